Background: an optimization exercise with open tools, aiming at small area. Do not read the settings as production practice. Where RTL was checked, it was by simulation tests only, not by an equivalence proof against the original. Order is by start time. A run may have started before the one above it ended, and the first run may already hold edits. Some runs may be left out. An edit can pass the tests and still lose a function that they never use. The RTL of runs 15 and 16 was laid out without a check of its function. Power figures rest on the tool's default switching activity, not on a simulated workload.

[design/flow/run.sh]
#!/bin/bash
# synth_recipe.tcl (not shown) runs the flow's synth.tcl, then flattens the netlist and writes it again
# the make line also repeats each setting of config.mk as NAME=value (left out here)
make -C /OpenROAD-flow-scripts/flow DESIGN_CONFIG=/design/flow/config.mk WORK_HOME=/design/flow/orfs CLKGATE_MAP_FILE= SYNTH_SCRIPT=/design/flow/synth_recipe.tcl finish
[design/flow/config.mk]
export PLATFORM = sky130hd
export DESIGN_NAME = perf_snapshot_unit
export DESIGN_NICKNAME = perf_snapshot_unit
export VERILOG_FILES = /design/flow/design.v
export SDC_FILE = /design/flow/constraint.sdc
export NUM_CORES = 4
export LEC_CHECK = 0
export CAP_MARGIN = 20
export CORE_MARGIN = 2
export CORE_UTILIZATION = 40
export SLEW_MARGIN = 20
[design/flow/constraint.sdc]
create_clock -name core_clock -period 6.0 [get_ports {clk}]
set_input_delay 1.2000 -clock core_clock [delete_from_list [all_inputs] [get_ports {clk}]]
set_output_delay 1.2000 -clock core_clock [all_outputs]
set_load 0.01 [all_outputs]
[design/flow/design.v]
module perf_snapshot_unit #(
  parameter int CNT_W = 32
) (
  input  logic             clk,
  input  logic             rst_n,
  input  logic             snap_req,
  input  logic             delta_mode,
  input  logic [CNT_W-1:0] hits,
  input  logic [CNT_W-1:0] misses,
  input  logic [CNT_W-1:0] evictions,
  input  logic [CNT_W-1:0] dirty_evictions,
  input  logic [CNT_W-1:0] predictor_hits,
  input  logic [CNT_W-1:0] predictor_misses,
  input  logic [CNT_W-1:0] stale_events,
  output logic             out_valid,
  input  logic             out_ready,
  output logic [CNT_W-1:0] out_data,
  output logic             out_last,
  output logic [2:0]       out_index,
  output logic             busy,
  output logic [7:0]       drop_count
);
  typedef enum logic [1:0] {IDLE, HDR, DATA} state_t;
  state_t state, state_nx;
  logic [2:0] idx, idx_nx;
  logic [6:0][CNT_W-1:0] cur, prev, pay;
  logic [15:0] seq, hdr_seq;
  logic delta_q, accept, xfer;
  assign cur = {stale_events, predictor_misses, predictor_hits, dirty_evictions,
                evictions, misses, hits};
  assign xfer = out_valid && out_ready;
  assign accept = snap_req && (state == IDLE || (out_last && out_ready));
  always_comb begin
    state_nx = state;
    idx_nx = idx;
    if (accept) begin
      state_nx = HDR;
      idx_nx = 3'd0;
    end else if (xfer) begin
      state_nx = (idx == 3'd7) ? IDLE : DATA;
      idx_nx = idx + 3'd1;
    end
  end
  always_comb begin
    out_valid = state != IDLE;
    busy = state != IDLE;
    out_index = idx;
    out_last = state == DATA && idx == 3'd7;
    out_data = state == HDR ? {8'hA5, 4'd7, 3'b000, delta_q, hdr_seq} :
               state == DATA ? pay[idx - 3'd1] : '0;
  end
  always_ff @(posedge clk or negedge rst_n) begin
    if (!rst_n) begin
      state <= IDLE;
      idx <= '0;
    end else begin
      state <= state_nx;
      idx <= idx_nx;
    end
  end
  always_ff @(posedge clk or negedge rst_n) begin
    if (!rst_n) begin
      prev <= '0;
      pay <= '0;
      seq <= '0;
      hdr_seq <= '0;
      delta_q <= 1'b0;
      drop_count <= '0;
    end else begin
      if (accept) begin
        for (int i = 0; i < 7; i++) pay[i] <= delta_mode ? cur[i] - prev[i] : cur[i];
        prev <= cur;
        delta_q <= delta_mode;
        hdr_seq <= seq;
        seq <= seq + 16'd1;
      end else if (snap_req && drop_count != 8'hFF) begin
        drop_count <= drop_count + 8'd1;
      end
    end
  end
endmodule
==> results of run 1 <==
## per-stage QoR
stage          utilization (%)  worst slack (ns)  hold WS (ns)  power [mW]  cell area, um2
3_5_place_dp             44.71             1.409        0.4599       19.39           37240
3_3_place_gp             44.71             1.453        0.4577       19.29           37240
2_1_floorplan                -             1.684        0.4331       14.92           33500
5_1_grt                  47.10            0.4640        0.4818       25.09           39230
4_1_cts                  47.09            0.7055        0.4709       23.25           39220
6_report                 47.10            0.6392        0.4741       23.37           39230
## logic make-up (layout without fill, tap and decap cells)
kind of cell    Yosys count  after routing  synth area share [%]
compound gates         1289           1289                 23.50
simple gates           1130           1130                 14.82
flops                   494            494                 36.90
buf+inv                 481            689                 5.415
fa+ha+maj               229            229                 8.709
xor+xnor                198            198                 5.198
mux                     173            173                 5.460
other cells               0              2                     0
## flip-flops by register name, summed over array words and instances, names as in the netlist
register    cells
delta_q         1
hdr_seq        16
idx             3
state           2
pay           224
prev          224
seq            16
drop_count      8
## power by group
group / switching, mW / internal, mW / total, mW
clock network: 1.51 / 2.23 / 3.74
logic: 7.95 / 5.60 / 13.5
registers: 1.23 / 4.85 / 6.08
## final timing paths
| kind | endpoint | slack (ns) | depth (start not counted) |
|---|---|---|---|
| setup reg to reg | pay[57]$_DFFE_PN0P_ | 2.58 | 9 |
| min in group asynchronous | prev[11]$_DFFE_PN0P_ | 0.52 | 1 |
| hold reg to reg | seq[15]$_DFFE_PN0P_ | 0.47 | 1 |
| setup / recovery | out_data[2] | 0.64 | 8 |
| max in group asynchronous | prev[165]$_DFFE_PN0P_ | 4.18 | 2 |
| hold / removal | seq[15]$_DFFE_PN0P_ | 0.47 | 1 |
## layout by cell type, fill, tap and decap left out, types with 35 or more instances in the layout
cell / netlist / layout
sky130_fd_sc_hd__a221oi_1: 35 / 35
sky130_fd_sc_hd__clkdlybuf4s50_1: 0 / 272
sky130_fd_sc_hd__dfrtp_1: 494 / 494
sky130_fd_sc_hd__xnor2_1: 125 / 124
sky130_fd_sc_hd__clkbuf_16: 0 / 60
sky130_fd_sc_hd__ha_1: 222 / 221
sky130_fd_sc_hd__and3_1: 79 / 78
sky130_fd_sc_hd__xor2_1: 72 / 72
sky130_fd_sc_hd__a21o_1: 118 / 118
sky130_fd_sc_hd__nand3_1: 58 / 57
sky130_fd_sc_hd__mux2_2: 66 / 66
sky130_fd_sc_hd__o21ai_0: 455 / 455
sky130_fd_sc_hd__nor2_1: 200 / 199
sky130_fd_sc_hd__a21oi_1: 332 / 332
sky130_fd_sc_hd__inv_1: 276 / 275
sky130_fd_sc_hd__mux2i_1: 104 / 104
sky130_fd_sc_hd__o21a_1: 35 / 35
sky130_fd_sc_hd__o21ai_1: 53 / 53
sky130_fd_sc_hd__nand2_1: 620 / 619
## area by class of cell
type / count / area share [%]
Multi-Input combinational cell: 3019 / 49.39
Sequential cell: 494 / 31.51
Tap cell: 1080 / 3.444
Timing Repair Buffer: 307 / 7.932
Clock inverter: 18 / 0.6666
Antenna cell: 2 / 0.01276
Inverter: 276 / 2.647
Clock buffer: 88 / 4.401
## worst max-delay path: stages (launching register included)
cell,delay [ns]
sky130_fd_sc_hd__dfrtp_1,0.45
sky130_fd_sc_hd__inv_1,0.10
sky130_fd_sc_hd__ha_4,0.59
sky130_fd_sc_hd__nor2b_2,0.68
sky130_fd_sc_hd__buf_4,0.36
sky130_fd_sc_hd__a221oi_1,0.20
sky130_fd_sc_hd__a21oi_1,0.20
sky130_fd_sc_hd__a32o_1,0.34
sky130_fd_sc_hd__clkdlybuf4s50_1,0.59
## metal layers
metal  track usage, %  vias to the layer above
li1                 -                    14310
met1            35.56                    14000
met2            41.16                      913
met3            6.165                      149
met4            6.720                        0
met5                0                        -
==> run notes, run 1 <==
# TYPE chip_impl_metric gauge
chip_impl_metric{name="ctsHoldBuffers",unit=""} 0
chip_impl_info{name="crit_path_start_kind",value="flip-flop"} 1
chip_impl_metric{name="synth_edf_count",unit=""} 0
chip_impl_info{name="ys.flop_type",value="sky130_fd_sc_hd__dfrtp_1"} 1
chip_impl_metric{name="routedLengthMet1",unit="mm"} 50.00
chip_impl_metric{name="cp_max_fo",unit=""} 36
chip_impl_metric{name="final_layout_size_suffix_gt1_share",unit="%"} 5.973
chip_impl_metric{name="nNetsFinal",unit=""} 4615
chip_impl_metric{name="post_cts_buffers",unit=""} 0
chip_impl_metric{name="max_clock_freq",unit="GHz"} 0.1865
chip_impl_metric{name="synthesis.yosys.warnings",unit=""} 1
chip_impl_metric{name="grt_first_pass_wirelength",unit="mm"} 171.7
chip_impl_metric{name="max-cap-violations",unit=""} 0
chip_impl_info{name="critical_path.startpoint",value="idx[1]$_DFFE_PN0P_"} 1
chip_impl_metric{name="final-instance-count-excl-fill",unit=""} 5284
chip_impl_metric{name="antenna_found_initial",unit=""} 3
chip_impl_metric{name="route.detailed.vias_per_inst",unit=""} 5.560
chip_impl_metric{name="cts_max_path_buffers",unit=""} 3
chip_impl_metric{name="multi_input_area",unit="mm2"} 0.01937
chip_impl_metric{name="synth_largest_type_area_fraction",unit="%"} 36.90
chip_impl_metric{name="setup_total_negative_slack",unit="ns"} 0
chip_impl_metric{name="grt_util_all_layers",unit="%"} 25.97
chip_impl_metric{name="detailroute.wirelength.met2",unit="mm"} 50.68
chip_impl_metric{name="htree_levels",unit=""} 2
chip_impl_metric{name="tritoncts.num_buffers",unit=""} 59
chip_impl_metric{name="drt-initial-drc-count",unit=""} 2568
chip_impl_metric{name="asyncSetResetFlopFracSynth",unit="%"} 100.0
chip_impl_metric{name="final_weighted_congestion_in_routability_driven_placement",unit=""} 0.9948
chip_impl_info{name="outcome",value="timing/DRC/antenna clean"} 1
chip_impl_info{name="grt_setup_unrepaired",value="no"} 1
chip_impl_metric{name="initial_core_util",unit="%"} 40.23
chip_impl_metric{name="peakVddDrop",unit="mV"} 0.4505
chip_impl_metric{name="hpwl",unit="mm"} 85.45
chip_impl_metric{name="synth_cell_types",unit=""} 92
chip_impl_metric{name="row_count",unit=""} 106
chip_impl_metric{name="syn_nets",unit=""} 4452
chip_impl_metric{name="leakagePower",unit="nW"} 17.95
chip_impl_metric{name="drt-wirelength-per-cell",unit="um"} 21.41
chip_impl_metric{name="die_height",unit="um"} 293.4
chip_impl_metric{name="tightest_slew",unit="ns"} 0.9787
chip_impl_info{name="yosys-top-cells-area",value="sky130_fd_sc_hd__dfrtp_1 (37%), sky130_fd_sc_hd__ha_1 (8.3%), sky130_fd_sc_hd__nand2_1 (6.9%), sky130_fd_sc_hd__o21ai_0 (6.8%), sky130_fd_sc_hd__a21oi_1 (5.0%)"} 1
chip_impl_metric{name="floorplan.die_area",unit="mm2"} 0.08609
chip_impl_metric{name="first_global_vias",unit=""} 27720
chip_impl_info{name="synth_largest_area_cell",value="sky130_fd_sc_hd__dfrtp_1"} 1
chip_impl_metric{name="maxSlewViolCount",unit=""} 0
chip_impl_metric{name="met3_wirelength",unit="mm"} 9.341
chip_impl_metric{name="finalHoldViolations",unit=""} 0
chip_impl_metric{name="finalClockSkew",unit="ns"} 0.02216
chip_impl_metric{name="mappedNetlistArea",unit="mm2"} 0.03350
chip_impl_metric{name="globalRoute.totalOverflow",unit=""} 0
chip_impl_metric{name="ios",unit=""} 275
chip_impl_metric{name="finalSetupViolCount",unit=""} 0
chip_impl_metric{name="worst_ep_required_time",unit="ns"} 4.80
chip_impl_info{name="cts_tree",value="built"} 1
chip_impl_metric{name="worstPathArrival",unit="ns"} 4.16
chip_impl_metric{name="portBuffers",unit=""} 274
chip_impl_info{name="yosys-top-cells-count",value="sky130_fd_sc_hd__nand2_1 (620), sky130_fd_sc_hd__dfrtp_1 (494), sky130_fd_sc_hd__o21ai_0 (455)"} 1
chip_impl_metric{name="tritoncts_num_sinks",unit=""} 494
chip_impl_metric{name="period_share",unit="%"} 89.35
chip_impl_metric{name="route.detailed.drc",unit=""} 0
chip_impl_info{name="regToRegStartpoint",value="idx[0]$_DFFE_PN0P_"} 1
chip_impl_metric{name="power_per_cell_area",unit="mW/mm2"} 595.7
chip_impl_metric{name="core_region_area",unit="mm2"} 0.08329
chip_impl_metric{name="floorplan_die_width",unit="um"} 293.4
chip_impl_metric{name="largest_net_degree_at_the_start_of_global_routing",unit=""} 175
chip_impl_info{name="critical_path_class",value="flip-flop to output port"} 1
chip_impl_metric{name="slew_headroom",unit="%"} 34.44
chip_impl_metric{name="cts_repair_resize_count",unit=""} 0
chip_impl_info{name="worst_setup_path_end_kind",value="output port"} 1
chip_impl_info{name="clock-root-buffer",value="sky130_fd_sc_hd__clkbuf_16"} 1
chip_impl_metric{name="finalWirelength",unit="mm"} 113.1
chip_impl_info{name="highest_layer",value="met4"} 1
chip_impl_metric{name="vias",unit=""} 29380
chip_impl_metric{name="synth_sequential_area_ratio",unit="%"} 36.90
chip_impl_info{name="holdCritStartpoint",value="seq[15]$_DFFE_PN0P_"} 1
chip_impl_metric{name="postSynthAreaPerCell",unit="um2"} 8.388
chip_impl_info{name="worstHoldPathType",value="flip-flop to flip-flop"} 1
chip_impl_metric{name="period_minus_slack",unit="ns"} 5.361
chip_impl_metric{name="post_synth_inst_count",unit=""} 3994
chip_impl_metric{name="area_growth",unit="%"} 17.10
chip_impl_info{name="yosys.cell_count.top_type",value="sky130_fd_sc_hd__nand2_1"} 1
chip_impl_metric{name="drtAntennaViolNets",unit=""} 0
chip_impl_metric{name="area_occupied_by_registers",unit="mm2"} 0.01236
chip_impl_metric{name="clkLatencyLatePin",unit="ns"} 0.64
chip_impl_metric{name="post-place-cells",unit=""} 5176
chip_impl_metric{name="fill_cells",unit=""} 8147
chip_impl_metric{name="detailedRoute.firstPassIterationCount",unit=""} 8
chip_impl_metric{name="ys_ff_latch",unit=""} 494
chip_impl_metric{name="worst_setup_hold_path_clk_slew",unit="ns"} 0.06
==> run 2, diff against run 1 <==
==> design/flow/design.v (replaced) <==
module perf_snapshot_unit #(
  parameter int CNT_W = 32
) (
  input  logic             clk,
  input  logic             rst_n,
  input  logic             snap_req,
  input  logic             delta_mode,
  input  logic [CNT_W-1:0] hits,
  input  logic [CNT_W-1:0] misses,
  input  logic [CNT_W-1:0] evictions,
  input  logic [CNT_W-1:0] dirty_evictions,
  input  logic [CNT_W-1:0] predictor_hits,
  input  logic [CNT_W-1:0] predictor_misses,
  input  logic [CNT_W-1:0] stale_events,
  output logic             out_valid,
  input  logic             out_ready,
  output logic [CNT_W-1:0] out_data,
  output logic             out_last,
  output logic [2:0]       out_index,
  output logic             busy,
  output logic [7:0]       drop_count
);
  logic [6:0][CNT_W-1:0] cur, cap, old;
  logic valid_q, first_n, zold, delta_q, accept, xfer, sub_en;
  logic [2:0] idx;
  logic [15:0] seq;
  logic [CNT_W-1:0] a_word, b_word;
  assign cur = {stale_events, predictor_misses, predictor_hits, dirty_evictions,
                evictions, misses, hits};
  assign xfer = valid_q && out_ready;
  assign accept = snap_req && (!valid_q || (idx == 3'd7 && out_ready));
  always_ff @(posedge clk or negedge rst_n) begin
    if (!rst_n) begin
      valid_q <= 1'b0;
      first_n <= 1'b0;
      drop_count <= '0;
    end else begin
      if (accept) begin
        valid_q <= 1'b1;
        first_n <= 1'b1;
      end else begin
        if (xfer && idx == 3'd7) valid_q <= 1'b0;
        if (snap_req && drop_count != 8'hFF) drop_count <= drop_count + 8'd1;
      end
    end
  end
  always_ff @(posedge clk) begin
    if (accept) begin
      cap <= cur;
      old <= cap;
      zold <= !first_n;
      delta_q <= delta_mode;
      seq <= first_n ? seq + 16'd1 : 16'd0;
      idx <= 3'd0;
    end else if (xfer) begin
      idx <= idx + 3'd1;
    end
  end
  assign sub_en = delta_q && !zold;
  logic [7:0] sel;
  always_comb begin
    for (int k = 0; k < 8; k++) sel[k] = idx == 3'(k);
    a_word = {8'hA5, 4'd7, 3'b000, delta_q, seq} & {CNT_W{sel[0]}};
    b_word = '0;
    for (int k = 0; k < 7; k++) begin
      a_word = a_word | (cap[k] & {CNT_W{sel[k+1]}});
      b_word = b_word | (old[k] & {CNT_W{sel[k+1] & sub_en}});
    end
  end
  assign out_valid = valid_q;
  assign busy = valid_q;
  assign out_index = idx;
  assign out_last = valid_q && idx == 3'd7;
  assign out_data = a_word - b_word;
endmodule
==> run notes, run 2 <==
# TYPE chip_impl_metric gauge
chip_impl_info{name="yosys-top-cells-count",value="sky130_fd_sc_hd__edfxtp_1 (466), sky130_fd_sc_hd__a22oi_1 (87), sky130_fd_sc_hd__a222oi_1 (71)"} 1
chip_impl_info{name="regToRegStartpoint",value="idx[0]$_SDFFE_PP0P_"} 1
chip_impl_info{name="worst_setup_path_end_kind",value="output port"} 1
chip_impl_metric{name="finalWirelength",unit="mm"} 54.82
chip_impl_metric{name="synth_cell_types",unit=""} 58
chip_impl_info{name="worstHoldPathType",value="flip-flop to flip-flop"} 1
chip_impl_metric{name="power_per_cell_area",unit="mW/mm2"} 557.7
chip_impl_metric{name="worst_setup_hold_path_clk_slew",unit="ns"} 0.06
chip_impl_metric{name="ys_ff_latch",unit=""} 479
chip_impl_metric{name="grt_first_pass_wirelength",unit="mm"} 79.36
chip_impl_metric{name="fraction_of_the_mapped_netlist_area_in_simple_logic_gates",unit="%"} 5.387
chip_impl_info{name="grt_setup_unrepaired",value="no"} 1
chip_impl_metric{name="die_height",unit="um"} 223.0
chip_impl_metric{name="tritoncts_num_sinks",unit=""} 479
chip_impl_metric{name="route.detailed.drc",unit=""} 0
chip_impl_info{name="ys.flop_type",value="sky130_fd_sc_hd__edfxtp_1"} 1
chip_impl_metric{name="total_power",unit="mW"} 13.84
chip_impl_info{name="path_cells",value="ha_1 -> ha_2 -> inv_1 -> nor2_4 -> buf_4 -> a222oi_1 -> and3_1 -> ha_1 -> a21oi_2 -> nand2_1 -> o211a_1 -> o31a_1 -> nand2b_1 -> xor2_2 -> clkdlybuf4s50_1"} 1
chip_impl_metric{name="tightest_slew",unit="ns"} 1.048
chip_impl_metric{name="grt_util_all_layers",unit="%"} 21.69
chip_impl_metric{name="finalClockSkew",unit="ns"} 0.01838
chip_impl_metric{name="largest_net_degree_at_the_start_of_global_routing",unit=""} 128
chip_impl_metric{name="mappedNetlistArea",unit="mm2"} 0.01918
chip_impl_info{name="critical_path.startpoint",value="idx[0]$_SDFFE_PP0P_"} 1
chip_impl_metric{name="worstPathArrival",unit="ns"} 4.65
chip_impl_info{name="yosys.cell_count.top_type",value="sky130_fd_sc_hd__edfxtp_1"} 1
chip_impl_info{name="layout.cells.most_common",value="sky130_fd_sc_hd__edfxtp_1"} 1
chip_impl_info{name="final_cell_mix",value="sky130_fd_sc_hd__edfxtp_1 (466), sky130_fd_sc_hd__clkdlybuf4s50_1 (259), sky130_fd_sc_hd__a22oi_1 (87)"} 1
chip_impl_metric{name="floorplan.die_area",unit="mm2"} 0.04973
chip_impl_metric{name="complex_gate_fraction_of_the_synthesized_area",unit="%"} 12.41
chip_impl_metric{name="cpPeakStageDelay",unit="ns"} 0.59
chip_impl_info{name="synth_largest_area_cell",value="sky130_fd_sc_hd__edfxtp_1"} 1
chip_impl_metric{name="clkLatencyLatePin",unit="ns"} 0.59
chip_impl_metric{name="period_share",unit="%"} 97.54
chip_impl_metric{name="finish.utilization",unit="%"} 52.18
chip_impl_metric{name="drtAntennaViolNets",unit=""} 0
chip_impl_info{name="outcome",value="timing/DRC/antenna clean"} 1
chip_impl_metric{name="drt-initial-drc-count",unit=""} 1583
chip_impl_metric{name="antenna_found_initial",unit=""} 0
chip_impl_metric{name="final_weighted_congestion_in_routability_driven_placement",unit=""} 0.8647
chip_impl_metric{name="area_growth",unit="%"} 29.34
chip_impl_info{name="cts_tree",value="built"} 1
chip_impl_metric{name="peakVddDrop",unit="mV"} 0.4607
chip_impl_metric{name="slew_headroom",unit="%"} 29.95
chip_impl_metric{name="tritoncts.num_buffers",unit=""} 50
chip_impl_metric{name="route.detailed.vias_per_inst",unit=""} 5.759
chip_impl_metric{name="max_clock_freq",unit="GHz"} 0.1709
chip_impl_metric{name="row_count",unit=""} 80
chip_impl_metric{name="synthMuxAreaShare",unit="%"} 1.363
chip_impl_metric{name="drt-wirelength-per-cell",unit="um"} 25.70
chip_impl_metric{name="final_layout_size_suffix_gt1_share",unit="%"} 11.86
chip_impl_metric{name="ios",unit=""} 275
chip_impl_info{name="holdCritStartpoint",value="cap[144]$_DFFE_PP_"} 1
chip_impl_info{name="largestRegisters",value="cap (224), old (224), seq (16)"} 1
chip_impl_metric{name="worst_ep_required_time",unit="ns"} 4.80
chip_impl_metric{name="vias",unit=""} 12290
chip_impl_metric{name="syn_nets",unit=""} 1427
chip_impl_metric{name="synth_sequential_area_ratio",unit="%"} 74.56
chip_impl_info{name="yosys-top-cells-area",value="sky130_fd_sc_hd__edfxtp_1 (73%), sky130_fd_sc_hd__a222oi_1 (3.7%), sky130_fd_sc_hd__a22oi_1 (3.4%), sky130_fd_sc_hd__ha_1 (2.5%), sky130_fd_sc_hd__dfrtp_1 (1.3%)"} 1
chip_impl_metric{name="max-cap-violations",unit=""} 0
chip_impl_metric{name="period_minus_slack",unit="ns"} 5.852
chip_impl_info{name="crit_path_start_kind",value="flip-flop"} 1
chip_impl_info{name="timing.critical_path.slowest_stage_cell",value="sky130_fd_sc_hd__clkdlybuf4s50_1"} 1
chip_impl_metric{name="leakagePower",unit="nW"} 8.257
chip_impl_metric{name="cts_max_path_buffers",unit=""} 3
chip_impl_metric{name="cp_max_fo",unit=""} 11
chip_impl_metric{name="post_synth_inst_count",unit=""} 1158
chip_impl_info{name="clock-root-buffer",value="sky130_fd_sc_hd__clkbuf_16"} 1
chip_impl_metric{name="hpwl",unit="mm"} 38.31
chip_impl_metric{name="first_global_vias",unit=""} 12590
chip_impl_metric{name="r2r_setup_slack",unit="ns"} 2.70
chip_impl_metric{name="nNetsFinal",unit=""} 1752
chip_impl_metric{name="synth_xor_area_share",unit="%"} 2.146
chip_impl_metric{name="antenna-diode-count",unit=""} 0
chip_impl_metric{name="core_region_area",unit="mm2"} 0.04755
chip_impl_metric{name="synthesis.yosys.warnings",unit=""} 1
chip_impl_metric{name="synth_largest_type_area_fraction",unit="%"} 72.95
chip_impl_metric{name="detailedRoute.firstPassIterationCount",unit=""} 9
chip_impl_metric{name="initial_core_util",unit="%"} 40.35
chip_impl_info{name="crit_top_cell",value="sky130_fd_sc_hd__ha_1"} 1
chip_impl_metric{name="maxSlewViolCount",unit=""} 0
chip_impl_info{name="largest_family_of_logic_cells_by_synthesized_area",value="compound AO/OA/AOI/OAI gates"} 1
chip_impl_info{name="critical_path_class",value="flip-flop to output port"} 1
chip_impl_metric{name="globalRoute.totalOverflow",unit=""} 0
chip_impl_metric{name="synth_edf_count",unit=""} 466
chip_impl_metric{name="postSynthAreaPerCell",unit="um2"} 16.57
chip_impl_metric{name="asyncSetResetFlopFracSynth",unit="%"} 2.088
chip_impl_metric{name="htree_levels",unit=""} 2
chip_impl_metric{name="fill_cells",unit=""} 3925
chip_impl_metric{name="portBuffers",unit=""} 274
chip_impl_metric{name="finalSetupViolCount",unit=""} 0
chip_impl_metric{name="finalHoldViolations",unit=""} 0
chip_impl_metric{name="yosys.area_share.adder",unit="%"} 2.648
chip_impl_metric{name="floorplan_die_width",unit="um"} 223.0
run 2: changes by cell type after synthesis, moves of 166 or more:
cell | previous run | this run
sky130_fd_sc_hd__nand2_1 | 620 | 54
sky130_fd_sc_hd__dfrtp_1 | 494 | 10
sky130_fd_sc_hd__edfxtp_1 | 0 | 466
sky130_fd_sc_hd__o21ai_0 | 455 | 9
sky130_fd_sc_hd__a21oi_1 | 332 | 36
sky130_fd_sc_hd__inv_1 | 276 | 13
sky130_fd_sc_hd__ha_1 | 222 | 39
sky130_fd_sc_hd__nor2_1 | 200 | 34
run 2: report_power, final:
group | internal (mW) | leakage, nW | switching, mW | total, mW
logic | 2.93 | 3.14 | 3.74 | 6.67
clock network | 1.77 | 0.770 | 1.27 | 3.03
registers | 3.98 | 4.35 | 0.152 | 4.13
run 2: cells by family (layout without fill, tap and decap cells):
logic type,after synthesis,count (layout)
flip-flops,479,479
multiplexers,25,25
AND/OR/NAND/NOR,201,201
XOR/XNOR,47,47
buffers and inverters,74,434
AO/OA/AOI/OAI,292,292
adder cells (fa/ha/maj),40,40
run 2: repair_timing:
| item | 4_1_cts | 5_1_grt |
|---|---|---|
| hold buffers | 0 | 0 |
| setup buffers | 7 | 2 |
| pin swaps | 10 | 6 |
| endpoints found under the setup margin | 20 | 22 |
| gates resized for setup | 25 | 22 |
run 2: routing by layer:
metal	share of wire (%)	vias up	wire length [um]	track usage, %
met1	41	6189	22210	28.92
met3	7.8	99	4274	3.398
met4	3.1	0	1685	7.859
met2	49	561	26650	36.13
li1	-	5436	-	-
met5	0	-	0	0
run 2: path summary, 6_finish.rpt:
kind / cells past startpoint / endpoint
max: 15 / out_data[17]
min: 0 / old[144]$_DFFE_PP_
max reg2reg: 7 / cap[62]$_DFFE_PP_
min reg2reg: 0 / old[144]$_DFFE_PP_
max in group asynchronous: 1 / drop_count[4]$_DFFE_PN0P_
min in group asynchronous: 1 / drop_count[7]$_DFFE_PN0P_
run 2: per-stage QoR:
| stage | hold slack (ns) | instance area, um2 | worst slack (ns) | TNS, ns | std cells |
|---|---|---|---|---|---|
| 2_1_floorplan | 0.4204 | 19200 | -2.704 | -1236.36 | 1158 |
| 3_3_place_gp | 0.4277 | 23010 | 0.4136 | 0 | 2037 |
| 3_5_place_dp | 0.4366 | 23010 | 0.3252 | 0 | 2037 |
| 4_1_cts | 0.4491 | 24700 | 0.0005280 | 0 | 2131 |
| 5_1_grt | 0.4641 | 24810 | 0.0009042 | 0 | 2133 |
| 6_report | 0.4454 | 24810 | 0.1477 | 0 | 2133 |
run 2: cell type report:
type                            instances  area [um2]  share of cell area, %
Tap cell                              615       769.5                  3.101
Sequential cell                       479       14310                  57.68
Clock inverter                         26       261.5                  1.054
Multi-Input combinational cell        605        4791                  19.31
Inverter                               14       52.55                 0.2118
Timing Repair Buffer                  333        3312                  13.35
Clock buffer                           61        1314                  5.295
run 2: worst max-delay path: cells and delay by family, from the launching register on:
family,cells,cell delay (ns)
compound gates,4,1.19
buf+inv,3,0.89
fa+ha+maj,3,0.76
simple gates,4,0.60
flops,1,0.37
xor+xnor,1,0.26
==> run 3, diff against run 2 <==
==> design/flow/flow/run.sh (new file) <==
#!/bin/bash
# Standard layout, with port buffers of the smallest buffer cell.
export BUFFER_PORTS_ARGS="-buffer_cell sky130_fd_sc_hd__buf_1"
bash standard.sh > standard.log 2>&1
==> design/flow/standard.sh (new file) <==
#!/bin/bash
# synth_recipe.tcl (not shown) runs the flow's synth.tcl, then flattens the netlist and writes it again
# the make line also repeats each setting of config.mk as NAME=value (left out here)
make -C /OpenROAD-flow-scripts/flow DESIGN_CONFIG=/design/flow/config.mk WORK_HOME=/design/flow/orfs CLKGATE_MAP_FILE= SYNTH_SCRIPT=/design/flow/synth_recipe.tcl "${@:-finish}"
removed: design/flow/run.sh
==> run notes, run 3 <==
# TYPE chip_impl_metric gauge
chip_impl_metric{name="finalClockSkew",unit="ns"} 0.02689
chip_impl_metric{name="die_height",unit="um"} 223.0
chip_impl_metric{name="slew_headroom",unit="%"} 25.42
chip_impl_metric{name="drtAntennaViolNets",unit=""} 0
chip_impl_metric{name="initial_core_util",unit="%"} 40.35
chip_impl_metric{name="ios",unit=""} 275
chip_impl_metric{name="floorplan.die_area",unit="mm2"} 0.04973
chip_impl_info{name="crit_path_start_kind",value="flip-flop"} 1
chip_impl_info{name="timing.critical_path.slowest_stage_cell",value="sky130_fd_sc_hd__and2_1"} 1
chip_impl_info{name="outcome",value="timing/DRC/antenna clean"} 1
chip_impl_metric{name="cp_max_fo",unit=""} 17
chip_impl_metric{name="hold_ws",unit="ns"} 0.4399
chip_impl_metric{name="r2r_setup_slack",unit="ns"} 3.03
chip_impl_metric{name="synth_cell_types",unit=""} 58
chip_impl_metric{name="synthMuxAreaShare",unit="%"} 1.363
chip_impl_metric{name="grt_util_all_layers",unit="%"} 21.30
chip_impl_metric{name="finalWirelength",unit="mm"} 53.77
chip_impl_info{name="critPathCapture",value="out_data[31]"} 1
chip_impl_metric{name="synth_largest_type_area_fraction",unit="%"} 72.95
chip_impl_metric{name="leakagePower",unit="nW"} 7.382
chip_impl_info{name="critical_path.startpoint",value="idx[0]$_SDFFE_PP0P_"} 1
chip_impl_metric{name="portBuffers",unit=""} 274
chip_impl_metric{name="period_share",unit="%"} 97.27
chip_impl_metric{name="synth_edf_count",unit=""} 466
chip_impl_metric{name="ctsHoldBuffers",unit=""} 0
chip_impl_metric{name="antenna_found_initial",unit=""} 3
chip_impl_info{name="worst_setup_path_end_kind",value="output port"} 1
chip_impl_metric{name="postSynthAreaPerCell",unit="um2"} 16.57
chip_impl_info{name="critical_path_class",value="flip-flop to output port"} 1
chip_impl_metric{name="complex_gate_fraction_of_the_synthesized_area",unit="%"} 12.41
chip_impl_metric{name="first_global_vias",unit=""} 12330
chip_impl_info{name="busiest_layer",value="met2"} 1
chip_impl_metric{name="max-cap-violations",unit=""} 0
chip_impl_info{name="ys.flop_type",value="sky130_fd_sc_hd__edfxtp_1"} 1
chip_impl_metric{name="timing.reg2reg.worst_path_depth",unit=""} 6
chip_impl_metric{name="final_layout_size_suffix_gt1_share",unit="%"} 11.29
chip_impl_metric{name="syn_nets",unit=""} 1427
chip_impl_info{name="clock-root-buffer",value="sky130_fd_sc_hd__clkbuf_16"} 1
chip_impl_metric{name="route.detailed.vias_per_inst",unit=""} 5.669
chip_impl_metric{name="groute.layer.met3.usage",unit="%"} 4.570
chip_impl_metric{name="cpPeakStageDelay",unit="ns"} 0.59
chip_impl_metric{name="use_met1",unit="%"} 28.51
chip_impl_metric{name="gr-usage-met2",unit="%"} 33.66
chip_impl_metric{name="tightest_slew",unit="ns"} 1.119
chip_impl_info{name="final_cell_mix",value="sky130_fd_sc_hd__edfxtp_1 (466), sky130_fd_sc_hd__buf_1 (274), sky130_fd_sc_hd__a22oi_1 (87)"} 1
chip_impl_metric{name="period_minus_slack",unit="ns"} 5.836
chip_impl_metric{name="vias",unit=""} 12090
chip_impl_metric{name="ys_ff_latch",unit=""} 479
chip_impl_metric{name="total_power",unit="mW"} 13.01
chip_impl_metric{name="synth_xor_area_share",unit="%"} 2.146
chip_impl_info{name="worstHoldPathType",value="flip-flop to flip-flop"} 1
chip_impl_metric{name="power_per_cell_area",unit="mW/mm2"} 567.2
chip_impl_info{name="layout.cells.most_common",value="sky130_fd_sc_hd__edfxtp_1"} 1
chip_impl_info{name="path_cells",value="inv_2 -> ha_2 -> buf_4 -> and2_1 -> a22oi_1 -> o211ai_1 -> ha_1 -> a21o_1 -> a21o_1 -> a21o_1 -> a221o_1 -> a211o_1 -> a21oi_1 -> xnor2_1 -> buf_1"} 1
chip_impl_metric{name="htree_levels",unit=""} 2
chip_impl_info{name="crit_top_cell",value="sky130_fd_sc_hd__a21o_1"} 1
chip_impl_metric{name="finalHoldViolations",unit=""} 0
chip_impl_metric{name="worst_ep_required_time",unit="ns"} 4.80
chip_impl_metric{name="nNetsFinal",unit=""} 1742
chip_impl_info{name="cts_tree",value="built"} 1
chip_impl_metric{name="synth_sequential_area_ratio",unit="%"} 74.56
chip_impl_metric{name="area_growth",unit="%"} 19.56
chip_impl_metric{name="drt-wirelength-per-cell",unit="um"} 25.22
chip_impl_info{name="largest_family_of_logic_cells_by_synthesized_area",value="compound AO/OA/AOI/OAI gates"} 1
chip_impl_metric{name="worst_setup_hold_path_clk_slew",unit="ns"} 0.06
chip_impl_metric{name="yosys.area_share.adder",unit="%"} 2.648
chip_impl_metric{name="drt-initial-drc-count",unit=""} 1395
chip_impl_metric{name="fill_cells",unit=""} 4115
chip_impl_metric{name="globalRoute.totalOverflow",unit=""} 0
chip_impl_info{name="reg2reg_to",value="cap[2]$_DFFE_PP_"} 1
chip_impl_info{name="synth_largest_area_cell",value="sky130_fd_sc_hd__edfxtp_1"} 1
chip_impl_metric{name="grt_first_pass_wirelength",unit="mm"} 77.80
chip_impl_info{name="grt_setup_unrepaired",value="no"} 1
chip_impl_metric{name="clkLatencyLatePin",unit="ns"} 0.61
chip_impl_metric{name="detailedRoute.firstPassIterationCount",unit=""} 9
chip_impl_metric{name="fraction_of_the_mapped_netlist_area_in_simple_logic_gates",unit="%"} 5.387
chip_impl_metric{name="maxSlewViolCount",unit=""} 0
chip_impl_metric{name="tritoncts_num_sinks",unit=""} 479
chip_impl_info{name="yosys.cell_count.top_type",value="sky130_fd_sc_hd__edfxtp_1"} 1
chip_impl_metric{name="route.detailed.drc",unit=""} 0
chip_impl_info{name="regToRegStartpoint",value="idx[0]$_SDFFE_PP0P_"} 1
chip_impl_metric{name="worstPathArrival",unit="ns"} 4.64
chip_impl_metric{name="core_region_area",unit="mm2"} 0.04755
chip_impl_metric{name="row_count",unit=""} 80
chip_impl_metric{name="final_weighted_congestion_in_routability_driven_placement",unit=""} 0.8441
chip_impl_info{name="largestRegisters",value="cap (224), old (224), seq (16)"} 1
chip_impl_info{name="yosys-top-cells-count",value="sky130_fd_sc_hd__edfxtp_1 (466), sky130_fd_sc_hd__a22oi_1 (87), sky130_fd_sc_hd__a222oi_1 (71)"} 1
chip_impl_metric{name="tritoncts.num_buffers",unit=""} 51
chip_impl_metric{name="peakVddDrop",unit="mV"} 0.2769
chip_impl_metric{name="synthesis.yosys.warnings",unit=""} 1
chip_impl_metric{name="largest_net_degree_at_the_start_of_global_routing",unit=""} 193
chip_impl_metric{name="post_synth_inst_count",unit=""} 1158
chip_impl_metric{name="hpwl",unit="mm"} 36.90
chip_impl_metric{name="max_clock_freq",unit="GHz"} 0.1713
chip_impl_metric{name="asyncSetResetFlopFracSynth",unit="%"} 2.088
chip_impl_info{name="yosys-top-cells-area",value="sky130_fd_sc_hd__edfxtp_1 (73%), sky130_fd_sc_hd__a222oi_1 (3.7%), sky130_fd_sc_hd__a22oi_1 (3.4%), sky130_fd_sc_hd__ha_1 (2.5%), sky130_fd_sc_hd__dfrtp_1 (1.3%)"} 1
chip_impl_metric{name="finalSetupViolCount",unit=""} 0
chip_impl_metric{name="mappedNetlistArea",unit="mm2"} 0.01918
chip_impl_metric{name="cts_max_path_buffers",unit=""} 3
chip_impl_metric{name="floorplan_die_width",unit="um"} 223.0
-- run 3: cell types whose count changed in the layout (fill, tap and decap cells not counted), moves of 4 or more --
cell / previous run / this run
sky130_fd_sc_hd__dlygate4sd2_1: 9 / 0
sky130_fd_sc_hd__buf_12: 8 / 3
sky130_fd_sc_hd__clkinv_1: 9 / 13
sky130_fd_sc_hd__dlymetal6s2s_1: 6 / 0
sky130_fd_sc_hd__clkdlybuf4s50_1: 259 / 0
sky130_fd_sc_hd__buf_6: 6 / 2
sky130_fd_sc_hd__buf_1: 0 / 274
-- run 3: worst max-delay path, delay by kind of cell (launching register included) --
kind,cells,cell delay [ns]
buf+inv,3,0.57
flops,1,0.35
compound gates,8,1.68
fa+ha+maj,2,0.63
simple gates,1,0.59
xor+xnor,1,0.22
-- run 3: report_power, final --
group	switching [mW]	internal (mW)	leakage [nW]	total, mW
Sequential	0.153	3.98	4.35	4.14
Clock	1.29	1.76	0.790	3.05
Combinational	3.73	2.10	2.24	5.83
-- run 3: layout make-up --
| class | count | area (um2) | share of cell area (%) |
|---|---|---|---|
| diodes | 3 | 7.507 | 0.03273 |
| clock buffers | 61 | 1335 | 5.821 |
| clock inverters | 33 | 279.0 | 1.217 |
| inverters | 14 | 52.55 | 0.2291 |
| multi-input cells | 605 | 4751 | 20.71 |
| flip-flops and latches | 479 | 14310 | 62.38 |
| well taps | 615 | 769.5 | 3.355 |
| repair buffers | 322 | 1434 | 6.252 |
-- run 3: logic make-up (layout without fill, tap and decap cells) --
group,count (synthesis),count (layout)
DFF,479,479
AOI/OAI and AO/OA,292,292
and+or+nand+nor,201,201
buffers and inverters,74,430
xor gates and xnor gates,47,47
adders and majority gates,40,40
muxes,25,25
other,0,3
-- run 3: metrics by stage --
stage	setup slack [ns]	utilization, %	cells	instance area (um2)	setup TNS (ns)
2_1_floorplan	-2.704	-	1158	19200	-1236.36
3_3_place_gp	0.6907	44.49	2025	21150	0
3_5_place_dp	0.5645	44.49	2025	21150	0
4_1_cts	0.04422	47.96	2122	22800	0
5_1_grt	0.01014	48.24	2132	22940	0
6_report	0.1636	48.24	2132	22940	0
-- run 3: worst min path at each step --
stage | startpoint | endpoint | slack [ns] | cells past startpoint
CTS | cap[123]$_DFFE_PP_ | old[123]$_DFFE_PP_ | 0.45 | 0
floorplan | cap[145]$_DFFE_PP_ | old[145]$_DFFE_PP_ | 0.42 | 0
finish | cap[104]$_DFFE_PP_ | old[104]$_DFFE_PP_ | 0.44 | 0
global route | cap[54]$_DFFE_PP_ | old[54]$_DFFE_PP_ | 0.46 | 0
detailed placement | cap[54]$_DFFE_PP_ | old[54]$_DFFE_PP_ | 0.43 | 0
global placement | cap[219]$_DFFE_PP_ | old[219]$_DFFE_PP_ | 0.43 | 0
-- run 3: what timing repair did --
action                                 4_1_cts  5_1_grt
setup buffers                                3        7
cloned                                       0        0
resized for setup                            4       17
endpoints found under the hold margin        0        0
pin swaps                                    1        8
setup endpoints to repair                    4       15
-- run 3: metal layers --
layer  wire (um)  up-vias
met4        2104        0
met3        4233      111
li1            -     5427
met2       25080      577
met1       22350     5972
met5           0        -
==> run 4, diff against run 3 <==
==> design/flow/flow/run.sh (replaced) <==
#!/bin/bash
# Standard layout with smallest port buffers and a lighter clock tree
# (no dummy loads, clkbuf_8 leaf clusters).
export BUFFER_PORTS_ARGS="-buffer_cell sky130_fd_sc_hd__buf_1"
export CTS_ARGS="-sink_clustering_enable -repair_clock_nets -dont_use_dummy_load -buf_list {sky130_fd_sc_hd__clkbuf_8} -sink_clustering_size 20 -sink_clustering_max_diameter 60"
bash standard.sh > standard.log 2>&1
==> run notes, run 4 <==
# TYPE chip_impl_metric gauge
chip_impl_info{name="outcome",value="timing/DRC/antenna clean"} 1
chip_impl_metric{name="post_synth_inst_count",unit=""} 1158
chip_impl_metric{name="period_share",unit="%"} 97.02
chip_impl_metric{name="total_power",unit="mW"} 11.52
chip_impl_metric{name="synth_sequential_area_ratio",unit="%"} 74.56
chip_impl_metric{name="asyncSetResetFlopFracSynth",unit="%"} 2.088
chip_impl_metric{name="antenna_found_initial",unit=""} 4
chip_impl_metric{name="ys_ff_latch",unit=""} 479
chip_impl_info{name="yosys.cell_count.top_type",value="sky130_fd_sc_hd__edfxtp_1"} 1
chip_impl_info{name="yosys-top-cells-count",value="sky130_fd_sc_hd__edfxtp_1 (466), sky130_fd_sc_hd__a22oi_1 (87), sky130_fd_sc_hd__a222oi_1 (71)"} 1
chip_impl_metric{name="final-instance-count-excl-fill",unit=""} 2080
chip_impl_metric{name="mappedNetlistArea",unit="mm2"} 0.01918
chip_impl_metric{name="globalRoute.totalOverflow",unit=""} 0
chip_impl_info{name="largestRegisters",value="cap (224), old (224), seq (16)"} 1
chip_impl_info{name="critical_path.startpoint",value="idx[1]$_SDFFE_PP0P_"} 1
chip_impl_metric{name="finalHoldViolations",unit=""} 0
chip_impl_metric{name="fill_cells",unit=""} 4203
chip_impl_info{name="crit_path_start_kind",value="flip-flop"} 1
chip_impl_metric{name="core_region_area",unit="mm2"} 0.04755
chip_impl_metric{name="synth_edf_count",unit=""} 466
chip_impl_metric{name="postSynthAreaPerCell",unit="um2"} 16.57
chip_impl_metric{name="area_growth",unit="%"} 14.15
chip_impl_info{name="reg2reg_to",value="cap[99]$_DFFE_PP_"} 1
chip_impl_metric{name="hold_ws",unit="ns"} 0.3854
chip_impl_info{name="ys.flop_type",value="sky130_fd_sc_hd__edfxtp_1"} 1
chip_impl_info{name="clock-root-buffer",value="sky130_fd_sc_hd__clkbuf_8"} 1
chip_impl_metric{name="setup_total_negative_slack",unit="ns"} 0
chip_impl_metric{name="route.detailed.drc",unit=""} 0
chip_impl_metric{name="floorplan_die_width",unit="um"} 223.0
chip_impl_metric{name="leakagePower",unit="nW"} 6.883
chip_impl_info{name="final_cell_mix",value="sky130_fd_sc_hd__edfxtp_1 (466), sky130_fd_sc_hd__buf_1 (274), sky130_fd_sc_hd__a22oi_1 (87)"} 1
chip_impl_metric{name="finish.utilization",unit="%"} 46.06
chip_impl_metric{name="power_report.internal_total",unit="mW"} 6.661
chip_impl_info{name="worstHoldPathType",value="flip-flop to flip-flop"} 1
chip_impl_metric{name="drt-wirelength-per-cell",unit="um"} 25.57
chip_impl_metric{name="share_seq_of_total_power",unit="%"} 35.8
chip_impl_info{name="path_cells",value="inv_1 -> ha_4 -> a222oi_1 -> nand2_1 -> a222oi_1 -> ha_2 -> inv_1 -> fa_2 -> a21oi_2 -> o21ai_2 -> a221oi_4 -> o21ai_4 -> a41o_4 -> a2111oi_4 -> nor3_2 -> buf_1"} 1
chip_impl_metric{name="period_minus_slack",unit="ns"} 5.821
chip_impl_metric{name="maxSlewViolCount",unit=""} 0
chip_impl_metric{name="number_of_stages_on_the_worst_setup_path",unit=""} 16
chip_impl_metric{name="worst-path-buf-inv",unit=""} 3
chip_impl_metric{name="vias",unit=""} 11910
chip_impl_metric{name="initial_core_util",unit="%"} 40.35
chip_impl_info{name="worst_setup_path_end_kind",value="output port"} 1
chip_impl_metric{name="slew_headroom",unit="%"} 21.02
chip_impl_metric{name="worstPathArrival",unit="ns"} 4.62
chip_impl_info{name="layout.cells.most_common",value="sky130_fd_sc_hd__edfxtp_1"} 1
chip_impl_info{name="regToRegStartpoint",value="idx[0]$_SDFFE_PP0P_"} 1
chip_impl_metric{name="post-place-cells",unit=""} 2025
chip_impl_info{name="cts_tree",value="built"} 1
chip_impl_metric{name="detailedRoute.firstPassIterationCount",unit=""} 9
chip_impl_metric{name="synth_cell_types",unit=""} 58
chip_impl_metric{name="synthesis.yosys.warnings",unit=""} 1
chip_impl_metric{name="sw_frac_of_total",unit="%"} 42.20
chip_impl_metric{name="grt_util_all_layers",unit="%"} 21.01
chip_impl_metric{name="max-cap-violations",unit=""} 0
chip_impl_metric{name="drt-initial-drc-count",unit=""} 1359
chip_impl_metric{name="row_count",unit=""} 80
chip_impl_metric{name="tightest_slew",unit="ns"} 1.185
chip_impl_info{name="critical_path.top_delay_family",value="compound AO/OA/AOI/OAI gates"} 1
chip_impl_metric{name="finalSetupViolCount",unit=""} 0
chip_impl_metric{name="combinationalPowerShare",unit="%"} 50.8
chip_impl_metric{name="finalWorstSetupSlack",unit="ns"} 0.1788
chip_impl_metric{name="placedInstanceArea",unit="mm2"} 0.02115
chip_impl_metric{name="hpwl",unit="mm"} 36.90
chip_impl_metric{name="drtAntennaViolNets",unit=""} 0
chip_impl_metric{name="largest_net_degree_at_the_start_of_global_routing",unit=""} 193
chip_impl_metric{name="finalClockSkew",unit="ns"} 0.1101
chip_impl_metric{name="clock_power_share",unit="%"} 13.3
chip_impl_info{name="critPathCapture",value="out_data[30]"} 1
chip_impl_info{name="critical_path_class",value="flip-flop to output port"} 1
chip_impl_metric{name="timing.reg2reg.worst_path_depth",unit=""} 6
chip_impl_metric{name="cts_max_path_buffers",unit=""} 3
chip_impl_metric{name="final_weighted_congestion_in_routability_driven_placement",unit=""} 0.8441
chip_impl_metric{name="worst_setup_hold_path_clk_slew",unit="ns"} 0.11
chip_impl_metric{name="dp_slack",unit="ns"} 0.5645
chip_impl_metric{name="floorplan.die_area",unit="mm2"} 0.04973
chip_impl_info{name="yosys-top-cells-area",value="sky130_fd_sc_hd__edfxtp_1 (73%), sky130_fd_sc_hd__a222oi_1 (3.7%), sky130_fd_sc_hd__a22oi_1 (3.4%), sky130_fd_sc_hd__ha_1 (2.5%), sky130_fd_sc_hd__dfrtp_1 (1.3%)"} 1
chip_impl_info{name="grt_setup_unrepaired",value="no"} 1
chip_impl_info{name="synth_largest_area_cell",value="sky130_fd_sc_hd__edfxtp_1"} 1
chip_impl_metric{name="ios",unit=""} 275
chip_impl_metric{name="cp_max_fo",unit=""} 10
chip_impl_metric{name="clkLatencyLatePin",unit="ns"} 0.65
chip_impl_metric{name="htree_levels",unit=""} 2
chip_impl_metric{name="peakVddDrop",unit="mV"} 0.2640
chip_impl_metric{name="first_global_vias",unit=""} 12150
chip_impl_metric{name="final_layout_size_suffix_gt1_share",unit="%"} 9.993
chip_impl_metric{name="tritoncts_num_sinks",unit=""} 479
chip_impl_metric{name="power_per_cell_area",unit="mW/mm2"} 526.3
chip_impl_metric{name="finalWirelength",unit="mm"} 53.18
chip_impl_metric{name="nNetsFinal",unit=""} 1732
chip_impl_metric{name="cpPeakStageDelay",unit="ns"} 0.39
chip_impl_metric{name="r2r_setup_slack",unit="ns"} 2.97
chip_impl_metric{name="grt_first_pass_wirelength",unit="mm"} 76.65
chip_impl_metric{name="synth_largest_type_area_fraction",unit="%"} 72.95
chip_impl_metric{name="max_clock_freq",unit="GHz"} 0.1718
chip_impl_metric{name="route.detailed.vias_per_inst",unit=""} 5.724
chip_impl_info{name="timing.critical_path.slowest_stage_cell",value="sky130_fd_sc_hd__dfxtp_2"} 1
chip_impl_metric{name="ctsHoldBuffers",unit=""} 0
chip_impl_metric{name="syn_nets",unit=""} 1427
chip_impl_metric{name="tritoncts.num_buffers",unit=""} 37
chip_impl_metric{name="die_height",unit="um"} 223.0
chip_impl_metric{name="finish.instance_area",unit="mm2"} 0.02190
chip_impl_metric{name="worst_ep_required_time",unit="ns"} 4.80
chip_impl_metric{name="power_switching",unit="mW"} 4.863
chip_impl_metric{name="portBuffers",unit=""} 274
## run 4: cell types whose count changed in the layout (fill, tap and decap cells not counted), sizes merged
cell and delta:
buf +4, bufinv -4, clkbuf -24, clkinv -24, clkinvlp -2, diode +1, inv -3
## run 4: power groups by stage
stage / clock (mW) / sequential, mW / combinational [mW]
finish: 1.54 / 4.13 / 5.86
global route: 1.68 / 4.16 / 6.26
CTS: 1.59 / 4.12 / 5.69
detailed placement: 0 / 4.20 / 5.65
global placement: 0 / 4.19 / 5.64
floorplan: 0 / 4.20 / 3.55
## run 4: per-layer routing
metal	up-vias	GRT usage [%]	wire [um]	share of wire, %
met3	95	3.767	3611	6.8
li1	5357	-	-	-
met2	508	33.76	24960	47
met5	-	0	0	0
met1	5946	28.05	22560	42
met4	0	9.331	2042	3.8
## run 4: area by class of cell
| type | instances | area, um2 | share of cell area (%) |
|---|---|---|---|
| timing repair buffer | 326 | 1471 | 6.720 |
| tap | 615 | 769.5 | 3.514 |
| inverter | 14 | 52.55 | 0.2400 |
| sequential | 479 | 14310 | 65.34 |
| antenna | 4 | 10.01 | 0.04571 |
| multi-input combinational | 605 | 4777 | 21.82 |
| clock buffer | 37 | 509.2 | 2.326 |
## run 4: timing repair
action / 4_1_cts / 5_1_grt
setup endpoints to repair: 7 / 16
setup buffers: 3 / 11
gates cloned: 0 / 0
resized for setup: 4 / 26
pin swaps: 3 / 11
## run 4: cell families (layout without fill, tap and decap cells)
family / count (synthesis) / in the layout / share of synthesized area, %
fa+ha+maj: 40 / 40 / 2.648
compound gates: 292 / 292 / 12.41
other cells: 0 / 4 / 0
xor+xnor: 47 / 47 / 2.146
simple gates: 201 / 201 / 5.387
mux: 25 / 25 / 1.363
flops: 479 / 479 / 74.56
buf+inv: 74 / 377 / 1.481
## run 4: worst min-delay path by stage
stage                    endpoint               start  cells after the start  slack [ns]
6_report       old[105]$_DFFE_PP_  cap[105]$_DFFE_PP_                      0        0.39
5_1_grt        old[105]$_DFFE_PP_  cap[105]$_DFFE_PP_                      0        0.39
4_1_cts        old[105]$_DFFE_PP_  cap[105]$_DFFE_PP_                      0        0.39
3_5_place_dp    old[54]$_DFFE_PP_   cap[54]$_DFFE_PP_                      0        0.43
3_3_place_gp   old[219]$_DFFE_PP_  cap[219]$_DFFE_PP_                      0        0.43
2_1_floorplan  old[145]$_DFFE_PP_  cap[145]$_DFFE_PP_                      0        0.42
==> run 5, diff against run 4 <==
--- a/design/flow/config.mk
+++ b/design/flow/config.mk
@@ -7,5 +7,5 @@
 export LEC_CHECK = 0
 export CAP_MARGIN = 20
 export CORE_MARGIN = 2
-export CORE_UTILIZATION = 40
+export CORE_UTILIZATION = 65
 export SLEW_MARGIN = 20
==> run notes, run 5 <==
# TYPE chip_impl_metric gauge
chip_impl_metric{name="cpPeakStageDelay",unit="ns"} 0.39
chip_impl_metric{name="placedInstanceArea",unit="mm2"} 0.02087
chip_impl_metric{name="finalWirelength",unit="mm"} 46.88
chip_impl_metric{name="nNetsFinal",unit=""} 1728
chip_impl_metric{name="largest_net_degree_at_the_start_of_global_routing",unit=""} 115
chip_impl_metric{name="tightest_slew",unit="ns"} 0.9173
chip_impl_info{name="synth_largest_area_cell",value="sky130_fd_sc_hd__edfxtp_1"} 1
chip_impl_info{name="worstHoldPathType",value="flip-flop to flip-flop"} 1
chip_impl_info{name="crit_top_cell",value="sky130_fd_sc_hd__a21o_1"} 1
chip_impl_metric{name="finalClockSkew",unit="ns"} 0.05364
chip_impl_metric{name="initial_core_util",unit="%"} 66.48
chip_impl_metric{name="slew_headroom",unit="%"} 38.72
chip_impl_metric{name="final_layout_size_suffix_gt1_share",unit="%"} 8.922
chip_impl_info{name="crit_path_start_kind",value="flip-flop"} 1
chip_impl_metric{name="worst_ep_required_time",unit="ns"} 4.80
chip_impl_metric{name="postSynthAreaPerCell",unit="um2"} 16.57
chip_impl_metric{name="grt_util_all_layers",unit="%"} 29.88
chip_impl_info{name="timing.critical_path.slowest_stage_cell",value="sky130_fd_sc_hd__ha_1"} 1
chip_impl_metric{name="mappedNetlistArea",unit="mm2"} 0.01918
chip_impl_metric{name="synth_largest_type_area_fraction",unit="%"} 72.95
chip_impl_metric{name="row_count",unit=""} 62
chip_impl_info{name="clock-root-buffer",value="sky130_fd_sc_hd__clkbuf_8"} 1
chip_impl_metric{name="fill_cells",unit=""} 1856
chip_impl_metric{name="area_occupied_by_registers",unit="mm2"} 0.01431
chip_impl_metric{name="hpwl",unit="mm"} 31.34
chip_impl_info{name="path_cells",value="inv_1 -> ha_2 -> nand2_1 -> nor2_4 -> buf_4 -> a22oi_1 -> and4_1 -> ha_1 -> a21o_1 -> a21o_1 -> a21o_1 -> a221o_1 -> a211o_1 -> a21oi_1 -> xnor2_1 -> buf_1"} 1
chip_impl_metric{name="ios",unit=""} 275
chip_impl_info{name="outcome",value="timing/DRC/antenna clean"} 1
chip_impl_metric{name="cts_max_path_buffers",unit=""} 3
chip_impl_metric{name="first_global_vias",unit=""} 11780
chip_impl_metric{name="grt_first_pass_wirelength",unit="mm"} 68.38
chip_impl_metric{name="asyncSetResetFlopFracSynth",unit="%"} 2.088
chip_impl_metric{name="cp_max_fo",unit=""} 11
chip_impl_info{name="yosys.cell_count.top_type",value="sky130_fd_sc_hd__edfxtp_1"} 1
chip_impl_metric{name="total_power",unit="mW"} 11.19
chip_impl_info{name="layout.cells.most_common",value="sky130_fd_sc_hd__edfxtp_1"} 1
chip_impl_metric{name="tritoncts_num_sinks",unit=""} 479
chip_impl_metric{name="period_minus_slack",unit="ns"} 5.826
chip_impl_metric{name="ctsHoldBuffers",unit=""} 0
chip_impl_metric{name="area_growth",unit="%"} 12.17
chip_impl_metric{name="clkLatencyLatePin",unit="ns"} 0.56
chip_impl_metric{name="vias",unit=""} 12200
chip_impl_info{name="largestRegisters",value="cap (224), old (224), seq (16)"} 1
chip_impl_metric{name="floorplan.die_area",unit="mm2"} 0.03090
chip_impl_metric{name="drt-initial-drc-count",unit=""} 2110
chip_impl_metric{name="period_share",unit="%"} 97.10
chip_impl_metric{name="synth_sequential_area_ratio",unit="%"} 74.56
chip_impl_metric{name="maxSlewViolCount",unit=""} 0
chip_impl_metric{name="htree_levels",unit=""} 2
chip_impl_metric{name="tritoncts.num_buffers",unit=""} 35
chip_impl_metric{name="globalRoute.totalOverflow",unit=""} 0
chip_impl_info{name="ys.flop_type",value="sky130_fd_sc_hd__edfxtp_1"} 1
chip_impl_metric{name="synth_edf_count",unit=""} 466
chip_impl_metric{name="synth_cell_types",unit=""} 58
chip_impl_metric{name="syn_nets",unit=""} 1427
chip_impl_metric{name="power_per_cell_area",unit="mW/mm2"} 519.9
chip_impl_metric{name="max-cap-violations",unit=""} 0
chip_impl_info{name="critical_path_class",value="flip-flop to output port"} 1
chip_impl_metric{name="antenna-diode-count",unit=""} 0
chip_impl_metric{name="die_height",unit="um"} 175.8
chip_impl_info{name="yosys-top-cells-area",value="sky130_fd_sc_hd__edfxtp_1 (73%), sky130_fd_sc_hd__a222oi_1 (3.7%), sky130_fd_sc_hd__a22oi_1 (3.4%), sky130_fd_sc_hd__ha_1 (2.5%), sky130_fd_sc_hd__dfrtp_1 (1.3%)"} 1
chip_impl_info{name="grt_setup_unrepaired",value="yes"} 1
chip_impl_metric{name="finalSetupViolCount",unit=""} 0
chip_impl_metric{name="leakagePower",unit="nW"} 6.859
chip_impl_info{name="final_cell_mix",value="sky130_fd_sc_hd__edfxtp_1 (466), sky130_fd_sc_hd__buf_1 (273), sky130_fd_sc_hd__a22oi_1 (87)"} 1
chip_impl_metric{name="finalHoldViolations",unit=""} 0
chip_impl_metric{name="route.detailed.drc",unit=""} 0
chip_impl_metric{name="worst_setup_hold_path_clk_slew",unit="ns"} 0.11
chip_impl_metric{name="portBuffers",unit=""} 274
chip_impl_metric{name="multi_input_area",unit="mm2"} 0.004720
chip_impl_metric{name="route.detailed.vias_per_inst",unit=""} 6.625
chip_impl_metric{name="peakVddDrop",unit="mV"} 0.3240
chip_impl_metric{name="drt-wirelength-per-cell",unit="um"} 25.47
chip_impl_info{name="yosys-top-cells-count",value="sky130_fd_sc_hd__edfxtp_1 (466), sky130_fd_sc_hd__a22oi_1 (87), sky130_fd_sc_hd__a222oi_1 (71)"} 1
chip_impl_metric{name="final_weighted_congestion_in_routability_driven_placement",unit=""} 0.9246
chip_impl_metric{name="max_clock_freq",unit="GHz"} 0.1716
chip_impl_metric{name="antenna_found_initial",unit=""} 0
chip_impl_metric{name="synthesis.yosys.warnings",unit=""} 1
chip_impl_metric{name="floorplan_die_width",unit="um"} 175.8
chip_impl_info{name="worst_setup_path_end_kind",value="output port"} 1
chip_impl_metric{name="detailedRoute.firstPassIterationCount",unit=""} 9
chip_impl_metric{name="post_synth_inst_count",unit=""} 1158
chip_impl_metric{name="drtAntennaViolNets",unit=""} 0
chip_impl_metric{name="ys_ff_latch",unit=""} 479
chip_impl_info{name="cts_tree",value="built"} 1
chip_impl_metric{name="worstPathArrival",unit="ns"} 4.63
chip_impl_metric{name="finish.utilization",unit="%"} 74.57
chip_impl_metric{name="core_region_area",unit="mm2"} 0.02886
chip_impl_metric{name="finish.instance_area",unit="mm2"} 0.02152
-- run 5: worst max-delay path, delay by kind of cell, from the launching register on --
family / cells / cell delay, ns
buf+inv: 3 / 0.64
fa+ha+maj: 2 / 0.66
xor+xnor: 1 / 0.22
flops: 1 / 0.37
compound gates: 7 / 1.44
simple gates: 3 / 0.75
-- run 5: through the flow --
| step | TNS (ns) | instances | worst slack [ns] | hold WS [ns] |
|---|---|---|---|---|
| 2_1_floorplan | -1236.36 | 1158 | -2.704 | 0.4204 |
| 3_3_place_gp | 0 | 1793 | 0.5344 | 0.4258 |
| 3_5_place_dp | 0 | 1793 | 0.4512 | 0.4344 |
| 4_1_cts | 0 | 1828 | 0.01058 | 0.4319 |
| 5_1_grt | -0.01263 | 1841 | -0.009369 | 0.4438 |
| 6_report | 0 | 1841 | 0.1737 | 0.4282 |
-- run 5: kinds of logic (layout without fill, tap and decap cells) --
family                   after synthesis  in the layout  synth area share (%)
multiplexers                          25             25                 1.363
AND/OR/NAND/NOR                      201            201                 5.387
flip-flops                           479            479                 74.56
XOR/XNOR                              47             47                 2.146
buffers and inverters                 74            373                 1.481
adder cells (fa/ha/maj)               40             40                 2.648
AO/OA/AOI/OAI                        292            292                 12.41
-- run 5: layer usage --
layer	track usage [%]	part of all wire [%]
met5	0	0
met4	9.848	3.0
met3	6.126	12
met2	46.46	46
met1	43.17	39
-- run 5: worst paths after layout --
kind,startpoint,end,slack (ns),cells after the start
setup / recovery,idx[0]$_SDFFE_PP0P_,out_data[31],0.17,16
hold / removal,cap[79]$_DFFE_PP_,old[79]$_DFFE_PP_,0.43,0
setup reg to reg,idx[1]$_SDFFE_PP0P_,cap[56]$_DFFE_PP_,3.08,6
hold reg to reg,cap[79]$_DFFE_PP_,old[79]$_DFFE_PP_,0.43,0
max in group asynchronous,rst_n,drop_count[5]$_DFFE_PN0P_,4.93,1
min in group asynchronous,rst_n,first_n$_DFFE_PN0P_,0.61,1
-- run 5: cell type report --
type | count | share of cell area, %
Sequential cell | 479 | 66.48
Multi-Input combinational cell | 605 | 21.93
Timing Repair Buffer | 324 | 6.867
Clock buffer | 35 | 2.239
Tap cell | 384 | 2.233
Inverter | 14 | 0.2442
-- run 5: power breakdown --
group          switching (mW)  internal (mW)  total, mW
sequential              0.141           3.97       4.11
combinational            3.54           2.07       5.61
clock                   0.936          0.527       1.46
total                    4.62           6.57       11.2
-- run 5: what timing repair did --
action,CTS,global route
endpoints found under the hold margin,0,0
resized for setup,4,10
pin swaps,1,8
setup endpoints to repair,9,14
setup buffers,0,13
==> run 6, diff against run 5 <==
==> design/flow/flow/run.sh (replaced) <==
#!/bin/bash
# Standard layout with smallest port buffers and a lighter clock tree
# (no dummy loads, clkbuf_4 leaf clusters).
export BUFFER_PORTS_ARGS="-buffer_cell sky130_fd_sc_hd__buf_1"
export CTS_ARGS="-sink_clustering_enable -repair_clock_nets -dont_use_dummy_load -buf_list {sky130_fd_sc_hd__clkbuf_4 sky130_fd_sc_hd__clkbuf_8} -sink_clustering_size 10 -sink_clustering_max_diameter 40"
bash standard.sh > standard.log 2>&1
==> design/flow/config.mk (replaced) <==
export PLATFORM = sky130hd
export DESIGN_NAME = perf_snapshot_unit
export DESIGN_NICKNAME = perf_snapshot_unit
export VERILOG_FILES = /design/flow/design.v
export SDC_FILE = /design/flow/constraint.sdc
export NUM_CORES = 4
export LEC_CHECK = 0
export CAP_MARGIN = 5
export CORE_MARGIN = 2
export CORE_UTILIZATION = 70
export SLEW_MARGIN = 5
==> run notes, run 6 <==
# TYPE chip_impl_metric gauge
chip_impl_info{name="outcome",value="timing/DRC/antenna clean"} 1
chip_impl_metric{name="tritoncts_num_sinks",unit=""} 479
chip_impl_metric{name="ctsHoldBuffers",unit=""} 0
chip_impl_metric{name="finalSetupViolCount",unit=""} 0
chip_impl_metric{name="period_share",unit="%"} 98.02
chip_impl_info{name="layout.cells.most_common",value="sky130_fd_sc_hd__edfxtp_1"} 1
chip_impl_info{name="ys.flop_type",value="sky130_fd_sc_hd__edfxtp_1"} 1
chip_impl_metric{name="mappedNetlistArea",unit="mm2"} 0.01918
chip_impl_info{name="worst_setup_path_end_kind",value="output port"} 1
chip_impl_metric{name="clkLatencyLatePin",unit="ns"} 0.58
chip_impl_metric{name="worst_ep_required_time",unit="ns"} 4.80
chip_impl_metric{name="placedInstanceArea",unit="mm2"} 0.02078
chip_impl_metric{name="largest_net_degree_at_the_start_of_global_routing",unit=""} 149
chip_impl_metric{name="max_clock_freq",unit="GHz"} 0.1700
chip_impl_metric{name="ios",unit=""} 275
chip_impl_metric{name="tightest_slew",unit="ns"} 0.8604
chip_impl_metric{name="power_per_cell_area",unit="mW/mm2"} 533.5
chip_impl_metric{name="htree_levels",unit=""} 2
chip_impl_metric{name="post_synth_inst_count",unit=""} 1158
chip_impl_metric{name="leakagePower",unit="nW"} 6.952
chip_impl_metric{name="total_power",unit="mW"} 11.57
chip_impl_metric{name="finish.instance_area",unit="mm2"} 0.02168
chip_impl_metric{name="synth_edf_count",unit=""} 466
chip_impl_metric{name="synthesis.yosys.warnings",unit=""} 1
chip_impl_metric{name="synth_largest_type_area_fraction",unit="%"} 72.95
chip_impl_metric{name="dp_slack",unit="ns"} 0.5089
chip_impl_metric{name="synth_sequential_area_ratio",unit="%"} 74.56
chip_impl_metric{name="route.detailed.vias_per_inst",unit=""} 6.902
chip_impl_metric{name="antenna_found_initial",unit=""} 0
chip_impl_metric{name="synth_cell_types",unit=""} 58
chip_impl_metric{name="nNetsFinal",unit=""} 1738
chip_impl_info{name="critical_path_class",value="flip-flop to output port"} 1
chip_impl_info{name="worstHoldPathType",value="flip-flop to flip-flop"} 1
chip_impl_metric{name="row_count",unit=""} 60
chip_impl_metric{name="max-cap-violations",unit=""} 0
chip_impl_metric{name="area_growth",unit="%"} 13.02
chip_impl_metric{name="worst_setup_hold_path_clk_slew",unit="ns"} 0.06
chip_impl_metric{name="portBuffers",unit=""} 274
chip_impl_metric{name="maxSlewViolCount",unit=""} 0
chip_impl_info{name="largestRegisters",value="cap (224), old (224), seq (16)"} 1
chip_impl_metric{name="final_layout_size_suffix_gt1_share",unit="%"} 9.475
chip_impl_metric{name="worstPathArrival",unit="ns"} 4.68
chip_impl_metric{name="first_global_vias",unit=""} 12210
chip_impl_metric{name="globalRoute.totalOverflow",unit=""} 0
chip_impl_metric{name="grt_first_pass_wirelength",unit="mm"} 70.32
chip_impl_metric{name="peakVddDrop",unit="mV"} 0.3643
chip_impl_metric{name="core_region_area",unit="mm2"} 0.02695
chip_impl_metric{name="vias",unit=""} 12480
chip_impl_metric{name="hpwl",unit="mm"} 31.65
chip_impl_metric{name="cts_max_path_buffers",unit=""} 3
chip_impl_info{name="final_cell_mix",value="sky130_fd_sc_hd__edfxtp_1 (466), sky130_fd_sc_hd__buf_1 (274), sky130_fd_sc_hd__a22oi_1 (87)"} 1
chip_impl_metric{name="grt_util_all_layers",unit="%"} 33.00
chip_impl_metric{name="floorplan_die_width",unit="um"} 169.5
chip_impl_metric{name="drt-wirelength-per-cell",unit="um"} 26.27
chip_impl_metric{name="antenna-diode-count",unit=""} 0
chip_impl_metric{name="postSynthAreaPerCell",unit="um2"} 16.57
chip_impl_metric{name="asyncSetResetFlopFracSynth",unit="%"} 2.088
chip_impl_info{name="clock-root-buffer",value="sky130_fd_sc_hd__clkbuf_8"} 1
chip_impl_metric{name="syn_nets",unit=""} 1427
chip_impl_metric{name="setup_total_negative_slack",unit="ns"} 0
chip_impl_metric{name="detailedRoute.firstPassIterationCount",unit=""} 9
chip_impl_metric{name="floorplan.die_area",unit="mm2"} 0.02875
chip_impl_metric{name="finalWirelength",unit="mm"} 47.49
chip_impl_metric{name="slew_headroom",unit="%"} 42.64
chip_impl_metric{name="drt-initial-drc-count",unit=""} 2211
chip_impl_metric{name="period_minus_slack",unit="ns"} 5.881
chip_impl_metric{name="finalHoldViolations",unit=""} 0
chip_impl_metric{name="cp_max_fo",unit=""} 34
chip_impl_metric{name="ys_ff_latch",unit=""} 479
chip_impl_metric{name="initial_core_util",unit="%"} 71.18
chip_impl_metric{name="finalWorstSetupSlack",unit="ns"} 0.1190
chip_impl_info{name="cts_tree",value="built"} 1
chip_impl_info{name="yosys-top-cells-area",value="sky130_fd_sc_hd__edfxtp_1 (73%), sky130_fd_sc_hd__a222oi_1 (3.7%), sky130_fd_sc_hd__a22oi_1 (3.4%), sky130_fd_sc_hd__ha_1 (2.5%), sky130_fd_sc_hd__dfrtp_1 (1.3%)"} 1
chip_impl_metric{name="die_height",unit="um"} 169.5
chip_impl_metric{name="final_weighted_congestion_in_routability_driven_placement",unit=""} 0.9208
chip_impl_metric{name="tritoncts.num_buffers",unit=""} 56
chip_impl_metric{name="drtAntennaViolNets",unit=""} 0
chip_impl_info{name="yosys-top-cells-count",value="sky130_fd_sc_hd__edfxtp_1 (466), sky130_fd_sc_hd__a22oi_1 (87), sky130_fd_sc_hd__a222oi_1 (71)"} 1
chip_impl_metric{name="route.detailed.drc",unit=""} 0
chip_impl_metric{name="finalClockSkew",unit="ns"} 0.03054
chip_impl_info{name="synth_largest_area_cell",value="sky130_fd_sc_hd__edfxtp_1"} 1
chip_impl_info{name="crit_path_start_kind",value="flip-flop"} 1
chip_impl_info{name="yosys.cell_count.top_type",value="sky130_fd_sc_hd__edfxtp_1"} 1
[run 6: cell count changes in the layout (fill, tap and decap cells not counted), sizes merged]
cell	change
buf	-9
clkbuf	+19
[run 6: final timing paths]
path	start	end	slack, ns	cells after the start
max in group asynchronous	rst_n	drop_count[6]$_DFFE_PN0P_	4.98	1
hold reg to reg	cap[170]$_DFFE_PP_	old[170]$_DFFE_PP_	0.43	0
min in group asynchronous	rst_n	drop_count[2]$_DFFE_PN0P_	0.61	1
setup / recovery	idx[0]$_SDFFE_PP0P_	out_data[30]	0.12	15
hold / removal	cap[170]$_DFFE_PP_	old[170]$_DFFE_PP_	0.43	0
setup reg to reg	idx[2]$_SDFFE_PP0P_	cap[185]$_DFFE_PP_	2.90	5
[run 6: worst max-delay path, stage by stage, from the launching register on]
cell and delay (ns):
sky130_fd_sc_hd__dfxtp_2 0.34, sky130_fd_sc_hd__ha_1 0.23, sky130_fd_sc_hd__ha_2 0.19, sky130_fd_sc_hd__buf_4 0.34
sky130_fd_sc_hd__a222oi_1 0.48, sky130_fd_sc_hd__ha_2 0.29, sky130_fd_sc_hd__inv_1 0.06, sky130_fd_sc_hd__fa_1 0.39
sky130_fd_sc_hd__a21oi_1 0.22, sky130_fd_sc_hd__o21ai_1 0.15, sky130_fd_sc_hd__a221oi_4 0.37, sky130_fd_sc_hd__o21ai_4 0.13
sky130_fd_sc_hd__a41o_4 0.32, sky130_fd_sc_hd__a2111oi_4 0.31, sky130_fd_sc_hd__nor3_1 0.11, sky130_fd_sc_hd__buf_1 0.14
[run 6: cell type report]
| type | instances | area (um2) |
|---|---|---|
| flip-flops and latches | 479 | 14310 |
| fillers | 1464 | 5270 |
| multi-input cells | 605 | 4730 |
| repair buffers | 313 | 1395 |
| clock buffers | 56 | 770.7 |
| well taps | 341 | 426.7 |
| inverters | 14 | 52.55 |
[run 6: metrics by stage]
stage	instances	util (%)	hold slack (ns)
final	1808	80.45	0.4258
after global routing	1808	80.45	0.4260
after CTS	1801	80.08	0.4238
after detailed placement	1745	77.09	0.4301
after global placement	1745	77.09	0.4327
after floorplan	1158	-	0.4204
[run 6: what timing repair did]
item | in CTS | in global routing
setup endpoints to repair | 5 | 18
gates resized for setup | 6 | 11
pin swaps | 0 | 6
setup buffers | 0 | 7
[run 6: metal layers]
layer | GRT usage [%] | part of all wire (%)
met1 | 46.96 | 38
met2 | 52.42 | 47
met3 | 6.367 | 12
met4 | 11.22 | 3.0
met5 | 0 | 0
[run 6: report_power, final]
part	total (mW)	leakage (nW)	internal [mW]	switching, mW
registers	4.13	4.35	3.98	0.154
clock network	1.83	0.403	0.823	1.01
logic	5.60	2.20	2.05	3.56
[run 6: kinds of logic (layout without fill, tap and decap cells)]
group                    after synthesis  in the layout  share of synthesized area, %
multiplexers                          25             25                         1.363
adder cells (fa/ha/maj)               40             40                         2.648
AO/OA/AOI/OAI                        292            292                         12.41
buffers and inverters                 74            383                         1.481
XOR/XNOR                              47             47                         2.146
AND/OR/NAND/NOR                      201            201                         5.387
flip-flops                           479            479                         74.56
==> run 7, diff against run 6 <==
==> design/flow/flow/run.sh (replaced) <==
#!/bin/bash
# Standard layout with smallest port buffers and a lighter clock tree
# (no dummy loads, clkbuf_16 leaf clusters).
export BUFFER_PORTS_ARGS="-buffer_cell sky130_fd_sc_hd__buf_1"
export CTS_ARGS="-sink_clustering_enable -repair_clock_nets -dont_use_dummy_load -buf_list {sky130_fd_sc_hd__clkbuf_16} -sink_clustering_size 30 -sink_clustering_max_diameter 60"
bash standard.sh > standard.log 2>&1
==> design/flow/config.mk (replaced) <==
export PLATFORM = sky130hd
export DESIGN_NAME = perf_snapshot_unit
export DESIGN_NICKNAME = perf_snapshot_unit
export VERILOG_FILES = /design/flow/design.v
export SDC_FILE = /design/flow/constraint.sdc
export NUM_CORES = 4
export LEC_CHECK = 0
export CAP_MARGIN = 20
export CORE_MARGIN = 2
export CORE_UTILIZATION = 65
export SLEW_MARGIN = 20
==> run notes, run 7 <==
# TYPE chip_impl_metric gauge
chip_impl_info{name="outcome",value="timing/DRC/antenna clean"} 1
chip_impl_info{name="timing.critical_path.slowest_stage_cell",value="sky130_fd_sc_hd__nor2_4"} 1
chip_impl_metric{name="period_share",unit="%"} 97.55
chip_impl_metric{name="synth_sequential_area_ratio",unit="%"} 74.56
chip_impl_metric{name="nNetsFinal",unit=""} 1720
chip_impl_metric{name="share_seq_of_total_power",unit="%"} 35.1
chip_impl_metric{name="core_region_area",unit="mm2"} 0.02886
chip_impl_info{name="reg2reg_to",value="old[57]$_DFFE_PP_"} 1
chip_impl_info{name="crit_path_start_kind",value="flip-flop"} 1
chip_impl_info{name="ys.flop_type",value="sky130_fd_sc_hd__edfxtp_1"} 1
chip_impl_metric{name="drtAntennaViolNets",unit=""} 0
chip_impl_metric{name="syn_nets",unit=""} 1427
chip_impl_metric{name="hpwl",unit="mm"} 31.34
chip_impl_metric{name="floorplan.die_area",unit="mm2"} 0.03090
chip_impl_metric{name="tightest_slew",unit="ns"} 0.9125
chip_impl_metric{name="total_power",unit="mW"} 11.72
chip_impl_metric{name="worstPathArrival",unit="ns"} 4.65
chip_impl_metric{name="floorplan_die_width",unit="um"} 175.8
chip_impl_metric{name="synth_largest_type_area_fraction",unit="%"} 72.95
chip_impl_metric{name="timing.reg2reg.worst_path_depth",unit=""} 6
chip_impl_metric{name="route.detailed.vias_per_inst",unit=""} 6.641
chip_impl_metric{name="worst-path-buf-inv",unit=""} 3
chip_impl_info{name="grt_setup_unrepaired",value="no"} 1
chip_impl_info{name="worstHoldPathType",value="flip-flop to flip-flop"} 1
chip_impl_metric{name="max_clock_freq",unit="GHz"} 0.1708
chip_impl_metric{name="sw_frac_of_total",unit="%"} 40.01
chip_impl_metric{name="tritoncts_num_sinks",unit=""} 479
chip_impl_metric{name="grt_util_all_layers",unit="%"} 30.76
chip_impl_metric{name="synthesis.yosys.warnings",unit=""} 1
chip_impl_metric{name="initial_core_util",unit="%"} 66.48
chip_impl_metric{name="power_switching",unit="mW"} 4.690
chip_impl_metric{name="dp_slack",unit="ns"} 0.4512
chip_impl_metric{name="globalRoute.totalOverflow",unit=""} 0
chip_impl_info{name="yosys-top-cells-area",value="sky130_fd_sc_hd__edfxtp_1 (73%), sky130_fd_sc_hd__a222oi_1 (3.7%), sky130_fd_sc_hd__a22oi_1 (3.4%), sky130_fd_sc_hd__ha_1 (2.5%), sky130_fd_sc_hd__dfrtp_1 (1.3%)"} 1
chip_impl_metric{name="postSynthAreaPerCell",unit="um2"} 16.57
chip_impl_info{name="path_cells",value="buf_4 -> nand2_1 -> nor2_4 -> buf_4 -> a22oi_1 -> and4_1 -> ha_1 -> a21o_1 -> a21o_1 -> a21o_1 -> a221o_1 -> a211o_1 -> a21oi_1 -> xnor2_1 -> buf_1"} 1
chip_impl_metric{name="number_of_stages_on_the_worst_setup_path",unit=""} 15
chip_impl_metric{name="cp_max_fo",unit=""} 26
chip_impl_metric{name="drt-wirelength-per-cell",unit="um"} 26.10
chip_impl_metric{name="antenna-diode-count",unit=""} 0
chip_impl_metric{name="worst_setup_hold_path_clk_slew",unit="ns"} 0.07
chip_impl_metric{name="slew_headroom",unit="%"} 39.04
chip_impl_metric{name="drt-initial-drc-count",unit=""} 2178
chip_impl_metric{name="htree_levels",unit=""} 2
chip_impl_metric{name="finalSetupViolCount",unit=""} 0
chip_impl_metric{name="portBuffers",unit=""} 274
chip_impl_metric{name="finalWirelength",unit="mm"} 47.84
chip_impl_metric{name="finish.instance_area",unit="mm2"} 0.02181
chip_impl_info{name="yosys-top-cells-count",value="sky130_fd_sc_hd__edfxtp_1 (466), sky130_fd_sc_hd__a22oi_1 (87), sky130_fd_sc_hd__a222oi_1 (71)"} 1
chip_impl_metric{name="ios",unit=""} 275
chip_impl_info{name="crit_top_cell",value="sky130_fd_sc_hd__a21o_1"} 1
chip_impl_metric{name="fill_cells",unit=""} 1796
chip_impl_metric{name="combinationalPowerShare",unit="%"} 47.7
chip_impl_metric{name="worst_ep_required_time",unit="ns"} 4.80
chip_impl_metric{name="r2r_setup_slack",unit="ns"} 3.14
chip_impl_info{name="clock-root-buffer",value="sky130_fd_sc_hd__clkbuf_16"} 1
chip_impl_metric{name="period_minus_slack",unit="ns"} 5.853
chip_impl_info{name="regToRegStartpoint",value="idx[1]$_SDFFE_PP0P_"} 1
chip_impl_metric{name="finalClockSkew",unit="ns"} 0.05538
chip_impl_metric{name="cts_max_path_buffers",unit=""} 3
chip_impl_metric{name="mappedNetlistArea",unit="mm2"} 0.01918
chip_impl_metric{name="final_layout_size_suffix_gt1_share",unit="%"} 8.213
chip_impl_metric{name="row_count",unit=""} 62
chip_impl_metric{name="first_global_vias",unit=""} 12100
chip_impl_info{name="layout.cells.most_common",value="sky130_fd_sc_hd__edfxtp_1"} 1
chip_impl_info{name="largestRegisters",value="cap (224), old (224), seq (16)"} 1
chip_impl_metric{name="die_height",unit="um"} 175.8
chip_impl_metric{name="area_growth",unit="%"} 13.70
chip_impl_metric{name="finish.utilization",unit="%"} 75.58
chip_impl_metric{name="placedInstanceArea",unit="mm2"} 0.02087
chip_impl_metric{name="finalWorstSetupSlack",unit="ns"} 0.1468
chip_impl_metric{name="maxSlewViolCount",unit=""} 0
chip_impl_metric{name="synth_cell_types",unit=""} 58
chip_impl_metric{name="max-cap-violations",unit=""} 0
chip_impl_info{name="synth_largest_area_cell",value="sky130_fd_sc_hd__edfxtp_1"} 1
chip_impl_metric{name="asyncSetResetFlopFracSynth",unit="%"} 2.088
chip_impl_metric{name="leakagePower",unit="nW"} 6.979
chip_impl_metric{name="final_weighted_congestion_in_routability_driven_placement",unit=""} 0.9246
chip_impl_metric{name="ctsHoldBuffers",unit=""} 0
chip_impl_info{name="critical_path_class",value="flip-flop to output port"} 1
chip_impl_metric{name="largest_net_degree_at_the_start_of_global_routing",unit=""} 115
chip_impl_info{name="critical_path.startpoint",value="idx[2]$_SDFFE_PP0P_"} 1
chip_impl_metric{name="clkLatencyLatePin",unit="ns"} 0.53
chip_impl_metric{name="ys_ff_latch",unit=""} 479
chip_impl_metric{name="cpPeakStageDelay",unit="ns"} 0.41
chip_impl_info{name="final_cell_mix",value="sky130_fd_sc_hd__edfxtp_1 (466), sky130_fd_sc_hd__buf_1 (274), sky130_fd_sc_hd__a22oi_1 (87)"} 1
chip_impl_metric{name="vias",unit=""} 12170
chip_impl_metric{name="antenna_found_initial",unit=""} 0
chip_impl_info{name="cts_tree",value="built"} 1
chip_impl_metric{name="power_per_cell_area",unit="mW/mm2"} 537.4
chip_impl_metric{name="clock_power_share",unit="%"} 17.2
chip_impl_info{name="critPathCapture",value="out_data[31]"} 1
chip_impl_metric{name="finalHoldViolations",unit=""} 0
chip_impl_metric{name="tritoncts.num_buffers",unit=""} 34
chip_impl_metric{name="post_synth_inst_count",unit=""} 1158
chip_impl_info{name="critical_path.top_delay_family",value="compound AO/OA/AOI/OAI gates"} 1
chip_impl_metric{name="power_report.internal_total",unit="mW"} 7.032
chip_impl_metric{name="detailedRoute.firstPassIterationCount",unit=""} 9
chip_impl_metric{name="route.detailed.drc",unit=""} 0
chip_impl_metric{name="peakVddDrop",unit="mV"} 0.3287
chip_impl_metric{name="synth_edf_count",unit=""} 466
chip_impl_info{name="worst_setup_path_end_kind",value="output port"} 1
chip_impl_info{name="yosys.cell_count.top_type",value="sky130_fd_sc_hd__edfxtp_1"} 1
chip_impl_metric{name="grt_first_pass_wirelength",unit="mm"} 70.37
## run 7: power by group through the flow
stage / combinational (mW) / clock, mW / sequential, mW
after floorplan: 3.55 / 0 / 4.20
after global placement: 5.39 / 0 / 4.17
after detailed placement: 5.42 / 0 / 4.18
after CTS: 5.46 / 2.03 / 4.11
after global routing: 5.97 / 2.14 / 4.14
final: 5.59 / 2.02 / 4.12
## run 7: per-layer routing
layer / global-route usage, % / vias up / routed length (um)
met1: 43.70 / 5907 / 18390
met4: 10.78 / 0 / 1432
met3: 6.429 / 102 / 5370
met2: 48.20 / 835 / 22650
li1: - / 5329 / -
met5: 0 / - / 0
## run 7: kinds of logic (layout without fill, tap and decap cells)
family | Yosys count | after routing | share of synthesized area (%)
AOI/OAI and AO/OA | 292 | 292 | 12.41
xor gates and xnor gates | 47 | 47 | 2.146
adders and majority gates | 40 | 40 | 2.648
buffers and inverters | 74 | 365 | 1.481
DFF | 479 | 479 | 74.56
muxes | 25 | 25 | 1.363
and+or+nand+nor | 201 | 201 | 5.387
## run 7: how the worst min path moves through the flow
| stage | start | end | slack, ns | cells past startpoint |
|---|---|---|---|---|
| after floorplan | cap[145]$_DFFE_PP_ | old[145]$_DFFE_PP_ | 0.42 | 0 |
| after detailed placement | cap[51]$_DFFE_PP_ | old[51]$_DFFE_PP_ | 0.43 | 0 |
| after global placement | cap[190]$_DFFE_PP_ | old[190]$_DFFE_PP_ | 0.43 | 0 |
| after global routing | cap[93]$_DFFE_PP_ | old[93]$_DFFE_PP_ | 0.45 | 0 |
| final | cap[111]$_DFFE_PP_ | old[111]$_DFFE_PP_ | 0.43 | 0 |
| after CTS | cap[111]$_DFFE_PP_ | old[111]$_DFFE_PP_ | 0.43 | 0 |
## run 7: per-stage QoR
step,setup TNS (ns),hold WS [ns],std cells
floorplan,-1236.36,0.4204,1158
global placement,0,0.4258,1793
detailed placement,0,0.4344,1793
CTS,0,0.4303,1827
global route,0,0.4548,1833
finish,0,0.4294,1833
## run 7: what timing repair did
action | in CTS | in global routing
endpoints found under the setup margin | 5 | 12
setup buffers | 0 | 6
resized for setup | 1 | 9
pin swaps | 0 | 4
## run 7: layout make-up
cell class,instances,area (um2),share of cell area (%)
well taps,384,480.5,2.203
repair buffers,317,1405,6.442
clock buffers,34,850.8,3.901
multi-input cells,605,4716,21.62
inverters,14,52.55,0.2409
flip-flops and latches,479,14310,65.59
==> run 8, diff against run 7 <==
==> design/flow/flow/run.sh (replaced) <==
#!/bin/bash
# Standard synthesis, then its combinational logic mapped again for area
# (registers untouched); standard layout with the smallest port buffers and a
# lighter clock tree (no dummy loads, clkbuf_8 leaf clusters).
set -e
export BUFFER_PORTS_ARGS="-buffer_cell sky130_fd_sc_hd__buf_1"
export CTS_ARGS="-sink_clustering_enable -repair_clock_nets -dont_use_dummy_load -buf_list {sky130_fd_sc_hd__clkbuf_8} -sink_clustering_size 16 -sink_clustering_max_diameter 50"
R=orfs/results/sky130hd/perf_snapshot_unit/base
bash standard.sh synth > synth.log 2>&1
cp $R/1_2_yosys.v standard_synth.v
python3 flow/gen_cells.py /OpenROAD-flow-scripts/flow/platforms/sky130hd/lib/sky130_fd_sc_hd__tt_025C_1v80.lib comb_cells.v
yosys -l resyn.log -q flow/resyn.ys > /dev/null
rm -f $R/1_synth.odb $R/1_synth.sdc
bash standard.sh > standard.log 2>&1
==> design/flow/flow/gen_cells.py (new file) <==
# Writes Verilog models of the combinational cells of a liberty file, so that
# yosys can flatten an already mapped netlist and map its logic again.
import re, sys
lib = open(sys.argv[1]).read()
out = []
for c in re.split(r'\n\s*cell\s*\(', lib)[1:]:
    name = re.match(r'\s*"?(\w+)"?\s*\)', c).group(1)
    if re.search(r'\bff\s*\(|\blatch\s*\(|statetable', c):
        continue
    ins, outs = [], []
    for p, body in re.findall(r'\n\s*pin\s*\(\s*"?(\w+)"?\s*\)\s*\{(.*?)(?=\n\s*pin\s*\(|\Z)', c, re.S):
        d = re.search(r'direction\s*:\s*"?(\w+)', body)
        if not d:
            continue
        if d.group(1) == 'input':
            ins.append(p)
        elif d.group(1) == 'output':
            f = re.search(r'function\s*:\s*"([^"]*)"', body)
            if f:
                outs.append((p, f.group(1)))
    if not outs:
        continue
    s = "module %s(%s);\n" % (name, ", ".join(ins + [o for o, _ in outs]))
    for i in ins:
        s += "  input %s;\n" % i
    for o, f in outs:
        f = f.replace('!', '~').replace('*', '&').replace('+', '|')
        f = re.sub(r'(\w+)\s+(?=[\w(~])', r'\1&', f)
        s += "  output %s;\n  assign %s = %s;\n" % (o, o, f)
    out.append(s + "endmodule\n")
open(sys.argv[2], 'w').write(''.join(out))
==> design/flow/flow/resyn.abc (new file) <==
strash
&get -n
&deepsyn -T 60
&put
dch -f
map -D 3600
topo
buffer -c
upsize -c -D 3600
dnsize -c -D 3600
stime -p
==> design/flow/flow/resyn.ys (new file) <==
# Map the combinational logic of the standard synthesis again for area; the
# registers stay the standard synthesis's cells, with the same names.
read_liberty -lib /OpenROAD-flow-scripts/flow/platforms/sky130hd/lib/sky130_fd_sc_hd__tt_025C_1v80.lib
read_verilog -overwrite comb_cells.v
read_verilog orfs/results/sky130hd/perf_snapshot_unit/base/1_2_yosys.v
hierarchy -top perf_snapshot_unit
flatten
hierarchy -top perf_snapshot_unit
rename -hide w:*.* w:_*
techmap
opt -fast
opt_clean -purge
stat
abc -liberty /OpenROAD-flow-scripts/flow/platforms/sky130hd/lib/sky130_fd_sc_hd__tt_025C_1v80.lib -script flow/resyn.abc -dont_use sky130_fd_sc_hd__probe_p_8 -dont_use sky130_fd_sc_hd__probec_p_8 -dont_use sky130_fd_sc_hd__lpflow_*
splitnets
opt_clean -purge
read_liberty -lib -ignore_redef /OpenROAD-flow-scripts/flow/platforms/sky130hd/lib/sky130_fd_sc_hd__tt_025C_1v80.lib
hilomap -singleton -hicell sky130_fd_sc_hd__conb_1 HI -locell sky130_fd_sc_hd__conb_1 LO
insbuf -buf sky130_fd_sc_hd__buf_4 A X
check -assert -mapped
stat -liberty /OpenROAD-flow-scripts/flow/platforms/sky130hd/lib/sky130_fd_sc_hd__tt_025C_1v80.lib
write_verilog -noattr -nohex -nodec orfs/results/sky130hd/perf_snapshot_unit/base/1_2_yosys.v
==> run notes, run 8 <==
# TYPE chip_impl_metric gauge
chip_impl_info{name="outcome",value="finished with violations"} 1
chip_impl_info{name="reasons_for_failing_layout_checks",value="setup timing"} 1
chip_impl_metric{name="fill_cells",unit=""} 1660
chip_impl_metric{name="area_growth",unit="%"} 21.07
chip_impl_metric{name="core_region_area",unit="mm2"} 0.02886
chip_impl_info{name="cts_tree",value="built"} 1
chip_impl_metric{name="globalRoute.totalOverflow",unit=""} 0
chip_impl_metric{name="period_minus_slack",unit="ns"} 7.083
chip_impl_metric{name="portBuffers",unit=""} 274
chip_impl_metric{name="power_per_cell_area",unit="mW/mm2"} 507.8
chip_impl_metric{name="r2r_setup_slack",unit="ns"} 2.62
chip_impl_info{name="crit_path_start_kind",value="flip-flop"} 1
chip_impl_metric{name="postSynthAreaPerCell",unit="um2"} 14.78
chip_impl_metric{name="cpPeakStageDelay",unit="ns"} 0.41
chip_impl_metric{name="drtAntennaViolNets",unit=""} 0
chip_impl_metric{name="worst_setup_hold_path_clk_slew",unit="ns"} 0.10
chip_impl_info{name="reg2reg_to",value="cap[87]$_DFFE_PP_"} 1
chip_impl_metric{name="finalHoldViolations",unit=""} 0
chip_impl_metric{name="cp_max_fo",unit=""} 8
chip_impl_metric{name="first_global_vias",unit=""} 13430
chip_impl_info{name="worstHoldPathType",value="flip-flop to flip-flop"} 1
chip_impl_info{name="largestRegisters",value="cap (224), old (224), seq (16)"} 1
chip_impl_metric{name="setup_total_negative_slack",unit="ns"} -7.373
chip_impl_metric{name="area_occupied_by_registers",unit="mm2"} 0.01432
chip_impl_metric{name="max_clock_freq",unit="GHz"} 0.1412
chip_impl_metric{name="period_share",unit="%"} 118.0
chip_impl_metric{name="grt_util_all_layers",unit="%"} 33.90
chip_impl_metric{name="final-instance-count-excl-fill",unit=""} 2186
chip_impl_info{name="crit_top_cell",value="sky130_fd_sc_hd__buf_4"} 1
chip_impl_metric{name="drt-wirelength-per-cell",unit="um"} 24.02
chip_impl_metric{name="grt_first_pass_wirelength",unit="mm"} 76.85
chip_impl_metric{name="floorplan_die_width",unit="um"} 175.8
chip_impl_info{name="critical_path.startpoint",value="idx[1]$_SDFFE_PP0P_"} 1
chip_impl_metric{name="leakagePower",unit="nW"} 8.318
chip_impl_info{name="critical_path_class",value="flip-flop to output port"} 1
chip_impl_metric{name="antenna_found_initial",unit=""} 5
chip_impl_metric{name="multi_input_area",unit="mm2"} 0.004589
chip_impl_metric{name="mappedNetlistArea",unit="mm2"} 0.01917
chip_impl_metric{name="peakVddDrop",unit="mV"} 0.3331
chip_impl_metric{name="worst_ep_required_time",unit="ns"} 4.80
chip_impl_metric{name="syn_nets",unit=""} 1526
chip_impl_metric{name="post_synth_inst_count",unit=""} 1297
chip_impl_metric{name="worstPathArrival",unit="ns"} 5.88
chip_impl_metric{name="final_weighted_congestion_in_routability_driven_placement",unit=""} 1.020
chip_impl_metric{name="finalWirelength",unit="mm"} 52.51
chip_impl_metric{name="floorplan.die_area",unit="mm2"} 0.03089
chip_impl_info{name="clock-root-buffer",value="sky130_fd_sc_hd__clkbuf_8"} 1
chip_impl_metric{name="ios",unit=""} 275
chip_impl_info{name="timing.critical_path.slowest_stage_cell",value="sky130_fd_sc_hd__dfxtp_4"} 1
chip_impl_metric{name="die_height",unit="um"} 175.8
chip_impl_metric{name="finish.utilization",unit="%"} 80.45
chip_impl_metric{name="route.detailed.drc",unit=""} 0
chip_impl_metric{name="synthesis.yosys.warnings",unit=""} 1
chip_impl_metric{name="cts_max_path_buffers",unit=""} 3
chip_impl_metric{name="htree_levels",unit=""} 2
chip_impl_metric{name="slew_headroom",unit="%"} 29.49
chip_impl_metric{name="final_layout_size_suffix_gt1_share",unit="%"} 21.90
chip_impl_metric{name="hpwl",unit="mm"} 36.53
chip_impl_metric{name="route.detailed.vias_per_inst",unit=""} 6.220
chip_impl_metric{name="worst-path-buf-inv",unit=""} 27
chip_impl_metric{name="largest_net_degree_at_the_start_of_global_routing",unit=""} 134
chip_impl_metric{name="row_count",unit=""} 62
chip_impl_metric{name="initial_core_util",unit="%"} 66.45
chip_impl_metric{name="detailedRoute.firstPassIterationCount",unit=""} 8
chip_impl_info{name="worst_setup_path_end_kind",value="output port"} 1
chip_impl_metric{name="tritoncts_num_sinks",unit=""} 479
chip_impl_metric{name="finalSetupViolCount",unit=""} 12
chip_impl_metric{name="timing.reg2reg.worst_path_depth",unit=""} 7
chip_impl_metric{name="post-place-cells",unit=""} 2074
chip_impl_metric{name="dp_slack",unit="ns"} -0.3799
chip_impl_metric{name="tritoncts.num_buffers",unit=""} 41
chip_impl_info{name="regToRegStartpoint",value="idx[0]$_SDFFE_PP0P_"} 1
chip_impl_metric{name="finalWorstSetupSlack",unit="ns"} -1.083
chip_impl_metric{name="clkLatencyLatePin",unit="ns"} 0.59
chip_impl_metric{name="drt-initial-drc-count",unit=""} 1772
chip_impl_metric{name="tightest_slew",unit="ns"} 1.055
chip_impl_metric{name="finalClockSkew",unit="ns"} 0.06391
chip_impl_metric{name="vias",unit=""} 13600
chip_impl_info{name="grt_setup_unrepaired",value="yes"} 1
chip_impl_info{name="layout.cells.most_common",value="sky130_fd_sc_hd__edfxtp_1"} 1
chip_impl_metric{name="number_of_stages_on_the_worst_setup_path",unit=""} 36
chip_impl_info{name="critPathCapture",value="out_data[6]"} 1
chip_impl_metric{name="max-cap-violations",unit=""} 0
chip_impl_metric{name="nNetsFinal",unit=""} 2030
chip_impl_info{name="critical_path.top_delay_family",value="buffers and inverters"} 1
chip_impl_info{name="final_cell_mix",value="sky130_fd_sc_hd__edfxtp_1 (466), sky130_fd_sc_hd__buf_1 (260), sky130_fd_sc_hd__buf_4 (208)"} 1
chip_impl_metric{name="maxSlewViolCount",unit=""} 0
==> run 8: repair_timing <==
| action | 4_1_cts | 5_1_grt |
|---|---|---|
| setup buffers | 49 | 19 |
| gates resized for setup | 35 | 39 |
| endpoints found under the setup margin | 10 | 16 |
| hold buffers | 0 | 0 |
| pin swaps | 5 | 18 |
==> run 8: worst min-delay path by stage <==
stage	start	to	cells after the start
after floorplan	cap[130]$_DFFE_PP_	old[130]$_DFFE_PP_	0
after global placement	cap[90]$_DFFE_PP_	old[90]$_DFFE_PP_	0
after detailed placement	cap[21]$_DFFE_PP_	old[21]$_DFFE_PP_	0
after CTS	cap[9]$_DFFE_PP_	old[9]$_DFFE_PP_	0
after global routing	cap[105]$_DFFE_PP_	old[105]$_DFFE_PP_	0
final	cap[9]$_DFFE_PP_	old[9]$_DFFE_PP_	0
==> run 8: layout make-up <==
class | instances | share of cell area (%)
Sequential cell | 479 | 61.66
Multi-Input combinational cell | 692 | 19.77
Timing Repair Buffer | 498 | 12.58
Clock buffer | 41 | 2.431
Tap cell | 384 | 2.070
Inverter | 89 | 1.450
Antenna cell | 3 | 0.03234
==> run 8: metal layers <==
metal / global-route usage [%] / share of wire [%] / vias up
met5: 0 / 0.044 / -
met4: 14.63 / 4.7 / 4
met3: 5.541 / 11 / 174
met2: 53.00 / 46 / 969
met1: 48.13 / 38 / 6507
li1: - / - / 5942
==> run 8: where the power goes <==
| group | switching [mW] | leakage, nW | internal (mW) |
|---|---|---|---|
| clock network | 0.964 | 0.295 | 0.612 |
| registers | 0.230 | 4.37 | 4.15 |
| logic | 3.22 | 3.65 | 2.61 |
| total | 4.41 | 8.32 | 7.37 |
==> run 8: per-stage QoR <==
stage | power (mW) | cell area [um2] | hold WS, ns
after global placement | 8.990 | 21830 | 0.4275
after floorplan | 7.102 | 19210 | 0.4166
after detailed placement | 9.101 | 21830 | 0.4342
after CTS | 11.31 | 22900 | 0.4014
after global routing | 12.29 | 23210 | 0.4307
final | 11.79 | 23210 | 0.3999
==> run 9, diff against run 8 <==
==> design/flow/flow/resyn.abc (replaced) <==
strash
&get -n
&fraig -x
&put
scorr
dc2
dretime
strash
&get -n
&dch -f
&nf -R 1000
&put
stime -p
==> run notes, run 9 <==
# TYPE chip_impl_metric gauge
chip_impl_metric{name="detailedRoute.firstPassIterationCount",unit=""} 6
chip_impl_info{name="holdCritStartpoint",value="cap[90]$_DFFE_PP_"} 1
chip_impl_metric{name="mappedNetlistArea",unit="mm2"} 0.01866
chip_impl_info{name="cts_tree",value="built"} 1
chip_impl_metric{name="htree_levels",unit=""} 2
chip_impl_metric{name="cts_max_path_buffers",unit=""} 3
chip_impl_metric{name="antenna-diode-count",unit=""} 0
chip_impl_info{name="clock-root-buffer",value="sky130_fd_sc_hd__clkbuf_8"} 1
chip_impl_info{name="reasons_for_failing_layout_checks",value="setup timing"} 1
chip_impl_metric{name="nNetsFinal",unit=""} 1873
chip_impl_metric{name="syn_nets",unit=""} 1414
chip_impl_metric{name="post_synth_inst_count",unit=""} 1185
chip_impl_metric{name="ios",unit=""} 275
chip_impl_info{name="worstHoldPathType",value="flip-flop to flip-flop"} 1
chip_impl_info{name="worst_setup_path_end_kind",value="output port"} 1
chip_impl_metric{name="leakagePower",unit="nW"} 7.359
chip_impl_metric{name="synthesis.yosys.warnings",unit=""} 1
chip_impl_metric{name="grt_first_pass_wirelength",unit="mm"} 75.00
chip_impl_metric{name="final_layout_size_suffix_gt1_share",unit="%"} 16.50
chip_impl_metric{name="finalClockSkew",unit="ns"} 0.06571
chip_impl_metric{name="max_clock_freq",unit="GHz"} 0.1513
chip_impl_metric{name="worstPathArrival",unit="ns"} 5.41
chip_impl_metric{name="tritoncts.num_buffers",unit=""} 41
chip_impl_info{name="critical_path.top_delay_family",value="buffers and inverters"} 1
chip_impl_metric{name="route.detailed.drc",unit=""} 0
chip_impl_metric{name="route.detailed.vias_per_inst",unit=""} 6.422
chip_impl_metric{name="dp_slack",unit="ns"} -0.3899
chip_impl_metric{name="hold_path_depth",unit=""} 0
chip_impl_metric{name="die_height",unit="um"} 173.5
chip_impl_metric{name="core_region_area",unit="mm2"} 0.02847
chip_impl_metric{name="peakVddDrop",unit="mV"} 0.3386
chip_impl_info{name="final_cell_mix",value="sky130_fd_sc_hd__edfxtp_1 (466), sky130_fd_sc_hd__buf_1 (260), sky130_fd_sc_hd__buf_4 (127)"} 1
chip_impl_metric{name="finalSetupViolCount",unit=""} 14
chip_impl_metric{name="total_power",unit="mW"} 12.94
chip_impl_metric{name="area_growth",unit="%"} 20.11
chip_impl_info{name="timing.critical_path.slowest_stage_cell",value="sky130_fd_sc_hd__or3_1"} 1
chip_impl_metric{name="tightest_slew",unit="ns"} 0.7882
chip_impl_metric{name="max-cap-violations",unit=""} 0
chip_impl_metric{name="post-place-cells",unit=""} 1929
chip_impl_metric{name="drtAntennaViolNets",unit=""} 0
chip_impl_metric{name="antenna_found_initial",unit=""} 0
chip_impl_metric{name="power_per_cell_area",unit="mW/mm2"} 577.1
chip_impl_metric{name="row_count",unit=""} 62
chip_impl_metric{name="postSynthAreaPerCell",unit="um2"} 15.75
chip_impl_info{name="largestRegisters",value="cap (224), old (224), seq (16)"} 1
chip_impl_metric{name="floorplan.die_area",unit="mm2"} 0.03008
chip_impl_metric{name="globalRoute.totalOverflow",unit=""} 0
chip_impl_metric{name="finish.utilization",unit="%"} 78.74
chip_impl_metric{name="maxSlewViolCount",unit=""} 0
chip_impl_metric{name="worst-path-buf-inv",unit=""} 25
chip_impl_metric{name="hpwl",unit="mm"} 33.11
chip_impl_metric{name="portBuffers",unit=""} 274
chip_impl_metric{name="drt-wirelength-per-cell",unit="um"} 24.89
chip_impl_metric{name="drt-initial-drc-count",unit=""} 2061
chip_impl_metric{name="grt_util_all_layers",unit="%"} 33.55
chip_impl_metric{name="period_minus_slack",unit="ns"} 6.610
chip_impl_info{name="outcome",value="finished with violations"} 1
chip_impl_metric{name="finalWirelength",unit="mm"} 50.42
chip_impl_metric{name="period_share",unit="%"} 110.2
chip_impl_info{name="worstHoldEndpoint",value="old[90]$_DFFE_PP_"} 1
chip_impl_info{name="reg2reg_to",value="cap[85]$_DFFE_PP_"} 1
chip_impl_metric{name="clkLatencyLatePin",unit="ns"} 0.57
chip_impl_metric{name="finalHoldViolations",unit=""} 0
chip_impl_metric{name="initial_core_util",unit="%"} 65.56
chip_impl_info{name="grt_setup_unrepaired",value="yes"} 1
chip_impl_metric{name="r2r_setup_slack",unit="ns"} 2.68
chip_impl_info{name="crit_top_cell",value="sky130_fd_sc_hd__buf_4"} 1
chip_impl_metric{name="cpPeakStageDelay",unit="ns"} 0.41
chip_impl_info{name="layout.cells.most_common",value="sky130_fd_sc_hd__edfxtp_1"} 1
chip_impl_metric{name="final_weighted_congestion_in_routability_driven_placement",unit=""} 0.9402
chip_impl_metric{name="floorplan_die_width",unit="um"} 173.5
chip_impl_metric{name="tritoncts_num_sinks",unit=""} 479
chip_impl_metric{name="first_global_vias",unit=""} 13080
chip_impl_metric{name="finalWorstSetupSlack",unit="ns"} -0.6098
chip_impl_metric{name="worst_setup_hold_path_clk_slew",unit="ns"} 0.10
chip_impl_metric{name="final-instance-count-excl-fill",unit=""} 2026
chip_impl_metric{name="vias",unit=""} 13010
chip_impl_info{name="crit_path_start_kind",value="flip-flop"} 1
chip_impl_info{name="regToRegStartpoint",value="idx[0]$_SDFFE_PP0P_"} 1
chip_impl_info{name="critical_path_class",value="flip-flop to output port"} 1
chip_impl_metric{name="cp_max_fo",unit=""} 7
chip_impl_metric{name="worst_ep_required_time",unit="ns"} 4.80
chip_impl_metric{name="timing.reg2reg.worst_path_depth",unit=""} 8
chip_impl_metric{name="largest_net_degree_at_the_start_of_global_routing",unit=""} 143
chip_impl_metric{name="slew_headroom",unit="%"} 47.45
-- run 9: cell types whose count changed in the layout (fill, tap and decap cells not counted), moves of 16 or more --
cell,previous run,this run
sky130_fd_sc_hd__o31a_1,0,25
sky130_fd_sc_hd__a211oi_1,17,1
sky130_fd_sc_hd__nor3_1,0,27
sky130_fd_sc_hd__clkinv_1,1,21
sky130_fd_sc_hd__nand3_1,41,10
sky130_fd_sc_hd__and3_1,2,37
sky130_fd_sc_hd__inv_1,78,0
sky130_fd_sc_hd__a22o_1,5,24
sky130_fd_sc_hd__a22oi_1,95,38
sky130_fd_sc_hd__nand2_1,153,76
sky130_fd_sc_hd__a222oi_1,0,39
sky130_fd_sc_hd__buf_4,208,127
-- run 9: how the worst max path moves through the flow --
stage | from | end | cells past startpoint
floorplan | idx[1]$_SDFFE_PP0P_ | out_data[29] | 24
global placement | idx[0]$_SDFFE_PP0P_ | out_data[30] | 29
detailed placement | idx[0]$_SDFFE_PP0P_ | out_data[29] | 30
CTS | idx[0]$_SDFFE_PP0P_ | out_data[30] | 32
global route | idx[0]$_SDFFE_PP0P_ | out_data[30] | 30
finish | idx[0]$_SDFFE_PP0P_ | out_data[4] | 34
-- run 9: final cells by class --
cell class              instances  area [um2]
clock buffers                  41       564.3
fillers                      1691        6052
inverters                      24       116.4
multi-input cells             681        4712
flip-flops and latches        479       14320
well taps                     384       480.5
repair buffers                417        2230
-- run 9: per-layer routing --
| metal | share of wire [%] | vias to the layer above | GRT usage (%) | wire length (um) |
|---|---|---|---|---|
| met5 | 0 | - | 0 | 0 |
| met4 | 4.7 | 0 | 15.08 | 2375 |
| met3 | 11 | 151 | 7.500 | 5389 |
| met2 | 47 | 862 | 54.07 | 23910 |
| met1 | 37 | 6288 | 44.52 | 18750 |
| li1 | - | 5709 | - | - |
-- run 9: power by group --
part           total [mW]  internal [mW]  switching, mW  leakage, nW
clock                1.58          0.612          0.965        0.295
sequential           4.38           4.17          0.213         4.37
combinational        6.98           2.98           4.00         2.70
total                12.9           7.76           5.18         7.36
-- run 9: stage by stage --
step | hold slack (ns) | setup TNS (ns) | cell area, um2
after detailed placement | 0.4245 | -1.950 | 21060
after floorplan | 0.4168 | 0 | 18840
after global routing | 0.4258 | -8.090 | 22420
after CTS | 0.4266 | -5.556 | 22240
after global placement | 0.4217 | -0.8952 | 21060
final | 0.4249 | -5.132 | 22420
-- run 9: what timing repair did --
item	4_1_cts	5_1_grt
setup buffers	54	7
setup endpoints to repair	17	21
hold buffers	0	0
resized for setup	61	31
pin swaps	37	22
-- run 9: worst reg2reg max path: stages (launching register included) --
cell and delay, ns:
sky130_fd_sc_hd__dfxtp_4 0.36, sky130_fd_sc_hd__buf_12 0.13, sky130_fd_sc_hd__and3_4 0.19, sky130_fd_sc_hd__buf_4 0.17, sky130_fd_sc_hd__buf_4 0.51, sky130_fd_sc_hd__nand2_1 0.17, sky130_fd_sc_hd__nand2_1 0.13, sky130_fd_sc_hd__and2_4 0.53
sky130_fd_sc_hd__buf_12 0.57
==> run 10, diff against run 9 <==
==> design/flow/flow/run.sh (replaced) <==
#!/bin/bash
# Standard layout with smallest port buffers and a lighter clock tree
# (no dummy loads, clkbuf_8 leaf clusters).
export BUFFER_PORTS_ARGS="-buffer_cell sky130_fd_sc_hd__buf_1"
export CTS_ARGS="-sink_clustering_enable -repair_clock_nets -dont_use_dummy_load -buf_list {sky130_fd_sc_hd__clkbuf_8} -sink_clustering_size 16 -sink_clustering_max_diameter 50"
bash standard.sh > standard.log 2>&1
--- a/design/flow/config.mk
+++ b/design/flow/config.mk
@@ -5,7 +5,7 @@
 export SDC_FILE = /design/flow/constraint.sdc
 export NUM_CORES = 4
 export LEC_CHECK = 0
-export CAP_MARGIN = 20
+export CAP_MARGIN = 0
 export CORE_MARGIN = 2
 export CORE_UTILIZATION = 65
-export SLEW_MARGIN = 20
+export SLEW_MARGIN = 0
removed: design/flow/flow/gen_cells.py
removed: design/flow/flow/resyn.abc
removed: design/flow/flow/resyn.ys
==> run notes, run 10 <==
# TYPE chip_impl_metric gauge
chip_impl_info{name="outcome",value="timing/DRC/antenna clean"} 1
chip_impl_metric{name="detailedRoute.firstPassIterationCount",unit=""} 9
chip_impl_metric{name="worst_setup_hold_path_clk_slew",unit="ns"} 0.10
chip_impl_info{name="critical_path.top_delay_family",value="compound AO/OA/AOI/OAI gates"} 1
chip_impl_metric{name="finalHoldViolations",unit=""} 0
chip_impl_info{name="final_cell_mix",value="sky130_fd_sc_hd__edfxtp_1 (466), sky130_fd_sc_hd__buf_1 (273), sky130_fd_sc_hd__a22oi_1 (87)"} 1
chip_impl_metric{name="nNetsFinal",unit=""} 1730
chip_impl_metric{name="mappedNetlistArea",unit="mm2"} 0.01918
chip_impl_metric{name="cp_max_fo",unit=""} 15
chip_impl_metric{name="finalSetupViolCount",unit=""} 0
chip_impl_metric{name="clkLatencyLatePin",unit="ns"} 0.58
chip_impl_info{name="clock-root-buffer",value="sky130_fd_sc_hd__clkbuf_8"} 1
chip_impl_metric{name="floorplan.die_area",unit="mm2"} 0.03090
chip_impl_info{name="yosys-top-cells-count",value="sky130_fd_sc_hd__edfxtp_1 (466), sky130_fd_sc_hd__a22oi_1 (87), sky130_fd_sc_hd__a222oi_1 (71)"} 1
chip_impl_metric{name="floorplan_die_width",unit="um"} 175.8
chip_impl_metric{name="row_count",unit=""} 62
chip_impl_metric{name="cts_max_path_buffers",unit=""} 3
chip_impl_info{name="yosys-top-cells-area",value="sky130_fd_sc_hd__edfxtp_1 (73%), sky130_fd_sc_hd__a222oi_1 (3.7%), sky130_fd_sc_hd__a22oi_1 (3.4%), sky130_fd_sc_hd__ha_1 (2.5%), sky130_fd_sc_hd__dfrtp_1 (1.3%)"} 1
chip_impl_info{name="yosys.cell_count.top_type",value="sky130_fd_sc_hd__edfxtp_1"} 1
chip_impl_metric{name="synth_largest_type_area_fraction",unit="%"} 72.95
chip_impl_metric{name="route.detailed.vias_per_inst",unit=""} 6.606
chip_impl_metric{name="finalWirelength",unit="mm"} 46.94
chip_impl_metric{name="largest_net_degree_at_the_start_of_global_routing",unit=""} 115
chip_impl_metric{name="hpwl",unit="mm"} 31.34
chip_impl_metric{name="drtAntennaViolNets",unit=""} 0
chip_impl_info{name="crit_top_cell",value="sky130_fd_sc_hd__a21o_1"} 1
chip_impl_metric{name="initial_core_util",unit="%"} 66.48
chip_impl_metric{name="core_region_area",unit="mm2"} 0.02886
chip_impl_metric{name="slew_headroom",unit="%"} 38.43
chip_impl_metric{name="ctsHoldBuffers",unit=""} 0
chip_impl_info{name="ys.flop_type",value="sky130_fd_sc_hd__edfxtp_1"} 1
chip_impl_metric{name="fill_cells",unit=""} 1853
chip_impl_metric{name="worst-path-buf-inv",unit=""} 3
chip_impl_metric{name="total_power",unit="mW"} 11.26
chip_impl_metric{name="htree_levels",unit=""} 2
chip_impl_metric{name="max_clock_freq",unit="GHz"} 0.1717
chip_impl_metric{name="antenna_found_initial",unit=""} 0
chip_impl_metric{name="leakagePower",unit="nW"} 6.873
chip_impl_metric{name="cpPeakStageDelay",unit="ns"} 0.40
chip_impl_info{name="cts_tree",value="built"} 1
chip_impl_metric{name="route.detailed.drc",unit=""} 0
chip_impl_metric{name="globalRoute.totalOverflow",unit=""} 0
chip_impl_metric{name="synth_cell_types",unit=""} 58
chip_impl_info{name="grt_setup_unrepaired",value="no"} 1
chip_impl_metric{name="portBuffers",unit=""} 274
chip_impl_metric{name="syn_nets",unit=""} 1427
chip_impl_info{name="worstHoldPathType",value="flip-flop to flip-flop"} 1
chip_impl_metric{name="grt_util_all_layers",unit="%"} 30.04
chip_impl_metric{name="period_minus_slack",unit="ns"} 5.824
chip_impl_metric{name="drt-wirelength-per-cell",unit="um"} 25.47
chip_impl_metric{name="period_share",unit="%"} 97.07
chip_impl_metric{name="maxSlewViolCount",unit=""} 0
chip_impl_metric{name="vias",unit=""} 12170
chip_impl_metric{name="synth_sequential_area_ratio",unit="%"} 74.56
chip_impl_metric{name="finalClockSkew",unit="ns"} 0.05161
chip_impl_info{name="path_cells",value="ha_1 -> ha_2 -> inv_1 -> nor2_4 -> buf_4 -> a22oi_1 -> and4_1 -> ha_1 -> a21o_1 -> a21o_1 -> a21o_1 -> a221o_1 -> a211o_1 -> a21oi_1 -> xnor2_1 -> buf_1"} 1
chip_impl_info{name="timing.critical_path.slowest_stage_cell",value="sky130_fd_sc_hd__dfxtp_2"} 1
chip_impl_metric{name="tightest_slew",unit="ns"} 0.9215
chip_impl_metric{name="drt-initial-drc-count",unit=""} 2198
chip_impl_metric{name="postSynthAreaPerCell",unit="um2"} 16.57
chip_impl_metric{name="area_growth",unit="%"} 12.28
chip_impl_metric{name="max-cap-violations",unit=""} 0
chip_impl_metric{name="tritoncts.num_buffers",unit=""} 39
chip_impl_metric{name="synth_edf_count",unit=""} 466
chip_impl_info{name="largestRegisters",value="cap (224), old (224), seq (16)"} 1
chip_impl_info{name="crit_path_start_kind",value="flip-flop"} 1
chip_impl_metric{name="post_synth_inst_count",unit=""} 1158
chip_impl_metric{name="final_layout_size_suffix_gt1_share",unit="%"} 9.047
chip_impl_metric{name="worstPathArrival",unit="ns"} 4.62
chip_impl_metric{name="antenna-diode-count",unit=""} 0
chip_impl_info{name="critical_path_class",value="flip-flop to output port"} 1
chip_impl_metric{name="power_per_cell_area",unit="mW/mm2"} 522.6
chip_impl_info{name="worst_setup_path_end_kind",value="output port"} 1
chip_impl_metric{name="finish.utilization",unit="%"} 74.64
chip_impl_metric{name="peakVddDrop",unit="mV"} 0.3253
chip_impl_metric{name="grt_first_pass_wirelength",unit="mm"} 68.82
chip_impl_info{name="layout.cells.most_common",value="sky130_fd_sc_hd__edfxtp_1"} 1
chip_impl_metric{name="die_height",unit="um"} 175.8
chip_impl_metric{name="synthesis.yosys.warnings",unit=""} 1
chip_impl_metric{name="ios",unit=""} 275
chip_impl_metric{name="worst_ep_required_time",unit="ns"} 4.80
chip_impl_metric{name="ys_ff_latch",unit=""} 479
chip_impl_metric{name="tritoncts_num_sinks",unit=""} 479
chip_impl_metric{name="asyncSetResetFlopFracSynth",unit="%"} 2.088
chip_impl_info{name="synth_largest_area_cell",value="sky130_fd_sc_hd__edfxtp_1"} 1
chip_impl_metric{name="first_global_vias",unit=""} 11870
chip_impl_metric{name="final_weighted_congestion_in_routability_driven_placement",unit=""} 0.9246
[run 10: kinds of logic after synthesis]
family	after synthesis	synth area share (%)
DFF	479	74.56
AOI/OAI and AO/OA	292	12.41
and+or+nand+nor	201	5.387
buffers and inverters	74	1.481
xor gates and xnor gates	47	2.146
adders and majority gates	40	2.648
muxes	25	1.363
[run 10: metrics by stage]
step                      setup TNS, ns  cell area (um2)  hold WS, ns  std cells  setup slack, ns
after floorplan                -1236.36            19200       0.4204       1158           -2.704
after global placement                0            20870       0.4258       1793           0.5344
after detailed placement              0            20870       0.4344       1793           0.4512
after CTS                             0            21430       0.4227       1833         0.002843
after global routing                  0            21540       0.4415       1843          0.02084
final                                 0            21540       0.4320       1843           0.1758
[run 10: worst reg2reg max path, stage by stage, from the launching register on]
cell	delay, ns
sky130_fd_sc_hd__dfxtp_2	0.40
sky130_fd_sc_hd__ha_1	0.21
sky130_fd_sc_hd__ha_2	0.20
sky130_fd_sc_hd__buf_4	0.25
sky130_fd_sc_hd__a21boi_4	0.11
sky130_fd_sc_hd__nor2b_4	0.74
sky130_fd_sc_hd__buf_12	0.50
[run 10: power breakdown]
part	total (mW)	internal [mW]	switching, mW	leakage [nW]
logic	5.60	2.06	3.54	2.24
registers	4.11	3.97	0.141	4.35
clock network	1.54	0.584	0.954	0.280
total	11.3	6.62	4.64	6.87
[run 10: final timing paths]
path,start,end,slack [ns],depth (start not counted)
setup / recovery,idx[1]$_SDFFE_PP0P_,out_data[31],0.18,16
hold / removal,cap[215]$_DFFE_PP_,old[215]$_DFFE_PP_,0.43,0
setup reg to reg,idx[1]$_SDFFE_PP0P_,cap[23]$_DFFE_PP_,3.04,6
hold reg to reg,cap[215]$_DFFE_PP_,old[215]$_DFFE_PP_,0.43,0
max in group asynchronous,rst_n,drop_count[4]$_DFFE_PN0P_,4.98,1
min in group asynchronous,rst_n,first_n$_DFFE_PN0P_,0.62,1
[run 10: routing by layer]
| metal | global-route usage, % | vias up | part of all wire, % |
|---|---|---|---|
| met5 | 0 | - | 0 |
| met4 | 8.471 | 0 | 2.3 |
| met3 | 6.147 | 88 | 11 |
| met2 | 47.28 | 797 | 47 |
| met1 | 43.51 | 5943 | 39 |
| li1 | - | 5346 | - |
[run 10: final cells by class]
cell class                 count  area (um2)  area share [%]
sequential                   479       14310           66.42
multi-input combinational    605        4720           21.91
timing repair buffer         322        1444           6.703
clock buffer                  39       536.8           2.492
tap                          384       480.5           2.231
inverter                      14       52.55          0.2440
[run 10: timing repair]
action,4_1_cts,5_1_grt
setup buffers,1,10
pin swaps,2,8
resized for setup,4,10
endpoints found under the setup margin,9,13
==> run 11, diff against run 10 <==
--- a/design/flow/config.mk
+++ b/design/flow/config.mk
@@ -8,4 +8,5 @@
 export CAP_MARGIN = 0
 export CORE_MARGIN = 2
 export CORE_UTILIZATION = 65
+export PLACE_DENSITY = 0.8
 export SLEW_MARGIN = 0
==> run notes, run 11 <==
# TYPE chip_impl_metric gauge
chip_impl_metric{name="maxSlewViolCount",unit=""} 0
chip_impl_metric{name="synth_cell_types",unit=""} 58
chip_impl_metric{name="ios",unit=""} 275
chip_impl_metric{name="fill_cells",unit=""} 1780
chip_impl_info{name="worstHoldEndpoint",value="old[185]$_DFFE_PP_"} 1
chip_impl_metric{name="final_weighted_congestion_in_routability_driven_placement",unit=""} 0.9686
chip_impl_metric{name="power_per_cell_area",unit="mW/mm2"} 526.5
chip_impl_metric{name="finalWirelength",unit="mm"} 48.15
chip_impl_metric{name="slew_headroom",unit="%"} 23.37
chip_impl_info{name="grt_setup_unrepaired",value="yes"} 1
chip_impl_metric{name="timing.reg2reg.worst_path_depth",unit=""} 6
chip_impl_info{name="yosys.cell_count.top_type",value="sky130_fd_sc_hd__edfxtp_1"} 1
chip_impl_metric{name="hold_ws",unit="ns"} 0.4009
chip_impl_metric{name="vias",unit=""} 12360
chip_impl_metric{name="drt-initial-drc-count",unit=""} 2213
chip_impl_metric{name="syn_nets",unit=""} 1427
chip_impl_metric{name="grt_util_all_layers",unit="%"} 30.76
chip_impl_metric{name="mappedNetlistArea",unit="mm2"} 0.01918
chip_impl_metric{name="grt_first_pass_wirelength",unit="mm"} 70.01
chip_impl_metric{name="worst_ep_required_time",unit="ns"} 4.80
chip_impl_metric{name="cp_max_fo",unit=""} 12
chip_impl_metric{name="antenna-diode-count",unit=""} 0
chip_impl_metric{name="cpPeakStageDelay",unit="ns"} 0.43
chip_impl_info{name="largestRegisters",value="cap (224), old (224), seq (16)"} 1
chip_impl_metric{name="postSynthAreaPerCell",unit="um2"} 16.57
chip_impl_metric{name="area_growth",unit="%"} 12.42
chip_impl_metric{name="cts_max_path_buffers",unit=""} 3
chip_impl_info{name="cts_tree",value="built"} 1
chip_impl_metric{name="hold_path_depth",unit=""} 0
chip_impl_metric{name="htree_levels",unit=""} 2
chip_impl_info{name="timing.critical_path.slowest_stage_cell",value="sky130_fd_sc_hd__fa_1"} 1
chip_impl_metric{name="antenna_found_initial",unit=""} 1
chip_impl_metric{name="floorplan_die_width",unit="um"} 175.8
chip_impl_metric{name="synthesis.yosys.warnings",unit=""} 1
chip_impl_metric{name="drtAntennaViolNets",unit=""} 0
chip_impl_info{name="critical_path_class",value="flip-flop to output port"} 1
chip_impl_metric{name="core_region_area",unit="mm2"} 0.02886
chip_impl_metric{name="period_share",unit="%"} 97.19
chip_impl_info{name="synth_largest_area_cell",value="sky130_fd_sc_hd__edfxtp_1"} 1
chip_impl_metric{name="worst_setup_hold_path_clk_slew",unit="ns"} 0.10
chip_impl_info{name="regToRegStartpoint",value="idx[1]$_SDFFE_PP0P_"} 1
chip_impl_metric{name="leakagePower",unit="nW"} 6.875
chip_impl_metric{name="route.detailed.drc",unit=""} 0
chip_impl_metric{name="ys_ff_latch",unit=""} 479
chip_impl_metric{name="tritoncts.num_buffers",unit=""} 42
chip_impl_info{name="crit_path_start_kind",value="flip-flop"} 1
chip_impl_metric{name="synth_edf_count",unit=""} 466
chip_impl_metric{name="floorplan.die_area",unit="mm2"} 0.03090
chip_impl_metric{name="finalHoldViolations",unit=""} 0
chip_impl_metric{name="tightest_slew",unit="ns"} 1.149
chip_impl_info{name="yosys-top-cells-area",value="sky130_fd_sc_hd__edfxtp_1 (73%), sky130_fd_sc_hd__a222oi_1 (3.7%), sky130_fd_sc_hd__a22oi_1 (3.4%), sky130_fd_sc_hd__ha_1 (2.5%), sky130_fd_sc_hd__dfrtp_1 (1.3%)"} 1
chip_impl_metric{name="largest_net_degree_at_the_start_of_global_routing",unit=""} 218
chip_impl_info{name="holdCritStartpoint",value="cap[185]$_DFFE_PP_"} 1
chip_impl_metric{name="tritoncts_num_sinks",unit=""} 479
chip_impl_info{name="clock-root-buffer",value="sky130_fd_sc_hd__clkbuf_8"} 1
chip_impl_info{name="ys.flop_type",value="sky130_fd_sc_hd__edfxtp_1"} 1
chip_impl_metric{name="clkLatencyLatePin",unit="ns"} 0.59
chip_impl_metric{name="max_clock_freq",unit="GHz"} 0.1715
chip_impl_info{name="outcome",value="timing/DRC/antenna clean"} 1
chip_impl_metric{name="peakVddDrop",unit="mV"} 0.3597
chip_impl_metric{name="asyncSetResetFlopFracSynth",unit="%"} 2.088
chip_impl_metric{name="synth_largest_type_area_fraction",unit="%"} 72.95
chip_impl_metric{name="detailedRoute.firstPassIterationCount",unit=""} 9
chip_impl_metric{name="portBuffers",unit=""} 274
chip_impl_metric{name="ctsHoldBuffers",unit=""} 0
chip_impl_metric{name="r2r_setup_slack",unit="ns"} 3.17
chip_impl_metric{name="max-cap-violations",unit=""} 0
chip_impl_metric{name="post_synth_inst_count",unit=""} 1158
chip_impl_metric{name="row_count",unit=""} 62
chip_impl_info{name="final_cell_mix",value="sky130_fd_sc_hd__edfxtp_1 (466), sky130_fd_sc_hd__buf_1 (273), sky130_fd_sc_hd__a22oi_1 (87)"} 1
chip_impl_metric{name="worstPathArrival",unit="ns"} 4.63
chip_impl_metric{name="first_global_vias",unit=""} 12190
chip_impl_info{name="path_cells",value="inv_1 -> ha_4 -> a222oi_1 -> nand2_1 -> a222oi_1 -> ha_2 -> inv_1 -> fa_1 -> a21oi_2 -> o21ai_1 -> a221oi_4 -> o21ai_4 -> a41o_4 -> a2111oi_4 -> nor3_2 -> clkbuf_2"} 1
chip_impl_metric{name="total_power",unit="mW"} 11.35
chip_impl_info{name="worst_setup_path_end_kind",value="output port"} 1
chip_impl_metric{name="nNetsFinal",unit=""} 1728
chip_impl_metric{name="synth_sequential_area_ratio",unit="%"} 74.56
chip_impl_metric{name="final_layout_size_suffix_gt1_share",unit="%"} 8.785
chip_impl_metric{name="route.detailed.vias_per_inst",unit=""} 6.714
chip_impl_metric{name="period_minus_slack",unit="ns"} 5.831
chip_impl_metric{name="drt-wirelength-per-cell",unit="um"} 26.15
chip_impl_info{name="worstHoldPathType",value="flip-flop to flip-flop"} 1
chip_impl_info{name="yosys-top-cells-count",value="sky130_fd_sc_hd__edfxtp_1 (466), sky130_fd_sc_hd__a22oi_1 (87), sky130_fd_sc_hd__a222oi_1 (71)"} 1
chip_impl_metric{name="hpwl",unit="mm"} 32.85
chip_impl_info{name="reg2reg_to",value="cap[193]$_DFFE_PP_"} 1
chip_impl_info{name="layout.cells.most_common",value="sky130_fd_sc_hd__edfxtp_1"} 1
chip_impl_metric{name="finalClockSkew",unit="ns"} 0.05175
chip_impl_metric{name="globalRoute.totalOverflow",unit=""} 0
chip_impl_metric{name="die_height",unit="um"} 175.8
chip_impl_metric{name="initial_core_util",unit="%"} 66.48
chip_impl_metric{name="finalSetupViolCount",unit=""} 0
run 11: cell count changes in the layout (fill, tap and decap cells not counted), moves of 2 or more:
cell and delta:
sky130_fd_sc_hd__buf_4 -7, sky130_fd_sc_hd__clkbuf_8 +3, sky130_fd_sc_hd__and2_1 +2, sky130_fd_sc_hd__and2_2 -2
sky130_fd_sc_hd__buf_12 +2
run 11: power breakdown:
part	internal, mW	switching (mW)
combinational	2.05	3.57
sequential	3.98	0.159
clock	0.626	0.968
run 11: critical path: cells and delay by family (launching register included):
family,cells,cell delay (ns)
adders and majority gates,3,0.97
DFF,1,0.38
buffers and inverters,3,0.32
AOI/OAI and AO/OA,8,2.18
and+or+nand+nor,2,0.21
run 11: what timing repair did:
item | 4_1_cts | 5_1_grt
setup buffers | 0 | 8
setup endpoints to repair | 0 | 17
gates resized for setup | 0 | 12
run 11: kinds of logic after synthesis:
| group | count (synthesis) | synth area share, % |
|---|---|---|
| flip-flops | 479 | 74.56 |
| multiplexers | 25 | 1.363 |
| AO/OA/AOI/OAI | 292 | 12.41 |
| XOR/XNOR | 47 | 2.146 |
| AND/OR/NAND/NOR | 201 | 5.387 |
| buffers and inverters | 74 | 1.481 |
| adder cells (fa/ha/maj) | 40 | 2.648 |
run 11: per-stage QoR:
stage | setup TNS [ns] | instances | util, % | setup WS, ns | cell area [um2]
floorplan | -1236.36 | 1158 | - | -2.704 | 19200
global placement | 0 | 1791 | 72.34 | 0.7753 | 20880
detailed placement | 0 | 1791 | 72.34 | 0.6117 | 20880
CTS | 0 | 1833 | 74.34 | 0.007264 | 21450
global route | -0.04287 | 1841 | 74.74 | -0.02583 | 21570
finish | 0 | 1841 | 74.74 | 0.1688 | 21570
run 11: layout make-up:
cell class                      instances  area, um2  share of cell area, %
Clock buffer                           42      578.1                  2.680
Inverter                               14      52.55                 0.2437
Multi-Input combinational cell        605       4717                  21.87
Sequential cell                       479      14310                  66.34
Tap cell                              384      480.5                  2.228
Timing Repair Buffer                  317       1431                  6.637
run 11: metal layers:
metal  vias to the layer above  wire length (um)  GRT usage, %
met5                         -                 0             0
met4                         0              1820         12.71
met3                       130              6004         7.424
met2                       897             22640         48.62
met1                      5984             17690         41.75
li1                       5349                 -             -
run 11: how the worst max path moves through the flow:
stage / start / end / slack (ns)
floorplan: snap_req / first_n$_DFFE_PN0P_ / -2.70
global placement: idx[1]$_SDFFE_PP0P_ / out_data[31] / 0.78
detailed placement: idx[0]$_SDFFE_PP0P_ / out_data[19] / 0.61
CTS: idx[0]$_SDFFE_PP0P_ / out_data[19] / 0.007
global route: idx[0]$_SDFFE_PP0P_ / out_data[30] / -0.03
finish: idx[0]$_SDFFE_PP0P_ / out_data[30] / 0.17
==> run 12, diff against run 11 <==
--- a/design/flow/config.mk
+++ b/design/flow/config.mk
@@ -7,6 +7,5 @@
 export LEC_CHECK = 0
 export CAP_MARGIN = 0
 export CORE_MARGIN = 2
-export CORE_UTILIZATION = 65
-export PLACE_DENSITY = 0.8
+export CORE_UTILIZATION = 55
 export SLEW_MARGIN = 0
==> run notes, run 12 <==
# TYPE chip_impl_metric gauge
chip_impl_metric{name="cpPeakStageDelay",unit="ns"} 0.42
chip_impl_metric{name="synth_sequential_area_ratio",unit="%"} 74.56
chip_impl_metric{name="power_per_cell_area",unit="mW/mm2"} 526.5
chip_impl_metric{name="grt_util_all_layers",unit="%"} 26.85
chip_impl_metric{name="final_layout_size_suffix_gt1_share",unit="%"} 9.706
chip_impl_metric{name="drtAntennaViolNets",unit=""} 0
chip_impl_metric{name="post_synth_inst_count",unit=""} 1158
chip_impl_info{name="synth_largest_area_cell",value="sky130_fd_sc_hd__edfxtp_1"} 1
chip_impl_metric{name="nNetsFinal",unit=""} 1734
chip_impl_metric{name="fill_cells",unit=""} 2585
chip_impl_info{name="yosys-top-cells-count",value="sky130_fd_sc_hd__edfxtp_1 (466), sky130_fd_sc_hd__a22oi_1 (87), sky130_fd_sc_hd__a222oi_1 (71)"} 1
chip_impl_info{name="cts_tree",value="built"} 1
chip_impl_metric{name="total_power",unit="mW"} 11.44
chip_impl_metric{name="drt-initial-drc-count",unit=""} 1420
chip_impl_metric{name="detailedRoute.firstPassIterationCount",unit=""} 6
chip_impl_metric{name="ctsHoldBuffers",unit=""} 0
chip_impl_info{name="yosys.cell_count.top_type",value="sky130_fd_sc_hd__edfxtp_1"} 1
chip_impl_metric{name="postSynthAreaPerCell",unit="um2"} 16.57
chip_impl_metric{name="drt-wirelength-per-cell",unit="um"} 25.49
chip_impl_metric{name="floorplan.die_area",unit="mm2"} 0.03639
chip_impl_metric{name="finalHoldViolations",unit=""} 0
chip_impl_info{name="clock-root-buffer",value="sky130_fd_sc_hd__clkbuf_8"} 1
chip_impl_metric{name="finalClockSkew",unit="ns"} 0.06220
chip_impl_metric{name="antenna-diode-count",unit=""} 0
chip_impl_metric{name="cts_max_path_buffers",unit=""} 3
chip_impl_metric{name="finalSetupViolCount",unit=""} 0
chip_impl_metric{name="largest_net_degree_at_the_start_of_global_routing",unit=""} 209
chip_impl_metric{name="htree_levels",unit=""} 2
chip_impl_metric{name="grt_first_pass_wirelength",unit="mm"} 71.04
chip_impl_info{name="layout.cells.most_common",value="sky130_fd_sc_hd__edfxtp_1"} 1
chip_impl_metric{name="synthesis.yosys.warnings",unit=""} 1
chip_impl_metric{name="portBuffers",unit=""} 274
chip_impl_info{name="final_cell_mix",value="sky130_fd_sc_hd__edfxtp_1 (466), sky130_fd_sc_hd__buf_1 (272), sky130_fd_sc_hd__a22oi_1 (87)"} 1
chip_impl_metric{name="setup_total_negative_slack",unit="ns"} 0
chip_impl_metric{name="period_minus_slack",unit="ns"} 5.764
chip_impl_metric{name="worst_ep_required_time",unit="ns"} 4.80
chip_impl_info{name="yosys-top-cells-area",value="sky130_fd_sc_hd__edfxtp_1 (73%), sky130_fd_sc_hd__a222oi_1 (3.7%), sky130_fd_sc_hd__a22oi_1 (3.4%), sky130_fd_sc_hd__ha_1 (2.5%), sky130_fd_sc_hd__dfrtp_1 (1.3%)"} 1
chip_impl_metric{name="vias",unit=""} 12020
chip_impl_metric{name="finalWirelength",unit="mm"} 48.90
chip_impl_metric{name="core_region_area",unit="mm2"} 0.03446
chip_impl_metric{name="cp_max_fo",unit=""} 18
chip_impl_info{name="grt_setup_unrepaired",value="no"} 1
chip_impl_metric{name="die_height",unit="um"} 190.8
chip_impl_metric{name="worstPathArrival",unit="ns"} 4.56
chip_impl_info{name="timing.critical_path.slowest_stage_cell",value="sky130_fd_sc_hd__fa_1"} 1
chip_impl_metric{name="post-place-cells",unit=""} 1865
chip_impl_metric{name="maxSlewViolCount",unit=""} 0
chip_impl_metric{name="max-cap-violations",unit=""} 0
chip_impl_metric{name="area_growth",unit="%"} 13.25
chip_impl_metric{name="clkLatencyLatePin",unit="ns"} 0.63
chip_impl_metric{name="worst_setup_hold_path_clk_slew",unit="ns"} 0.10
chip_impl_info{name="largestRegisters",value="cap (224), old (224), seq (16)"} 1
chip_impl_info{name="ys.flop_type",value="sky130_fd_sc_hd__edfxtp_1"} 1
chip_impl_metric{name="period_share",unit="%"} 96.07
chip_impl_info{name="worstHoldPathType",value="flip-flop to flip-flop"} 1
chip_impl_metric{name="synth_edf_count",unit=""} 466
chip_impl_metric{name="final_weighted_congestion_in_routability_driven_placement",unit=""} 0.9024
chip_impl_metric{name="tightest_slew",unit="ns"} 1.276
chip_impl_info{name="path_cells",value="nand2b_2 -> nor3b_2 -> buf_4 -> a222oi_1 -> nand3_1 -> ha_2 -> inv_1 -> fa_1 -> a21oi_2 -> o21ai_2 -> a221oi_4 -> o21ai_4 -> a41o_4 -> a2111oi_4 -> nor3_2 -> clkbuf_2"} 1
chip_impl_metric{name="first_global_vias",unit=""} 11630
chip_impl_metric{name="route.detailed.vias_per_inst",unit=""} 6.265
chip_impl_metric{name="syn_nets",unit=""} 1427
chip_impl_metric{name="tritoncts.num_buffers",unit=""} 46
chip_impl_metric{name="antenna_found_initial",unit=""} 0
chip_impl_metric{name="initial_core_util",unit="%"} 55.67
chip_impl_metric{name="tritoncts_num_sinks",unit=""} 479
chip_impl_metric{name="asyncSetResetFlopFracSynth",unit="%"} 2.088
chip_impl_metric{name="peakVddDrop",unit="mV"} 0.3853
chip_impl_metric{name="floorplan_die_width",unit="um"} 190.8
chip_impl_metric{name="globalRoute.totalOverflow",unit=""} 0
chip_impl_metric{name="leakagePower",unit="nW"} 6.911
chip_impl_info{name="worst_setup_path_end_kind",value="output port"} 1
chip_impl_metric{name="ios",unit=""} 275
chip_impl_metric{name="slew_headroom",unit="%"} 14.96
chip_impl_metric{name="hpwl",unit="mm"} 32.71
chip_impl_metric{name="synth_largest_type_area_fraction",unit="%"} 72.95
chip_impl_info{name="outcome",value="timing/DRC/antenna clean"} 1
chip_impl_metric{name="synth_cell_types",unit=""} 58
chip_impl_metric{name="row_count",unit=""} 68
chip_impl_metric{name="route.detailed.drc",unit=""} 0
chip_impl_metric{name="mappedNetlistArea",unit="mm2"} 0.01918
chip_impl_info{name="crit_path_start_kind",value="flip-flop"} 1
chip_impl_metric{name="max_clock_freq",unit="GHz"} 0.1735
chip_impl_metric{name="final-instance-count-excl-fill",unit=""} 1918
chip_impl_metric{name="ys_ff_latch",unit=""} 479
chip_impl_info{name="critical_path_class",value="flip-flop to output port"} 1
-- run 12: path summary, 6_finish.rpt --
path	slack, ns	depth (start not counted)	end	start
max in group asynchronous	5.06	1	drop_count[0]$_DFFE_PN0P_	rst_n
hold reg to reg	0.39	0	old[111]$_DFFE_PP_	cap[111]$_DFFE_PP_
setup / recovery	0.24	16	out_data[30]	zold$_DFFE_PP_
setup reg to reg	2.94	6	old[129]$_DFFE_PP_	idx[1]$_SDFFE_PP0P_
min in group asynchronous	0.54	1	first_n$_DFFE_PN0P_	rst_n
hold / removal	0.39	0	old[111]$_DFFE_PP_	cap[111]$_DFFE_PP_
-- run 12: routing by layer --
metal | global-route usage (%) | vias to the layer above | share of wire [%]
met5 | 0 | - | 0
met4 | 9.511 | 0 | 2.9
met3 | 4.914 | 87 | 9.2
met2 | 41.11 | 615 | 45
met1 | 38.91 | 5958 | 43
li1 | - | 5356 | -
-- run 12: what timing repair did --
action | 4_1_cts | 5_1_grt
setup buffers | 1 | 6
endpoints found under the hold margin | 0 | 0
pin swaps | 1 | 11
resized for setup | 6 | 12
setup endpoints to repair | 7 | 11
-- run 12: kinds of logic after synthesis --
kind of cell / share of synthesized area, %
fa+ha+maj: 2.648
simple gates: 5.387
mux: 1.363
buf+inv: 1.481
xor+xnor: 2.146
flops: 74.56
compound gates: 12.41
-- run 12: through the flow --
stage                     hold slack [ns]  utilization (%)  cell area, um2  setup slack [ns]
final                              0.3930            63.05           21720            0.2356
after global routing               0.4100            63.05           21720          0.004372
after CTS                          0.3978            62.77           21630           0.03481
after detailed placement           0.4320            60.84           20960            0.5755
after global placement             0.4224            60.84           20960            0.6737
after floorplan                    0.4204                -           19200            -2.704
-- run 12: worst max-delay path, delay by kind of cell, from the launching register on --
kind / cells / cell delay, ns
compound gates: 7 / 1.54
fa+ha+maj: 2 / 0.62
buf+inv: 3 / 0.56
flops: 1 / 0.36
simple gates: 4 / 0.83
-- run 12: report_power, final --
part	internal, mW	leakage (nW)	switching, mW
registers	3.98	4.35	0.145
logic	2.08	2.23	3.56
clock network	0.682	0.331	1.00
-- run 12: area by class of cell --
class / count / area [um2] / share of cell area (%)
inverter: 14 / 52.55 / 0.2419
multi-input combinational: 605 / 4731 / 21.78
timing repair buffer: 319 / 1431 / 6.589
tap: 455 / 569.3 / 2.621
sequential: 479 / 14310 / 65.86
clock buffer: 46 / 633.1 / 2.914
==> run 13, diff against run 12 <==
--- a/design/flow/config.mk
+++ b/design/flow/config.mk
@@ -5,7 +5,8 @@
 export SDC_FILE = /design/flow/constraint.sdc
 export NUM_CORES = 4
 export LEC_CHECK = 0
+export ABC_AREA = 1
 export CAP_MARGIN = 0
 export CORE_MARGIN = 2
-export CORE_UTILIZATION = 55
+export CORE_UTILIZATION = 65
 export SLEW_MARGIN = 0
==> run notes, run 13 <==
# TYPE chip_impl_metric gauge
chip_impl_info{name="yosys-top-cells-area",value="sky130_fd_sc_hd__edfxtp_1 (69%), sky130_fd_sc_hd__nand2_1 (10%), sky130_fd_sc_hd__inv_1 (2.7%), sky130_fd_sc_hd__ha_1 (2.4%), sky130_fd_sc_hd__nand3_1 (2.0%)"} 1
chip_impl_metric{name="hold_ws",unit="ns"} 0.4030
chip_impl_metric{name="finalHoldViolations",unit=""} 0
chip_impl_metric{name="globalRoute.totalOverflow",unit=""} 0
chip_impl_metric{name="drt-initial-drc-count",unit=""} 1522
chip_impl_metric{name="row_count",unit=""} 64
chip_impl_metric{name="first_global_vias",unit=""} 13270
chip_impl_info{name="crit_path_start_kind",value="flip-flop"} 1
chip_impl_info{name="worst_setup_path_end_kind",value="output port"} 1
chip_impl_metric{name="total_power",unit="mW"} 12.36
chip_impl_info{name="yosys-top-cells-count",value="sky130_fd_sc_hd__nand2_1 (550), sky130_fd_sc_hd__edfxtp_1 (466), sky130_fd_sc_hd__inv_1 (146)"} 1
chip_impl_info{name="largestRegisters",value="cap (224), old (224), seq (16)"} 1
chip_impl_info{name="grt_setup_unrepaired",value="no"} 1
chip_impl_metric{name="final_weighted_congestion_in_routability_driven_placement",unit=""} 0.9237
chip_impl_metric{name="synth_edf_count",unit=""} 466
chip_impl_metric{name="floorplan.die_area",unit="mm2"} 0.03269
chip_impl_metric{name="asyncSetResetFlopFracSynth",unit="%"} 2.088
chip_impl_metric{name="floorplan_die_width",unit="um"} 180.8
chip_impl_metric{name="cts_max_path_buffers",unit=""} 3
chip_impl_metric{name="synth_xor_area_share",unit="%"} 1.121
chip_impl_metric{name="period_minus_slack",unit="ns"} 5.688
chip_impl_metric{name="route.detailed.drc",unit=""} 0
chip_impl_metric{name="maxSlewViolCount",unit=""} 0
chip_impl_info{name="cts_tree",value="built"} 1
chip_impl_metric{name="clkLatencyLatePin",unit="ns"} 0.57
chip_impl_metric{name="ios",unit=""} 275
chip_impl_metric{name="finalSetupViolCount",unit=""} 0
chip_impl_metric{name="leakagePower",unit="nW"} 8.223
chip_impl_metric{name="largest_net_degree_at_the_start_of_global_routing",unit=""} 201
chip_impl_metric{name="complex_gate_fraction_of_the_synthesized_area",unit="%"} 5.487
chip_impl_metric{name="htree_levels",unit=""} 2
chip_impl_info{name="clock-root-buffer",value="sky130_fd_sc_hd__clkbuf_8"} 1
chip_impl_metric{name="cp_max_fo",unit=""} 18
chip_impl_metric{name="detailedRoute.firstPassIterationCount",unit=""} 6
chip_impl_metric{name="worst_ep_required_time",unit="ns"} 4.80
chip_impl_metric{name="antenna_found_initial",unit=""} 0
chip_impl_metric{name="period_share",unit="%"} 94.79
chip_impl_metric{name="tightest_slew",unit="ns"} 1.148
chip_impl_metric{name="die_height",unit="um"} 180.8
chip_impl_metric{name="r2r_setup_slack",unit="ns"} 1.87
chip_impl_metric{name="finalClockSkew",unit="ns"} 0.07338
chip_impl_info{name="holdCritStartpoint",value="cap[157]$_DFFE_PP_"} 1
chip_impl_metric{name="portBuffers",unit=""} 274
chip_impl_metric{name="tritoncts_num_sinks",unit=""} 479
chip_impl_metric{name="synthesis.yosys.warnings",unit=""} 1
chip_impl_metric{name="vias",unit=""} 14030
chip_impl_metric{name="worst_setup_hold_path_clk_slew",unit="ns"} 0.09
chip_impl_metric{name="core_region_area",unit="mm2"} 0.03067
chip_impl_metric{name="max_clock_freq",unit="GHz"} 0.1758
chip_impl_metric{name="synthMuxAreaShare",unit="%"} 0.05543
chip_impl_metric{name="synth_sequential_area_ratio",unit="%"} 70.41
chip_impl_metric{name="antenna-diode-count",unit=""} 0
chip_impl_metric{name="hpwl",unit="mm"} 34.31
chip_impl_info{name="largest_family_of_logic_cells_by_synthesized_area",value="simple AND/OR/NAND/NOR gates"} 1
chip_impl_metric{name="hold_path_depth",unit=""} 0
chip_impl_metric{name="post_synth_inst_count",unit=""} 1708
chip_impl_info{name="outcome",value="timing/DRC/antenna clean"} 1
chip_impl_info{name="regToRegStartpoint",value="idx[0]$_SDFFE_PP0P_"} 1
chip_impl_info{name="synth_largest_area_cell",value="sky130_fd_sc_hd__edfxtp_1"} 1
chip_impl_metric{name="slew_headroom",unit="%"} 23.44
chip_impl_metric{name="syn_nets",unit=""} 1977
chip_impl_metric{name="grt_util_all_layers",unit="%"} 30.26
chip_impl_metric{name="max-cap-violations",unit=""} 0
chip_impl_info{name="ys.flop_type",value="sky130_fd_sc_hd__edfxtp_1"} 1
chip_impl_info{name="critical_path_class",value="flip-flop to output port"} 1
chip_impl_metric{name="placedInstanceArea",unit="mm2"} 0.02183
chip_impl_metric{name="finish.instance_area",unit="mm2"} 0.02245
chip_impl_metric{name="mappedNetlistArea",unit="mm2"} 0.02032
chip_impl_metric{name="postSynthAreaPerCell",unit="um2"} 11.89
chip_impl_metric{name="grt_first_pass_wirelength",unit="mm"} 74.63
chip_impl_metric{name="area_growth",unit="%"} 10.48
chip_impl_metric{name="fraction_of_the_mapped_netlist_area_in_simple_logic_gates",unit="%"} 16.43
chip_impl_info{name="final_cell_mix",value="sky130_fd_sc_hd__nand2_1 (547), sky130_fd_sc_hd__edfxtp_1 (466), sky130_fd_sc_hd__buf_1 (274)"} 1
chip_impl_metric{name="power_per_cell_area",unit="mW/mm2"} 550.4
chip_impl_metric{name="final_layout_size_suffix_gt1_share",unit="%"} 4.643
chip_impl_metric{name="drtAntennaViolNets",unit=""} 0
chip_impl_metric{name="drt-wirelength-per-cell",unit="um"} 20.89
chip_impl_metric{name="tritoncts.num_buffers",unit=""} 42
chip_impl_metric{name="route.detailed.vias_per_inst",unit=""} 5.849
chip_impl_info{name="worstHoldEndpoint",value="old[157]$_DFFE_PP_"} 1
chip_impl_metric{name="synth_largest_type_area_fraction",unit="%"} 68.88
chip_impl_metric{name="nNetsFinal",unit=""} 2274
chip_impl_metric{name="timing.reg2reg.worst_path_depth",unit=""} 9
chip_impl_info{name="yosys.cell_count.top_type",value="sky130_fd_sc_hd__nand2_1"} 1
chip_impl_metric{name="ys_ff_latch",unit=""} 479
chip_impl_metric{name="initial_core_util",unit="%"} 66.24
chip_impl_metric{name="synth_cell_types",unit=""} 39
chip_impl_metric{name="finish.utilization",unit="%"} 73.18
chip_impl_metric{name="finalWirelength",unit="mm"} 50.11
chip_impl_info{name="layout.cells.most_common",value="sky130_fd_sc_hd__nand2_1"} 1
chip_impl_info{name="reg2reg_to",value="cap[55]$_DFFE_PP_"} 1
chip_impl_metric{name="worstPathArrival",unit="ns"} 4.49
chip_impl_metric{name="yosys.area_share.adder",unit="%"} 2.500
chip_impl_metric{name="peakVddDrop",unit="mV"} 0.4772
chip_impl_info{name="worstHoldPathType",value="flip-flop to flip-flop"} 1
## run 13: cell count changes after synthesis, moves of 21 or more
cell	change
sky130_fd_sc_hd__a221o_1	-21
sky130_fd_sc_hd__and3_1	-32
sky130_fd_sc_hd__nand2_1	+496
sky130_fd_sc_hd__a222oi_1	-71
sky130_fd_sc_hd__a22o_1	+33
sky130_fd_sc_hd__a21oi_1	+36
sky130_fd_sc_hd__inv_1	+133
sky130_fd_sc_hd__buf_2	+24
sky130_fd_sc_hd__nand4_1	+48
sky130_fd_sc_hd__a22oi_1	-87
sky130_fd_sc_hd__clkbuf_1	-36
sky130_fd_sc_hd__xnor2_1	-24
sky130_fd_sc_hd__nand3_1	+55
sky130_fd_sc_hd__nor2_1	+46
## run 13: repair_timing
| item | in CTS | in global routing |
|---|---|---|
| hold buffers | 0 | 0 |
| setup endpoints to repair | 0 | 17 |
| gates resized for setup | 0 | 3 |
| setup buffers | 0 | 3 |
## run 13: worst max path at each step
stage / start / endpoint / slack (ns) / cells past startpoint
floorplan: out_ready / cap[0]$_DFFE_PP_ / -2.79 / 4
global placement: idx[0]$_SDFFE_PP0P_ / out_data[16] / 0.87 / 18
detailed placement: idx[0]$_SDFFE_PP0P_ / out_data[16] / 0.78 / 18
CTS: idx[0]$_SDFFE_PP0P_ / out_data[16] / 0.14 / 18
global route: idx[0]$_SDFFE_PP0P_ / out_data[21] / 0.08 / 21
finish: idx[0]$_SDFFE_PP0P_ / out_data[16] / 0.31 / 18
## run 13: power by group
part           internal [mW]  switching [mW]
sequential              4.32           0.226
clock                  0.626           0.958
combinational           1.85            4.37
total                   6.80            5.56
## run 13: metrics by stage
stage                      TNS, ns  worst slack, ns  std cells
after floorplan           -1303.75           -2.794       1708
after global placement           0           0.8658       2354
after detailed placement         0           0.7778       2354
after CTS                        0           0.1356       2396
after global routing             0          0.08197       2399
final                            0           0.3124       2399
## run 13: critical path, cell delays in order (launching register included)
cell and delay (ns):
sky130_fd_sc_hd__dfxtp_1 0.44, sky130_fd_sc_hd__inv_1 0.09, sky130_fd_sc_hd__ha_1 0.25, sky130_fd_sc_hd__nand2_4 0.31, sky130_fd_sc_hd__inv_1 0.35, sky130_fd_sc_hd__nand2_1 0.14
sky130_fd_sc_hd__nand3_1 0.08, sky130_fd_sc_hd__nor4_1 0.37, sky130_fd_sc_hd__ha_1 0.24, sky130_fd_sc_hd__inv_1 0.10, sky130_fd_sc_hd__fa_1 0.49, sky130_fd_sc_hd__nand3_1 0.13
sky130_fd_sc_hd__nand3_1 0.17, sky130_fd_sc_hd__nand2_1 0.11, sky130_fd_sc_hd__nand2_1 0.10, sky130_fd_sc_hd__nand2_1 0.08, sky130_fd_sc_hd__nand3_1 0.09, sky130_fd_sc_hd__xor2_1 0.20
sky130_fd_sc_hd__buf_1 0.17
## run 13: metal layers
| layer | GRT usage, % | vias up | share of wire [%] |
|---|---|---|---|
| li1 | - | 6538 | - |
| met1 | 43.33 | 6607 | 40 |
| met2 | 49.05 | 787 | 48 |
| met3 | 4.374 | 99 | 9.2 |
| met4 | 9.000 | 0 | 2.8 |
| met5 | 0 | - | 0 |
## run 13: logic make-up after synthesis
kind of cell,Yosys count
buffers and inverters,195
AO/OA/AOI/OAI,167
AND/OR/NAND/NOR,800
flip-flops,479
adder cells (fa/ha/maj),40
XOR/XNOR,26
multiplexers,1
## run 13: area by class of cell
| cell class | count | area, um2 |
|---|---|---|
| Sequential cell | 479 | 14300 |
| Fill cell | 2146 | 8224 |
| Multi-Input combinational cell | 1034 | 5253 |
| Timing Repair Buffer | 301 | 1256 |
| Clock buffer | 42 | 578.1 |
| Inverter | 147 | 559.3 |
| Tap cell | 396 | 495.5 |
==> run 14, diff against run 13 <==
--- a/design/flow/design.v
+++ b/design/flow/design.v
@@ -23,6 +23,7 @@
   logic [6:0][CNT_W-1:0] cur, cap, old;
   logic valid_q, first_n, zold, delta_q, accept, xfer, sub_en;
   logic [2:0] idx;
+  logic [7:0] oh;
   logic [15:0] seq;
   logic [CNT_W-1:0] a_word, b_word;
   assign cur = {stale_events, predictor_misses, predictor_hits, dirty_evictions,
@@ -52,14 +53,16 @@
       delta_q <= delta_mode;
       seq <= first_n ? seq + 16'd1 : 16'd0;
       idx <= 3'd0;
+      oh <= 8'd1;
     end else if (xfer) begin
       idx <= idx + 3'd1;
+      oh <= {oh[6:0], oh[7]};
     end
   end
   assign sub_en = delta_q && !zold;
   logic [7:0] sel;
   always_comb begin
-    for (int k = 0; k < 8; k++) sel[k] = idx == 3'(k);
+    sel = oh;
     a_word = {8'hA5, 4'd7, 3'b000, delta_q, seq} & {CNT_W{sel[0]}};
     b_word = '0;
     for (int k = 0; k < 7; k++) begin
--- a/design/flow/config.mk
+++ b/design/flow/config.mk
@@ -5,7 +5,6 @@
 export SDC_FILE = /design/flow/constraint.sdc
 export NUM_CORES = 4
 export LEC_CHECK = 0
-export ABC_AREA = 1
 export CAP_MARGIN = 0
 export CORE_MARGIN = 2
 export CORE_UTILIZATION = 65
==> run notes, run 14 <==
# TYPE chip_impl_metric gauge
chip_impl_info{name="outcome",value="timing/DRC/antenna clean"} 1
chip_impl_metric{name="syn_nets",unit=""} 1447
chip_impl_metric{name="tritoncts_num_sinks",unit=""} 487
chip_impl_info{name="final_cell_mix",value="sky130_fd_sc_hd__edfxtp_1 (466), sky130_fd_sc_hd__buf_1 (274), sky130_fd_sc_hd__a22oi_1 (155)"} 1
chip_impl_metric{name="vias",unit=""} 12180
chip_impl_metric{name="synth_largest_type_area_fraction",unit="%"} 72.96
chip_impl_metric{name="die_height",unit="um"} 175.8
chip_impl_metric{name="slew_headroom",unit="%"} 26.33
chip_impl_metric{name="floorplan.die_area",unit="mm2"} 0.03090
chip_impl_metric{name="antenna-diode-count",unit=""} 0
chip_impl_metric{name="asyncSetResetFlopFracSynth",unit="%"} 2.053
chip_impl_metric{name="final_layout_size_suffix_gt1_share",unit="%"} 6.207
chip_impl_metric{name="largest_net_degree_at_the_start_of_global_routing",unit=""} 190
chip_impl_metric{name="post_synth_inst_count",unit=""} 1182
chip_impl_info{name="crit_path_start_kind",value="flip-flop"} 1
chip_impl_metric{name="htree_levels",unit=""} 2
chip_impl_info{name="cts_tree",value="built"} 1
chip_impl_info{name="critical_path_class",value="flip-flop to output port"} 1
chip_impl_metric{name="combinationalPowerShare",unit="%"} 56.0
chip_impl_info{name="yosys.cell_count.top_type",value="sky130_fd_sc_hd__edfxtp_1"} 1
chip_impl_metric{name="synth_edf_count",unit=""} 466
chip_impl_metric{name="final_weighted_congestion_in_routability_driven_placement",unit=""} 0.8841
chip_impl_info{name="yosys-top-cells-area",value="sky130_fd_sc_hd__edfxtp_1 (73%), sky130_fd_sc_hd__a22oi_1 (6.1%), sky130_fd_sc_hd__ha_1 (2.3%), sky130_fd_sc_hd__a222oi_1 (2.1%), sky130_fd_sc_hd__xnor2_1 (1.4%)"} 1
chip_impl_metric{name="leakagePower",unit="nW"} 6.606
chip_impl_metric{name="initial_core_util",unit="%"} 66.46
chip_impl_metric{name="floorplan_die_width",unit="um"} 175.8
chip_impl_metric{name="drtAntennaViolNets",unit=""} 0
chip_impl_metric{name="postSynthAreaPerCell",unit="um2"} 16.23
chip_impl_metric{name="ys_ff_latch",unit=""} 487
chip_impl_metric{name="mappedNetlistArea",unit="mm2"} 0.01918
chip_impl_metric{name="worstPathArrival",unit="ns"} 4.54
chip_impl_info{name="yosys-top-cells-count",value="sky130_fd_sc_hd__edfxtp_1 (466), sky130_fd_sc_hd__a22oi_1 (155), sky130_fd_sc_hd__clkbuf_1 (60)"} 1
chip_impl_metric{name="worst_setup_hold_path_clk_slew",unit="ns"} 0.10
chip_impl_metric{name="detailedRoute.firstPassIterationCount",unit=""} 9
chip_impl_metric{name="finalWirelength",unit="mm"} 47.17
chip_impl_metric{name="synth_sequential_area_ratio",unit="%"} 75.41
chip_impl_metric{name="tightest_slew",unit="ns"} 1.105
chip_impl_metric{name="clock_power_share",unit="%"} 12.0
chip_impl_metric{name="grt_util_all_layers",unit="%"} 30.39
chip_impl_metric{name="area_growth",unit="%"} 10.69
chip_impl_metric{name="maxSlewViolCount",unit=""} 0
chip_impl_metric{name="core_region_area",unit="mm2"} 0.02886
chip_impl_metric{name="first_global_vias",unit=""} 12050
chip_impl_info{name="clock-root-buffer",value="sky130_fd_sc_hd__clkbuf_8"} 1
chip_impl_metric{name="row_count",unit=""} 62
chip_impl_metric{name="power_report.internal_total",unit="mW"} 7.344
chip_impl_metric{name="nNetsFinal",unit=""} 1717
chip_impl_metric{name="period_minus_slack",unit="ns"} 5.742
chip_impl_info{name="largestRegisters",value="cap (224), old (224), seq (16)"} 1
chip_impl_metric{name="total_power",unit="mW"} 13.32
chip_impl_metric{name="tritoncts.num_buffers",unit=""} 41
chip_impl_metric{name="cp_max_fo",unit=""} 18
chip_impl_info{name="layout.cells.most_common",value="sky130_fd_sc_hd__edfxtp_1"} 1
chip_impl_metric{name="post-place-cells",unit=""} 1793
chip_impl_metric{name="cts_max_path_buffers",unit=""} 3
chip_impl_metric{name="globalRoute.totalOverflow",unit=""} 0
chip_impl_metric{name="peakVddDrop",unit="mV"} 0.3900
chip_impl_metric{name="worst_ep_required_time",unit="ns"} 4.80
chip_impl_metric{name="grt_first_pass_wirelength",unit="mm"} 69.52
chip_impl_metric{name="finalSetupViolCount",unit=""} 0
chip_impl_metric{name="ctsHoldBuffers",unit=""} 0
chip_impl_metric{name="drt-wirelength-per-cell",unit="um"} 25.72
chip_impl_metric{name="final-instance-count-excl-fill",unit=""} 1834
chip_impl_metric{name="portBuffers",unit=""} 274
chip_impl_metric{name="drt-initial-drc-count",unit=""} 2025
chip_impl_info{name="worst_setup_path_end_kind",value="output port"} 1
chip_impl_metric{name="ios",unit=""} 275
chip_impl_metric{name="route.detailed.drc",unit=""} 0
chip_impl_metric{name="finalClockSkew",unit="ns"} 0.05515
chip_impl_metric{name="hold_ws",unit="ns"} 0.4412
chip_impl_metric{name="power_per_cell_area",unit="mW/mm2"} 627.4
chip_impl_metric{name="fill_cells",unit=""} 1841
chip_impl_metric{name="power_switching",unit="mW"} 5.976
chip_impl_metric{name="share_seq_of_total_power",unit="%"} 32.0
chip_impl_metric{name="finalHoldViolations",unit=""} 0
chip_impl_metric{name="antenna_found_initial",unit=""} 2
chip_impl_metric{name="max-cap-violations",unit=""} 0
chip_impl_metric{name="clkLatencyLatePin",unit="ns"} 0.57
chip_impl_info{name="grt_setup_unrepaired",value="yes"} 1
chip_impl_info{name="worstHoldPathType",value="flip-flop to flip-flop"} 1
chip_impl_info{name="ys.flop_type",value="sky130_fd_sc_hd__edfxtp_1"} 1
chip_impl_metric{name="sw_frac_of_total",unit="%"} 44.86
chip_impl_metric{name="period_share",unit="%"} 95.69
chip_impl_metric{name="hpwl",unit="mm"} 30.34
chip_impl_metric{name="max_clock_freq",unit="GHz"} 0.1742
chip_impl_metric{name="route.detailed.vias_per_inst",unit=""} 6.638
chip_impl_metric{name="synthesis.yosys.warnings",unit=""} 1
chip_impl_info{name="synth_largest_area_cell",value="sky130_fd_sc_hd__edfxtp_1"} 1
chip_impl_metric{name="synth_cell_types",unit=""} 55
run 14: cell count changes after synthesis, moves of 38 or more:
cell,delta
sky130_fd_sc_hd__a222oi_1,+40
sky130_fd_sc_hd__a22oi_1,+155
sky130_fd_sc_hd__and3_1,+38
sky130_fd_sc_hd__clkbuf_1,+47
sky130_fd_sc_hd__inv_1,-140
sky130_fd_sc_hd__nand2_1,-509
sky130_fd_sc_hd__nand3_1,-44
sky130_fd_sc_hd__nor2_1,-48
run 14: logic make-up (layout without fill, tap and decap cells):
| kind of cell | after synthesis | count (layout) | share of synthesized area (%) |
|---|---|---|---|
| AO/OA/AOI/OAI | 317 | 317 | 12.37 |
| XOR/XNOR | 52 | 52 | 2.375 |
| adder cells (fa/ha/maj) | 36 | 36 | 2.388 |
| buffers and inverters | 74 | 342 | 1.520 |
| flip-flops | 487 | 487 | 75.41 |
| multiplexers | 1 | 1 | 0.05871 |
| AND/OR/NAND/NOR | 215 | 215 | 5.878 |
run 14: cell type report:
cell class / count / area [um2] / share of cell area, %
Tap cell: 384 / 480.5 / 2.263
Inverter: 6 / 22.52 / 0.1061
Sequential cell: 487 / 14470 / 68.17
Timing Repair Buffer: 295 / 1240 / 5.840
Multi-Input combinational cell: 621 / 4451 / 20.96
Clock buffer: 41 / 564.3 / 2.658
run 14: final timing paths:
| kind | slack, ns | depth (start not counted) | end | start |
|---|---|---|---|---|
| max | 0.26 | 14 | out_data[31] | zold$_DFFE_PP_ |
| min | 0.44 | 0 | old[145]$_DFFE_PP_ | cap[145]$_DFFE_PP_ |
| max reg2reg | 3.49 | 5 | cap[147]$_DFFE_PP_ | idx[0]$_SDFFE_PP0P_ |
| min reg2reg | 0.44 | 0 | old[145]$_DFFE_PP_ | cap[145]$_DFFE_PP_ |
| max in group asynchronous | 5.03 | 1 | drop_count[7]$_DFFE_PN0P_ | rst_n |
| min in group asynchronous | 0.58 | 1 | first_n$_DFFE_PN0P_ | rst_n |
run 14: power groups by stage:
stage,clock (mW),combinational (mW),sequential (mW)
final,1.60,7.46,4.26
after global routing,1.72,8.08,4.28
after CTS,1.60,7.41,4.25
after detailed placement,0,7.36,4.32
after global placement,0,7.36,4.32
after floorplan,0,4.88,4.27
run 14: worst max-delay path, cell delays in order (launching register included):
cell,delay [ns]
sky130_fd_sc_hd__edfxtp_1,0.40
sky130_fd_sc_hd__nor2b_2,0.29
sky130_fd_sc_hd__and2_4,0.40
sky130_fd_sc_hd__buf_4,0.35
sky130_fd_sc_hd__a222oi_1,0.16
sky130_fd_sc_hd__and3_1,0.25
sky130_fd_sc_hd__ha_1,0.38
sky130_fd_sc_hd__a21oi_1,0.19
sky130_fd_sc_hd__o21ai_0,0.15
sky130_fd_sc_hd__a221o_1,0.33
sky130_fd_sc_hd__a21o_1,0.19
sky130_fd_sc_hd__a41oi_2,0.31
sky130_fd_sc_hd__o21ai_1,0.17
sky130_fd_sc_hd__xnor2_1,0.20
sky130_fd_sc_hd__buf_1,0.17
run 14: stage by stage:
stage | TNS, ns | setup slack [ns] | instance area (um2) | util [%]
3_5_place_dp | 0 | 0.6454 | 20650 | 71.57
3_3_place_gp | 0 | 0.7228 | 20650 | 71.57
4_1_cts | 0 | 0.02681 | 21220 | 73.54
6_report | 0 | 0.2584 | 21230 | 73.57
5_1_grt | -0.002460 | -0.002460 | 21230 | 73.57
2_1_floorplan | 0 | 0.6207 | 19180 | -
run 14: metal layers:
layer  track usage (%)  routed length, um
met1             43.34              18080
met2             47.79              21810
met3             5.823               5616
met4             10.74               1636
met5                 0                 27
run 14: what timing repair did:
action                                  in CTS  in global routing
pin swaps                                    0                  0
endpoints found under the setup margin       1                 15
resized for setup                            4                  4
setup buffers                                0                  0
==> run 15, diff against run 14 <==
--- a/design/flow/design.v
+++ b/design/flow/design.v
@@ -22,14 +22,13 @@
 );
   logic [6:0][CNT_W-1:0] cur, cap, old;
   logic valid_q, first_n, zold, delta_q, accept, xfer, sub_en;
-  logic [2:0] idx;
-  logic [7:0] oh;
+  logic [7:0] oh;   
   logic [15:0] seq;
   logic [CNT_W-1:0] a_word, b_word;
   assign cur = {stale_events, predictor_misses, predictor_hits, dirty_evictions,
                 evictions, misses, hits};
   assign xfer = valid_q && out_ready;
-  assign accept = snap_req && (!valid_q || (idx == 3'd7 && out_ready));
+  assign accept = snap_req && (!valid_q || (oh[7] && out_ready));
   always_ff @(posedge clk or negedge rst_n) begin
     if (!rst_n) begin
       valid_q <= 1'b0;
@@ -40,7 +39,7 @@
         valid_q <= 1'b1;
         first_n <= 1'b1;
       end else begin
-        if (xfer && idx == 3'd7) valid_q <= 1'b0;
+        if (xfer && oh[7]) valid_q <= 1'b0;
         if (snap_req && drop_count != 8'hFF) drop_count <= drop_count + 8'd1;
       end
     end
@@ -52,10 +51,8 @@
       zold <= !first_n;
       delta_q <= delta_mode;
       seq <= first_n ? seq + 16'd1 : 16'd0;
-      idx <= 3'd0;
       oh <= 8'd1;
     end else if (xfer) begin
-      idx <= idx + 3'd1;
       oh <= {oh[6:0], oh[7]};
     end
   end
@@ -72,7 +69,8 @@
   end
   assign out_valid = valid_q;
   assign busy = valid_q;
-  assign out_index = idx;
-  assign out_last = valid_q && idx == 3'd7;
+  assign out_index = {oh[4] | oh[5] | oh[6] | oh[7], oh[2] | oh[3] | oh[6] | oh[7],
+                     oh[1] | oh[3] | oh[5] | oh[7]};
+  assign out_last = valid_q && oh[7];
   assign out_data = a_word - b_word;
 endmodule
==> run notes, run 15 <==
# TYPE chip_impl_metric gauge
chip_impl_info{name="outcome",value="timing/DRC/antenna clean"} 1
chip_impl_info{name="worst_setup_path_end_kind",value="output port"} 1
chip_impl_metric{name="hold_path_depth",unit=""} 0
chip_impl_metric{name="synthesis.yosys.warnings",unit=""} 1
chip_impl_info{name="clock-root-buffer",value="sky130_fd_sc_hd__clkbuf_8"} 1
chip_impl_metric{name="maxSlewViolCount",unit=""} 0
chip_impl_metric{name="hpwl",unit="mm"} 32.04
chip_impl_metric{name="largest_net_degree_at_the_start_of_global_routing",unit=""} 141
chip_impl_metric{name="leakagePower",unit="nW"} 6.623
chip_impl_metric{name="htree_levels",unit=""} 2
chip_impl_metric{name="detailedRoute.firstPassIterationCount",unit=""} 6
chip_impl_metric{name="worstPathArrival",unit="ns"} 4.58
chip_impl_metric{name="ios",unit=""} 275
chip_impl_metric{name="antenna_found_initial",unit=""} 0
chip_impl_metric{name="nNetsFinal",unit=""} 1752
chip_impl_metric{name="core_region_area",unit="mm2"} 0.02940
chip_impl_metric{name="period_share",unit="%"} 96.35
chip_impl_metric{name="timing.reg2reg.worst_path_depth",unit=""} 4
chip_impl_metric{name="asyncSetResetFlopFracSynth",unit="%"} 2.066
chip_impl_metric{name="cp_max_fo",unit=""} 18
chip_impl_metric{name="post_synth_inst_count",unit=""} 1213
chip_impl_metric{name="final_layout_size_suffix_gt1_share",unit="%"} 6.389
chip_impl_metric{name="route.detailed.drc",unit=""} 0
chip_impl_info{name="cts_tree",value="built"} 1
chip_impl_metric{name="finish.utilization",unit="%"} 72.81
chip_impl_info{name="final_cell_mix",value="sky130_fd_sc_hd__edfxtp_1 (466), sky130_fd_sc_hd__buf_1 (274), sky130_fd_sc_hd__a22oi_1 (155)"} 1
chip_impl_metric{name="hold_ws",unit="ns"} 0.4392
chip_impl_metric{name="finalClockSkew",unit="ns"} 0.07350
chip_impl_metric{name="drt-initial-drc-count",unit=""} 1839
chip_impl_info{name="layout.cells.most_common",value="sky130_fd_sc_hd__edfxtp_1"} 1
chip_impl_metric{name="tightest_slew",unit="ns"} 0.7063
chip_impl_metric{name="finalHoldViolations",unit=""} 0
chip_impl_metric{name="post-place-cells",unit=""} 1834
chip_impl_metric{name="tritoncts.num_buffers",unit=""} 43
chip_impl_info{name="grt_setup_unrepaired",value="no"} 1
chip_impl_metric{name="final_weighted_congestion_in_routability_driven_placement",unit=""} 0.9041
chip_impl_metric{name="grt_util_all_layers",unit="%"} 30.63
chip_impl_info{name="reg2reg_to",value="cap[200]$_DFFE_PP_"} 1
chip_impl_metric{name="peakVddDrop",unit="mV"} 0.3477
chip_impl_info{name="crit_path_start_kind",value="flip-flop"} 1
chip_impl_info{name="synth_largest_area_cell",value="sky130_fd_sc_hd__edfxtp_1"} 1
chip_impl_metric{name="area_growth",unit="%"} 11.10
chip_impl_metric{name="tritoncts_num_sinks",unit=""} 484
chip_impl_info{name="ys.flop_type",value="sky130_fd_sc_hd__edfxtp_1"} 1
chip_impl_info{name="holdCritStartpoint",value="cap[43]$_DFFE_PP_"} 1
chip_impl_info{name="critical_path.startpoint",value="delta_q$_DFFE_PP_"} 1
chip_impl_metric{name="clkLatencyLatePin",unit="ns"} 0.59
chip_impl_metric{name="floorplan_die_width",unit="um"} 176.2
chip_impl_metric{name="worst_ep_required_time",unit="ns"} 4.80
chip_impl_metric{name="route.detailed.vias_per_inst",unit=""} 6.665
chip_impl_info{name="largestRegisters",value="cap (224), old (224), seq (16)"} 1
chip_impl_metric{name="power_per_cell_area",unit="mW/mm2"} 544.8
chip_impl_metric{name="initial_core_util",unit="%"} 65.54
chip_impl_metric{name="synth_edf_count",unit=""} 466
chip_impl_info{name="yosys.cell_count.top_type",value="sky130_fd_sc_hd__edfxtp_1"} 1
chip_impl_metric{name="mappedNetlistArea",unit="mm2"} 0.01927
chip_impl_metric{name="floorplan.die_area",unit="mm2"} 0.03104
chip_impl_metric{name="cts_max_path_buffers",unit=""} 3
chip_impl_metric{name="drt-wirelength-per-cell",unit="um"} 25.55
chip_impl_info{name="yosys-top-cells-area",value="sky130_fd_sc_hd__edfxtp_1 (73%), sky130_fd_sc_hd__a22oi_1 (6.0%), sky130_fd_sc_hd__ha_1 (2.1%), sky130_fd_sc_hd__a222oi_1 (2.1%), sky130_fd_sc_hd__dfrtp_1 (1.3%)"} 1
chip_impl_info{name="worstHoldPathType",value="flip-flop to flip-flop"} 1
chip_impl_metric{name="finalWirelength",unit="mm"} 47.99
chip_impl_metric{name="portBuffers",unit=""} 274
chip_impl_metric{name="fill_cells",unit=""} 1923
chip_impl_metric{name="max-cap-violations",unit=""} 0
chip_impl_metric{name="worst_setup_hold_path_clk_slew",unit="ns"} 0.10
chip_impl_info{name="yosys-top-cells-count",value="sky130_fd_sc_hd__edfxtp_1 (466), sky130_fd_sc_hd__a22oi_1 (155), sky130_fd_sc_hd__clkbuf_1 (64)"} 1
chip_impl_metric{name="drtAntennaViolNets",unit=""} 0
chip_impl_metric{name="final-instance-count-excl-fill",unit=""} 1878
chip_impl_metric{name="synth_largest_type_area_fraction",unit="%"} 72.62
chip_impl_metric{name="post_cts_buffers",unit=""} 0
chip_impl_metric{name="r2r_setup_slack",unit="ns"} 3.51
chip_impl_metric{name="globalRoute.totalOverflow",unit=""} 0
chip_impl_metric{name="ys_ff_latch",unit=""} 484
chip_impl_metric{name="postSynthAreaPerCell",unit="um2"} 15.89
chip_impl_metric{name="grt_first_pass_wirelength",unit="mm"} 70.55
chip_impl_metric{name="max_clock_freq",unit="GHz"} 0.1730
chip_impl_metric{name="row_count",unit=""} 63
chip_impl_metric{name="synth_sequential_area_ratio",unit="%"} 74.75
chip_impl_metric{name="die_height",unit="um"} 176.2
chip_impl_metric{name="synth_cell_types",unit=""} 65
chip_impl_metric{name="slew_headroom",unit="%"} 52.91
chip_impl_info{name="critical_path_class",value="flip-flop to output port"} 1
chip_impl_metric{name="finalSetupViolCount",unit=""} 0
chip_impl_metric{name="vias",unit=""} 12520
chip_impl_info{name="regToRegStartpoint",value="valid_q$_DFFE_PN0P_"} 1
chip_impl_metric{name="syn_nets",unit=""} 1476
chip_impl_metric{name="period_minus_slack",unit="ns"} 5.781
chip_impl_metric{name="first_global_vias",unit=""} 12080
chip_impl_metric{name="total_power",unit="mW"} 11.66
chip_impl_info{name="worstHoldEndpoint",value="old[43]$_DFFE_PP_"} 1
[run 15: cell count changes after synthesis, sizes merged, moves of 4 or more]
cell,before,now
a31oi,2,6
nor3,3,11
nand3,38,44
inv,6,13
clkbuf,61,65
or4,0,4
and2,15,10
nor2b,7,2
a21o,13,4
o21ai,20,25
a211oi,3,8
xnor2,30,26
[run 15: what timing repair did]
item                       in CTS  in global routing
hold buffers                    0                  0
setup endpoints to repair       0                 12
gates resized for setup         0                  2
[run 15: metal layers]
layer | vias up | share of wire [%] | global-route usage, %
met2 | 814 | 49 | 50.64
met4 | 0 | 3.3 | 10.57
met3 | 113 | 11 | 4.500
met5 | - | 0 | 0
li1 | 5475 | - | -
met1 | 6114 | 37 | 42.44
[run 15: power by group]
part	switching (mW)	internal, mW
Clock	0.976	0.640
Sequential	0.289	4.28
Combinational	3.63	1.84
[run 15: worst max path at each step]
stage / slack [ns] / end
3_3_place_gp: 0.79 / out_data[29]
2_1_floorplan: -2.75 / cap[0]$_DFFE_PP_
3_5_place_dp: 0.66 / out_data[29]
6_report: 0.22 / out_data[29]
5_1_grt: 0.004 / out_data[29]
4_1_cts: 0.03 / out_data[29]
[run 15: cell type report]
type,instances,area (um2),share of cell area (%)
diodes,1,2.502,0.01169
repair buffers,306,1319,6.160
multi-input cells,640,4542,21.22
well taps,390,488.0,2.279
flip-flops and latches,484,14410,67.32
clock buffers,43,591.8,2.764
inverters,14,52.55,0.2455
[run 15: per-stage QoR]
step                      setup slack, ns  cell area (um2)  setup TNS (ns)
after detailed placement           0.6607            20810               0
after global placement             0.7852            20810               0
after global routing             0.004075            21410               0
after CTS                         0.03336            21400               0
final                              0.2191            21410               0
after floorplan                    -2.749            19310        -1295.22
[run 15: worst max-delay path, stage by stage, from the launching register on]
cell	delay, ns
sky130_fd_sc_hd__edfxtp_1	0.37
sky130_fd_sc_hd__nor2b_1	0.31
sky130_fd_sc_hd__and2_1	0.47
sky130_fd_sc_hd__buf_4	0.42
sky130_fd_sc_hd__a222oi_1	0.13
sky130_fd_sc_hd__and3_1	0.23
sky130_fd_sc_hd__ha_1	0.45
sky130_fd_sc_hd__nand2_1	0.20
sky130_fd_sc_hd__or4_1	0.58
sky130_fd_sc_hd__o211ai_2	0.27
sky130_fd_sc_hd__a41oi_1	0.18
sky130_fd_sc_hd__xnor2_1	0.22
sky130_fd_sc_hd__buf_1	0.18
[run 15: logic make-up after synthesis]
group,Yosys count,share of synthesized area [%]
multiplexers,2,0.1104
AND/OR/NAND/NOR,223,6.019
flip-flops,484,74.75
AO/OA/AOI/OAI,335,12.99
XOR/XNOR,46,2.091
buffers and inverters,89,1.792
adder cells (fa/ha/maj),34,2.247
==> run 16, diff against run 15 <==
--- a/design/flow/design.v
+++ b/design/flow/design.v
@@ -21,7 +21,7 @@
   output logic [7:0]       drop_count
 );
   logic [6:0][CNT_W-1:0] cur, cap, old;
-  logic valid_q, first_n, zold, delta_q, accept, xfer, sub_en;
+  logic valid_q, first_n, sub_en, delta_q, accept, xfer;
   logic [7:0] oh;   
   logic [15:0] seq;
   logic [CNT_W-1:0] a_word, b_word;
@@ -48,7 +48,7 @@
     if (accept) begin
       cap <= cur;
       old <= cap;
-      zold <= !first_n;
+      sub_en <= delta_mode && first_n;
       delta_q <= delta_mode;
       seq <= first_n ? seq + 16'd1 : 16'd0;
       oh <= 8'd1;
@@ -56,7 +56,6 @@
       oh <= {oh[6:0], oh[7]};
     end
   end
-  assign sub_en = delta_q && !zold;
   logic [7:0] sel;
   always_comb begin
     sel = oh;
==> run notes, run 16 <==
# TYPE chip_impl_metric gauge
chip_impl_metric{name="fill_cells",unit=""} 1956
chip_impl_metric{name="synth_edf_count",unit=""} 466
chip_impl_metric{name="die_height",unit="um"} 176.5
chip_impl_metric{name="globalRoute.totalOverflow",unit=""} 0
chip_impl_info{name="clock-root-buffer",value="sky130_fd_sc_hd__clkbuf_8"} 1
chip_impl_info{name="regToRegStartpoint",value="oh[7]$_SDFFE_PP0P_"} 1
chip_impl_info{name="worstHoldEndpoint",value="old[54]$_DFFE_PP_"} 1
chip_impl_metric{name="period_minus_slack",unit="ns"} 5.884
chip_impl_metric{name="power_per_cell_area",unit="mW/mm2"} 583.1
chip_impl_metric{name="timing.reg2reg.worst_path_depth",unit=""} 4
chip_impl_metric{name="tightest_slew",unit="ns"} 1.239
chip_impl_info{name="worst_setup_path_end_kind",value="output port"} 1
chip_impl_metric{name="portBuffers",unit=""} 274
chip_impl_info{name="synth_largest_area_cell",value="sky130_fd_sc_hd__edfxtp_1"} 1
chip_impl_metric{name="clkLatencyLatePin",unit="ns"} 0.59
chip_impl_info{name="path_cells",value="and2_2 -> buf_4 -> a22oi_1 -> and4_1 -> ha_1 -> nand2_2 -> o211a_1 -> o31a_1 -> a211oi_1 -> nor2_1 -> a311oi_2 -> buf_1"} 1
chip_impl_info{name="crit_path_start_kind",value="flip-flop"} 1
chip_impl_metric{name="worst-path-buf-inv",unit=""} 2
chip_impl_metric{name="hpwl",unit="mm"} 31.00
chip_impl_metric{name="synth_sequential_area_ratio",unit="%"} 74.50
chip_impl_info{name="yosys.cell_count.top_type",value="sky130_fd_sc_hd__edfxtp_1"} 1
chip_impl_metric{name="synth_largest_type_area_fraction",unit="%"} 72.38
chip_impl_metric{name="max-cap-violations",unit=""} 0
chip_impl_metric{name="worst_setup_hold_path_clk_slew",unit="ns"} 0.09
chip_impl_metric{name="antenna-diode-count",unit=""} 0
chip_impl_metric{name="ios",unit=""} 275
chip_impl_metric{name="finalClockSkew",unit="ns"} 0.07312
chip_impl_info{name="holdCritStartpoint",value="cap[54]$_DFFE_PP_"} 1
chip_impl_metric{name="multi_input_area",unit="mm2"} 0.004672
chip_impl_metric{name="peakVddDrop",unit="mV"} 0.2930
chip_impl_metric{name="synth_cell_types",unit=""} 69
chip_impl_metric{name="drtAntennaViolNets",unit=""} 0
chip_impl_info{name="outcome",value="timing/DRC/antenna clean"} 1
chip_impl_metric{name="initial_core_util",unit="%"} 65.58
chip_impl_metric{name="post_cts_buffers",unit=""} 0
chip_impl_metric{name="detailedRoute.firstPassIterationCount",unit=""} 6
chip_impl_metric{name="cts_repair_resize_count",unit=""} 0
chip_impl_metric{name="grt_util_all_layers",unit="%"} 30.59
chip_impl_metric{name="asyncSetResetFlopFracSynth",unit="%"} 2.066
chip_impl_info{name="largestRegisters",value="cap (224), old (224), seq (16)"} 1
chip_impl_info{name="worstHoldPathType",value="flip-flop to flip-flop"} 1
chip_impl_metric{name="max_clock_freq",unit="GHz"} 0.1699
chip_impl_info{name="cts_tree",value="built"} 1
chip_impl_metric{name="hold_ws",unit="ns"} 0.3993
chip_impl_metric{name="cpPeakStageDelay",unit="ns"} 0.62
chip_impl_metric{name="cp_max_fo",unit=""} 19
chip_impl_metric{name="mappedNetlistArea",unit="mm2"} 0.01933
chip_impl_metric{name="post_synth_inst_count",unit=""} 1207
chip_impl_metric{name="setup_total_negative_slack",unit="ns"} 0
chip_impl_metric{name="r2r_setup_slack",unit="ns"} 3.08
chip_impl_metric{name="postSynthAreaPerCell",unit="um2"} 16.02
chip_impl_metric{name="floorplan.die_area",unit="mm2"} 0.03114
chip_impl_metric{name="leakagePower",unit="nW"} 6.621
chip_impl_metric{name="grt_first_pass_wirelength",unit="mm"} 69.68
chip_impl_metric{name="row_count",unit=""} 63
chip_impl_metric{name="finalHoldViolations",unit=""} 0
chip_impl_metric{name="route.detailed.vias_per_inst",unit=""} 6.554
chip_impl_metric{name="syn_nets",unit=""} 1470
chip_impl_info{name="critical_path_class",value="flip-flop to output port"} 1
chip_impl_metric{name="maxSlewViolCount",unit=""} 0
chip_impl_metric{name="first_global_vias",unit=""} 11810
chip_impl_metric{name="drt-wirelength-per-cell",unit="um"} 25.47
chip_impl_metric{name="tritoncts_num_sinks",unit=""} 484
chip_impl_metric{name="ys_ff_latch",unit=""} 484
chip_impl_info{name="ys.flop_type",value="sky130_fd_sc_hd__edfxtp_1"} 1
chip_impl_metric{name="vias",unit=""} 12240
chip_impl_metric{name="worst_ep_required_time",unit="ns"} 4.80
chip_impl_metric{name="final_weighted_congestion_in_routability_driven_placement",unit=""} 0.9197
chip_impl_metric{name="nNetsFinal",unit=""} 1742
chip_impl_metric{name="final_layout_size_suffix_gt1_share",unit="%"} 6.906
chip_impl_metric{name="synthesis.yosys.warnings",unit=""} 1
chip_impl_metric{name="hold_path_depth",unit=""} 0
chip_impl_info{name="reg2reg_to",value="cap[52]$_DFFE_PP_"} 1
chip_impl_metric{name="finalSetupViolCount",unit=""} 0
chip_impl_metric{name="floorplan_die_width",unit="um"} 176.5
chip_impl_metric{name="largest_net_degree_at_the_start_of_global_routing",unit=""} 221
chip_impl_metric{name="htree_levels",unit=""} 2
chip_impl_info{name="yosys-top-cells-count",value="sky130_fd_sc_hd__edfxtp_1 (466), sky130_fd_sc_hd__a22oi_1 (187), sky130_fd_sc_hd__nand2_1 (68)"} 1
chip_impl_metric{name="slew_headroom",unit="%"} 17.39
chip_impl_metric{name="route.detailed.drc",unit=""} 0
chip_impl_metric{name="antenna_found_initial",unit=""} 0
chip_impl_metric{name="period_share",unit="%"} 98.07
chip_impl_metric{name="worstPathArrival",unit="ns"} 4.68
chip_impl_info{name="layout.cells.most_common",value="sky130_fd_sc_hd__edfxtp_1"} 1
chip_impl_metric{name="area_occupied_by_registers",unit="mm2"} 0.01441
chip_impl_metric{name="cts_max_path_buffers",unit=""} 3
chip_impl_metric{name="finalWirelength",unit="mm"} 47.55
chip_impl_metric{name="ctsHoldBuffers",unit=""} 0
chip_impl_info{name="timing.critical_path.slowest_stage_cell",value="sky130_fd_sc_hd__and2_2"} 1
chip_impl_info{name="final_cell_mix",value="sky130_fd_sc_hd__edfxtp_1 (466), sky130_fd_sc_hd__buf_1 (274), sky130_fd_sc_hd__a22oi_1 (187)"} 1
chip_impl_metric{name="drt-initial-drc-count",unit=""} 1760
chip_impl_metric{name="core_region_area",unit="mm2"} 0.02948
chip_impl_info{name="yosys-top-cells-area",value="sky130_fd_sc_hd__edfxtp_1 (72%), sky130_fd_sc_hd__a22oi_1 (7.3%), sky130_fd_sc_hd__ha_1 (2.1%), sky130_fd_sc_hd__and4_1 (1.4%), sky130_fd_sc_hd__xnor2_1 (1.4%)"} 1
chip_impl_metric{name="tritoncts.num_buffers",unit=""} 41
chip_impl_info{name="grt_setup_unrepaired",value="no"} 1
chip_impl_metric{name="area_growth",unit="%"} 10.74
chip_impl_info{name="critical_path.top_delay_family",value="compound AO/OA/AOI/OAI gates"} 1
[run 16: routing by layer]
| layer | track usage, % | share of wire, % | vias to the layer above |
|---|---|---|---|
| met4 | 10.64 | 2.9 | 0 |
| met1 | 45.23 | 40 | 5916 |
| met5 | 0 | 0 | - |
| li1 | - | - | 5392 |
| met3 | 4.996 | 11 | 105 |
| met2 | 47.06 | 46 | 824 |
[run 16: cell type report]
type / count / share of cell area, %
flip-flops and latches: 484 / 67.32
well taps: 390 / 2.279
clock buffers: 41 / 2.636
repair buffers: 297 / 5.844
inverters: 6 / 0.1052
multi-input cells: 649 / 21.82
[run 16: per-stage QoR]
stage | util (%) | total power, mW | setup slack [ns] | cell area, um2 | std cells
floorplan | - | 8.726 | -2.822 | 19370 | 1207
global placement | 70.71 | 10.83 | 0.8858 | 20850 | 1826
detailed placement | 70.71 | 10.87 | 0.8710 | 20850 | 1826
CTS | 72.63 | 12.42 | 0.2182 | 21410 | 1867
global route | 72.63 | 13.10 | 0.008520 | 21410 | 1867
finish | 72.63 | 12.48 | 0.1158 | 21410 | 1867
[run 16: cells by family after synthesis]
logic type / share of synthesized area (%)
buffers and inverters: 1.476
adders and majority gates: 2.239
and+or+nand+nor: 6.763
xor gates and xnor gates: 2.174
DFF: 74.50
AOI/OAI and AO/OA: 12.74
muxes: 0.1100
[run 16: worst max path at each step]
stage | startpoint | to | cells past startpoint
detailed placement | oh[7]$_SDFFE_PP0P_ | out_data[26] | 12
global route | oh[4]$_SDFFE_PP0P_ | out_data[28] | 14
finish | oh[7]$_SDFFE_PP0P_ | out_data[26] | 12
floorplan | out_ready | first_n$_DFFE_PN0P_ | 4
CTS | oh[7]$_SDFFE_PP0P_ | out_data[26] | 12
global placement | oh[7]$_SDFFE_PP0P_ | out_data[26] | 12
[run 16: power breakdown]
group	internal [mW]	switching (mW)	leakage, nW
Clock	0.612	0.962	0.295
Sequential	4.30	0.312	4.41
Combinational	2.23	4.07	1.92
==> run 17, diff against run 16 <==
--- a/design/flow/design.v
+++ b/design/flow/design.v
@@ -21,14 +21,15 @@
   output logic [7:0]       drop_count
 );
   logic [6:0][CNT_W-1:0] cur, cap, old;
-  logic valid_q, first_n, sub_en, delta_q, accept, xfer;
-  logic [7:0] oh;   
+  logic valid_q, first_n, zold, delta_q, accept, xfer, sub_en;
+  logic [2:0] idx;
+  logic [7:0] oh;
   logic [15:0] seq;
   logic [CNT_W-1:0] a_word, b_word;
   assign cur = {stale_events, predictor_misses, predictor_hits, dirty_evictions,
                 evictions, misses, hits};
   assign xfer = valid_q && out_ready;
-  assign accept = snap_req && (!valid_q || (oh[7] && out_ready));
+  assign accept = snap_req && (!valid_q || (idx == 3'd7 && out_ready));
   always_ff @(posedge clk or negedge rst_n) begin
     if (!rst_n) begin
       valid_q <= 1'b0;
@@ -39,7 +40,7 @@
         valid_q <= 1'b1;
         first_n <= 1'b1;
       end else begin
-        if (xfer && oh[7]) valid_q <= 1'b0;
+        if (xfer && idx == 3'd7) valid_q <= 1'b0;
         if (snap_req && drop_count != 8'hFF) drop_count <= drop_count + 8'd1;
       end
     end
@@ -48,14 +49,17 @@
     if (accept) begin
       cap <= cur;
       old <= cap;
-      sub_en <= delta_mode && first_n;
+      zold <= !first_n;
       delta_q <= delta_mode;
       seq <= first_n ? seq + 16'd1 : 16'd0;
+      idx <= 3'd0;
       oh <= 8'd1;
     end else if (xfer) begin
+      idx <= idx + 3'd1;
       oh <= {oh[6:0], oh[7]};
     end
   end
+  assign sub_en = delta_q && !zold;
   logic [7:0] sel;
   always_comb begin
     sel = oh;
@@ -68,8 +72,7 @@
   end
   assign out_valid = valid_q;
   assign busy = valid_q;
-  assign out_index = {oh[4] | oh[5] | oh[6] | oh[7], oh[2] | oh[3] | oh[6] | oh[7],
-                     oh[1] | oh[3] | oh[5] | oh[7]};
-  assign out_last = valid_q && oh[7];
+  assign out_index = idx;
+  assign out_last = valid_q && idx == 3'd7;
   assign out_data = a_word - b_word;
 endmodule
==> design/flow/flow/run.sh (replaced) <==
#!/bin/bash
# Standard layout with smallest port buffers and a lighter clock tree
# (no dummy loads, clkbuf_8 leaf clusters).
export BUFFER_PORTS_ARGS="-buffer_cell sky130_fd_sc_hd__buf_1"
export CTS_ARGS="-sink_clustering_enable -repair_clock_nets -dont_use_dummy_load -buf_list {sky130_fd_sc_hd__clkbuf_8} -sink_clustering_size 22 -sink_clustering_max_diameter 40"
bash standard.sh > standard.log 2>&1
==> run notes, run 17 <==
# TYPE chip_impl_metric gauge
chip_impl_info{name="outcome",value="timing/DRC/antenna clean"} 1
chip_impl_metric{name="detailedRoute.firstPassIterationCount",unit=""} 9
chip_impl_metric{name="hold_ws",unit="ns"} 0.4076
chip_impl_info{name="worst_setup_path_end_kind",value="output port"} 1
chip_impl_info{name="reg2reg_to",value="cap[147]$_DFFE_PP_"} 1
chip_impl_metric{name="syn_nets",unit=""} 1447
chip_impl_metric{name="clkLatencyLatePin",unit="ns"} 0.61
chip_impl_info{name="largestRegisters",value="cap (224), old (224), seq (16)"} 1
chip_impl_metric{name="route.detailed.drc",unit=""} 0
chip_impl_metric{name="mappedNetlistArea",unit="mm2"} 0.01918
chip_impl_metric{name="synth_sequential_area_ratio",unit="%"} 75.41
chip_impl_metric{name="final_layout_size_suffix_gt1_share",unit="%"} 6.722
chip_impl_metric{name="hold_path_depth",unit=""} 0
chip_impl_metric{name="peakVddDrop",unit="mV"} 0.3887
chip_impl_metric{name="floorplan.die_area",unit="mm2"} 0.03090
chip_impl_info{name="critPathCapture",value="out_data[31]"} 1
chip_impl_info{name="yosys.cell_count.top_type",value="sky130_fd_sc_hd__edfxtp_1"} 1
chip_impl_metric{name="cts_max_path_buffers",unit=""} 3
chip_impl_metric{name="r2r_setup_slack",unit="ns"} 3.47
chip_impl_info{name="crit_path_start_kind",value="flip-flop"} 1
chip_impl_metric{name="gr-usage-met2",unit="%"} 47.59
chip_impl_metric{name="post_cts_buffers",unit=""} 0
chip_impl_info{name="worstHoldPathType",value="flip-flop to flip-flop"} 1
chip_impl_metric{name="globalRoute.totalOverflow",unit=""} 0
chip_impl_info{name="regToRegStartpoint",value="idx[0]$_SDFFE_PP0P_"} 1
chip_impl_info{name="yosys-top-cells-count",value="sky130_fd_sc_hd__edfxtp_1 (466), sky130_fd_sc_hd__a22oi_1 (155), sky130_fd_sc_hd__clkbuf_1 (60)"} 1
chip_impl_metric{name="max_clock_freq",unit="GHz"} 0.1737
chip_impl_metric{name="antenna-diode-count",unit=""} 0
chip_impl_metric{name="power_switching",unit="mW"} 6.012
chip_impl_metric{name="nNetsFinal",unit=""} 1725
chip_impl_info{name="yosys-top-cells-area",value="sky130_fd_sc_hd__edfxtp_1 (73%), sky130_fd_sc_hd__a22oi_1 (6.1%), sky130_fd_sc_hd__ha_1 (2.3%), sky130_fd_sc_hd__a222oi_1 (2.1%), sky130_fd_sc_hd__xnor2_1 (1.4%)"} 1
chip_impl_info{name="grt_setup_unrepaired",value="no"} 1
chip_impl_metric{name="synth_largest_type_area_fraction",unit="%"} 72.96
chip_impl_metric{name="post_synth_inst_count",unit=""} 1182
chip_impl_metric{name="row_count",unit=""} 62
chip_impl_metric{name="htree_levels",unit=""} 2
chip_impl_metric{name="drtAntennaViolNets",unit=""} 0
chip_impl_metric{name="asyncSetResetFlopFracSynth",unit="%"} 2.053
chip_impl_metric{name="period_minus_slack",unit="ns"} 5.756
chip_impl_metric{name="slew_headroom",unit="%"} 27.04
chip_impl_metric{name="sw_frac_of_total",unit="%"} 44.63
chip_impl_metric{name="worst_ep_required_time",unit="ns"} 4.80
chip_impl_metric{name="synth_edf_count",unit=""} 466
chip_impl_metric{name="vias",unit=""} 12170
chip_impl_metric{name="setup_total_negative_slack",unit="ns"} 0
chip_impl_metric{name="hpwl",unit="mm"} 30.34
chip_impl_metric{name="synthesis.yosys.warnings",unit=""} 1
chip_impl_metric{name="finalHoldViolations",unit=""} 0
chip_impl_metric{name="period_share",unit="%"} 95.93
chip_impl_metric{name="finalWorstSetupSlack",unit="ns"} 0.2442
chip_impl_metric{name="share_seq_of_total_power",unit="%"} 31.6
chip_impl_metric{name="worstPathArrival",unit="ns"} 4.56
chip_impl_info{name="layout.cells.most_common",value="sky130_fd_sc_hd__edfxtp_1"} 1
chip_impl_metric{name="ios",unit=""} 275
chip_impl_info{name="busiest_layer",value="met2"} 1
chip_impl_metric{name="antenna_found_initial",unit=""} 2
chip_impl_metric{name="route.detailed.vias_per_inst",unit=""} 6.608
chip_impl_metric{name="grt_first_pass_wirelength",unit="mm"} 69.43
chip_impl_metric{name="groute.layer.met3.usage",unit="%"} 6.061
chip_impl_metric{name="max-cap-violations",unit=""} 0
chip_impl_metric{name="ys_ff_latch",unit=""} 487
chip_impl_metric{name="finalClockSkew",unit="ns"} 0.08812
chip_impl_metric{name="use_met1",unit="%"} 43.29
chip_impl_metric{name="clock_power_share",unit="%"} 12.8
chip_impl_metric{name="tritoncts.num_buffers",unit=""} 49
chip_impl_metric{name="worst_setup_hold_path_clk_slew",unit="ns"} 0.08
chip_impl_metric{name="area_growth",unit="%"} 11.27
chip_impl_info{name="synth_largest_area_cell",value="sky130_fd_sc_hd__edfxtp_1"} 1
chip_impl_metric{name="largest_net_degree_at_the_start_of_global_routing",unit=""} 190
chip_impl_metric{name="grt_util_all_layers",unit="%"} 30.33
chip_impl_metric{name="drt-wirelength-per-cell",unit="um"} 25.48
chip_impl_metric{name="dp_slack",unit="ns"} 0.6454
chip_impl_info{name="critical_path_class",value="flip-flop to output port"} 1
chip_impl_metric{name="finalSetupViolCount",unit=""} 0
chip_impl_metric{name="power_report.internal_total",unit="mW"} 7.459
chip_impl_info{name="critical_path.startpoint",value="zold$_DFFE_PP_"} 1
chip_impl_metric{name="tritoncts_num_sinks",unit=""} 487
chip_impl_metric{name="leakagePower",unit="nW"} 6.664
chip_impl_metric{name="tightest_slew",unit="ns"} 1.094
chip_impl_metric{name="maxSlewViolCount",unit=""} 0
chip_impl_metric{name="core_region_area",unit="mm2"} 0.02886
chip_impl_info{name="final_cell_mix",value="sky130_fd_sc_hd__edfxtp_1 (466), sky130_fd_sc_hd__buf_1 (274), sky130_fd_sc_hd__a22oi_1 (155)"} 1
chip_impl_metric{name="initial_core_util",unit="%"} 66.46
chip_impl_metric{name="postSynthAreaPerCell",unit="um2"} 16.23
chip_impl_metric{name="first_global_vias",unit=""} 12130
chip_impl_metric{name="synth_cell_types",unit=""} 55
chip_impl_metric{name="portBuffers",unit=""} 274
chip_impl_metric{name="floorplan_die_width",unit="um"} 175.8
chip_impl_metric{name="cp_max_fo",unit=""} 18
chip_impl_metric{name="die_height",unit="um"} 175.8
chip_impl_metric{name="combinationalPowerShare",unit="%"} 55.6
chip_impl_info{name="ys.flop_type",value="sky130_fd_sc_hd__edfxtp_1"} 1
chip_impl_metric{name="finalWirelength",unit="mm"} 46.94
chip_impl_info{name="clock-root-buffer",value="sky130_fd_sc_hd__clkbuf_8"} 1
chip_impl_metric{name="drt-initial-drc-count",unit=""} 2087
chip_impl_metric{name="power_per_cell_area",unit="mW/mm2"} 631.2
chip_impl_metric{name="fill_cells",unit=""} 1841
chip_impl_metric{name="final_weighted_congestion_in_routability_driven_placement",unit=""} 0.8841
chip_impl_info{name="cts_tree",value="built"} 1
chip_impl_metric{name="timing.reg2reg.worst_path_depth",unit=""} 5
[run 17: changes by cell type in the layout (fill, tap and decap cells not counted), moves of 11 or more]
cell	change
sky130_fd_sc_hd__a222oi_1	+32
sky130_fd_sc_hd__a22oi_1	-32
sky130_fd_sc_hd__and4_1	-29
sky130_fd_sc_hd__and3_1	+28
sky130_fd_sc_hd__nand2_1	-27
sky130_fd_sc_hd__nor2_1	+13
sky130_fd_sc_hd__and2_1	-11
[run 17: per-layer routing]
metal	vias up	part of all wire [%]
met5	-	0.058
met4	4	3.4
met3	132	11
met2	860	46
met1	5854	39
li1	5322	-
[run 17: timing repair]
item	CTS	global route
pin swaps	0	0
hold buffers	0	0
resized for setup	4	4
endpoints found under the setup margin	1	15
gates cloned	0	0
[run 17: logic make-up after synthesis]
group	Yosys count	share of synthesized area, %
flops	487	75.41
fa+ha+maj	36	2.388
xor+xnor	52	2.375
compound gates	317	12.37
mux	1	0.05871
buf+inv	74	1.520
simple gates	215	5.878
[run 17: power groups by stage]
stage	logic, mW	registers [mW]	clock network, mW
after floorplan	4.88	4.27	0
after global placement	7.36	4.32	0
after detailed placement	7.36	4.32	0
after CTS	7.41	4.25	1.74
after global routing	8.09	4.28	1.85
final	7.48	4.26	1.73
[run 17: cell type report]
class,instances,area (um2),area share (%)
inverter,6,22.52,0.1055
clock buffer,49,674.4,3.160
timing repair buffer,295,1240,5.810
tap,384,480.5,2.251
multi-input combinational,621,4451,20.85
sequential,487,14470,67.82
[run 17: critical path: stages, from the launching register on]
cell and delay (ns):
sky130_fd_sc_hd__edfxtp_1 0.39, sky130_fd_sc_hd__nor2b_2 0.27, sky130_fd_sc_hd__and2_4 0.40, sky130_fd_sc_hd__buf_4 0.35, sky130_fd_sc_hd__a222oi_1 0.16, sky130_fd_sc_hd__and3_1 0.26
sky130_fd_sc_hd__ha_1 0.38, sky130_fd_sc_hd__a21oi_1 0.21, sky130_fd_sc_hd__o21ai_0 0.15, sky130_fd_sc_hd__a221o_1 0.34, sky130_fd_sc_hd__a21o_1 0.19, sky130_fd_sc_hd__a41oi_2 0.31
sky130_fd_sc_hd__o21ai_1 0.17, sky130_fd_sc_hd__xnor2_1 0.21, sky130_fd_sc_hd__buf_1 0.17
[run 17: how the worst min path moves through the flow]
stage | from | endpoint | slack [ns]
3_3_place_gp | cap[180]$_DFFE_PP_ | old[180]$_DFFE_PP_ | 0.43
6_report | cap[185]$_DFFE_PP_ | old[185]$_DFFE_PP_ | 0.41
4_1_cts | cap[185]$_DFFE_PP_ | old[185]$_DFFE_PP_ | 0.42
2_1_floorplan | cap[114]$_DFFE_PP_ | old[114]$_DFFE_PP_ | 0.43
5_1_grt | cap[185]$_DFFE_PP_ | old[185]$_DFFE_PP_ | 0.42
3_5_place_dp | cap[116]$_DFFE_PP_ | old[116]$_DFFE_PP_ | 0.44
[run 17: stage by stage]
stage / utilization (%) / power (mW) / instances / instance area, um2
after floorplan: - / 9.148 / 1182 / 19180
after global placement: 71.57 / 11.68 / 1793 / 20650
after detailed placement: 71.57 / 11.69 / 1793 / 20650
after CTS: 73.92 / 13.41 / 1842 / 21330
after global routing: 73.95 / 14.23 / 1842 / 21340
final: 73.95 / 13.47 / 1842 / 21340
==> run 18, diff against run 17 <==
==> design/flow/flow/run.sh (replaced) <==
#!/bin/bash
# Standard synthesis, then its combinational logic mapped again for area
# (registers untouched); standard layout with the smallest port buffers and a
# lighter clock tree (no dummy loads, clkbuf_8 leaf clusters).
set -e
export BUFFER_PORTS_ARGS="-buffer_cell sky130_fd_sc_hd__buf_1"
export CTS_ARGS="-sink_clustering_enable -repair_clock_nets -dont_use_dummy_load -buf_list {sky130_fd_sc_hd__clkbuf_8} -sink_clustering_size 16 -sink_clustering_max_diameter 50"
R=orfs/results/sky130hd/perf_snapshot_unit/base
bash standard.sh synth > synth.log 2>&1
cp $R/1_2_yosys.v standard_synth.v
python3 flow/gen_cells.py /OpenROAD-flow-scripts/flow/platforms/sky130hd/lib/sky130_fd_sc_hd__tt_025C_1v80.lib comb_cells.v
yosys -l resyn.log -q flow/resyn.ys > /dev/null
rm -f $R/1_synth.odb $R/1_synth.sdc
bash standard.sh > standard.log 2>&1
==> design/flow/flow/gen_cells.py (new file) <==
# Writes Verilog models of the combinational cells of a liberty file, so that
# yosys can flatten an already mapped netlist and map its logic again.
import re, sys
lib = open(sys.argv[1]).read()
out = []
for c in re.split(r'\n\s*cell\s*\(', lib)[1:]:
    name = re.match(r'\s*"?(\w+)"?\s*\)', c).group(1)
    if re.search(r'\bff\s*\(|\blatch\s*\(|statetable', c):
        continue
    ins, outs = [], []
    for p, body in re.findall(r'\n\s*pin\s*\(\s*"?(\w+)"?\s*\)\s*\{(.*?)(?=\n\s*pin\s*\(|\Z)', c, re.S):
        d = re.search(r'direction\s*:\s*"?(\w+)', body)
        if not d:
            continue
        if d.group(1) == 'input':
            ins.append(p)
        elif d.group(1) == 'output':
            f = re.search(r'function\s*:\s*"([^"]*)"', body)
            if f:
                outs.append((p, f.group(1)))
    if not outs:
        continue
    s = "module %s(%s);\n" % (name, ", ".join(ins + [o for o, _ in outs]))
    for i in ins:
        s += "  input %s;\n" % i
    for o, f in outs:
        f = f.replace('!', '~').replace('*', '&').replace('+', '|')
        f = re.sub(r'(\w+)\s+(?=[\w(~])', r'\1&', f)
        s += "  output %s;\n  assign %s = %s;\n" % (o, o, f)
    out.append(s + "endmodule\n")
open(sys.argv[2], 'w').write(''.join(out))
==> design/flow/flow/resyn.abc (new file) <==
strash
&get -n
&st
&dch
&nf -R 0
&put
stime -p
==> design/flow/flow/resyn.ys (new file) <==
# Map the combinational logic of the standard synthesis again for area; the
# registers stay the standard synthesis's cells, with the same names.
read_liberty -lib /OpenROAD-flow-scripts/flow/platforms/sky130hd/lib/sky130_fd_sc_hd__tt_025C_1v80.lib
read_verilog -overwrite comb_cells.v
read_verilog orfs/results/sky130hd/perf_snapshot_unit/base/1_2_yosys.v
hierarchy -top perf_snapshot_unit
flatten
hierarchy -top perf_snapshot_unit
rename -hide w:*.* w:_*
techmap
opt -fast
opt_clean -purge
stat
abc -liberty /OpenROAD-flow-scripts/flow/platforms/sky130hd/lib/sky130_fd_sc_hd__tt_025C_1v80.lib -script flow/resyn.abc -dont_use sky130_fd_sc_hd__probe_p_8 -dont_use sky130_fd_sc_hd__probec_p_8 -dont_use sky130_fd_sc_hd__lpflow_*
splitnets
opt_clean -purge
read_liberty -lib -ignore_redef /OpenROAD-flow-scripts/flow/platforms/sky130hd/lib/sky130_fd_sc_hd__tt_025C_1v80.lib
hilomap -singleton -hicell sky130_fd_sc_hd__conb_1 HI -locell sky130_fd_sc_hd__conb_1 LO
insbuf -buf sky130_fd_sc_hd__buf_4 A X
check -assert -mapped
stat -liberty /OpenROAD-flow-scripts/flow/platforms/sky130hd/lib/sky130_fd_sc_hd__tt_025C_1v80.lib
write_verilog -noattr -nohex -nodec orfs/results/sky130hd/perf_snapshot_unit/base/1_2_yosys.v
==> run notes, run 18 <==
# TYPE chip_impl_metric gauge
chip_impl_metric{name="postSynthAreaPerCell",unit="um2"} 16.91
chip_impl_metric{name="portBuffers",unit=""} 274
chip_impl_metric{name="globalRoute.totalOverflow",unit=""} 0
chip_impl_metric{name="tightest_slew",unit="ns"} 0.8700
chip_impl_metric{name="groute.layer.met3.usage",unit="%"} 6.491
chip_impl_metric{name="cp_max_fo",unit=""} 16
chip_impl_metric{name="antenna_found_initial",unit=""} 2
chip_impl_metric{name="area_occupied_by_registers",unit="mm2"} 0.01447
chip_impl_metric{name="worstPathArrival",unit="ns"} 4.68
chip_impl_metric{name="finalSetupViolCount",unit=""} 0
chip_impl_metric{name="finalClockSkew",unit="ns"} 0.04781
chip_impl_metric{name="use_met1",unit="%"} 43.27
chip_impl_metric{name="grt_util_all_layers",unit="%"} 30.41
chip_impl_metric{name="drtAntennaViolNets",unit=""} 0
chip_impl_metric{name="max_clock_freq",unit="GHz"} 0.1700
chip_impl_metric{name="area_growth",unit="%"} 13.92
chip_impl_metric{name="hpwl",unit="mm"} 31.07
chip_impl_metric{name="tritoncts_num_sinks",unit=""} 487
chip_impl_metric{name="final_layout_size_suffix_gt1_share",unit="%"} 7.981
chip_impl_metric{name="drt-wirelength-per-cell",unit="um"} 25.17
chip_impl_info{name="worst_setup_path_end_kind",value="output port"} 1
chip_impl_metric{name="leakagePower",unit="nW"} 6.733
chip_impl_info{name="critical_path_class",value="flip-flop to output port"} 1
chip_impl_metric{name="detailedRoute.firstPassIterationCount",unit=""} 10
chip_impl_metric{name="worst_setup_hold_path_clk_slew",unit="ns"} 0.10
chip_impl_metric{name="row_count",unit=""} 62
chip_impl_metric{name="first_global_vias",unit=""} 11910
chip_impl_metric{name="core_region_area",unit="mm2"} 0.02855
chip_impl_metric{name="fill_cells",unit=""} 1835
chip_impl_metric{name="clkLatencyLatePin",unit="ns"} 0.59
chip_impl_info{name="crit_path_start_kind",value="flip-flop"} 1
chip_impl_info{name="busiest_layer",value="met2"} 1
chip_impl_info{name="largestRegisters",value="cap (224), old (224), seq (16)"} 1
chip_impl_metric{name="gr-usage-met2",unit="%"} 47.78
chip_impl_metric{name="finish.instance_area",unit="mm2"} 0.02131
chip_impl_metric{name="initial_core_util",unit="%"} 65.52
chip_impl_metric{name="ctsHoldBuffers",unit=""} 0
chip_impl_info{name="layout.cells.most_common",value="sky130_fd_sc_hd__edfxtp_1"} 1
chip_impl_metric{name="placedInstanceArea",unit="mm2"} 0.02060
chip_impl_metric{name="finalWirelength",unit="mm"} 46.60
chip_impl_metric{name="nNetsFinal",unit=""} 1697
chip_impl_metric{name="largest_net_degree_at_the_start_of_global_routing",unit=""} 143
chip_impl_metric{name="max-cap-violations",unit=""} 0
chip_impl_metric{name="final_weighted_congestion_in_routability_driven_placement",unit=""} 0.8736
chip_impl_metric{name="vias",unit=""} 12350
chip_impl_metric{name="htree_levels",unit=""} 2
chip_impl_metric{name="period_share",unit="%"} 98.03
chip_impl_info{name="worstHoldPathType",value="flip-flop to flip-flop"} 1
chip_impl_metric{name="power_per_cell_area",unit="mW/mm2"} 594.4
chip_impl_metric{name="cts_max_path_buffers",unit=""} 3
chip_impl_metric{name="ios",unit=""} 275
chip_impl_metric{name="die_height",unit="um"} 173.6
chip_impl_metric{name="route.detailed.vias_per_inst",unit=""} 6.672
chip_impl_info{name="final_cell_mix",value="sky130_fd_sc_hd__edfxtp_1 (466), sky130_fd_sc_hd__buf_1 (273), sky130_fd_sc_hd__a22oi_1 (82)"} 1
chip_impl_metric{name="final-instance-count-excl-fill",unit=""} 1851
chip_impl_metric{name="synthesis.yosys.warnings",unit=""} 1
chip_impl_info{name="cts_tree",value="built"} 1
chip_impl_info{name="clock-root-buffer",value="sky130_fd_sc_hd__clkbuf_8"} 1
chip_impl_metric{name="mappedNetlistArea",unit="mm2"} 0.01870
chip_impl_metric{name="post_synth_inst_count",unit=""} 1106
chip_impl_metric{name="multi_input_area",unit="mm2"} 0.004308
chip_impl_metric{name="floorplan_die_width",unit="um"} 173.6
chip_impl_metric{name="floorplan.die_area",unit="mm2"} 0.03015
chip_impl_metric{name="drt-initial-drc-count",unit=""} 1917
chip_impl_metric{name="peakVddDrop",unit="mV"} 0.4390
chip_impl_metric{name="grt_first_pass_wirelength",unit="mm"} 68.36
chip_impl_metric{name="slew_headroom",unit="%"} 41.87
chip_impl_metric{name="post-place-cells",unit=""} 1803
chip_impl_metric{name="maxSlewViolCount",unit=""} 0
chip_impl_metric{name="route.detailed.drc",unit=""} 0
chip_impl_metric{name="worst_ep_required_time",unit="ns"} 4.80
chip_impl_metric{name="syn_nets",unit=""} 1335
chip_impl_info{name="outcome",value="timing/DRC/antenna clean"} 1
chip_impl_metric{name="tritoncts.num_buffers",unit=""} 41
chip_impl_metric{name="period_minus_slack",unit="ns"} 5.882
chip_impl_metric{name="finalHoldViolations",unit=""} 0
[run 18: cell types whose count changed in the layout (fill, tap and decap cells not counted), moves of 10 or more]
cell	delta
sky130_fd_sc_hd__nand4_1	-20
sky130_fd_sc_hd__a22oi_1	-73
sky130_fd_sc_hd__and3_1	-13
sky130_fd_sc_hd__a222oi_1	+28
sky130_fd_sc_hd__buf_4	+24
sky130_fd_sc_hd__ha_1	-35
sky130_fd_sc_hd__nand2_1	+26
sky130_fd_sc_hd__clkinv_1	+10
sky130_fd_sc_hd__and4b_1	+11
[run 18: path summary, 6_finish.rpt]
| kind | depth (start not counted) | slack [ns] | end | start |
|---|---|---|---|---|
| min reg2reg | 0 | 0.43 | old[143]$_DFFE_PP_ | cap[143]$_DFFE_PP_ |
| max reg2reg | 10 | 2.95 | seq[15]$_SDFFCE_PN0P_ | seq[0]$_SDFFCE_PN0P_ |
| min | 0 | 0.43 | old[143]$_DFFE_PP_ | cap[143]$_DFFE_PP_ |
| min in group asynchronous | 1 | 0.57 | drop_count[5]$_DFFE_PN0P_ | rst_n |
| max | 13 | 0.12 | out_data[25] | oh[4]$_SDFFE_PP0P_ |
| max in group asynchronous | 1 | 5.08 | drop_count[4]$_DFFE_PN0P_ | rst_n |
[run 18: worst max-delay path: stages, from the launching register on]
cell and delay, ns:
sky130_fd_sc_hd__dfxtp_2 0.44, sky130_fd_sc_hd__and3b_2 0.25, sky130_fd_sc_hd__buf_4 0.23, sky130_fd_sc_hd__a222oi_1 0.41, sky130_fd_sc_hd__a31o_1 0.32, sky130_fd_sc_hd__a211oi_1 0.14
sky130_fd_sc_hd__o41a_1 0.52, sky130_fd_sc_hd__o2bb2ai_2 0.21, sky130_fd_sc_hd__o221a_2 0.34, sky130_fd_sc_hd__o21ai_1 0.31, sky130_fd_sc_hd__a21oi_2 0.15, sky130_fd_sc_hd__o32ai_1 0.34
sky130_fd_sc_hd__xnor2_1 0.24, sky130_fd_sc_hd__buf_1 0.19
[run 18: timing repair]
item	in CTS	in global routing
endpoints found under the setup margin	4	12
pin swaps	1	6
setup buffers	0	6
gates resized for setup	4	17
[run 18: final cells by class]
class | count | area share, %
sequential | 487 | 67.92
multi-input combinational | 608 | 20.22
timing repair buffer | 320 | 6.770
clock buffer | 41 | 2.648
tap | 384 | 2.255
inverter | 10 | 0.1762
antenna | 1 | 0.01174
[run 18: metal layers]
layer	wire length, um	vias to the layer above
met3	5428	121
met2	21600	907
li1	-	5384
met5	23	-
met4	1614	4
met1	17930	5933
[run 18: where the power goes]
group	switching, mW	internal [mW]	total, mW
sequential	0.315	4.25	4.56
combinational	4.22	2.29	6.51
clock	0.983	0.613	1.60
[run 18: metrics by stage]
stage / setup WS (ns) / util [%] / hold slack (ns) / setup TNS, ns / power, mW
final: 0.1183 / 74.64 / 0.4339 / 0 / 12.67
after global routing: -0.07238 / 74.63 / 0.4372 / -0.1388 / 13.27
after CTS: 0.01786 / 74.18 / 0.4359 / 0 / 12.32
after detailed placement: 0.4799 / 72.15 / 0.4357 / 0 / 10.71
after global placement: 0.6846 / 72.15 / 0.4287 / 0 / 10.65
after floorplan: -3.591 / - / 0.4252 / -1712.13 / 8.489
==> run 19, diff against run 18 <==
==> design/flow/flow/resyn.abc (replaced) <==
strash
&get -n
&st
&dch
&nf -R 20
&put
stime -p
==> run notes, run 19 <==
# TYPE chip_impl_metric gauge
chip_impl_metric{name="post-place-cells",unit=""} 1782
chip_impl_metric{name="drt-initial-drc-count",unit=""} 2032
chip_impl_metric{name="dp_slack",unit="ns"} 0.3252
chip_impl_metric{name="die_height",unit="um"} 172.9
chip_impl_metric{name="final_layout_size_suffix_gt1_share",unit="%"} 9.053
chip_impl_info{name="crit_path_start_kind",value="flip-flop"} 1
chip_impl_info{name="cts_tree",value="built"} 1
chip_impl_metric{name="antenna_found_initial",unit=""} 5
chip_impl_metric{name="first_global_vias",unit=""} 11770
chip_impl_metric{name="period_share",unit="%"} 96.79
chip_impl_metric{name="finalSetupViolCount",unit=""} 0
chip_impl_metric{name="drtAntennaViolNets",unit=""} 0
chip_impl_metric{name="postSynthAreaPerCell",unit="um2"} 16.97
chip_impl_metric{name="total_power",unit="mW"} 12.72
chip_impl_info{name="largestRegisters",value="cap (224), old (224), seq (16)"} 1
chip_impl_metric{name="hpwl",unit="mm"} 29.88
chip_impl_metric{name="floorplan.die_area",unit="mm2"} 0.02991
chip_impl_metric{name="slew_headroom",unit="%"} 34.86
chip_impl_metric{name="worst_ep_required_time",unit="ns"} 4.80
chip_impl_metric{name="floorplan_die_width",unit="um"} 172.9
chip_impl_metric{name="ios",unit=""} 275
chip_impl_metric{name="drt-wirelength-per-cell",unit="um"} 24.45
chip_impl_metric{name="htree_levels",unit=""} 2
chip_impl_metric{name="clkLatencyLatePin",unit="ns"} 0.58
chip_impl_info{name="worstHoldPathType",value="flip-flop to flip-flop"} 1
chip_impl_metric{name="grt_util_all_layers",unit="%"} 29.97
chip_impl_metric{name="synthesis.yosys.warnings",unit=""} 1
chip_impl_info{name="worst_setup_path_end_kind",value="output port"} 1
chip_impl_metric{name="finalHoldViolations",unit=""} 0
chip_impl_metric{name="mappedNetlistArea",unit="mm2"} 0.01855
chip_impl_metric{name="row_count",unit=""} 61
chip_impl_metric{name="tritoncts.num_buffers",unit=""} 42
chip_impl_metric{name="worst_setup_hold_path_clk_slew",unit="ns"} 0.10
chip_impl_metric{name="cp_max_fo",unit=""} 13
chip_impl_metric{name="peakVddDrop",unit="mV"} 0.4586
chip_impl_metric{name="power_report.internal_total",unit="mW"} 7.327
chip_impl_metric{name="area_growth",unit="%"} 14.61
chip_impl_metric{name="leakagePower",unit="nW"} 6.733
chip_impl_metric{name="combinationalPowerShare",unit="%"} 51.8
chip_impl_info{name="clock-root-buffer",value="sky130_fd_sc_hd__clkbuf_8"} 1
chip_impl_metric{name="finalWorstSetupSlack",unit="ns"} 0.1929
chip_impl_info{name="critical_path_class",value="flip-flop to output port"} 1
chip_impl_info{name="final_cell_mix",value="sky130_fd_sc_hd__edfxtp_1 (466), sky130_fd_sc_hd__buf_1 (269), sky130_fd_sc_hd__a22oi_1 (86)"} 1
chip_impl_metric{name="max_clock_freq",unit="GHz"} 0.1722
chip_impl_metric{name="largest_net_degree_at_the_start_of_global_routing",unit=""} 168
chip_impl_metric{name="syn_nets",unit=""} 1322
chip_impl_metric{name="power_switching",unit="mW"} 5.393
chip_impl_metric{name="clock_power_share",unit="%"} 12.5
chip_impl_metric{name="portBuffers",unit=""} 274
chip_impl_metric{name="route.detailed.drc",unit=""} 0
chip_impl_metric{name="finalWirelength",unit="mm"} 45.02
chip_impl_metric{name="period_minus_slack",unit="ns"} 5.807
chip_impl_metric{name="worstPathArrival",unit="ns"} 4.61
chip_impl_metric{name="tritoncts_num_sinks",unit=""} 487
chip_impl_metric{name="cts_max_path_buffers",unit=""} 3
chip_impl_metric{name="final_weighted_congestion_in_routability_driven_placement",unit=""} 0.8814
chip_impl_metric{name="finalClockSkew",unit="ns"} 0.08743
chip_impl_metric{name="fill_cells",unit=""} 1758
chip_impl_metric{name="route.detailed.vias_per_inst",unit=""} 6.521
chip_impl_metric{name="share_seq_of_total_power",unit="%"} 35.8
chip_impl_metric{name="tightest_slew",unit="ns"} 0.9771
chip_impl_metric{name="power_per_cell_area",unit="mW/mm2"} 598.2
chip_impl_metric{name="vias",unit=""} 12010
chip_impl_metric{name="initial_core_util",unit="%"} 66.42
chip_impl_metric{name="post_synth_inst_count",unit=""} 1093
chip_impl_info{name="layout.cells.most_common",value="sky130_fd_sc_hd__edfxtp_1"} 1
chip_impl_info{name="outcome",value="timing/DRC/antenna clean"} 1
chip_impl_metric{name="globalRoute.totalOverflow",unit=""} 0
chip_impl_metric{name="maxSlewViolCount",unit=""} 0
chip_impl_metric{name="nNetsFinal",unit=""} 1689
chip_impl_metric{name="max-cap-violations",unit=""} 0
chip_impl_metric{name="final-instance-count-excl-fill",unit=""} 1841
chip_impl_metric{name="sw_frac_of_total",unit="%"} 42.40
chip_impl_metric{name="detailedRoute.firstPassIterationCount",unit=""} 10
chip_impl_metric{name="grt_first_pass_wirelength",unit="mm"} 67.39
chip_impl_metric{name="core_region_area",unit="mm2"} 0.02793
run 19: cell types whose count changed in the layout (fill, tap and decap cells not counted), moves of 5 or more:
| cell | before | now |
|---|---|---|
| sky130_fd_sc_hd__xnor2_1 | 29 | 36 |
| sky130_fd_sc_hd__xor2_1 | 23 | 16 |
| sky130_fd_sc_hd__and2_0 | 9 | 16 |
| sky130_fd_sc_hd__and4b_1 | 12 | 4 |
| sky130_fd_sc_hd__nand2_1 | 67 | 73 |
| sky130_fd_sc_hd__buf_4 | 40 | 45 |
run 19: per-layer routing:
| layer | track usage [%] | vias up | part of all wire (%) |
|---|---|---|---|
| li1 | - | 5305 | - |
| met5 | 0 | - | 0.020 |
| met4 | 11.72 | 2 | 3.3 |
| met2 | 46.27 | 844 | 46 |
| met1 | 42.77 | 5740 | 38 |
| met3 | 6.288 | 114 | 12 |
run 19: worst max-delay path: stages, from the launching register on:
cell	delay [ns]
sky130_fd_sc_hd__edfxtp_1	0.47
sky130_fd_sc_hd__buf_4	0.19
sky130_fd_sc_hd__and3b_2	0.28
sky130_fd_sc_hd__buf_4	0.16
sky130_fd_sc_hd__buf_4	0.19
sky130_fd_sc_hd__a22oi_1	0.22
sky130_fd_sc_hd__nand3_1	0.15
sky130_fd_sc_hd__xor2_1	0.21
sky130_fd_sc_hd__and2_0	0.25
sky130_fd_sc_hd__a211o_1	0.31
sky130_fd_sc_hd__a2bb2oi_1	0.20
sky130_fd_sc_hd__o31ai_2	0.09
sky130_fd_sc_hd__buf_4	0.16
sky130_fd_sc_hd__a21oi_4	0.22
sky130_fd_sc_hd__o31a_1	0.26
sky130_fd_sc_hd__o22ai_1	0.12
sky130_fd_sc_hd__nor2_1	0.16
sky130_fd_sc_hd__xnor2_1	0.19
sky130_fd_sc_hd__buf_1	0.19
run 19: area by class of cell:
| type | instances | area, um2 | share of cell area (%) |
|---|---|---|---|
| antenna | 5 | 12.51 | 0.05884 |
| sequential | 487 | 14470 | 68.06 |
| inverter | 8 | 30.03 | 0.1412 |
| tap | 378 | 473.0 | 2.224 |
| timing repair buffer | 324 | 1473 | 6.926 |
| multi-input combinational | 597 | 4225 | 19.87 |
| clock buffer | 42 | 578.1 | 2.718 |
run 19: path summary, 6_finish.rpt:
path                                                  end                  from  slack (ns)  depth (start not counted)
worst max register to register      seq[15]$_SDFFCE_PN0P_  seq[0]$_SDFFCE_PN0P_        3.01                         10
worst min register to register         old[211]$_DFFE_PP_    cap[211]$_DFFE_PP_        0.38                          0
worst min-delay path                   old[211]$_DFFE_PP_    cap[211]$_DFFE_PP_        0.38                          0
max in group asynchronous       drop_count[7]$_DFFE_PN0P_                 rst_n        5.02                          1
worst max-delay path                         out_data[24]     delta_q$_DFFE_PP_        0.19                         18
min in group asynchronous       drop_count[3]$_DFFE_PN0P_                 rst_n        0.58                          1
run 19: what timing repair did:
action,CTS,global route
gates resized for setup,10,26
setup endpoints to repair,9,11
setup buffers,5,7
cloned,0,0
hold buffers,0,0
pin swaps,6,16
run 19: power by group through the flow:
stage | registers (mW) | clock network, mW | logic [mW]
after global placement | 4.60 | 0 | 5.87
final | 4.55 | 1.58 | 6.59
after CTS | 4.54 | 1.61 | 6.05
after detailed placement | 4.61 | 0 | 5.91
after global routing | 4.58 | 1.73 | 7.07
after floorplan | 4.71 | 0 | 3.69
run 19: per-stage QoR:
step / setup TNS, ns / util, % / hold WS (ns) / instance area (um2)
2_1_floorplan: -1712.13 / - / 0.4252 / 18560
3_3_place_gp: 0 / 73.07 / 0.4290 / 20410
3_5_place_dp: 0 / 73.07 / 0.4341 / 20410
4_1_cts: 0 / 75.44 / 0.3768 / 21070
5_1_grt: -0.02248 / 76.11 / 0.3774 / 21260
6_report: 0 / 76.12 / 0.3785 / 21260
==> run 20, diff against run 19 <==
==> design/flow/flow/run.sh (replaced) <==
#!/bin/bash
# Standard layout with smallest port buffers and a lighter clock tree
# (no dummy loads, clkbuf_8 leaf clusters).
export BUFFER_PORTS_ARGS="-buffer_cell sky130_fd_sc_hd__buf_1"
export CTS_ARGS="-sink_clustering_enable -repair_clock_nets -dont_use_dummy_load -buf_list {sky130_fd_sc_hd__clkbuf_8 sky130_fd_sc_hd__clkbuf_16} -sink_clustering_size 24 -sink_clustering_max_diameter 60"
bash standard.sh > standard.log 2>&1
removed: design/flow/flow/gen_cells.py
removed: design/flow/flow/resyn.abc
removed: design/flow/flow/resyn.ys
==> run notes, run 20 <==
# TYPE chip_impl_metric gauge
chip_impl_info{name="outcome",value="timing/DRC/antenna clean"} 1
chip_impl_metric{name="floorplan_die_width",unit="um"} 175.8
chip_impl_metric{name="sw_frac_of_total",unit="%"} 44.02
chip_impl_metric{name="synth_sequential_area_ratio",unit="%"} 75.41
chip_impl_info{name="ys.flop_type",value="sky130_fd_sc_hd__edfxtp_1"} 1
chip_impl_metric{name="final_layout_size_suffix_gt1_share",unit="%"} 5.490
chip_impl_metric{name="route.detailed.drc",unit=""} 0
chip_impl_metric{name="synth_largest_type_area_fraction",unit="%"} 72.96
chip_impl_metric{name="drt-initial-drc-count",unit=""} 2024
chip_impl_info{name="layout.cells.most_common",value="sky130_fd_sc_hd__edfxtp_1"} 1
chip_impl_metric{name="ys_ff_latch",unit=""} 487
chip_impl_metric{name="row_count",unit=""} 62
chip_impl_metric{name="drt-wirelength-per-cell",unit="um"} 25.81
chip_impl_metric{name="maxSlewViolCount",unit=""} 0
chip_impl_metric{name="finalWorstSetupSlack",unit="ns"} 0.2754
chip_impl_metric{name="postSynthAreaPerCell",unit="um2"} 16.23
chip_impl_metric{name="antenna_found_initial",unit=""} 2
chip_impl_info{name="clock-root-buffer",value="sky130_fd_sc_hd__clkbuf_16"} 1
chip_impl_metric{name="core_region_area",unit="mm2"} 0.02886
chip_impl_metric{name="vias",unit=""} 12110
chip_impl_info{name="final_cell_mix",value="sky130_fd_sc_hd__edfxtp_1 (466), sky130_fd_sc_hd__buf_1 (274), sky130_fd_sc_hd__a22oi_1 (155)"} 1
chip_impl_metric{name="globalRoute.totalOverflow",unit=""} 0
chip_impl_metric{name="synthesis.yosys.warnings",unit=""} 1
chip_impl_metric{name="route.detailed.vias_per_inst",unit=""} 6.641
chip_impl_metric{name="synth_cell_types",unit=""} 55
chip_impl_info{name="worstHoldPathType",value="flip-flop to flip-flop"} 1
chip_impl_metric{name="initial_core_util",unit="%"} 66.46
chip_impl_info{name="worst_setup_path_end_kind",value="output port"} 1
chip_impl_info{name="cts_tree",value="built"} 1
chip_impl_metric{name="finalClockSkew",unit="ns"} 0.03773
chip_impl_metric{name="worstPathArrival",unit="ns"} 4.52
chip_impl_metric{name="post_synth_inst_count",unit=""} 1182
chip_impl_info{name="timing.critical_path.slowest_stage_cell",value="sky130_fd_sc_hd__and2_4"} 1
chip_impl_metric{name="period_share",unit="%"} 95.41
chip_impl_metric{name="first_global_vias",unit=""} 11950
chip_impl_info{name="synth_largest_area_cell",value="sky130_fd_sc_hd__edfxtp_1"} 1
chip_impl_info{name="path_cells",value="nor2b_2 -> and2_4 -> buf_4 -> a222oi_1 -> and3_1 -> ha_1 -> a21oi_1 -> o21ai_0 -> a221o_1 -> a21o_1 -> a41oi_2 -> o21ai_1 -> xnor2_1 -> buf_1"} 1
chip_impl_metric{name="worst-path-buf-inv",unit=""} 2
chip_impl_metric{name="drtAntennaViolNets",unit=""} 0
chip_impl_metric{name="tritoncts_num_sinks",unit=""} 487
chip_impl_metric{name="area_occupied_by_registers",unit="mm2"} 0.01447
chip_impl_metric{name="syn_nets",unit=""} 1447
chip_impl_metric{name="portBuffers",unit=""} 274
chip_impl_metric{name="finalSetupViolCount",unit=""} 0
chip_impl_info{name="yosys-top-cells-area",value="sky130_fd_sc_hd__edfxtp_1 (73%), sky130_fd_sc_hd__a22oi_1 (6.1%), sky130_fd_sc_hd__ha_1 (2.3%), sky130_fd_sc_hd__a222oi_1 (2.1%), sky130_fd_sc_hd__xnor2_1 (1.4%)"} 1
chip_impl_metric{name="number_of_stages_on_the_worst_setup_path",unit=""} 14
chip_impl_metric{name="detailedRoute.firstPassIterationCount",unit=""} 6
chip_impl_info{name="largestRegisters",value="cap (224), old (224), seq (16)"} 1
chip_impl_info{name="yosys-top-cells-count",value="sky130_fd_sc_hd__edfxtp_1 (466), sky130_fd_sc_hd__a22oi_1 (155), sky130_fd_sc_hd__clkbuf_1 (60)"} 1
chip_impl_metric{name="finalWirelength",unit="mm"} 47.05
chip_impl_metric{name="power_switching",unit="mW"} 5.987
chip_impl_metric{name="hpwl",unit="mm"} 30.34
chip_impl_metric{name="total_power",unit="mW"} 13.60
chip_impl_metric{name="synth_edf_count",unit=""} 466
chip_impl_metric{name="asyncSetResetFlopFracSynth",unit="%"} 2.053
chip_impl_metric{name="share_seq_of_total_power",unit="%"} 31.3
chip_impl_metric{name="hold_ws",unit="ns"} 0.4407
chip_impl_metric{name="grt_util_all_layers",unit="%"} 30.19
chip_impl_metric{name="clkLatencyLatePin",unit="ns"} 0.57
chip_impl_info{name="critical_path.top_delay_family",value="compound AO/OA/AOI/OAI gates"} 1
chip_impl_metric{name="finalHoldViolations",unit=""} 0
chip_impl_metric{name="post_cts_buffers",unit=""} 0
chip_impl_metric{name="peakVddDrop",unit="mV"} 0.4043
chip_impl_metric{name="timing.reg2reg.worst_path_depth",unit=""} 5
chip_impl_metric{name="floorplan.die_area",unit="mm2"} 0.03090
chip_impl_metric{name="setup_total_negative_slack",unit="ns"} 0
chip_impl_info{name="crit_path_start_kind",value="flip-flop"} 1
chip_impl_metric{name="nNetsFinal",unit=""} 1706
chip_impl_metric{name="largest_net_degree_at_the_start_of_global_routing",unit=""} 190
chip_impl_metric{name="slew_headroom",unit="%"} 20.90
chip_impl_metric{name="area_growth",unit="%"} 11.66
chip_impl_metric{name="combinationalPowerShare",unit="%"} 55.0
chip_impl_metric{name="period_minus_slack",unit="ns"} 5.725
chip_impl_metric{name="die_height",unit="um"} 175.8
chip_impl_metric{name="power_report.internal_total",unit="mW"} 7.614
chip_impl_metric{name="multi_input_area",unit="mm2"} 0.004451
chip_impl_metric{name="tritoncts.num_buffers",unit=""} 30
chip_impl_metric{name="power_per_cell_area",unit="mW/mm2"} 635.0
chip_impl_metric{name="grt_first_pass_wirelength",unit="mm"} 69.44
chip_impl_metric{name="cts_max_path_buffers",unit=""} 3
chip_impl_metric{name="hold_path_depth",unit=""} 0
chip_impl_metric{name="worst_ep_required_time",unit="ns"} 4.80
chip_impl_metric{name="clock_power_share",unit="%"} 13.7
chip_impl_metric{name="final_weighted_congestion_in_routability_driven_placement",unit=""} 0.8841
chip_impl_info{name="grt_setup_unrepaired",value="no"} 1
chip_impl_metric{name="antenna-diode-count",unit=""} 0
chip_impl_metric{name="ios",unit=""} 275
chip_impl_metric{name="max-cap-violations",unit=""} 0
chip_impl_metric{name="leakagePower",unit="nW"} 6.681
chip_impl_metric{name="dp_slack",unit="ns"} 0.6454
chip_impl_metric{name="cpPeakStageDelay",unit="ns"} 0.40
chip_impl_info{name="critical_path_class",value="flip-flop to output port"} 1
chip_impl_metric{name="max_clock_freq",unit="GHz"} 0.1747
chip_impl_metric{name="worst_setup_hold_path_clk_slew",unit="ns"} 0.08
chip_impl_info{name="yosys.cell_count.top_type",value="sky130_fd_sc_hd__edfxtp_1"} 1
chip_impl_metric{name="cp_max_fo",unit=""} 18
chip_impl_metric{name="htree_levels",unit=""} 1
chip_impl_metric{name="fill_cells",unit=""} 1809
chip_impl_metric{name="mappedNetlistArea",unit="mm2"} 0.01918
chip_impl_metric{name="tightest_slew",unit="ns"} 1.186
[run 20: layout make-up]
type	count	area share, %
clock buffers	30	3.505
inverters	6	0.1052
multi-input cells	621	20.78
flip-flops and latches	487	67.58
well taps	384	2.243
repair buffers	295	5.790
[run 20: per-layer routing]
metal	vias to the layer above	track usage [%]	routed length (um)
li1	5287	-	-
met1	5826	44.13	18300
met2	875	47.70	22000
met3	115	4.697	5235
met4	4	9.539	1479
met5	-	0	27
[run 20: cells by family (layout without fill, tap and decap cells)]
family,after synthesis,count (layout),synth area share [%]
compound gates,317,317,12.37
xor+xnor,52,52,2.375
buf+inv,74,331,1.520
mux,1,1,0.05871
fa+ha+maj,36,36,2.388
flops,487,487,75.41
simple gates,215,215,5.878
[run 20: power by group through the flow]
stage	Combinational [mW]	Sequential [mW]	Clock, mW
after global routing	8.08	4.28	1.98
final	7.48	4.26	1.86
after CTS	7.41	4.25	1.88
after global placement	7.36	4.32	0
after detailed placement	7.36	4.32	0
after floorplan	4.88	4.27	0
[run 20: repair_timing]
| action | in CTS | in global routing |
|---|---|---|
| setup endpoints to repair | 2 | 15 |
| hold endpoints to repair | 0 | 0 |
| gates resized for setup | 4 | 4 |
| pin swaps | 0 | 0 |
| hold buffers | 0 | 0 |
[run 20: stage by stage]
stage	std cells	cell area, um2	utilization (%)
finish	1823	21420	74.22
global route	1823	21420	74.22
CTS	1823	21410	74.18
detailed placement	1793	20650	71.57
global placement	1793	20650	71.57
floorplan	1182	19180	-
[run 20: worst reg2reg max path, delay by kind of cell, from the launching register on]
family,cells,cell delay [ns]
compound gates,1,0.18
fa+ha+maj,2,0.36
flops,1,0.39
simple gates,1,0.30
buf+inv,1,0.54
[run 20: worst paths after layout]
check	startpoint	slack, ns	endpoint
max	zold$_DFFE_PP_	0.28	out_data[31]
min	cap[145]$_DFFE_PP_	0.44	old[145]$_DFFE_PP_
max reg2reg	idx[0]$_SDFFE_PP0P_	3.43	cap[15]$_DFFE_PP_
min reg2reg	cap[145]$_DFFE_PP_	0.44	old[145]$_DFFE_PP_
max in group asynchronous	rst_n	5.02	valid_q$_DFFE_PN0P_
min in group asynchronous	rst_n	0.59	drop_count[0]$_DFFE_PN0P_
==> run 21, diff against run 20 <==
==> design/flow/flow/run.sh (replaced) <==
#!/bin/bash
# Standard layout with smallest port buffers and a lighter clock tree
# (no dummy loads, clkbuf_16 leaf clusters).
export BUFFER_PORTS_ARGS="-buffer_cell sky130_fd_sc_hd__buf_1"
export CTS_ARGS="-sink_clustering_enable -repair_clock_nets -dont_use_dummy_load -buf_list {sky130_fd_sc_hd__clkbuf_16} -sink_clustering_size 36 -sink_clustering_max_diameter 70"
bash standard.sh > standard.log 2>&1
==> run notes, run 21 <==
# TYPE chip_impl_metric gauge
chip_impl_metric{name="route.detailed.vias_per_inst",unit=""} 6.646
chip_impl_metric{name="finalWirelength",unit="mm"} 46.84
chip_impl_metric{name="synth_sequential_area_ratio",unit="%"} 75.41
chip_impl_metric{name="slew_headroom",unit="%"} 25.09
chip_impl_metric{name="synth_edf_count",unit=""} 466
chip_impl_metric{name="maxSlewViolCount",unit=""} 0
chip_impl_info{name="critical_path.top_delay_family",value="compound AO/OA/AOI/OAI gates"} 1
chip_impl_info{name="reg2reg_to",value="old[115]$_DFFE_PP_"} 1
chip_impl_metric{name="nNetsFinal",unit=""} 1699
chip_impl_info{name="worstHoldPathType",value="flip-flop to flip-flop"} 1
chip_impl_metric{name="postSynthAreaPerCell",unit="um2"} 16.23
chip_impl_metric{name="ios",unit=""} 275
chip_impl_metric{name="period_share",unit="%"} 96.21
chip_impl_info{name="regToRegStartpoint",value="idx[0]$_SDFFE_PP0P_"} 1
chip_impl_metric{name="clkLatencyLatePin",unit="ns"} 0.58
chip_impl_metric{name="floorplan.die_area",unit="mm2"} 0.03090
chip_impl_metric{name="largest_net_degree_at_the_start_of_global_routing",unit=""} 190
chip_impl_info{name="worstHoldEndpoint",value="old[150]$_DFFE_PP_"} 1
chip_impl_metric{name="r2r_setup_slack",unit="ns"} 3.42
chip_impl_metric{name="tritoncts.num_buffers",unit=""} 23
chip_impl_metric{name="total_power",unit="mW"} 13.37
chip_impl_metric{name="worst_setup_hold_path_clk_slew",unit="ns"} 0.12
chip_impl_metric{name="worst-path-buf-inv",unit=""} 1
chip_impl_info{name="grt_setup_unrepaired",value="no"} 1
chip_impl_metric{name="synth_largest_type_area_fraction",unit="%"} 72.96
chip_impl_metric{name="area_growth",unit="%"} 10.74
chip_impl_metric{name="row_count",unit=""} 62
chip_impl_metric{name="die_height",unit="um"} 175.8
chip_impl_metric{name="grt_util_all_layers",unit="%"} 30.12
chip_impl_info{name="path_cells",value="and2_2 -> a22oi_1 -> and3_1 -> ha_1 -> a21oi_1 -> nand2_1 -> o22ai_2 -> o221ai_2 -> a21oi_1 -> o21ai_1 -> xor2_1 -> buf_1"} 1
chip_impl_metric{name="worstPathArrival",unit="ns"} 4.57
chip_impl_metric{name="cts_max_path_buffers",unit=""} 3
chip_impl_metric{name="cp_max_fo",unit=""} 22
chip_impl_metric{name="finalSetupViolCount",unit=""} 0
chip_impl_info{name="layout.cells.most_common",value="sky130_fd_sc_hd__edfxtp_1"} 1
chip_impl_metric{name="period_minus_slack",unit="ns"} 5.773
chip_impl_metric{name="floorplan_die_width",unit="um"} 175.8
chip_impl_metric{name="synth_cell_types",unit=""} 55
chip_impl_metric{name="leakagePower",unit="nW"} 6.594
chip_impl_metric{name="hold_path_depth",unit=""} 0
chip_impl_metric{name="drt-initial-drc-count",unit=""} 2109
chip_impl_metric{name="hpwl",unit="mm"} 30.34
chip_impl_metric{name="max-cap-violations",unit=""} 0
chip_impl_metric{name="finalClockSkew",unit="ns"} 0.08192
chip_impl_info{name="timing.critical_path.slowest_stage_cell",value="sky130_fd_sc_hd__and2_2"} 1
chip_impl_info{name="yosys.cell_count.top_type",value="sky130_fd_sc_hd__edfxtp_1"} 1
chip_impl_metric{name="power_per_cell_area",unit="mW/mm2"} 629.3
chip_impl_info{name="final_cell_mix",value="sky130_fd_sc_hd__edfxtp_1 (466), sky130_fd_sc_hd__buf_1 (274), sky130_fd_sc_hd__a22oi_1 (155)"} 1
chip_impl_metric{name="tightest_slew",unit="ns"} 1.124
chip_impl_metric{name="ctsHoldBuffers",unit=""} 0
chip_impl_metric{name="drt-wirelength-per-cell",unit="um"} 25.79
chip_impl_metric{name="vias",unit=""} 12070
chip_impl_info{name="crit_path_start_kind",value="flip-flop"} 1
chip_impl_metric{name="ys_ff_latch",unit=""} 487
chip_impl_metric{name="peakVddDrop",unit="mV"} 0.5601
chip_impl_metric{name="final_layout_size_suffix_gt1_share",unit="%"} 5.028
chip_impl_metric{name="antenna-diode-count",unit=""} 0
chip_impl_info{name="yosys-top-cells-count",value="sky130_fd_sc_hd__edfxtp_1 (466), sky130_fd_sc_hd__a22oi_1 (155), sky130_fd_sc_hd__clkbuf_1 (60)"} 1
chip_impl_metric{name="post_synth_inst_count",unit=""} 1182
chip_impl_metric{name="antenna_found_initial",unit=""} 2
chip_impl_info{name="clock-root-buffer",value="sky130_fd_sc_hd__clkbuf_16"} 1
chip_impl_metric{name="route.detailed.drc",unit=""} 0
chip_impl_metric{name="setup_total_negative_slack",unit="ns"} 0
chip_impl_metric{name="htree_levels",unit=""} 1
chip_impl_metric{name="max_clock_freq",unit="GHz"} 0.1732
chip_impl_metric{name="finalHoldViolations",unit=""} 0
chip_impl_metric{name="syn_nets",unit=""} 1447
chip_impl_metric{name="initial_core_util",unit="%"} 66.46
chip_impl_metric{name="core_region_area",unit="mm2"} 0.02886
chip_impl_metric{name="fill_cells",unit=""} 1824
chip_impl_metric{name="portBuffers",unit=""} 274
chip_impl_info{name="critical_path_class",value="flip-flop to output port"} 1
chip_impl_metric{name="worst_ep_required_time",unit="ns"} 4.80
chip_impl_metric{name="cpPeakStageDelay",unit="ns"} 0.70
chip_impl_info{name="outcome",value="timing/DRC/antenna clean"} 1
chip_impl_metric{name="final_weighted_congestion_in_routability_driven_placement",unit=""} 0.8841
chip_impl_info{name="holdCritStartpoint",value="cap[150]$_DFFE_PP_"} 1
chip_impl_metric{name="mappedNetlistArea",unit="mm2"} 0.01918
chip_impl_metric{name="detailedRoute.firstPassIterationCount",unit=""} 8
chip_impl_info{name="cts_tree",value="built"} 1
chip_impl_info{name="ys.flop_type",value="sky130_fd_sc_hd__edfxtp_1"} 1
chip_impl_info{name="synth_largest_area_cell",value="sky130_fd_sc_hd__edfxtp_1"} 1
chip_impl_metric{name="tritoncts_num_sinks",unit=""} 487
chip_impl_info{name="crit_top_cell",value="sky130_fd_sc_hd__a21oi_1"} 1
chip_impl_metric{name="post_cts_buffers",unit=""} 0
chip_impl_info{name="worst_setup_path_end_kind",value="output port"} 1
chip_impl_metric{name="number_of_stages_on_the_worst_setup_path",unit=""} 12
chip_impl_metric{name="synthesis.yosys.warnings",unit=""} 1
chip_impl_metric{name="first_global_vias",unit=""} 11960
chip_impl_metric{name="timing.reg2reg.worst_path_depth",unit=""} 5
chip_impl_metric{name="globalRoute.totalOverflow",unit=""} 0
chip_impl_metric{name="grt_first_pass_wirelength",unit="mm"} 69.17
chip_impl_metric{name="asyncSetResetFlopFracSynth",unit="%"} 2.053
chip_impl_info{name="largestRegisters",value="cap (224), old (224), seq (16)"} 1
chip_impl_metric{name="drtAntennaViolNets",unit=""} 0
chip_impl_info{name="yosys-top-cells-area",value="sky130_fd_sc_hd__edfxtp_1 (73%), sky130_fd_sc_hd__a22oi_1 (6.1%), sky130_fd_sc_hd__ha_1 (2.3%), sky130_fd_sc_hd__a222oi_1 (2.1%), sky130_fd_sc_hd__xnor2_1 (1.4%)"} 1
## run 21: report_power, final
part	switching, mW	leakage, nW	internal [mW]
combinational	4.80	1.89	2.67
clock	0.946	0.283	0.687
sequential	0.202	4.42	4.06
total	5.95	6.59	7.42
## run 21: cells by family (layout without fill, tap and decap cells)
kind of cell,Yosys count,after routing,share of synthesized area (%)
AOI/OAI and AO/OA,317,317,12.37
DFF,487,487,75.41
muxes,1,1,0.05871
buffers and inverters,74,324,1.520
adders and majority gates,36,36,2.388
xor gates and xnor gates,52,52,2.375
and+or+nand+nor,215,215,5.878
## run 21: worst max-delay path by stage
stage                        from  slack (ns)          endpoint
4_1_cts         delta_q$_DFFE_PP_        0.02      out_data[30]
3_3_place_gp       zold$_DFFE_PP_        0.72      out_data[31]
2_1_floorplan           out_ready        0.62  cap[0]$_DFFE_PP_
5_1_grt         delta_q$_DFFE_PP_        0.03      out_data[26]
3_5_place_dp    delta_q$_DFFE_PP_        0.65      out_data[31]
6_report       oh[6]$_SDFFE_PP0P_        0.23      out_data[17]
## run 21: timing repair
action                                  CTS  global route
endpoints found under the hold margin     0             0
endpoints found under the setup margin    0            16
resized for setup                         0             7
## run 21: through the flow
stage | util, % | cells | cell area [um2] | hold slack [ns] | setup slack, ns
finish | 73.60 | 1816 | 21240 | 0.4252 | 0.2273
detailed placement | 71.57 | 1793 | 20650 | 0.4359 | 0.6454
global route | 73.60 | 1816 | 21240 | 0.4224 | 0.03299
global placement | 71.57 | 1793 | 20650 | 0.4301 | 0.7228
floorplan | - | 1182 | 19180 | 0.4260 | 0.6207
CTS | 73.56 | 1816 | 21230 | 0.4204 | 0.01782
## run 21: metal layers
metal / up-vias / GRT usage [%] / part of all wire (%)
li1: 5276 / - / -
met1: 5803 / 43.02 / 38
met5: - / 0 / 0.058
met2: 868 / 47.87 / 47
met4: 4 / 9.780 / 3.3
met3: 118 / 5.563 / 11
## run 21: final cells by class
type	count	area [um2]	area share (%)
well taps	384	480.5	2.262
inverters	6	22.52	0.1060
repair buffers	295	1240	5.838
flip-flops and latches	487	14470	68.14
multi-input cells	621	4449	20.95
clock buffers	23	575.6	2.710

what the ideal ports hide:
Ports are ideal in the flow. The routed layouts listed here were re-timed in OpenROAD.
Step 1: set_driving_cell puts a clkbuf_16 on clk and a buf_2 on each other input, an assumption about the parent block.
Step 2 adds t to the input delays and takes it off the output delays; t is the mean of the earliest and latest rising clock arrival at the registers after step 1. Input paths then give back, and output paths get back, about the clock's delay inside the block.
Slacks: ideal / step 1 / step 2; pairs: ideal / step 1.
run	shift t [ns]	setup WS [ns]	clock arrival spread, ns	worst register clock-pin slew, ns	cell pins on the clock port's net
run 1	0.695	0.639 / 0.571 / 1.266	0.024 / 0.024	0.07 / 0.07	1
run 2	0.631	0.148 / 0.095 / 0.726	0.024 / 0.025	0.06 / 0.06	1
run 3	0.651	0.164 / 0.108 / 0.759	0.028 / 0.027	0.07 / 0.07	1
run 4	0.651	0.179 / 0.126 / 0.777	0.119 / 0.119	0.12 / 0.12	1
run 5	0.593	0.174 / 0.123 / 0.716	0.070 / 0.070	0.12 / 0.12	1
run 6	0.615	0.119 / 0.072 / 0.687	0.040 / 0.040	0.07 / 0.07	1
run 7	0.556	0.147 / 0.094 / 0.651	0.056 / 0.057	0.10 / 0.10	1
run 8	0.601	-1.083 / -1.132 / -0.530	0.077 / 0.077	0.10 / 0.10	1
run 9	0.600	-0.610 / -0.661 / -0.061	0.086 / 0.086	0.10 / 0.10	1
run 10	0.601	0.176 / 0.126 / 0.727	0.066 / 0.067	0.10 / 0.10	1
run 11	0.607	0.169 / 0.121 / 0.728	0.074 / 0.074	0.10 / 0.10	1
run 12	0.648	0.236 / 0.188 / 0.836	0.068 / 0.068	0.10 / 0.10	1
run 13	0.589	0.312 / 0.265 / 0.854	0.081 / 0.080	0.10 / 0.10	1
run 14	0.599	0.258 / 0.211 / 0.810	0.067 / 0.067	0.10 / 0.10	1
run 15	0.599	0.219 / 0.170 / 0.769	0.074 / 0.074	0.10 / 0.10	1
run 16	0.613	0.116 / 0.066 / 0.679	0.088 / 0.088	0.09 / 0.09	1
run 17	0.613	0.244 / 0.200 / 0.813	0.092 / 0.092	0.10 / 0.10	1
run 18	0.612	0.118 / 0.072 / 0.684	0.058 / 0.058	0.11 / 0.11	1
run 19	0.590	0.193 / 0.144 / 0.734	0.094 / 0.094	0.10 / 0.10	1
run 20	0.609	0.275 / 0.221 / 0.830	0.046 / 0.046	0.09 / 0.09	1
run 21	0.588	0.227 / 0.175 / 0.763	0.083 / 0.082	0.12 / 0.12	1
